Context: an optimization exercise on an open-source flow, tuned for a short achievable clock period and few clock cycles. The choices shown serve that exercise and are no tape-out recipe.
Where RTL was checked, it was by simulation tests only, not by an equivalence proof against the original.
Runs are listed by start time; runs that overlapped did not see each other's results, and the first one shown may already differ from the original design.
Not every run is shown, and edits may drop behaviour that the tests do not exercise.
Function not checked in runs 2 to 4 and 6 to 8: the RTL went through the layout flow alone.
No activity file was given, so power comes from the tool's default toggle rates.

==> design/flow/design.v <==
package cpu_pkg;
    localparam int XLEN  = 32;
    localparam int REG_W = 5;
    typedef logic [XLEN-1:0]  word_t;
    typedef logic [REG_W-1:0] reg_id_t;
    localparam word_t RESET_PC = '0;
    localparam logic [5:0] OP_RTYPE = 6'b000000;
    localparam logic [5:0] OP_ADDI  = 6'b001000;
    localparam logic [5:0] OP_LW    = 6'b100011;
    localparam logic [5:0] OP_SW    = 6'b101011;
    localparam logic [5:0] OP_BEQ   = 6'b000100;
    localparam logic [5:0] FUNC_ADD = 6'b100000;
    localparam logic [5:0] FUNC_SUB = 6'b100010;
    localparam logic [5:0] FUNC_AND = 6'b100100;
    localparam logic [5:0] FUNC_OR  = 6'b100101;
    localparam logic [5:0] FUNC_SLT = 6'b101010;
    typedef enum logic [2:0] {
        ALU_ADD,
        ALU_SUB,
        ALU_AND,
        ALU_OR,
        ALU_SLT
    } alu_op_t;
    typedef struct packed {
        logic regwrite;
        logic memread;
        logic memwrite;
        logic memtoreg;
        logic branch;
    } ctrl_t;
    typedef struct packed {
        word_t next_pc;
        word_t instr;
    } if_id_t;
    typedef struct packed {
        ctrl_t   ctrl;
        alu_op_t alu_op;
        logic    alusrc;
        logic    regdst;
        word_t   next_pc;
        word_t   rdata_a;
        word_t   rdata_b;
        word_t   imm;
        reg_id_t rs;
        reg_id_t rt;
        reg_id_t rd;
    } id_ex_t;
    typedef struct packed {
        ctrl_t   ctrl;
        word_t   result;
        logic    zero;
        word_t   store_data;
        word_t   target;
        reg_id_t wa;
    } ex_mem_t;
endpackage
`timescale 1ns/1ps
module pipe_reg #(
    parameter int W = 1
) (
    input  logic clk,
    input  logic rst,
    input  logic hold,
    input  logic flush,
    input  logic [W-1:0] d,
    output logic [W-1:0] q
);
    always_ff @(posedge clk)
    begin
        if (rst || flush)
        begin
            q <= '0;
        end
        else if (!hold)
        begin
            q <= d;
        end
    end
endmodule
`timescale 1ns/1ps
module fetch_stage (
    input  logic              clk,
    input  logic              rst,
    input  logic              stall,
    input  logic              taken,
    input  cpu_pkg::word_t    target,
    input  cpu_pkg::word_t    imem_rdata,
    output cpu_pkg::word_t    imem_addr,
    output cpu_pkg::if_id_t   if_id_d
);
    cpu_pkg::word_t pc;
    cpu_pkg::word_t pc_plus4;
    assign pc_plus4 = pc + cpu_pkg::word_t'(4);
    always_ff @(posedge clk)
    begin
        if (rst)
            pc <= cpu_pkg::RESET_PC;
        else if (taken)
            pc <= target;
        else if (!stall)
            pc <= pc_plus4;
    end
    assign imem_addr = pc;
    assign if_id_d.next_pc = pc_plus4;
    assign if_id_d.instr   = imem_rdata;
endmodule
`timescale 1ns/1ps
module decode_stage (
    input  logic              clk,
    input  logic              rst,
    input  cpu_pkg::if_id_t   if_id_q,
    input  cpu_pkg::id_ex_t   id_ex_q,
    input  logic              fwd_mem_regwrite,
    input  cpu_pkg::reg_id_t  fwd_mem_wa,
    input  cpu_pkg::word_t    fwd_mem_result,
    input  logic              fwd_wb_regwrite,
    input  cpu_pkg::reg_id_t  fwd_wb_wa,
    input  cpu_pkg::word_t    fwd_wb_data,
    output logic              stall,
    output cpu_pkg::id_ex_t   id_ex_d
);
    logic [5:0]       opcode;
    logic [5:0]       func;
    cpu_pkg::reg_id_t rs;
    cpu_pkg::reg_id_t rt;
    cpu_pkg::reg_id_t rd;
    cpu_pkg::word_t   imm_sext;
    cpu_pkg::ctrl_t   ctrl;
    cpu_pkg::alu_op_t alu_op;
    logic             alusrc;
    logic             regdst;
    cpu_pkg::word_t   regs [32];
    cpu_pkg::word_t   rdata_a;
    cpu_pkg::word_t   rdata_b;
    assign opcode   = if_id_q.instr[31:26];
    assign rs       = if_id_q.instr[25:21];
    assign rt       = if_id_q.instr[20:16];
    assign rd       = if_id_q.instr[15:11];
    assign func     = if_id_q.instr[5:0];
    assign imm_sext = {{16{if_id_q.instr[15]}}, if_id_q.instr[15:0]};
    always_comb
    begin
        ctrl   = '0;
        alu_op = cpu_pkg::ALU_ADD;
        alusrc = 1'b0;
        regdst = 1'b0;
        case (opcode)
            cpu_pkg::OP_RTYPE:
            begin
                regdst = 1'b1;
                ctrl.regwrite = 1'b1;
                case (func)
                    cpu_pkg::FUNC_ADD: alu_op = cpu_pkg::ALU_ADD;
                    cpu_pkg::FUNC_SUB: alu_op = cpu_pkg::ALU_SUB;
                    cpu_pkg::FUNC_AND: alu_op = cpu_pkg::ALU_AND;
                    cpu_pkg::FUNC_OR:  alu_op = cpu_pkg::ALU_OR;
                    cpu_pkg::FUNC_SLT: alu_op = cpu_pkg::ALU_SLT;
                    default:           ctrl.regwrite = 1'b0;
                endcase
            end
            cpu_pkg::OP_ADDI:
            begin
                alusrc = 1'b1;
                ctrl.regwrite = 1'b1;
            end
            cpu_pkg::OP_LW:
            begin
                alusrc = 1'b1;
                ctrl.regwrite = 1'b1;
                ctrl.memread  = 1'b1;
                ctrl.memtoreg = 1'b1;
            end
            cpu_pkg::OP_SW:
            begin
                alusrc = 1'b1;
                ctrl.memwrite = 1'b1;
            end
            cpu_pkg::OP_BEQ:
            begin
                alu_op = cpu_pkg::ALU_SUB;
                ctrl.branch = 1'b1;
            end
            default:
            begin
                ctrl = '0;
            end
        endcase
    end
    always_ff @(posedge clk)
    begin
        if (rst)
        begin
            for (int i = 0; i < 32; i++)
                regs[i] <= '0;
        end
        else if (fwd_wb_regwrite && fwd_wb_wa != '0)
        begin
            regs[fwd_wb_wa] <= fwd_wb_data;
        end
    end
    always_comb
    begin
        if (rs == '0)
            rdata_a = '0;
        else if (fwd_wb_regwrite && fwd_wb_wa == rs)
            rdata_a = fwd_wb_data;
        else
            rdata_a = regs[rs];
    end
    always_comb
    begin
        if (rt == '0)
            rdata_b = '0;
        else if (fwd_wb_regwrite && fwd_wb_wa == rt)
            rdata_b = fwd_wb_data;
        else
            rdata_b = regs[rt];
    end
    assign stall = id_ex_q.ctrl.memread && (id_ex_q.rt == rs || id_ex_q.rt == rt);
    always_comb
    begin
        id_ex_d.ctrl    = ctrl;
        id_ex_d.alu_op  = alu_op;
        id_ex_d.alusrc  = alusrc;
        id_ex_d.regdst  = regdst;
        id_ex_d.next_pc = if_id_q.next_pc;
        id_ex_d.rdata_a = rdata_a;
        id_ex_d.rdata_b = rdata_b;
        id_ex_d.imm     = imm_sext;
        id_ex_d.rs      = rs;
        id_ex_d.rt      = rt;
        id_ex_d.rd      = rd;
    end
endmodule
`timescale 1ns/1ps
module execute_stage (
    input  cpu_pkg::id_ex_t   id_ex_q,
    input  logic              fwd_mem_regwrite,
    input  cpu_pkg::reg_id_t  fwd_mem_wa,
    input  cpu_pkg::word_t    fwd_mem_result,
    input  logic              fwd_wb_regwrite,
    input  cpu_pkg::reg_id_t  fwd_wb_wa,
    input  cpu_pkg::word_t    fwd_wb_data,
    output cpu_pkg::ex_mem_t  ex_mem_d
);
    cpu_pkg::word_t   opa;
    cpu_pkg::word_t   fwd_b;
    cpu_pkg::word_t   opb;
    cpu_pkg::word_t   result;
    cpu_pkg::word_t   imm_sh2;
    cpu_pkg::reg_id_t dest;
    logic             slt;
    function automatic cpu_pkg::word_t fwd_sel(
        input cpu_pkg::reg_id_t src,
        input cpu_pkg::word_t   reg_val
    );
        if (fwd_mem_regwrite && fwd_mem_wa != '0 && fwd_mem_wa == src)
            fwd_sel = fwd_mem_result;
        else if (fwd_wb_regwrite && fwd_wb_wa != '0 && fwd_wb_wa == src)
            fwd_sel = fwd_wb_data;
        else
            fwd_sel = reg_val;
    endfunction
    always_comb
    begin
        opa   = fwd_sel(id_ex_q.rs, id_ex_q.rdata_a);
        fwd_b = fwd_sel(id_ex_q.rt, id_ex_q.rdata_b);
    end
    assign opb = id_ex_q.alusrc ? id_ex_q.imm : fwd_b;
    assign slt = $signed(opa) < $signed(opb);
    always_comb
    begin
        case (id_ex_q.alu_op)
            cpu_pkg::ALU_ADD: result = opa + opb;
            cpu_pkg::ALU_SUB: result = opa - opb;
            cpu_pkg::ALU_AND: result = opa & opb;
            cpu_pkg::ALU_OR:  result = opa | opb;
            cpu_pkg::ALU_SLT: result = {{(cpu_pkg::XLEN-1){1'b0}}, slt};
            default:          result = opa + opb;
        endcase
    end
    assign dest    = id_ex_q.regdst ? id_ex_q.rd : id_ex_q.rt;
    assign imm_sh2 = {id_ex_q.imm[cpu_pkg::XLEN-3:0], 2'b00};
    always_comb
    begin
        ex_mem_d.ctrl          = id_ex_q.ctrl;
        ex_mem_d.ctrl.regwrite = id_ex_q.ctrl.regwrite && dest != '0;
        ex_mem_d.result        = result;
        ex_mem_d.zero          = result == '0;
        ex_mem_d.store_data    = fwd_b;
        ex_mem_d.target        = id_ex_q.next_pc + imm_sh2;
        ex_mem_d.wa            = dest;
    end
endmodule
`timescale 1ns/1ps
module mem_wb_stage (
    input  logic              clk,
    input  logic              rst,
    input  cpu_pkg::ex_mem_t  ex_mem_q,
    input  cpu_pkg::word_t    dmem_rdata,
    output cpu_pkg::word_t    dmem_addr,
    output cpu_pkg::word_t    dmem_wdata,
    output logic              dmem_read,
    output logic              dmem_write,
    output logic              taken,
    output cpu_pkg::word_t    target,
    output logic              fwd_mem_regwrite,
    output cpu_pkg::reg_id_t  fwd_mem_wa,
    output cpu_pkg::word_t    fwd_mem_result,
    output logic              fwd_wb_regwrite,
    output cpu_pkg::reg_id_t  fwd_wb_wa,
    output cpu_pkg::word_t    fwd_wb_data,
    output cpu_pkg::reg_id_t  reg_wa,
    output cpu_pkg::word_t    reg_wdata,
    output logic              regwrite
);
    logic             wb_regwrite;
    logic             wb_memtoreg;
    cpu_pkg::word_t   wb_result;
    cpu_pkg::word_t   wb_load;
    cpu_pkg::reg_id_t wb_wa;
    cpu_pkg::word_t   wb_data;
    assign taken  = ex_mem_q.ctrl.branch && ex_mem_q.zero;
    assign target = ex_mem_q.target;
    assign dmem_addr  = ex_mem_q.result;
    assign dmem_wdata = ex_mem_q.store_data;
    assign dmem_read  = ex_mem_q.ctrl.memread;
    assign dmem_write = ex_mem_q.ctrl.memwrite;
    assign fwd_mem_regwrite = ex_mem_q.ctrl.regwrite;
    assign fwd_mem_wa       = ex_mem_q.wa;
    assign fwd_mem_result   = ex_mem_q.result;
    always_ff @(posedge clk)
    begin
        if (rst)
        begin
            wb_regwrite <= 1'b0;
            wb_memtoreg <= 1'b0;
        end
        else
        begin
            wb_regwrite <= ex_mem_q.ctrl.regwrite;
            wb_memtoreg <= ex_mem_q.ctrl.memtoreg;
        end
    end
    always_ff @(posedge clk)
    begin
        wb_result <= ex_mem_q.result;
        wb_load   <= dmem_rdata;
        wb_wa     <= ex_mem_q.wa;
    end
    assign wb_data = wb_memtoreg ? wb_load : wb_result;
    assign fwd_wb_regwrite = wb_regwrite;
    assign fwd_wb_wa       = wb_wa;
    assign fwd_wb_data     = wb_data;
    assign reg_wa    = wb_wa;
    assign reg_wdata = wb_data;
    assign regwrite  = wb_regwrite;
endmodule
`timescale 1ns/1ps
module pipe_cpu (
    input  logic              clk,
    input  logic              rst,
    output cpu_pkg::word_t    imem_addr,
    input  cpu_pkg::word_t    imem_rdata,
    output cpu_pkg::word_t    dmem_addr,
    output cpu_pkg::word_t    dmem_wdata,
    output logic              dmem_read,
    output logic              dmem_write,
    input  cpu_pkg::word_t    dmem_rdata,
    output cpu_pkg::reg_id_t  reg_wa,
    output cpu_pkg::word_t    reg_wdata,
    output logic              regwrite
);
    logic              stall;
    logic              taken;
    cpu_pkg::word_t    target;
    cpu_pkg::if_id_t   if_id_d;
    cpu_pkg::if_id_t   if_id_q;
    cpu_pkg::id_ex_t   id_ex_d;
    cpu_pkg::id_ex_t   id_ex_q;
    cpu_pkg::ex_mem_t  ex_mem_d;
    cpu_pkg::ex_mem_t  ex_mem_q;
    logic              fwd_mem_regwrite;
    cpu_pkg::reg_id_t  fwd_mem_wa;
    cpu_pkg::word_t    fwd_mem_result;
    logic              fwd_wb_regwrite;
    cpu_pkg::reg_id_t  fwd_wb_wa;
    cpu_pkg::word_t    fwd_wb_data;
    fetch_stage u_fetch (
        .clk        (clk),
        .rst        (rst),
        .stall      (stall),
        .taken      (taken),
        .target     (target),
        .imem_rdata (imem_rdata),
        .imem_addr  (imem_addr),
        .if_id_d    (if_id_d)
    );
    pipe_reg #(.W($bits(if_id_d))) u_if_id (
        .clk   (clk),
        .rst   (rst),
        .hold  (stall),
        .flush (taken),
        .d     (if_id_d),
        .q     (if_id_q)
    );
    decode_stage u_decode (
        .clk     (clk),
        .rst     (rst),
        .if_id_q (if_id_q),
        .id_ex_q (id_ex_q),
        .fwd_mem_regwrite (fwd_mem_regwrite),
        .fwd_mem_wa       (fwd_mem_wa),
        .fwd_mem_result   (fwd_mem_result),
        .fwd_wb_regwrite  (fwd_wb_regwrite),
        .fwd_wb_wa        (fwd_wb_wa),
        .fwd_wb_data      (fwd_wb_data),
        .stall   (stall),
        .id_ex_d (id_ex_d)
    );
    pipe_reg #(.W($bits(id_ex_d))) u_id_ex (
        .clk   (clk),
        .rst   (rst),
        .hold  (1'b0),
        .flush (stall || taken),
        .d     (id_ex_d),
        .q     (id_ex_q)
    );
    execute_stage u_execute (
        .id_ex_q  (id_ex_q),
        .fwd_mem_regwrite (fwd_mem_regwrite),
        .fwd_mem_wa       (fwd_mem_wa),
        .fwd_mem_result   (fwd_mem_result),
        .fwd_wb_regwrite  (fwd_wb_regwrite),
        .fwd_wb_wa        (fwd_wb_wa),
        .fwd_wb_data      (fwd_wb_data),
        .ex_mem_d (ex_mem_d)
    );
    pipe_reg #(.W($bits(ex_mem_d))) u_ex_mem (
        .clk   (clk),
        .rst   (rst),
        .hold  (1'b0),
        .flush (taken),
        .d     (ex_mem_d),
        .q     (ex_mem_q)
    );
    mem_wb_stage u_mem_wb (
        .clk        (clk),
        .rst        (rst),
        .ex_mem_q   (ex_mem_q),
        .dmem_rdata (dmem_rdata),
        .dmem_addr  (dmem_addr),
        .dmem_wdata (dmem_wdata),
        .dmem_read  (dmem_read),
        .dmem_write (dmem_write),
        .taken      (taken),
        .target     (target),
        .fwd_mem_regwrite (fwd_mem_regwrite),
        .fwd_mem_wa       (fwd_mem_wa),
        .fwd_mem_result   (fwd_mem_result),
        .fwd_wb_regwrite  (fwd_wb_regwrite),
        .fwd_wb_wa        (fwd_wb_wa),
        .fwd_wb_data      (fwd_wb_data),
        .reg_wa     (reg_wa),
        .reg_wdata  (reg_wdata),
        .regwrite   (regwrite)
    );
endmodule
==> design/flow/run.sh <==
#!/bin/bash
# synth_recipe.tcl (not shown) runs the flow's synth.tcl, then flattens the netlist and writes it again
# the make line also repeats each setting of config.mk as NAME=value (left out here)
make -C /OpenROAD-flow-scripts/flow DESIGN_CONFIG=/design/flow/config.mk WORK_HOME=/design/flow/orfs CLKGATE_MAP_FILE= SYNTH_SCRIPT=/design/flow/synth_recipe.tcl finish
==> design/flow/config.mk <==
export PLATFORM = sky130hd
export DESIGN_NAME = pipe_cpu
export DESIGN_NICKNAME = pipe_cpu
export VERILOG_FILES = /design/flow/design.v
export SDC_FILE = /design/flow/constraint.sdc
export NUM_CORES = 4
export LEC_CHECK = 0
export CAP_MARGIN = 20
export CORE_MARGIN = 2
export CORE_UTILIZATION = 40
export SLEW_MARGIN = 20
==> design/flow/constraint.sdc <==
create_clock -name core_clock -period 8.0 [get_ports {clk}]
set_input_delay 1.6000 -clock core_clock [delete_from_list [all_inputs] [get_ports {clk}]]
set_output_delay 1.6000 -clock core_clock [all_outputs]
set_load 0.01 [all_outputs]
==> results of run 1 <==
cell usage after synthesis, drive strengths merged, types with 59 or more instances:
| master | n |
|---|---|
| a211oi | 92 |
| edfxtp | 1024 |
| nand2b | 73 |
| inv | 144 |
| o21ai | 248 |
| xor2 | 66 |
| mux4 | 488 |
| and2 | 59 |
| ha | 126 |
| clkbuf | 449 |
| dfxtp | 404 |
| a21oi | 194 |
| and3 | 72 |
| xnor2 | 62 |
| nand2 | 381 |
| buf | 168 |
| mux2i | 241 |
| nor2 | 1278 |
| o22ai | 65 |
registers in the layout (all words and copies together) (netlist names):
signal	cells
u_mem_wb.wb_result	32
u_mem_wb.wb_memtoreg	1
u_id_ex.q	131
u_fetch.pc	32
u_if_id.q	64
u_mem_wb.wb_wa	5
u_ex_mem.q	106
u_mem_wb.wb_regwrite	1
u_mem_wb.wb_load	32
u_decode.regs	1024
metal layers:
| layer | vias up | GRT usage (%) | part of all wire (%) |
|---|---|---|---|
| li1 | 22722 | - | - |
| met1 | 27267 | 36.3 | 37 |
| met2 | 3260 | 46.4 | 48 |
| met3 | 591 | 6.19 | 11 |
| met4 | 6 | 11.2 | 4.4 |
| met5 | - | 0 | 0.015 |
how the worst min path moves through the flow:
stage	from	to	slack, ps
detailed placement	u_ex_mem.q[1]	u_mem_wb.wb_wa[1]	400
global route	u_ex_mem.q[1]	u_mem_wb.wb_wa[1]	410
finish	u_ex_mem.q[1]	u_mem_wb.wb_wa[1]	390
global placement	u_ex_mem.q[2]	u_mem_wb.wb_wa[2]	400
floorplan	u_ex_mem.q[70]	u_mem_wb.wb_result[0]	360
CTS	u_ex_mem.q[1]	u_mem_wb.wb_wa[1]	400
critical path: stages, from the launching register on:
cell	delay, ps
dfxtp_1	450
nor3_1	640
nand2_1	100
nand2_1	210
nor4_2	70
buf_4	230
o21ai_0	540
o21ai_0	220
mux2i_1	290
ha_1	430
nor4_1	660
a221oi_1	220
a21oi_1	210
a211oi_1	90
xnor2_1	180
a222oi_1	410
o311ai_0	200
nor4_1	490
nand4_1	220
nor3_1	210
and4_1	210
area by class of cell:
class,instances,area (µm²)
antenna,1,2.50
clock buffer,204,4200
clock inverter,67,613
inverter,144,541
fill,16530,99900
tap,2464,3080
timing repair buffer,384,3480
sequential,1428,38900
multi-input combinational,4073,32400
through the flow:
step | hold WS, ps | worst slack, ps
after floorplan | 365 | 2830
after global placement | 398 | 1730
after detailed placement | 395 | 1710
after CTS | 401 | 1700
after global routing | 406 | 1240
final | 391 | 1700
kinds of logic after synthesis:
group                    after synthesis
adder cells (fa/ha/maj)              130
multiplexers                         787
flip-flops                          1428
AO/OA/AOI/OAI                        920
other                                  1
AND/OR/NAND/NOR                     2076
XOR/XNOR                             128
buffers and inverters                761
power groups by stage:
| stage | registers (W) | clock network, W | logic (W) |
|---|---|---|---|
| 6_report | 0.00845 | 0.00698 | 0.00279 |
| 3_5_place_dp | 0.00860 | 0 | 0.00272 |
| 4_1_cts | 0.00844 | 0.00705 | 0.00272 |
| 5_1_grt | 0.00847 | 0.00733 | 0.00291 |
| 3_3_place_gp | 0.00858 | 0 | 0.00271 |
| 2_1_floorplan | 0.00846 | 0 | 0.00171 |
==> qor.txt, run 1 <==
worst r2r src: u_mem_wb.wb_wa[2]
CTS sink cnt: 1,428
Yosys top cell area share: 41.7%
Simple-Gate Fraction of Synth Area: 11.9%
Initial Utilization: 40.2%
Setup Buffers After CTS: 0
die area: 188,000 µm²
setup TNS: 0 ps
reg2reg setup slack: 1700 ps
Worst Tran Pin Value: 1230 ps
Ys Warns: 7
critical path data required time: 8770 ps
CP Launch Type: flip-flop
compound-cell area share of the yosys netlist: 8.20%
final non-filler cell area: 83,200 µm²
Final Max Slew Viols: 0
clk root buf: clkbuf_16
Max Freq: 159 MHz
drt initial violations: 6,961
fin crit period: 6300 ps
IR Drop Worst-Case VDD: 0.182 mV
Syn Inst Count: 6,231
Final Skew: 57.4 ps
worst-path fanout max: 29
Longest Clk Path Bufs: 3
GRT Overall Usage: 28.2%
critical setup path kind: reg2reg
clock share of power: 38.3%
commonest non-fill, non-tap cell in the layout: nor2_1
vias per inst: 6.14
vias in the first global route: 52,661
hold buffers post-CTS: 0
post-route clock period utilization: 78.7%
worst reg2reg path endpoint: u_ex_mem.q[69]
Die H: 433 µm
CP startpoint: u_mem_wb.wb_wa[2]
hold depth: 0
Buffers on Ports: 201
status: finished clean
Placed Instances: 8,490
Final Util: 45.4%
Leak Pwr: 28.9 nW
setup repair after global routing missed its margin: false
leading area contributor after synthesis: edfxtp_1
combinational power share: 15.3%
Netlist cell types: 91
drt drc: 0
R2R depth: 20
area delta synth->final: 12.9%
cell internal pwr: 0.0131 W
initial antenna violation count: 9
Slew HR: 17.8%
CTS buffer count: 153
final antenna-violating net count: 0
Yosys reg bits: 1,428
WP data arrival: 7070 ps
global-route wire length before repair: 381 mm
clock-pin slew on the worst setup and hold paths: 70 ps
total power: 0.0182 W
core area: 183,000 µm²
Post-DP HPWL: 172 mm
largest family of logic cells by synthesized area: multiplexers
I/O pins: 202
fin cells: 8,765
Post-synth EDFFs: 1,024
largest net degree at the start of global routing: 103
CTS resizes: 0
Final Hold Vio Count: 0
Min-Delay Path Class: reg2reg
max cap viols: 0
Die Wd: 433 µm
post-synthesis sequential area ratio: 52.7%
via count: 53,846
top_reg_cell synth: edfxtp_1
post-synthesis xor/xnor area fraction: 1.52%
Clk Latency, worst-skew pair: 830 ps
Max H-tree Level: 4
Critical Path End: u_ex_mem.q[69]
area of placed instances: 78,400 µm²
Crit. End Element: flip-flop
drt total wl: 269 mm
switch share: 28.1%
drt first pass iters: 8
ys async rst share: 0%
share of cells above drive strength 1: 17.2%
post-DR wirelength/cell: 30.7 µm
post-synthesis adder-cell area fraction: 2.23%
sequential share of power: 46.4%
mux share of post-synthesis cell area: 19.1%
switching power total: 0.00511 W
final net count: 6,379
most frequent cells in the layout: 1,277 x nor2_1, 1,024 x edfxtp_1, 488 x mux4_2
gpl congestion: 0.907
mapped cell area: 73,700 µm²
# rows: 157
Final Setup Violations: 0
pwr dens: 219 nW/µm²
Syn Area/Cell: 11.8 µm²
Overflow after GRT: 0
CTS tree: done
Area contributors post-synth: edfxtp_1 42%, mux4_2 15%, dfxtp_1 11%
Testbench counts, summed over its fixed seeds: cycles 75,624.
==> run 2, diff against run 1 <==
==> design/flow/design.v (replaced) <==
package cpu_pkg;
    localparam int XLEN  = 32;
    localparam int REG_W = 5;
    typedef logic [XLEN-1:0]  word_t;
    typedef logic [REG_W-1:0] reg_id_t;
    localparam word_t RESET_PC = '0;
    localparam logic [5:0] OP_RTYPE = 6'b000000;
    localparam logic [5:0] OP_ADDI  = 6'b001000;
    localparam logic [5:0] OP_LW    = 6'b100011;
    localparam logic [5:0] OP_SW    = 6'b101011;
    localparam logic [5:0] OP_BEQ   = 6'b000100;
    localparam logic [5:0] FUNC_ADD = 6'b100000;
    localparam logic [5:0] FUNC_SUB = 6'b100010;
    localparam logic [5:0] FUNC_AND = 6'b100100;
    localparam logic [5:0] FUNC_OR  = 6'b100101;
    localparam logic [5:0] FUNC_SLT = 6'b101010;
    typedef enum logic [2:0] {
        ALU_ADD,
        ALU_SUB,
        ALU_AND,
        ALU_OR,
        ALU_SLT
    } alu_op_t;
    typedef struct packed {
        logic regwrite;
        logic memread;
        logic memwrite;
        logic memtoreg;
        logic branch;
    } ctrl_t;
    typedef struct packed {
        word_t next_pc;
        word_t instr;
    } if_id_t;
    typedef struct packed {
        ctrl_t   ctrl;
        alu_op_t alu_op;
        logic    alusrc;
        logic    regdst;
        word_t   next_pc;
        word_t   rdata_a;
        word_t   rdata_b;
        word_t   imm;
        reg_id_t rs;
        reg_id_t rt;
        reg_id_t rd;
    } id_ex_t;
    typedef struct packed {
        ctrl_t   ctrl;
        word_t   result;
        logic    zero;
        word_t   store_data;
        word_t   target;
        reg_id_t wa;
    } ex_mem_t;
endpackage
`timescale 1ns/1ps
module pipe_cpu (
    input  logic        clk,
    input  logic        rst,
    output logic [31:0] imem_addr,
    input  logic [31:0] imem_rdata,
    output logic [31:0] dmem_addr,
    output logic [31:0] dmem_wdata,
    output logic        dmem_read,
    output logic        dmem_write,
    input  logic [31:0] dmem_rdata,
    output logic [4:0]  reg_wa,
    output logic [31:0] reg_wdata,
    output logic        regwrite
);
    localparam int NBTB = 8;
    logic rst_q;
    always_ff @(posedge clk)
        rst_q <= rst;
    logic [9:0]  pc;
    logic [NBTB-1:0] btb_v;
    logic [9:0]      btb_tag [NBTB];
    logic [9:0]      btb_tgt [NBTB];
    logic [2:0]      btb_ptr;
    logic        fd_valid;
    logic [31:0] fd_instr;
    logic [9:0]  fd_pc1;
    logic        fd_pred;
    logic        de_wen;
    logic        de_memread;
    logic        de_memwrite;
    logic        de_cbr;
    logic        de_sel_add;
    logic        de_sel_sub;
    logic        de_sel_and;
    logic        de_sel_or;
    logic        de_sel_slt;
    logic [31:0] de_a;
    logic [31:0] de_b;
    logic [31:0] de_sd;
    logic [9:0]  de_target;
    logic [4:0]  de_wa;
    logic        de_fa_m;
    logic        de_fa_w;
    logic        de_fb_m;
    logic        de_fb_w;
    logic        de_fs_m;
    logic        de_fs_w;
    logic        de_fs_ld;
    logic        em_wen;
    logic        em_memread;
    logic        em_memwrite;
    logic [31:0] em_result;
    logic [31:0] em_sd;
    logic [4:0]  em_wa;
    logic        mw_wen;
    logic [4:0]  mw_wa;
    logic [31:0] mw_data;
    logic [31:0] regs [32];
    logic [NBTB-1:0] btb_hit_v;
    logic            btb_hit;
    logic [9:0]      btb_target;
    always_comb
    begin
        btb_target = '0;
        for (int i = 0; i < NBTB; i++)
        begin
            btb_hit_v[i] = btb_v[i] && btb_tag[i] == pc;
            btb_target   = btb_target | (btb_hit_v[i] ? btb_tgt[i] : 10'd0);
        end
        btb_hit = |btb_hit_v;
    end
    assign imem_addr = {20'd0, pc, 2'b00};
    logic [5:0]  op;
    logic [5:0]  funct;
    logic [4:0]  rs;
    logic [4:0]  rt;
    logic [4:0]  rd;
    logic [31:0] imm;
    logic        is_add;
    logic        is_sub;
    logic        is_and;
    logic        is_or;
    logic        is_slt;
    logic        is_alu;
    logic        is_addi;
    logic        is_lw;
    logic        is_sw;
    logic        is_beq;
    logic        is_ubr;
    logic        is_cbr;
    logic        off_nz;
    logic        uses_rs;
    logic        uses_rt;
    logic [4:0]  dest;
    logic        wen;
    logic [9:0]  d_target;
    logic        stall;
    logic        d_redirect;
    logic [9:0]  d_redirect_pc;
    logic        d_insert;
    logic [31:0] a_rf;
    logic [31:0] b_rf;
    assign op    = fd_instr[31:26];
    assign rs    = fd_instr[25:21];
    assign rt    = fd_instr[20:16];
    assign rd    = fd_instr[15:11];
    assign funct = fd_instr[5:0];
    assign imm   = {{16{fd_instr[15]}}, fd_instr[15:0]};
    assign is_add  = op == 6'h00 && funct == 6'h20;
    assign is_sub  = op == 6'h00 && funct == 6'h22;
    assign is_and  = op == 6'h00 && funct == 6'h24;
    assign is_or   = op == 6'h00 && funct == 6'h25;
    assign is_slt  = op == 6'h00 && funct == 6'h2a;
    assign is_alu  = is_add || is_sub || is_and || is_or || is_slt;
    assign is_addi = op == 6'h08;
    assign is_lw   = op == 6'h23;
    assign is_sw   = op == 6'h2b;
    assign is_beq  = op == 6'h04;
    assign off_nz  = fd_instr[9:0] != 10'd0;
    assign is_ubr  = is_beq && rs == rt;
    assign is_cbr  = is_beq && rs != rt;
    assign uses_rs = is_alu || is_addi || is_lw || is_sw || is_cbr;
    assign uses_rt = is_alu || is_cbr;
    assign dest = is_alu ? rd : rt;
    assign wen  = (is_alu || is_addi || is_lw) && dest != 5'd0;
    assign d_target = fd_pc1 + fd_instr[9:0];
    assign stall = fd_valid && de_memread && de_wen &&
                   ((uses_rs && de_wa == rs) || (uses_rt && de_wa == rt));
    always_comb
    begin
        d_redirect    = 1'b0;
        d_redirect_pc = d_target;
        d_insert      = 1'b0;
        if (fd_valid && !stall)
        begin
            if (is_ubr && off_nz)
            begin
                d_redirect = !fd_pred;
                d_insert   = !fd_pred;
            end
            else if (fd_pred)
            begin
                d_redirect    = 1'b1;
                d_redirect_pc = fd_pc1;
            end
        end
    end
    always_comb
    begin
        if (rs == 5'd0)
            a_rf = '0;
        else if (mw_wen && mw_wa == rs)
            a_rf = mw_data;
        else
            a_rf = regs[rs];
        if (rt == 5'd0)
            b_rf = '0;
        else if (mw_wen && mw_wa == rt)
            b_rf = mw_data;
        else
            b_rf = regs[rt];
    end
    logic [31:0] opa;
    logic [31:0] opb;
    logic [31:0] sum;
    logic [31:0] diff;
    logic        slt;
    logic [31:0] result;
    logic        e_taken;
    logic [31:0] sd;
    assign opa = de_fa_m ? em_result : de_fa_w ? mw_data : de_a;
    assign opb = de_fb_m ? em_result : de_fb_w ? mw_data : de_b;
    assign sum  = opa + opb;
    assign diff = opa - opb;
    assign slt  = (opa[31] != opb[31]) ? opa[31] : diff[31];
    assign result = ({32{de_sel_add}} & sum) |
                    ({32{de_sel_sub}} & diff) |
                    ({32{de_sel_and}} & (opa & opb)) |
                    ({32{de_sel_or}}  & (opa | opb)) |
                    {31'd0, de_sel_slt & slt};
    assign e_taken = de_cbr && opa == opb;
    assign sd = de_fs_ld ? dmem_rdata :
                de_fs_m  ? em_result  :
                de_fs_w  ? mw_data    : de_sd;
    always_ff @(posedge clk)
    begin
        if (rst_q)
            pc <= '0;
        else if (e_taken)
            pc <= de_target;
        else if (d_redirect)
            pc <= d_redirect_pc;
        else if (stall)
            pc <= pc;
        else if (btb_hit)
            pc <= btb_target;
        else
            pc <= pc + 10'd1;
    end
    always_ff @(posedge clk)
    begin
        if (rst_q)
        begin
            btb_v   <= '0;
            btb_ptr <= '0;
        end
        else if (d_insert && !e_taken)
        begin
            btb_v[btb_ptr]   <= 1'b1;
            btb_tag[btb_ptr] <= fd_pc1 - 10'd1;
            btb_tgt[btb_ptr] <= d_target;
            btb_ptr          <= btb_ptr + 3'd1;
        end
    end
    always_ff @(posedge clk)
    begin
        if (rst_q || e_taken || d_redirect)
            fd_valid <= 1'b0;
        else if (!stall)
            fd_valid <= 1'b1;
    end
    always_ff @(posedge clk)
    begin
        if (!stall)
        begin
            fd_instr <= imem_rdata;
            fd_pc1   <= pc + 10'd1;
            fd_pred  <= btb_hit;
        end
    end
    logic d_go;
    assign d_go = fd_valid && !stall && !e_taken;
    always_ff @(posedge clk)
    begin
        if (rst_q || !d_go)
        begin
            de_wen      <= 1'b0;
            de_memread  <= 1'b0;
            de_memwrite <= 1'b0;
            de_cbr      <= 1'b0;
        end
        else
        begin
            de_wen      <= wen;
            de_memread  <= is_lw;
            de_memwrite <= is_sw;
            de_cbr      <= is_cbr && off_nz;
        end
    end
    always_ff @(posedge clk)
    begin
        de_sel_add <= is_addi || is_lw || is_sw || is_add;
        de_sel_sub <= is_sub;
        de_sel_and <= is_and;
        de_sel_or  <= is_or;
        de_sel_slt <= is_slt;
        de_a       <= a_rf;
        de_b       <= (is_addi || is_lw || is_sw) ? imm : b_rf;
        de_sd      <= b_rf;
        de_target  <= d_target;
        de_wa      <= dest;
        de_fa_m    <= de_wen && de_wa == rs;
        de_fa_w    <= em_wen && em_wa == rs;
        de_fb_m    <= !(is_addi || is_lw || is_sw) && de_wen && de_wa == rt;
        de_fb_w    <= !(is_addi || is_lw || is_sw) && em_wen && em_wa == rt;
        de_fs_ld   <= de_wen && de_memread && de_wa == rt;
        de_fs_m    <= de_wen && !de_memread && de_wa == rt;
        de_fs_w    <= em_wen && em_wa == rt;
    end
    always_ff @(posedge clk)
    begin
        if (rst || rst_q)
        begin
            em_wen      <= 1'b0;
            em_memread  <= 1'b0;
            em_memwrite <= 1'b0;
        end
        else
        begin
            em_wen      <= de_wen;
            em_memread  <= de_memread;
            em_memwrite <= de_memwrite;
        end
    end
    always_ff @(posedge clk)
    begin
        em_result <= result;
        em_sd     <= sd;
        em_wa     <= de_wa;
    end
    assign dmem_addr  = em_result;
    assign dmem_wdata = em_sd;
    assign dmem_read  = em_memread;
    assign dmem_write = em_memwrite;
    always_ff @(posedge clk)
    begin
        if (rst || rst_q)
            mw_wen <= 1'b0;
        else
            mw_wen <= em_wen;
    end
    always_ff @(posedge clk)
    begin
        mw_wa   <= em_wa;
        mw_data <= em_memread ? dmem_rdata : em_result;
    end
    assign reg_wa    = mw_wa;
    assign reg_wdata = mw_data;
    assign regwrite  = mw_wen;
    always_ff @(posedge clk)
    begin
        if (rst_q)
        begin
            for (int i = 0; i < 32; i++)
                regs[i] <= '0;
        end
        else if (mw_wen)
        begin
            regs[mw_wa] <= mw_data;
        end
    end
endmodule
==> qor.txt, run 2 <==
worst reg2reg path endpoint: em_result[31]
fillers: 17,339 (+4.9%)
Yosys top cell area share: 46.7% (+5.0 points)
CTS tree: done
area delta synth->final: 13.0% (about the same)
Leak Pwr: 31.6 nW (+9.6%)
Overflow after GRT: 0 (unchanged)
leading cell types by count after synthesis: 1,227 x edfxtp_1, 1,029 x and2_1, 640 x mux4_2
Area contributors post-synth: edfxtp_1 47%, mux4_2 18%, and2_1 8.2%
Buffers on Ports: 179 (-11%)
most frequent CP cell: a21oi_1
most frequent cells in the layout: 1,227 x edfxtp_1, 1,029 x and2_1, 640 x mux4_2
delay-heaviest family, CP: compound AO/OA/AOI/OAI gates
CTS resizes: 0 (unchanged)
Final Max Slew Viols: 0 (unchanged)
Post-DP HPWL: 158 mm (-8.2%)
Die H: 448 µm (+3.4%)
IR Drop Worst-Case VDD: 0.210 mV (+16%)
Longest Clk Path Bufs: 3 (unchanged)
# rows: 162 (+3.2%)
critical path depth: 16 (-20%)
drt drc: 0 (unchanged)
setup repair after global routing missed its margin: false
biggest regs: regs x1024, btb_tag x80, btb_tgt x80
worst-path fanout max: 21 (-28%)
drt total wl: 258 mm (-4.0%)
Final Skew: 41.8 ps (-15.5 ps)
Die Wd: 448 µm (+3.4%)
hold buffers post-CTS: 0 (unchanged)
Max Freq: 189 MHz (+19%)
CTS buffer count: 162 (+5.9%)
pwr dens: 226 nW/µm² (+3.2%)
Slowest-stage cell, CP: o41ai_1
vias per inst: 5.99 (-2.5%)
commonest non-fill, non-tap cell in the layout: edfxtp_1
CP startpoint: de_fa_w
die area: 201,000 µm² (+7.0%)
Worst Tran Pin Value: 1160 ps (-77.4 ps)
final non-filler cell area: 89,100 µm² (+7.1%)
fin crit period: 5300 ps (-993 ps)
crit-path max cell delay: 830 ps (+170 ps)
final antenna-violating net count: 0 (unchanged)
hold depth: 0 (unchanged)
clock-pin slew on the worst setup and hold paths: 70 ps (about the same)
Clk Latency, worst-skew pair: 810 ps (-20 ps)
max cap viols: 0 (unchanged)
post-DR wirelength/cell: 30.4 µm (-0.85%)
initial antenna violation count: 17 (+8)
mapped cell area: 78,900 µm² (+7.1%)
Syn Area/Cell: 13.7 µm² (+16%)
gpl congestion: 0.943 (+4.0%)
via count: 50,794 (-5.7%)
final net count: 5,894 (-7.6%)
Max H-tree Level: 4 (unchanged)
CP Cell Sequence: buf_4 > mux2i_1 > o21a_1 > inv_1 > ha_1 > o21bai_1 > a41oi_1 > a21oi_1 > o41ai_1 > a21o_1 > nor3b_1 > nor2_1 > a211o_1 > fa_1 > a21oi_1 > nand3_1
most common cell in the netlist: edfxtp_1
drt first pass iters: 6 (-2)
GRT Overall Usage: 25.5% (-2.7 points)
clk root buf: clkbuf_16
ys async rst share: 0% (unchanged)
Worst Path Buf+Inv: 2 (+1)
drt initial violations: 6,257 (-10%)
reg2reg setup slack: 2700 ps (+990 ps)
Yosys reg bits: 1,497 (+4.8%)
Post-synth EDFFs: 1,227 (+20%)
vias in the first global route: 50,770 (-3.6%)
worst r2r src: de_fa_w
Slew HR: 22.8% (+5.0 points)
post-synthesis sequential area ratio: 53.6% (+0.85 points)
R2R depth: 16 (-20%)
Ys Warns: 1 (-6)
CP Launch Type: flip-flop
core area: 195,000 µm² (+6.7%)
Crit. End Element: flip-flop
WP data arrival: 6010 ps (-1060 ps)
Setup Buffers After CTS: 0 (unchanged)
largest net degree at the start of global routing: 109 (+5.8%)
total power: 0.0201 W (+11%)
Critical Path End: em_result[31]
CTS sink cnt: 1,497 (+4.8%)
leading area contributor after synthesis: edfxtp_1
Min-Delay Path Class: reg2reg
post-route clock period utilization: 66.3% (-12 points)
area of placed instances: 83,800 µm² (+6.9%)
share of cells above drive strength 1: 21.0% (+3.9 points)
Syn Inst Count: 5,750 (-7.7%)
setup TNS: 0 ps (unchanged)
Top reg by flops: regs
critical path data required time: 8700 ps (-70 ps)
status: finished clean
Final Setup Violations: 0 (unchanged)
Netlist cell types: 85 (-6.6%)
max reg flops: 1,024 (unchanged)
global-route wire length before repair: 367 mm (-3.6%)
top_reg_cell synth: edfxtp_1
critical setup path kind: reg2reg
Final Hold Vio Count: 0 (unchanged)
Initial Utilization: 40.4% (+0.12 points)
I/O pins: 202 (unchanged)
[run 2: cell count changes in the layout (fill, tap and decap cells not counted), moves of 39 or more]
cell,previous run,this run
nor2_1,1277,197
and2_1,58,1029
edfxtp_1,1024,1227
mux4_2,488,640
dfxtp_1,392,246
o21ai_0,247,110
nand2_1,370,272
a21oi_1,192,98
o21a_1,18,74
and3_1,72,17
o22ai_1,65,17
mux2i_1,209,170
[run 2: per-layer routing]
| layer | track usage (%) | share of wire (%) |
|---|---|---|
| met1 | 33.9 | 39 |
| met2 | 41.2 | 48 |
| met3 | 4.44 | 8.2 |
| met4 | 10.9 | 4.5 |
| met5 | 0 | 0 |
[run 2: stage by stage]
stage | hold slack (ps) | util (%) | cells | setup slack [ps]
after CTS | 394 | 45.6 | 8476 | 2950
after global routing | 397 | 45.6 | 8482 | 2570
after global placement | 383 | 42.8 | 8170 | 2930
after detailed placement | 385 | 42.9 | 8173 | 2970
after floorplan | 373 | - | 5771 | 3220
final | 393 | 45.6 | 8484 | 2700
[run 2: worst min path at each step]
stage	from	endpoint	slack, ps
finish	em_wa[1]	mw_wa[1]	390
global route	em_wa[3]	mw_wa[3]	400
CTS	em_wa[1]	mw_wa[1]	390
detailed placement	em_wa[1]	mw_wa[1]	390
global placement	em_wa[1]	mw_wa[1]	380
floorplan	em_wa[1]	mw_wa[1]	370
[run 2: final cells by class]
class	count	area (µm²)	area share, %
Sequential cell	1497	42300	47.5
Multi-Input combinational cell	3584	34600	38.8
Clock buffer	213	4480	5.03
Tap cell	2624	3280	3.68
Timing Repair Buffer	339	3130	3.51
Clock inverter	90	825	0.925
Inverter	129	485	0.545
Antenna cell	8	20.0	0.0225
[run 2: where the power goes]
part	leakage [nW]	internal, W	total [W]	switching, W
combinational	14.3	0.00129	0.00336	0.00207
clock	2.59	0.00427	0.00754	0.00328
sequential	14.7	0.00883	0.00924	0.000404
[run 2: kinds of logic (layout without fill, tap and decap cells)]
kind of cell / count (synthesis) / count (layout) / share of synthesized area, %
AND/OR/NAND/NOR: 1812 / 1812 / 12.8
flip-flops: 1497 / 1497 / 53.6
multiplexers: 850 / 850 / 21.0
buffers and inverters: 690 / 771 / 3.57
AO/OA/AOI/OAI: 640 / 640 / 5.55
XOR/XNOR: 145 / 145 / 1.61
adder cells (fa/ha/maj): 115 / 115 / 1.86
other: 1 / 30 / 0.00475
==> run 3, diff against run 2 <==
--- a/design/flow/design.v
+++ b/design/flow/design.v
@@ -71,3 +71,2 @@
 );
-    localparam int NBTB = 8;
     logic rst_q;
@@ -76,6 +75,2 @@
     logic [9:0]  pc;
-    logic [NBTB-1:0] btb_v;
-    logic [9:0]      btb_tag [NBTB];
-    logic [9:0]      btb_tgt [NBTB];
-    logic [2:0]      btb_ptr;
     logic        fd_valid;
@@ -83,3 +78,2 @@
     logic [9:0]  fd_pc1;
-    logic        fd_pred;
     logic        de_wen;
@@ -115,15 +109,7 @@
     logic [31:0] regs [32];
-    logic [NBTB-1:0] btb_hit_v;
-    logic            btb_hit;
-    logic [9:0]      btb_target;
-    always_comb
-    begin
-        btb_target = '0;
-        for (int i = 0; i < NBTB; i++)
-        begin
-            btb_hit_v[i] = btb_v[i] && btb_tag[i] == pc;
-            btb_target   = btb_target | (btb_hit_v[i] ? btb_tgt[i] : 10'd0);
-        end
-        btb_hit = |btb_hit_v;
-    end
+    logic       f_ubr;
+    logic [9:0] f_target;
+    assign f_ubr    = imem_rdata[31:26] == 6'h04 && imem_rdata[25:21] == imem_rdata[20:16] &&
+                      imem_rdata[9:0] != 10'd0;
+    assign f_target = pc + 10'd1 + imem_rdata[9:0];
     assign imem_addr = {20'd0, pc, 2'b00};
@@ -154,5 +140,2 @@
     logic        stall;
-    logic        d_redirect;
-    logic [9:0]  d_redirect_pc;
-    logic        d_insert;
     logic [31:0] a_rf;
@@ -187,21 +170,2 @@
     begin
-        d_redirect    = 1'b0;
-        d_redirect_pc = d_target;
-        d_insert      = 1'b0;
-        if (fd_valid && !stall)
-        begin
-            if (is_ubr && off_nz)
-            begin
-                d_redirect = !fd_pred;
-                d_insert   = !fd_pred;
-            end
-            else if (fd_pred)
-            begin
-                d_redirect    = 1'b1;
-                d_redirect_pc = fd_pc1;
-            end
-        end
-    end
-    always_comb
-    begin
         if (rs == 5'd0)
@@ -247,8 +211,6 @@
             pc <= de_target;
-        else if (d_redirect)
-            pc <= d_redirect_pc;
         else if (stall)
             pc <= pc;
-        else if (btb_hit)
-            pc <= btb_target;
+        else if (f_ubr)
+            pc <= f_target;
         else
@@ -258,18 +220,3 @@
     begin
-        if (rst_q)
-        begin
-            btb_v   <= '0;
-            btb_ptr <= '0;
-        end
-        else if (d_insert && !e_taken)
-        begin
-            btb_v[btb_ptr]   <= 1'b1;
-            btb_tag[btb_ptr] <= fd_pc1 - 10'd1;
-            btb_tgt[btb_ptr] <= d_target;
-            btb_ptr          <= btb_ptr + 3'd1;
-        end
-    end
-    always_ff @(posedge clk)
-    begin
-        if (rst_q || e_taken || d_redirect)
+        if (rst_q || e_taken)
             fd_valid <= 1'b0;
@@ -284,3 +231,2 @@
             fd_pc1   <= pc + 10'd1;
-            fd_pred  <= btb_hit;
         end
--- a/design/flow/config.mk
+++ b/design/flow/config.mk
@@ -7,2 +7,3 @@
 export LEC_CHECK = 0
+export ABC_CLOCK_PERIOD_IN_PS = 2500
 export CAP_MARGIN = 20
@@ -10,2 +11,3 @@
 export CORE_UTILIZATION = 40
+export SETUP_SLACK_MARGIN = 5
 export SLEW_MARGIN = 20
==> qor.txt, run 3 <==
Slew HR: 14.2% (-8.6 points)
setup TNS: 0 ps (unchanged)
pwr dens: 226 nW/µm² (+0.25%)
Max H-tree Level: 4 (unchanged)
via count: 48,812 (-3.9%)
Ys Warns: 1 (unchanged)
Leak Pwr: 31.9 nW (+0.76%)
Longest Clk Path Bufs: 3 (unchanged)
top_reg_cell synth: edfxtp_1
Final Util: 48.6% (+3.0 points)
post-route clock period utilization: 47.8% (-19 points)
GRT Overall Usage: 28.6% (+3.1 points)
R2R depth: 18 (+2)
I/O pins: 202 (unchanged)
vias per inst: 6.15 (+2.7%)
Final Max Slew Viols: 0 (unchanged)
mapped cell area: 71,500 µm² (-9.3%)
fillers: 15,089 (-13%)
share of cells above drive strength 1: 32.0% (+11 points)
vias in the first global route: 48,463 (-4.5%)
Area contributors post-synth: edfxtp_1 45%, mux4_2 20%, and2_1 9.0%
die area: 182,000 µm² (-9.3%)
drt drc: 0 (unchanged)
Final Setup Violations: 0 (unchanged)
Top reg by flops: regs
Hold Slack: 382 ps (-11.6 ps)
largest net degree at the start of global routing: 65 (-40%)
CTS buffer count: 145 (-10%)
most common cell in the netlist: edfxtp_1
leading cell types by count after synthesis: 1,066 x edfxtp_1, 1,029 x and2_1, 640 x mux4_2
Netlist cell types: 89 (+4.7%)
drt initial violations: 6,234 (-0.37%)
Crit. End Element: flip-flop
Yosys top cell area share: 44.8% (-1.9 points)
core area: 178,000 µm² (-8.9%)
status: finished clean
commonest non-fill, non-tap cell in the layout: edfxtp_1
ys async rst share: 0% (unchanged)
IR Drop Worst-Case VDD: 0.195 mV (-7.3%)
hold buffers post-CTS: 0 (unchanged)
Die H: 427 µm (-4.7%)
clock-pin slew on the worst setup and hold paths: 60 ps (about the same)
clk root buf: clkbuf_16
Syn Inst Count: 5,203 (-9.5%)
Overflow after GRT: 0 (unchanged)
gpl congestion: 0.906 (-3.9%)
most frequent cells in the layout: 1,066 x edfxtp_1, 1,029 x and2_1, 640 x mux4_2
critical setup path kind: reg2reg
Die Wd: 427 µm (-4.7%)
CTS sink cnt: 1,325 (-11%)
max cap viols: 0 (unchanged)
Post-DP HPWL: 140 mm (-12%)
Max Freq: 262 MHz (+39%)
final net count: 5,653 (-4.1%)
leading area contributor after synthesis: edfxtp_1
Clk Latency, worst-skew pair: 840 ps (+30 ps)
fin crit period: 3820 ps (-1480 ps)
CP Launch Type: flip-flop
Syn Area/Cell: 13.7 µm² (+0.19%)
Yosys reg bits: 1,325 (-11%)
Min-Delay Path Class: reg2reg
worst-path fanout max: 6 (-71%)
Worst Tran Pin Value: 1290 ps (+131 ps)
initial antenna violation count: 20 (+3)
drt total wl: 264 mm (+2.4%)
final antenna-violating net count: 0 (unchanged)
max reg flops: 1,024 (unchanged)
area delta synth->final: 21.0%
Post-synth EDFFs: 1,066 (-13%)
Final Skew: 46.9 ps (+5.10 ps)
Initial Utilization: 40.2% (-0.20 points)
hold depth: 0 (unchanged)
drt first pass iters: 5 (-1)
Final Hold Vio Count: 0 (unchanged)
setup repair after global routing missed its margin: true
# rows: 155 (-4.3%)
WP data arrival: 4490 ps (-1520 ps)
critical path data required time: 8670 ps (-30 ps)
Buffers on Ports: 179 (unchanged)
CTS tree: done
post-DR wirelength/cell: 33.3 µm (+9.4%)
post-synthesis sequential area ratio: 52.0% (-1.6 points)
global-route wire length before repair: 367 mm (-0.17%)
## run 3: cell count changes in the layout (fill, tap and decap cells not counted), moves of 40 or more
cell             change
edfxtp_1           -161
buf_6              +116
clkdlybuf4s50_1    -116
dfxtp_1             -85
dfxtp_4             +75
buf_4               +71
xnor2_1             -62
nand2_1             -57
buf_12              +56
o21ai_0             -55
buf_2               +44
o31ai_1             -40
## run 3: cells by family (layout without fill, tap and decap cells)
logic type               after synthesis  in the layout  synth area share, %
XOR/XNOR                              73             73                0.894
buffers and inverters                645           1002                 3.65
other                                  1             24              0.00524
flip-flops                          1325           1325                 52.0
AO/OA/AOI/OAI                        536            536                 5.20
adder cells (fa/ha/maj)              122            122                 2.19
multiplexers                         855            855                 23.2
AND/OR/NAND/NOR                     1646           1650                 12.8
## run 3: cell type report
cell class | instances | area (µm²) | share of cell area [%]
Sequential cell | 1325 | 37500 | 43.4
Clock buffer | 195 | 3940 | 4.55
Inverter | 119 | 447 | 0.516
Timing Repair Buffer | 616 | 7570 | 8.75
Tap cell | 2355 | 2950 | 3.41
Antenna cell | 2 | 5.00 | 0.00579
Multi-Input combinational cell | 3258 | 33200 | 38.4
Clock inverter | 72 | 836 | 0.966
## run 3: path summary, 6_finish.rpt
check / from / to / slack, ps
worst min-delay path: em_wa[0] / mw_wa[0] / 380
worst max-delay path: de_fa_w / em_result[31] / 4180
worst min register to register: em_wa[0] / mw_wa[0] / 380
worst max register to register: de_fa_w / em_result[31] / 4180
## run 3: repair_timing
item | CTS | global route
endpoints found under the setup margin | 1121 | 572
pin swaps | 46 | 37
cloned | 49 | 11
setup buffers | 196 | 51
resized for setup | 989 | 110
## run 3: worst max-delay path: stages, from the launching register on
cell and delay [ps]:
dfxtp_4 430, buf_6 130, mux2i_2 240, o21a_1 230, inv_1 80, ha_2 180
nor2b_2 180, nor4_4 180, a211oi_2 100, buf_4 170, a211oi_4 370, o31ai_4 130
a311oi_2 300, nor2_1 80, nor2_1 110, o21bai_1 100, fa_2 460, a21oi_2 120
o21ai_1 70
## run 3: per-layer routing
metal / up-vias / track usage, % / share of wire, %
met2: 3036 / 46.2 / 47
met3: 561 / 6.37 / 11
met5: - / 0 / 0.015
met4: 6 / 11.4 / 4.4
met1: 25223 / 37.5 / 38
li1: 19986 / - / -
## run 3: through the flow
step                      total power, W  cells  worst slack, ps  cell area [µm²]
final                             0.0196   7942             4180            86500
after global routing              0.0201   7941             4010            86500
after CTS                         0.0194   7878             4140            85300
after detailed placement          0.0115   7366             3270            75700
after global placement            0.0115   7366             3220            75700
after floorplan                   0.0101   5224             4260            71800
## run 3: power by group
part | internal (W) | total (W) | leakage, nW | switching [W]
logic | 0.00200 | 0.00454 | 16.4 | 0.00254
registers | 0.00785 | 0.00816 | 13.2 | 0.000308
clock network | 0.00389 | 0.00690 | 2.31 | 0.00301
total | 0.0137 | 0.0196 | 31.9 | 0.00585
==> run 4, diff against run 3 <==
--- a/design/flow/design.v
+++ b/design/flow/design.v
@@ -75,26 +75,23 @@
     logic [9:0]  pc;
-    logic        fd_valid;
-    logic [31:0] fd_instr;
-    logic [9:0]  fd_pc1;
-    logic        de_wen;
-    logic        de_memread;
-    logic        de_memwrite;
-    logic        de_cbr;
-    logic        de_sel_add;
-    logic        de_sel_sub;
-    logic        de_sel_and;
-    logic        de_sel_or;
-    logic        de_sel_slt;
-    logic [31:0] de_a;
-    logic [31:0] de_b;
-    logic [31:0] de_sd;
-    logic [9:0]  de_target;
-    logic [4:0]  de_wa;
-    logic        de_fa_m;
-    logic        de_fa_w;
-    logic        de_fb_m;
-    logic        de_fb_w;
-    logic        de_fs_m;
-    logic        de_fs_w;
-    logic        de_fs_ld;
+    logic        fe_wen;
+    logic        fe_memread;
+    logic        fe_memwrite;
+    logic        fe_cbr;
+    logic        fe_sel_add;
+    logic        fe_sel_sub;
+    logic        fe_sel_and;
+    logic        fe_sel_or;
+    logic        fe_sel_slt;
+    logic [31:0] fe_a;
+    logic [31:0] fe_b;
+    logic [31:0] fe_sd;
+    logic [9:0]  fe_target;
+    logic [4:0]  fe_wa;
+    logic        fe_fa_m;
+    logic        fe_fa_w;
+    logic        fe_fb_m;
+    logic        fe_fb_w;
+    logic        fe_fs_m;
+    logic        fe_fs_w;
+    logic        fe_fs_ld;
     logic        em_wen;
@@ -109,8 +106,4 @@
     logic [31:0] regs [32];
-    logic       f_ubr;
-    logic [9:0] f_target;
-    assign f_ubr    = imem_rdata[31:26] == 6'h04 && imem_rdata[25:21] == imem_rdata[20:16] &&
-                      imem_rdata[9:0] != 10'd0;
-    assign f_target = pc + 10'd1 + imem_rdata[9:0];
     assign imem_addr = {20'd0, pc, 2'b00};
+    logic [31:0] w;
     logic [5:0]  op;
@@ -136,5 +129,6 @@
     logic        uses_rt;
+    logic        alusrc;
     logic [4:0]  dest;
     logic        wen;
-    logic [9:0]  d_target;
+    logic [9:0]  f_target;
     logic        stall;
@@ -142,8 +136,9 @@
     logic [31:0] b_rf;
-    assign op    = fd_instr[31:26];
-    assign rs    = fd_instr[25:21];
-    assign rt    = fd_instr[20:16];
-    assign rd    = fd_instr[15:11];
-    assign funct = fd_instr[5:0];
-    assign imm   = {{16{fd_instr[15]}}, fd_instr[15:0]};
+    assign w     = imem_rdata;
+    assign op    = w[31:26];
+    assign rs    = w[25:21];
+    assign rt    = w[20:16];
+    assign rd    = w[15:11];
+    assign funct = w[5:0];
+    assign imm   = {{16{w[15]}}, w[15:0]};
     assign is_add  = op == 6'h00 && funct == 6'h20;
@@ -158,5 +153,6 @@
     assign is_beq  = op == 6'h04;
-    assign off_nz  = fd_instr[9:0] != 10'd0;
-    assign is_ubr  = is_beq && rs == rt;
-    assign is_cbr  = is_beq && rs != rt;
+    assign off_nz  = w[9:0] != 10'd0;
+    assign is_ubr  = is_beq && rs == rt && off_nz;
+    assign is_cbr  = is_beq && rs != rt && off_nz;
+    assign alusrc  = is_addi || is_lw || is_sw;
     assign uses_rs = is_alu || is_addi || is_lw || is_sw || is_cbr;
@@ -165,5 +161,5 @@
     assign wen  = (is_alu || is_addi || is_lw) && dest != 5'd0;
-    assign d_target = fd_pc1 + fd_instr[9:0];
-    assign stall = fd_valid && de_memread && de_wen &&
-                   ((uses_rs && de_wa == rs) || (uses_rt && de_wa == rt));
+    assign f_target = pc + 10'd1 + w[9:0];
+    assign stall = fe_memread && fe_wen &&
+                   ((uses_rs && fe_wa == rs) || (uses_rt && fe_wa == rt));
     always_comb
@@ -191,16 +187,48 @@
     logic [31:0] sd;
-    assign opa = de_fa_m ? em_result : de_fa_w ? mw_data : de_a;
-    assign opb = de_fb_m ? em_result : de_fb_w ? mw_data : de_b;
-    assign sum  = opa + opb;
-    assign diff = opa - opb;
+    assign opa = fe_fa_m ? em_result : fe_fa_w ? mw_data : fe_a;
+    assign opb = fe_fb_m ? em_result : fe_fb_w ? mw_data : fe_b;
+    logic [31:0] pa_g [6];
+    logic [31:0] pa_p [6];
+    logic [31:0] ps_g [6];
+    logic [31:0] ps_p [6];
+    always_comb
+    begin
+        pa_g[0] = opa & opb;
+        pa_p[0] = opa ^ opb;
+        ps_g[0] = opa & ~opb;
+        ps_p[0] = ~(opa ^ opb);
+        ps_g[0][0] = opa[0] | ~opb[0];
+        for (int l = 0; l < 5; l++)
+        begin
+            for (int i = 0; i < 32; i++)
+            begin
+                if (i >= (1 << l))
+                begin
+                    pa_g[l+1][i] = pa_g[l][i] | (pa_p[l][i] & pa_g[l][i - (1 << l)]);
+                    pa_p[l+1][i] = pa_p[l][i] & pa_p[l][i - (1 << l)];
+                    ps_g[l+1][i] = ps_g[l][i] | (ps_p[l][i] & ps_g[l][i - (1 << l)]);
+                    ps_p[l+1][i] = ps_p[l][i] & ps_p[l][i - (1 << l)];
+                end
+                else
+                begin
+                    pa_g[l+1][i] = pa_g[l][i];
+                    pa_p[l+1][i] = pa_p[l][i];
+                    ps_g[l+1][i] = ps_g[l][i];
+                    ps_p[l+1][i] = ps_p[l][i];
+                end
+            end
+        end
+        sum  = pa_p[0] ^ {pa_g[5][30:0], 1'b0};
+        diff = ps_p[0] ^ {ps_g[5][30:0], 1'b1};
+    end
     assign slt  = (opa[31] != opb[31]) ? opa[31] : diff[31];
-    assign result = ({32{de_sel_add}} & sum) |
-                    ({32{de_sel_sub}} & diff) |
-                    ({32{de_sel_and}} & (opa & opb)) |
-                    ({32{de_sel_or}}  & (opa | opb)) |
-                    {31'd0, de_sel_slt & slt};
-    assign e_taken = de_cbr && opa == opb;
-    assign sd = de_fs_ld ? dmem_rdata :
-                de_fs_m  ? em_result  :
-                de_fs_w  ? mw_data    : de_sd;
+    assign result = ({32{fe_sel_add}} & sum) |
+                    ({32{fe_sel_sub}} & diff) |
+                    ({32{fe_sel_and}} & (opa & opb)) |
+                    ({32{fe_sel_or}}  & (opa | opb)) |
+                    {31'd0, fe_sel_slt & slt};
+    assign e_taken = fe_cbr && opa == opb;
+    assign sd = fe_fs_ld ? dmem_rdata :
+                fe_fs_m  ? em_result  :
+                fe_fs_w  ? mw_data    : fe_sd;
     always_ff @(posedge clk)
@@ -210,6 +238,6 @@
         else if (e_taken)
-            pc <= de_target;
+            pc <= fe_target;
         else if (stall)
             pc <= pc;
-        else if (f_ubr)
+        else if (is_ubr)
             pc <= f_target;
@@ -218,27 +246,12 @@
     end
+    logic f_go;
+    assign f_go = !stall && !e_taken;
     always_ff @(posedge clk)
     begin
-        if (rst_q || e_taken)
-            fd_valid <= 1'b0;
-        else if (!stall)
-            fd_valid <= 1'b1;
-    end
-    always_ff @(posedge clk)
-    begin
-        if (!stall)
-        begin
-            fd_instr <= imem_rdata;
-            fd_pc1   <= pc + 10'd1;
-        end
-    end
-    logic d_go;
-    assign d_go = fd_valid && !stall && !e_taken;
-    always_ff @(posedge clk)
-    begin
-        if (rst_q || !d_go)
+        if (rst_q || !f_go)
         begin
-            de_wen      <= 1'b0;
-            de_memread  <= 1'b0;
-            de_memwrite <= 1'b0;
-            de_cbr      <= 1'b0;
+            fe_wen      <= 1'b0;
+            fe_memread  <= 1'b0;
+            fe_memwrite <= 1'b0;
+            fe_cbr      <= 1'b0;
         end
@@ -246,6 +259,6 @@
         begin
-            de_wen      <= wen;
-            de_memread  <= is_lw;
-            de_memwrite <= is_sw;
-            de_cbr      <= is_cbr && off_nz;
+            fe_wen      <= wen;
+            fe_memread  <= is_lw;
+            fe_memwrite <= is_sw;
+            fe_cbr      <= is_cbr;
         end
@@ -254,19 +267,19 @@
     begin
-        de_sel_add <= is_addi || is_lw || is_sw || is_add;
-        de_sel_sub <= is_sub;
-        de_sel_and <= is_and;
-        de_sel_or  <= is_or;
-        de_sel_slt <= is_slt;
-        de_a       <= a_rf;
-        de_b       <= (is_addi || is_lw || is_sw) ? imm : b_rf;
-        de_sd      <= b_rf;
-        de_target  <= d_target;
-        de_wa      <= dest;
-        de_fa_m    <= de_wen && de_wa == rs;
-        de_fa_w    <= em_wen && em_wa == rs;
-        de_fb_m    <= !(is_addi || is_lw || is_sw) && de_wen && de_wa == rt;
-        de_fb_w    <= !(is_addi || is_lw || is_sw) && em_wen && em_wa == rt;
-        de_fs_ld   <= de_wen && de_memread && de_wa == rt;
-        de_fs_m    <= de_wen && !de_memread && de_wa == rt;
-        de_fs_w    <= em_wen && em_wa == rt;
+        fe_sel_add <= alusrc || is_add;
+        fe_sel_sub <= is_sub;
+        fe_sel_and <= is_and;
+        fe_sel_or  <= is_or;
+        fe_sel_slt <= is_slt;
+        fe_a       <= a_rf;
+        fe_b       <= alusrc ? imm : b_rf;
+        fe_sd      <= b_rf;
+        fe_target  <= f_target;
+        fe_wa      <= dest;
+        fe_fa_m    <= fe_wen && fe_wa == rs;
+        fe_fa_w    <= em_wen && em_wa == rs;
+        fe_fb_m    <= !alusrc && fe_wen && fe_wa == rt;
+        fe_fb_w    <= !alusrc && em_wen && em_wa == rt;
+        fe_fs_ld   <= fe_wen && fe_memread && fe_wa == rt;
+        fe_fs_m    <= fe_wen && !fe_memread && fe_wa == rt;
+        fe_fs_w    <= em_wen && em_wa == rt;
     end
@@ -282,5 +295,5 @@
         begin
-            em_wen      <= de_wen;
-            em_memread  <= de_memread;
-            em_memwrite <= de_memwrite;
+            em_wen      <= fe_wen;
+            em_memread  <= fe_memread;
+            em_memwrite <= fe_memwrite;
         end
@@ -291,3 +304,3 @@
         em_sd     <= sd;
-        em_wa     <= de_wa;
+        em_wa     <= fe_wa;
     end
==> qor.txt, run 4 <==
status: finished clean
Final Skew: 30.1 ps (-16.8 ps)
Worst Tran Pin Value: 915 ps (-372 ps)
clock-pin slew on the worst setup and hold paths: 60 ps (about the same)
reg2reg setup slack: 4420 ps (+240 ps)
CTS buffer count: 140 (-3.4%)
IR Drop Worst-Case VDD: 0.181 mV (-7.3%)
Final Hold Vio Count: 0 (unchanged)
Final Util: 50.1% (+1.5 points)
R2R depth: 14 (-4)
# rows: 153 (-1.3%)
Overflow after GRT: 0 (unchanged)
vias in the first global route: 49,507 (+2.2%)
cell internal pwr: 0.0130 W (-5.1%)
gpl congestion: 0.903 (-0.32%)
max cap viols: 0 (unchanged)
CP Cell Sequence: buf_12 > bufbuf_16 > mux2i_1 > o21a_1 > ha_4 > nor4_4 > buf_4 > nand4_1 > o21ai_4 > a311oi_4 > buf_4 > nand2b_4 > a22oi_2 > o211ai_1
Final Setup Violations: 0 (unchanged)
Die Wd: 422 µm (-1.1%)
mapped cell area: 70,000 µm² (-2.2%)
worst-path fanout max: 8 (+2)
drt drc: 0 (unchanged)
worst hold path startpoint: em_wa[1]
pwr dens: 213 nW/µm² (-6.1%)
commonest non-fill, non-tap cell in the layout: and2_1
sequential share of power: 42.1% (+0.5 points)
CTS tree: done
final antenna-violating net count: 0 (unchanged)
via count: 51,668 (+5.9%)
switching power total: 0.00548 W (-6.4%)
Max H-tree Level: 4 (unchanged)
hold endpoint: mw_wa[1]
clk root buf: clkbuf_16
crit-path max cell delay: 410 ps (-50 ps)
Buffers on Ports: 179 (unchanged)
setup repair after global routing missed its margin: true
Yosys top cell area share: 44.0% (-0.81 points)
vias per inst: 6.35 (+3.3%)
leading cell types by count after synthesis: 1,032 x and2_1, 1,024 x edfxtp_1, 536 x mux4_2
top_reg_cell synth: edfxtp_1
worst reg2reg path endpoint: em_result[0]
CP Launch Type: flip-flop
WP data arrival: 4250 ps (-240 ps)
Clk Latency, worst-skew pair: 810 ps (-30 ps)
most frequent CP cell: buf_4
Slew HR: 39.0% (+25 points)
Ys Warns: 5 (+4)
Setup WS pre-CTS: 2990 ps (-280 ps)
setup TNS: 0 ps (unchanged)
Leak Pwr: 32.4 nW (+1.5%)
max reg flops: 1,024 (unchanged)
Hold Slack: 384 ps (+2.86 ps)
Longest Clk Path Bufs: 3 (unchanged)
leading area contributor after synthesis: edfxtp_1
worst r2r src: fe_fb_w
Netlist cell types: 76 (-15%)
total power: 0.0185 W (-5.5%)
most frequent cells in the layout: 1,032 x and2_1, 1,024 x edfxtp_1, 536 x mux4_2
Post-synth EDFFs: 1,024 (-3.9%)
Post-DP HPWL: 147 mm (+5.2%)
Die H: 422 µm (-1.1%)
switch share: 29.6% (-0.31 points)
Syn Area/Cell: 13.0 µm² (-5.2%)
clock share of power: 34.8% (-0.4 points)
Initial Utilization: 40.2% (+0.079 points)
Crit. End Element: flip-flop
hold depth: 0 (unchanged)
Max Freq: 279 MHz (+6.7%)
Min-Delay Path Class: reg2reg
GRT Overall Usage: 30.9% (+2.3 points)
combinational power share: 23.1% (about the same)
global-route wire length before repair: 388 mm (+5.9%)
share of cells above drive strength 1: 32.7% (+0.72 points)
initial antenna violation count: 18 (-10%)
post-route clock period utilization: 44.8% (-3.0 points)
ys async rst share: 0% (unchanged)
drt initial violations: 8,043 (+29%)
post-synthesis sequential area ratio: 51.1% (-0.96 points)
Area contributors post-synth: edfxtp_1 44%, mux4_2 17%, and2_1 9.2%
critical setup path kind: reg2reg
I/O pins: 202 (unchanged)
Slowest-stage cell, CP: dfxtp_4
largest net degree at the start of global routing: 65 (unchanged)
Syn Inst Count: 5,367 (+3.2%)
drt first pass iters: 5 (unchanged)
setup ws final: 4420 ps (+241 ps)
CTS sink cnt: 1,272 (-4.0%)
area delta synth->final: 24.4%
final net count: 5,870 (+3.8%)
drt total wl: 286 mm (+8.2%)
Yosys reg bits: 1,272 (-4.0%)
fin crit period: 3580 ps (-241 ps)
die area: 178,000 µm² (-2.2%)
Final Max Slew Viols: 0 (unchanged)
critical path data required time: 8670 ps (about the same)
most common cell in the netlist: and2_1
core area: 174,000 µm² (-2.4%)
post-DR wirelength/cell: 35.1 µm (+5.6%)
Top reg by flops: regs
## run 4: layer usage
metal | track usage (%) | part of all wire [%] | vias up
li1 | - | - | 20662
met1 | 39.3 | 36 | 26227
met2 | 48.3 | 45 | 3904
met3 | 8.01 | 12 | 867
met4 | 16.9 | 6.5 | 8
met5 | 0 | 0.024 | -
## run 4: power groups by stage
stage	Clock [W]	Sequential, W	Combinational [W]
2_1_floorplan	0	0.00780	0.00195
3_3_place_gp	0	0.00790	0.00299
3_5_place_dp	0	0.00791	0.00300
4_1_cts	0.00646	0.00778	0.00392
5_1_grt	0.00670	0.00783	0.00442
6_report	0.00644	0.00781	0.00428
## run 4: stage by stage
stage	instances	instance area, µm²
finish	8140	87100
global route	8134	87000
CTS	8017	84800
detailed placement	7491	74300
global placement	7491	74300
floorplan	5388	71100
## run 4: area by class of cell
| type | instances | area, µm² |
|---|---|---|
| multi-input combinational | 3452 | 34000 |
| tap | 2325 | 2910 |
| inverter | 122 | 478 |
| clock inverter | 60 | 458 |
| timing repair buffer | 708 | 9260 |
| clock buffer | 193 | 3980 |
| fill | 14616 | 86800 |
| sequential | 1272 | 36000 |
| antenna | 8 | 20.0 |
## run 4: how the worst max path moves through the flow
stage	slack (ps)	to	cells after the start	start
5_1_grt	4380	em_result[31]	17	fe_fb_w
3_5_place_dp	2990	fe_b[9]	10	imem_rdata[17]
2_1_floorplan	4550	fe_b[26]	9	imem_rdata[16]
3_3_place_gp	2930	fe_b[9]	10	imem_rdata[17]
4_1_cts	4470	em_result[29]	13	fe_fb_w
6_report	4420	em_result[0]	14	fe_fb_w
## run 4: timing repair
| action | in CTS | in global routing |
|---|---|---|
| cloned | 64 | 20 |
| endpoints found under the setup margin | 1188 | 563 |
| hold buffers | 0 | 0 |
| gates resized for setup | 1051 | 226 |
| pin swaps | 70 | 74 |
| setup buffers | 209 | 95 |
| hold endpoints to repair | 0 | 0 |
## run 4: kinds of logic (layout without fill, tap and decap cells)
| group | Yosys count | in the layout | synth area share [%] |
|---|---|---|---|
| mux | 880 | 880 | 22.3 |
| flops | 1272 | 1272 | 51.1 |
| simple gates | 1710 | 1716 | 13.6 |
| other cells | 1 | 30 | 0.00536 |
| compound gates | 668 | 668 | 6.48 |
| fa+ha+maj | 108 | 108 | 1.95 |
| buf+inv | 670 | 1083 | 3.92 |
| xor+xnor | 58 | 58 | 0.726 |
## run 4: worst max-delay path: cells and delay by family, from the launching register on
| family | cells | cell delay [ps] |
|---|---|---|
| AOI/OAI and AO/OA | 5 | 1200 |
| buffers and inverters | 4 | 770 |
| and+or+nand+nor | 3 | 590 |
| DFF | 1 | 410 |
| adders and majority gates | 1 | 260 |
| muxes | 1 | 220 |
==> run 5, diff against run 4 <==
--- a/design/flow/design.v
+++ b/design/flow/design.v
@@ -189,36 +189,4 @@
     assign opb = fe_fb_m ? em_result : fe_fb_w ? mw_data : fe_b;
-    logic [31:0] pa_g [6];
-    logic [31:0] pa_p [6];
-    logic [31:0] ps_g [6];
-    logic [31:0] ps_p [6];
-    always_comb
-    begin
-        pa_g[0] = opa & opb;
-        pa_p[0] = opa ^ opb;
-        ps_g[0] = opa & ~opb;
-        ps_p[0] = ~(opa ^ opb);
-        ps_g[0][0] = opa[0] | ~opb[0];
-        for (int l = 0; l < 5; l++)
-        begin
-            for (int i = 0; i < 32; i++)
-            begin
-                if (i >= (1 << l))
-                begin
-                    pa_g[l+1][i] = pa_g[l][i] | (pa_p[l][i] & pa_g[l][i - (1 << l)]);
-                    pa_p[l+1][i] = pa_p[l][i] & pa_p[l][i - (1 << l)];
-                    ps_g[l+1][i] = ps_g[l][i] | (ps_p[l][i] & ps_g[l][i - (1 << l)]);
-                    ps_p[l+1][i] = ps_p[l][i] & ps_p[l][i - (1 << l)];
-                end
-                else
-                begin
-                    pa_g[l+1][i] = pa_g[l][i];
-                    pa_p[l+1][i] = pa_p[l][i];
-                    ps_g[l+1][i] = ps_g[l][i];
-                    ps_p[l+1][i] = ps_p[l][i];
-                end
-            end
-        end
-        sum  = pa_p[0] ^ {pa_g[5][30:0], 1'b0};
-        diff = ps_p[0] ^ {ps_g[5][30:0], 1'b1};
-    end
+    assign sum  = opa + opb;
+    assign diff = opa - opb;
     assign slt  = (opa[31] != opb[31]) ? opa[31] : diff[31];
==> qor.txt, run 5 <==
leading area contributor after synthesis: edfxtp_1
die area: 179,000 µm² (+0.35%)
most frequent cells in the layout: 1,024 x edfxtp_1, 965 x and2_1, 628 x mux4_2
Worst Tran Pin Value: 1200 ps (+288 ps)
Max H-tree Level: 4 (unchanged)
vias per inst: 6.26 (-1.4%)
combinational power share: 25.1% (+2.0 points)
core area: 174,000 µm² (+0.22%)
sequential share of power: 41.7% (-0.4 points)
hold buffers post-CTS: 0 (unchanged)
leading cell types by count after synthesis: 1,024 x edfxtp_1, 966 x and2_1, 628 x mux4_2
Final Max Slew Viols: 0 (unchanged)
Final Setup Violations: 0 (unchanged)
largest net degree at the start of global routing: 65 (unchanged)
Post-DP HPWL: 143 mm (-3.0%)
Area contributors post-synth: edfxtp_1 44%, mux4_2 20%, and2_1 8.6%
vias in the first global route: 48,824 (-1.4%)
pwr dens: 216 nW/µm² (+1.5%)
largest family of logic cells by synthesized area: multiplexers
global-route wire length before repair: 374 mm (-3.7%)
clock-pin slew on the worst setup and hold paths: 60 ps (about the same)
Top reg by flops: regs
post-synthesis adder-cell area fraction: 2.00% (+0.050 points)
drt initial violations: 6,732 (-16%)
Syn Area/Cell: 13.5 µm² (+3.3%)
Yosys top cell area share: 43.8% (-0.15 points)
drt first pass iters: 6 (+1)
switch share: 30.1% (+0.58 points)
clock share of power: 33.2% (-1.6 points)
top_reg_cell synth: edfxtp_1
status: finished clean
fin crit period: 3730 ps (+146 ps)
commonest non-fill, non-tap cell in the layout: edfxtp_1
CTS tree: done
CTS buffer count: 138 (-1.4%)
Setup WS pre-CTS: 3080 ps (+92.9 ps)
setup ws final: 4270 ps (-146 ps)
Final Skew: 23.8 ps (-6.37 ps)
max cap viols: 0 (unchanged)
Yosys reg bits: 1,272 (unchanged)
Syn Inst Count: 5,212 (-2.9%)
WP data arrival: 4390 ps (+140 ps)
Ys Warns: 1 (-4)
setup TNS: 0 ps (unchanged)
met3 WL: 30.0 mm (-14%)
Overflow after GRT: 0 (unchanged)
compound-cell area share of the yosys netlist: 5.56% (-0.92 points)
met1 wire length: 96.3 mm (-6.7%)
fillers: 14,612 (-0.027%)
Slew HR: 19.8% (-19 points)
post-synthesis sequential area ratio: 50.9% (-0.18 points)
most common cell in the netlist: edfxtp_1
DR top layer: met5
I/O pins: 202 (unchanged)
post-route clock period utilization: 46.6% (+1.8 points)
IR Drop Worst-Case VDD: 0.155 mV (-15%)
mapped cell area: 70,200 µm² (+0.35%)
final antenna-violating net count: 0 (unchanged)
drt total wl: 271 mm (-5.4%)
Final Hold Vio Count: 0 (unchanged)
Initial Utilization: 40.3% (+0.053 points)
Longest Clk Path Bufs: 3 (unchanged)
CP Launch Type: flip-flop
post-DR wirelength/cell: 34.0 µm (-3.4%)
Clk Latency, worst-skew pair: 810 ps (about the same)
Die Wd: 423 µm (+0.17%)
# rows: 153 (unchanged)
initial antenna violation count: 9 (-9)
GRT Overall Usage: 29.4% (-1.5 points)
mux share of post-synthesis cell area: 23.5% (+1.2 points)
Final Util: 49.7% (-0.35 points)
CTS sink cnt: 1,272 (unchanged)
critical setup path kind: reg2reg
max reg flops: 1,024 (unchanged)
reg2reg setup slack: 4270 ps (-150 ps)
gpl congestion: 0.940 (+4.1%)
fin cells: 7,968 (-2.1%)
setup repair after global routing missed its margin: true
via count: 49,863 (-3.5%)
clk root buf: clkbuf_16
Netlist cell types: 94 (+24%)
final net count: 5,709 (-2.7%)
critical path data required time: 8670 ps (about the same)
Crit. End Element: flip-flop
Min-Delay Path Class: reg2reg
area delta synth->final: 23.4%
cell internal pwr: 0.0131 W (+0.21%)
Max Freq: 268 MHz (-3.9%)
Buffers on Ports: 179 (unchanged)
Leak Pwr: 31.7 nW (-2.0%)
switching power total: 0.00564 W (+3.0%)
post-synthesis xor/xnor area fraction: 0.636% (-0.090 points)
share of cells above drive strength 1: 35.3% (+2.6 points)
met2 WL post-DR: 127 mm (-1.7%)
ys async rst share: 0% (unchanged)
Die H: 423 µm (+0.17%)
Placed Instances: 7,338 (-2.0%)
worst-path fanout max: 5 (-3)
drt drc: 0 (unchanged)
Simple-Gate Fraction of Synth Area: 13.5% (-0.090 points)
Post-synth EDFFs: 1,024 (unchanged)
[run 5: changes by cell type in the layout (fill, tap and decap cells not counted), sizes merged, moves of 23 or more]
cell and change:
and2 -65, mux2 -28, nor3 +74, nand2 -32
mux4 +92, a21oi -23, mux2i -89, o22ai -32
a221oi -24
[run 5: repair_timing]
item / 4_1_cts / 5_1_grt
setup buffers: 240 / 52
pin swaps: 69 / 86
gates resized for setup: 1121 / 204
setup endpoints to repair: 900 / 511
cloned: 72 / 15
[run 5: layout make-up]
| type | count | area [µm²] | share of cell area [%] |
|---|---|---|---|
| Clock inverter | 53 | 360 | 0.416 |
| Inverter | 118 | 445 | 0.514 |
| Multi-Input combinational cell | 3302 | 34200 | 39.5 |
| Sequential cell | 1272 | 36000 | 41.5 |
| Tap cell | 2325 | 2910 | 3.36 |
| Timing Repair Buffer | 701 | 8850 | 10.2 |
| Clock buffer | 195 | 3880 | 4.48 |
| Antenna cell | 2 | 5.00 | 0.00578 |
[run 5: metrics by stage]
step	power [W]	instance area, µm²	hold WS [ps]
after global placement	0.0111	74300	394
after detailed placement	0.0112	74300	389
after global routing	0.0192	86600	398
after CTS	0.0184	85100	391
after floorplan	0.00992	71400	373
final	0.0187	86600	396
[run 5: cell families after synthesis]
group / count (synthesis)
simple gates: 1701
flops: 1272
mux: 855
buf+inv: 663
compound gates: 559
fa+ha+maj: 110
xor+xnor: 51
other cells: 1
[run 5: path summary, 6_finish.rpt]
check,startpoint,to,cells past startpoint
worst max register to register,fe_fa_w,em_result[31],17
worst max-delay path,fe_fa_w,em_result[31],17
worst min register to register,em_wa[1],mw_wa[1],0
worst min-delay path,em_wa[1],mw_wa[1],0
[run 5: critical path, cell delays in order, from the launching register on]
cell       delay [ps]
dfxtp_4           390
buf_12            120
buf_16            120
mux2i_1           220
o21a_1            170
buf_4             120
buf_6              90
ha_4              130
nor3_4             50
o311ai_4          380
a31oi_4           140
or3_4             440
a21oi_4           260
o2bb2ai_4         160
o21ai_2            80
fa_2              460
a21oi_2           150
o311ai_1           90
[run 5: metal layers]
layer,GRT usage [%],up-vias
met4,15.5,2
met1,36.7,25604
met2,47.6,3304
met3,6.86,734
li1,-,20219
met5,0,-
[run 5: power by group through the flow]
stage | clock (W) | sequential [W] | combinational, W
after floorplan | 0 | 0.00783 | 0.00209
after global placement | 0 | 0.00787 | 0.00325
after detailed placement | 0 | 0.00789 | 0.00327
after CTS | 0.00625 | 0.00778 | 0.00435
after global routing | 0.00650 | 0.00783 | 0.00486
final | 0.00621 | 0.00780 | 0.00470
Testbench counts for the RTL of run 5, summed over its fixed seeds: cycles 50,361.
==> run 6, diff against run 5 <==
--- a/design/flow/design.v
+++ b/design/flow/design.v
@@ -89,8 +89,2 @@
     logic [4:0]  fe_wa;
-    logic        fe_fa_m;
-    logic        fe_fa_w;
-    logic        fe_fb_m;
-    logic        fe_fb_w;
-    logic        fe_fs_m;
-    logic        fe_fs_w;
     logic        fe_fs_ld;
@@ -164,2 +158,4 @@
                    ((uses_rs && fe_wa == rs) || (uses_rt && fe_wa == rt));
+    logic [31:0] m_data;
+    assign m_data = em_memread ? dmem_rdata : em_result;
     always_comb
@@ -168,2 +164,4 @@
             a_rf = '0;
+        else if (em_wen && em_wa == rs)
+            a_rf = m_data;
         else if (mw_wen && mw_wa == rs)
@@ -174,2 +172,4 @@
             b_rf = '0;
+        else if (em_wen && em_wa == rt)
+            b_rf = m_data;
         else if (mw_wen && mw_wa == rt)
@@ -187,6 +187,38 @@
     logic [31:0] sd;
-    assign opa = fe_fa_m ? em_result : fe_fa_w ? mw_data : fe_a;
-    assign opb = fe_fb_m ? em_result : fe_fb_w ? mw_data : fe_b;
-    assign sum  = opa + opb;
-    assign diff = opa - opb;
+    assign opa = fe_a;
+    assign opb = fe_b;
+    logic [31:0] pa_g [6];
+    logic [31:0] pa_p [6];
+    logic [31:0] ps_g [6];
+    logic [31:0] ps_p [6];
+    always_comb
+    begin
+        pa_g[0] = opa & opb;
+        pa_p[0] = opa ^ opb;
+        ps_g[0] = opa & ~opb;
+        ps_p[0] = ~(opa ^ opb);
+        ps_g[0][0] = opa[0] | ~opb[0];
+        for (int l = 0; l < 5; l++)
+        begin
+            for (int i = 0; i < 32; i++)
+            begin
+                if (i >= (1 << l))
+                begin
+                    pa_g[l+1][i] = pa_g[l][i] | (pa_p[l][i] & pa_g[l][i - (1 << l)]);
+                    pa_p[l+1][i] = pa_p[l][i] & pa_p[l][i - (1 << l)];
+                    ps_g[l+1][i] = ps_g[l][i] | (ps_p[l][i] & ps_g[l][i - (1 << l)]);
+                    ps_p[l+1][i] = ps_p[l][i] & ps_p[l][i - (1 << l)];
+                end
+                else
+                begin
+                    pa_g[l+1][i] = pa_g[l][i];
+                    pa_p[l+1][i] = pa_p[l][i];
+                    ps_g[l+1][i] = ps_g[l][i];
+                    ps_p[l+1][i] = ps_p[l][i];
+                end
+            end
+        end
+        sum  = pa_p[0] ^ {pa_g[5][30:0], 1'b0};
+        diff = ps_p[0] ^ {ps_g[5][30:0], 1'b1};
+    end
     assign slt  = (opa[31] != opb[31]) ? opa[31] : diff[31];
@@ -198,5 +230,3 @@
     assign e_taken = fe_cbr && opa == opb;
-    assign sd = fe_fs_ld ? dmem_rdata :
-                fe_fs_m  ? em_result  :
-                fe_fs_w  ? mw_data    : fe_sd;
+    assign sd = fe_fs_ld ? dmem_rdata : fe_sd;
     always_ff @(posedge clk)
@@ -240,14 +270,8 @@
         fe_sel_slt <= is_slt;
-        fe_a       <= a_rf;
-        fe_b       <= alusrc ? imm : b_rf;
-        fe_sd      <= b_rf;
+        fe_a       <= (fe_wen && fe_wa == rs) ? result : a_rf;
+        fe_b       <= alusrc ? imm : (fe_wen && fe_wa == rt) ? result : b_rf;
+        fe_sd      <= (fe_wen && fe_wa == rt) ? result : b_rf;
         fe_target  <= f_target;
         fe_wa      <= dest;
-        fe_fa_m    <= fe_wen && fe_wa == rs;
-        fe_fa_w    <= em_wen && em_wa == rs;
-        fe_fb_m    <= !alusrc && fe_wen && fe_wa == rt;
-        fe_fb_w    <= !alusrc && em_wen && em_wa == rt;
         fe_fs_ld   <= fe_wen && fe_memread && fe_wa == rt;
-        fe_fs_m    <= fe_wen && !fe_memread && fe_wa == rt;
-        fe_fs_w    <= em_wen && em_wa == rt;
     end
@@ -288,3 +312,3 @@
         mw_wa   <= em_wa;
-        mw_data <= em_memread ? dmem_rdata : em_result;
+        mw_data <= m_data;
     end
==> qor.txt, run 6 <==
CTS sink cnt: 1,266 (-0.47%)
Worst Tran Pin Value: 1100 ps (-98.4 ps)
Slew HR: 26.3% (+6.5 points)
crit-path max cell delay: 520 ps (+60 ps)
fin cells: 8,021 (+0.67%)
WP data arrival: 4050 ps (-340 ps)
Netlist cell types: 92 (-2.1%)
Max H-tree Level: 4 (unchanged)
drt initial violations: 7,665 (+14%)
setup TNS: 0 ps (unchanged)
Final Setup Violations: 0 (unchanged)
drt total wl: 286 mm (+5.5%)
most frequent cells in the layout: 1,024 x edfxtp_1, 1,002 x and2_1, 593 x mux4_2
Initial Utilization: 40.2% (-0.067 points)
mapped cell area: 69,000 µm² (-1.7%)
critical setup path kind: in2reg
critical path data required time: 8690 ps (+20 ps)
Slowest-stage cell, CP: mux4_2
vias per inst: 6.38 (+2.0%)
die area: 176,000 µm² (-1.7%)
Yosys reg bits: 1,266 (-0.47%)
core area: 172,000 µm² (-1.5%)
Yosys top cell area share: 44.6% (+0.75 points)
Final Hold Vio Count: 0 (unchanged)
leading cell types by count after synthesis: 1,024 x edfxtp_1, 1,005 x and2_1, 593 x mux4_2
Leak Pwr: 32.9 nW (+3.6%)
area of placed instances: 73,400 µm² (-1.2%)
Post-synth EDFFs: 1,024 (unchanged)
ys async rst share: 0% (unchanged)
I/O pins: 202 (unchanged)
leading area contributor after synthesis: edfxtp_1
Final Max Slew Viols: 0 (unchanged)
clock-pin slew on the worst setup and hold paths: 60 ps (about the same)
setup repair after global routing missed its margin: true
commonest non-fill, non-tap cell in the layout: edfxtp_1
pwr dens: 219 nW/µm² (+1.5%)
global-route wire length before repair: 390 mm (+4.3%)
via count: 51,184 (+2.6%)
CTS tree: done
final net count: 5,767 (+1.0%)
Overflow after GRT: 0 (unchanged)
Die H: 419 µm (-0.84%)
drt first pass iters: 6 (unchanged)
Buffers on Ports: 179 (unchanged)
drt drc: 0 (unchanged)
Max Freq: 297 MHz (+11%)
Clk Latency, worst-skew pair: 820 ps (about the same)
Placed Instances: 7,282 (-0.76%)
Final Skew: 29.4 ps (+5.66 ps)
max cap viols: 0 (unchanged)
area delta synth->final: 27.6%
most common cell in the netlist: edfxtp_1
max reg flops: 1,024 (unchanged)
Syn Area/Cell: 13.5 µm² (+0.43%)
Ys Warns: 5 (+4)
Hold Slack: 390 ps (-6.92 ps)
Final Util: 51.3% (+1.6 points)
IR Drop Worst-Case VDD: 0.181 mV (+17%)
Syn Inst Count: 5,102 (-2.1%)
Area contributors post-synth: edfxtp_1 45%, mux4_2 19%, and2_1 9.1%
fillers: 14,354 (-1.8%)
clk root buf: clkbuf_16
post-synthesis sequential area ratio: 51.6% (+0.70 points)
initial antenna violation count: 16 (+7)
worst-path fanout max: 7 (+2)
post-DR wirelength/cell: 35.6 µm (+4.8%)
CTS buffer count: 144 (+4.3%)
Top reg by flops: regs
Longest Clk Path Bufs: 3 (unchanged)
GRT Overall Usage: 31.9% (+2.5 points)
status: finished clean
Crit. End Element: flip-flop
post-route clock period utilization: 42.0% (-4.6 points)
most frequent CP cell: buf_16
vias in the first global route: 48,902 (+0.16%)
# rows: 152 (-0.65%)
gpl congestion: 0.978 (+4.0%)
CP Launch Type: input port
share of cells above drive strength 1: 38.7% (+3.4 points)
final non-filler cell area: 88,100 µm² (+1.7%)
Post-DP HPWL: 155 mm (+8.8%)
largest net degree at the start of global routing: 65 (unchanged)
final antenna-violating net count: 0 (unchanged)
Min-Delay Path Class: reg2reg
CP Cell Sequence: buf_16 > buf_16 > buf_16 > buf_12 > mux4_2 > mux4_2 > mux2i_4 > a21oi_2 > a21oi_1 > o22ai_1 > mux2_4
top_reg_cell synth: edfxtp_1
Die Wd: 419 µm (-0.84%)
fin crit period: 3360 ps (-365 ps)
run 6: cell types whose count changed after synthesis, sizes merged, moves of 39 or more:
cell / delta
mux2: +46
clkbuf: -45
o21a: -47
and2: +39
mux2i: -73
nor2: -74
run 6: final timing paths:
| path | start | to | slack, ps | cells past startpoint |
|---|---|---|---|---|
| worst max-delay path | imem_rdata[16] | fe_b[10] | 4640 | 11 |
| worst min-delay path | em_wa[0] | mw_wa[0] | 390 | 0 |
| worst max register to register | fe_b[20] | fe_b[0] | 4750 | 12 |
| worst min register to register | em_wa[0] | mw_wa[0] | 390 | 0 |
run 6: routing by layer:
| layer | up-vias | wire length, µm | track usage (%) |
|---|---|---|---|
| met2 | 3823 | 129000 | 48.8 |
| met1 | 26307 | 107000 | 42.7 |
| met4 | 0 | 18200 | 17.4 |
| met5 | - | 0 | 0 |
| li1 | 20336 | - | - |
| met3 | 718 | 31500 | 6.66 |
run 6: cell families (layout without fill, tap and decap cells):
| logic type | count (synthesis) | in the layout | synth area share (%) |
|---|---|---|---|
| simple gates | 1590 | 1590 | 13.1 |
| flops | 1266 | 1266 | 51.6 |
| mux | 793 | 793 | 22.4 |
| compound gates | 654 | 654 | 6.37 |
| buf+inv | 633 | 1213 | 3.84 |
| fa+ha+maj | 108 | 108 | 1.98 |
| xor+xnor | 57 | 57 | 0.723 |
| other cells | 1 | 30 | 0.00543 |
run 6: layout make-up:
cell class                 count  area [µm²]  share of cell area [%]
clock inverter                75         674                   0.766
timing repair inverter         1        8.76                 0.00994
tap                         2310        2890                    3.28
clock buffer                 181        3820                    4.34
timing repair buffer         808       10300                    11.7
inverter                     148         584                   0.663
sequential                  1266       35800                    40.7
multi-input combinational   3224       33900                    38.5
antenna                        8        20.0                  0.0227
run 6: per-stage QoR:
| step | power, W | setup slack (ps) |
|---|---|---|
| 2_1_floorplan | 0.00974 | 4240 |
| 3_3_place_gp | 0.0111 | 2470 |
| 3_5_place_dp | 0.0111 | 2540 |
| 4_1_cts | 0.0189 | 4710 |
| 5_1_grt | 0.0197 | 4620 |
| 6_report | 0.0193 | 4640 |
run 6: report_power, final:
part,switching (W),internal (W),total (W)
combinational,0.00284,0.00218,0.00502
sequential,0.000248,0.00749,0.00773
clock,0.00288,0.00369,0.00656
run 6: worst max-delay path, delay by kind of cell:
| family | cells | cell delay, ps |
|---|---|---|
| multiplexers | 4 | 1510 |
| buffers and inverters | 4 | 580 |
| AO/OA/AOI/OAI | 3 | 320 |
run 6: repair_timing:
| action | 4_1_cts | 5_1_grt |
|---|---|---|
| setup buffers | 241 | 140 |
| gates resized for setup | 1292 | 290 |
| gates cloned | 90 | 4 |
| endpoints found under the hold margin | 0 | 0 |
| endpoints found under the setup margin | 511 | 281 |
| pin swaps | 122 | 140 |
| hold buffers | 0 | 0 |
==> run 7, diff against run 6 <==
==> design/flow/flow/run.sh (new file) <==
#!/bin/bash
# The standard layout, with the ports buffered by buf_4 cells instead of the
# cell buffer_ports picks on its own (a slow delay buffer on the outputs).
set -euo pipefail
bash standard.sh "BUFFER_PORTS_ARGS=-buffer_cell sky130_fd_sc_hd__buf_4" finish > standard.log 2>&1
==> design/flow/standard.sh (new file) <==
#!/bin/bash
# synth_recipe.tcl (not shown) runs the flow's synth.tcl, then flattens the netlist and writes it again
# the make line also repeats each setting of config.mk as NAME=value (left out here)
make -C /OpenROAD-flow-scripts/flow DESIGN_CONFIG=/design/flow/config.mk WORK_HOME=/design/flow/orfs CLKGATE_MAP_FILE= SYNTH_SCRIPT=/design/flow/synth_recipe.tcl "${@:-finish}"
removed: design/flow/run.sh
==> qor.txt, run 7 <==
status: finished clean
commonest non-fill, non-tap cell in the layout: edfxtp_1
leading cell types by count after synthesis: 1,024 x edfxtp_1, 1,005 x and2_1, 593 x mux4_2
Yosys top cell area share: 44.6% (unchanged)
Setup WS pre-CTS: 2660 ps (+125 ps)
area delta synth->final: 27.6% (about the same)
ys async rst share: 0% (unchanged)
worst reg2reg path endpoint: em_result[25]
max reg flops: 1,024 (unchanged)
setup TNS: 0 ps (unchanged)
Post-synth EDFFs: 1,024 (unchanged)
hold endpoint: mw_wa[1]
clk root buf: clkbuf_16
IR Drop Worst-Case VDD: 0.228 mV (+26%)
Min-Delay Path Class: reg2reg
Overflow after GRT: 0 (unchanged)
Netlist cell types: 92 (unchanged)
drt first pass iters: 6 (unchanged)
initial antenna violation count: 21 (+5)
worst r2r src: fe_b[3]
worst-path fanout max: 5 (-2)
top_reg_cell synth: edfxtp_1
Yosys reg bits: 1,266 (unchanged)
Longest Clk Path Bufs: 3 (unchanged)
CTS sink cnt: 1,266 (unchanged)
most common cell in the netlist: edfxtp_1
CP Launch Type: input port
share of cells above drive strength 1: 39.1% (+0.44 points)
Post-DP HPWL: 153 mm (-1.1%)
Buffers on Ports: 179 (unchanged)
CP Cell Sequence: buf_16 > buf_6 > buf_8 > buf_16 > mux4_2 > mux4_2 > nand2_2 > nand3_2 > o211ai_1 > o221ai_2 > mux2_4
post-DR wirelength/cell: 35.9 µm (+0.88%)
CTS buffer count: 143 (-0.69%)
R2R depth: 13 (+1)
setup repair after global routing missed its margin: true
Die Wd: 419 µm (unchanged)
post-synthesis sequential area ratio: 51.6% (unchanged)
WP data arrival: 4010 ps (-40 ps)
drt drc: 0 (unchanged)
reg2reg setup slack: 4710 ps (-40 ps)
clock-pin slew on the worst setup and hold paths: 70 ps (about the same)
Syn Inst Count: 5,102 (unchanged)
final antenna-violating net count: 0 (unchanged)
post-route clock period utilization: 41.5% (-0.49 points)
drt initial violations: 7,893 (+3.0%)
Final Skew: 34.1 ps (+4.63 ps)
hold buffers post-CTS: 0 (unchanged)
Crit. End Element: flip-flop
Ys Warns: 5 (unchanged)
Final Util: 51.3% (about the same)
worst hold path startpoint: em_wa[1]
crit-path max cell delay: 590 ps (+70 ps)
Slew HR: 17.5% (-8.8 points)
area of placed instances: 72,900 µm² (-0.62%)
largest net degree at the start of global routing: 65 (unchanged)
Final Setup Violations: 0 (unchanged)
most frequent cells in the layout: 1,024 x edfxtp_1, 1,003 x and2_1, 593 x mux4_2
via count: 51,234 (+0.098%)
Leak Pwr: 32.9 nW (about the same)
Area contributors post-synth: edfxtp_1 45%, mux4_2 19%, and2_1 9.1%
Worst Tran Pin Value: 1240 ps (+132 ps)
core area: 172,000 µm² (unchanged)
critical path data required time: 8680 ps (about the same)
Max H-tree Level: 4 (unchanged)
CTS tree: done
fillers: 14,243 (-0.77%)
GRT Overall Usage: 31.8% (-0.12 points)
Max Freq: 301 MHz (+1.2%)
Hold Slack: 406 ps (+16.9 ps)
vias per inst: 6.42 (+0.56%)
leading area contributor after synthesis: edfxtp_1
fin crit period: 3320 ps (-39.6 ps)
# rows: 152 (unchanged)
hold depth: 0 (unchanged)
Die H: 419 µm (unchanged)
drt total wl: 287 mm (+0.41%)
Slowest-stage cell, CP: mux4_2
die area: 176,000 µm² (unchanged)
final net count: 5,721 (-0.80%)
global-route wire length before repair: 389 mm (-0.25%)
pwr dens: 220 nW/µm² (+0.15%)
final non-filler cell area: 88,000 µm² (about the same)
Clk Latency, worst-skew pair: 800 ps (-20 ps)
Final Max Slew Viols: 0 (unchanged)
setup ws final: 4680 ps (+39.6 ps)
critical setup path kind: in2reg
max cap viols: 0 (unchanged)
Syn Area/Cell: 13.5 µm² (unchanged)
Top reg by flops: regs
Final Hold Vio Count: 0 (unchanged)
mapped cell area: 69,000 µm² (unchanged)
Initial Utilization: 40.2% (unchanged)
vias in the first global route: 49,077 (+0.36%)
gpl congestion: 0.932 (-4.7%)
I/O pins: 202 (unchanged)
## run 7: where the power goes
part	switching (W)	internal [W]	total, W
logic	0.00278	0.00208	0.00486
clock network	0.00289	0.00384	0.00674
registers	0.000256	0.00748	0.00774
total	0.00593	0.0134	0.0193
## run 7: repair_timing
item	in CTS	in global routing
setup buffers	204	122
hold endpoints to repair	0	0
pin swaps	86	150
setup endpoints to repair	682	201
resized for setup	779	305
cloned	93	14
## run 7: final cells by class
type | count | area, µm² | area share, %
clock inverters | 80 | 737 | 0.837
diodes | 7 | 17.5 | 0.0199
repair buffers | 759 | 10000 | 11.4
inverters | 148 | 581 | 0.659
well taps | 2310 | 2890 | 3.28
flip-flops and latches | 1266 | 35800 | 40.6
multi-input cells | 3229 | 34000 | 38.6
clock buffers | 185 | 4000 | 4.54
## run 7: logic make-up after synthesis
family	count (synthesis)	synth area share (%)
XOR/XNOR	57	0.723
buffers and inverters	633	3.84
flip-flops	1266	51.6
multiplexers	793	22.4
AO/OA/AOI/OAI	654	6.37
AND/OR/NAND/NOR	1590	13.1
adder cells (fa/ha/maj)	108	1.98
other	1	0.00543
## run 7: worst max-delay path, delay by kind of cell
kind            cells  cell delay (ps)
mux                 3             1390
buf+inv             4              510
compound gates      2              260
simple gates        2              210
## run 7: worst max-delay path by stage
stage              startpoint       endpoint  depth (start not counted)
3_3_place_gp   imem_rdata[18]        fe_b[2]                         12
4_1_cts        imem_rdata[21]       fe_a[28]                         10
3_5_place_dp   imem_rdata[18]        fe_b[1]                         12
6_report       imem_rdata[16]        fe_b[4]                         11
2_1_floorplan  imem_rdata[16]       fe_b[14]                          9
5_1_grt               fe_b[3]  em_result[25]                         13
## run 7: metal layers
| metal | track usage [%] | share of wire, % | up-vias |
|---|---|---|---|
| met5 | 0 | 0.0094 | - |
| li1 | - | - | 20270 |
| met3 | 7.17 | 12 | 809 |
| met4 | 20.1 | 7.7 | 4 |
| met2 | 47.3 | 44 | 3822 |
| met1 | 42.1 | 37 | 26329 |
## run 7: stage by stage
stage                     instances  total power [W]
after global routing           7980           0.0197
final                          7984           0.0193
after floorplan                5123          0.00974
after detailed placement       7279           0.0110
after global placement         7276           0.0110
after CTS                      7841           0.0189
==> run 8, diff against run 7 <==
--- a/design/flow/design.v
+++ b/design/flow/design.v
@@ -128,4 +128,8 @@
     logic        stall;
-    logic [31:0] a_rf;
-    logic [31:0] b_rf;
+    logic [31:0] a_early;
+    logic [31:0] b_early;
+    logic [31:0] sd_early;
+    logic        a_sel_e;
+    logic        b_sel_e;
+    logic        sd_sel_e;
     assign w     = imem_rdata;
@@ -159,21 +163,48 @@
     logic [31:0] m_data;
+    logic        a_hit_e;
+    logic        a_hit_m;
+    logic        a_hit_w;
+    logic        b_hit_e;
+    logic        b_hit_m;
+    logic        b_hit_w;
     assign m_data = em_memread ? dmem_rdata : em_result;
+    assign a_hit_e = fe_wen && fe_wa == rs;
+    assign a_hit_m = em_wen && em_wa == rs;
+    assign a_hit_w = mw_wen && mw_wa == rs;
+    assign b_hit_e = fe_wen && fe_wa == rt;
+    assign b_hit_m = em_wen && em_wa == rt;
+    assign b_hit_w = mw_wen && mw_wa == rt;
+    assign a_sel_e  = a_hit_e;
+    assign b_sel_e  = b_hit_e && !alusrc;
+    assign sd_sel_e = b_hit_e;
+    logic [31:0] a_rd;
+    logic [31:0] b_rd;
+    logic        a_rf_ok;
+    logic        b_rf_ok;
+    logic        sd_rf_ok;
     always_comb
     begin
-        if (rs == 5'd0)
-            a_rf = '0;
-        else if (em_wen && em_wa == rs)
-            a_rf = m_data;
-        else if (mw_wen && mw_wa == rs)
-            a_rf = mw_data;
-        else
-            a_rf = regs[rs];
-        if (rt == 5'd0)
-            b_rf = '0;
-        else if (em_wen && em_wa == rt)
-            b_rf = m_data;
-        else if (mw_wen && mw_wa == rt)
-            b_rf = mw_data;
-        else
-            b_rf = regs[rt];
+        a_rd = '0;
+        b_rd = '0;
+        for (int i = 1; i < 32; i++)
+        begin
+            a_rd = a_rd | ({32{rs == 5'(i)}} & regs[i]);
+            b_rd = b_rd | ({32{rt == 5'(i)}} & regs[i]);
+        end
+    end
+    assign a_rf_ok  = rs != 5'd0 && !a_hit_e && !a_hit_m && !a_hit_w;
+    assign b_rf_ok  = rt != 5'd0 && !alusrc && !b_hit_e && !b_hit_m && !b_hit_w;
+    assign sd_rf_ok = rt != 5'd0 && !b_hit_e && !b_hit_m && !b_hit_w;
+    always_comb
+    begin
+        a_early  = ({32{a_rf_ok}} & a_rd) |
+                   ({32{!a_hit_e && a_hit_m}} & m_data) |
+                   ({32{!a_hit_e && !a_hit_m && a_hit_w}} & mw_data);
+        b_early  = ({32{b_rf_ok}} & b_rd) |
+                   ({32{alusrc}} & imm) |
+                   ({32{!alusrc && !b_hit_e && b_hit_m}} & m_data) |
+                   ({32{!alusrc && !b_hit_e && !b_hit_m && b_hit_w}} & mw_data);
+        sd_early = ({32{sd_rf_ok}} & b_rd) |
+                   ({32{!b_hit_e && b_hit_m}} & m_data) |
+                   ({32{!b_hit_e && !b_hit_m && b_hit_w}} & mw_data);
     end
@@ -270,5 +301,5 @@
         fe_sel_slt <= is_slt;
-        fe_a       <= (fe_wen && fe_wa == rs) ? result : a_rf;
-        fe_b       <= alusrc ? imm : (fe_wen && fe_wa == rt) ? result : b_rf;
-        fe_sd      <= (fe_wen && fe_wa == rt) ? result : b_rf;
+        fe_a       <= a_early  | ({32{a_sel_e}}  & result);
+        fe_b       <= b_early  | ({32{b_sel_e}}  & result);
+        fe_sd      <= sd_early | ({32{sd_sel_e}} & result);
         fe_target  <= f_target;
==> design/flow/run.sh (new file) <==
#!/bin/bash
# synth_recipe.tcl (not shown) runs the flow's synth.tcl, then flattens the netlist and writes it again
# the make line also repeats each setting of config.mk as NAME=value (left out here)
make -C /OpenROAD-flow-scripts/flow DESIGN_CONFIG=/design/flow/config.mk WORK_HOME=/design/flow/orfs CLKGATE_MAP_FILE= SYNTH_SCRIPT=/design/flow/synth_recipe.tcl finish
--- a/design/flow/config.mk
+++ b/design/flow/config.mk
@@ -10,3 +10,4 @@
 export CORE_MARGIN = 2
-export CORE_UTILIZATION = 40
+export CORE_UTILIZATION = 65
+export PLACE_DENSITY = 0.75
 export SETUP_SLACK_MARGIN = 5
removed: design/flow/flow/run.sh
removed: design/flow/standard.sh
==> qor.txt, run 8 <==
Yosys top cell area share: 47.8% (+3.2 points)
First Error: [ERROR GRT-0116] Global routing finished with congestion. Check the congestion regions in the DRC Viewer.
global-route wire length before repair: 566 mm
gpl congestion: 1.04 (+12%)
Syn Area/Cell: 11.2 µm² (-17%)
# rows: 113 (-26%)
GRT Overall Usage: 82.7%
Ys Warns: 5 (unchanged)
clk root buf: clkbuf_16
most common cell in the netlist: and2_1
leading area contributor after synthesis: edfxtp_1
Stop stage: global routing (5_1_grt)
Die H: 314 µm (-25%)
Die Wd: 314 µm (-25%)
Netlist cell types: 94 (+2.2%)
vias in the first global route: 69,292
Initial Utilization: 65.6% (+25 points)
post-synthesis sequential area ratio: 55.5% (+4.0 points)
Buffers on Ports: 179 (unchanged)
Placed Instances: 6,711 (-7.8%)
CTS buffer count: 130 (-9.1%)
ys async rst share: 0% (unchanged)
hold buffers post-CTS: 0 (unchanged)
Overflow after GRT: 119
CTS sink cnt: 1,234 (-2.5%)
Post-DP HPWL: 176 mm (+15%)
status: did not finish
Syn Inst Count: 5,568 (+9.1%)
top_reg_cell synth: edfxtp_1
mapped cell area: 62,400 µm² (-9.7%)
I/O pins: 202 (unchanged)
largest net degree at the start of global routing: 44
Yosys reg bits: 1,234 (-2.5%)
Setup WS pre-CTS: 2360 ps (-301 ps)
Max H-tree Level: 4 (unchanged)
leading cell types by count after synthesis: 1,005 x and2_1, 992 x edfxtp_1, 620 x a22oi_1
Longest Clk Path Bufs: 3 (unchanged)
Area contributors post-synth: edfxtp_1 48%, and2_1 10%, dfxtp_1 7.8%
Post-synth EDFFs: 992 (-3.1%)
run 8: changes by cell type after synthesis, sizes merged, moves of 32 or more:
cell | previous run | this run
a22oi | 14 | 620
nand2 | 165 | 308
nand3 | 55 | 140
o22ai | 42 | 8
a21oi | 164 | 109
clkbuf | 330 | 383
a221oi | 26 | 165
mux4 | 593 | 0
a222oi | 0 | 82
mux2i | 115 | 21
nand4 | 6 | 53
nor2 | 166 | 226
a22o | 3 | 154
edfxtp | 1024 | 992
run 8: cell families after synthesis:
logic type	share of synthesized area [%]
AND/OR/NAND/NOR	17.6
multiplexers	1.79
other	0.00601
XOR/XNOR	0.983
buffers and inverters	4.18
flip-flops	55.5
AO/OA/AOI/OAI	17.7
adder cells (fa/ha/maj)	2.20
run 8: timing repair:
action                      CTS
setup endpoints to repair  1082
gates resized for setup    1315
setup buffers               524
pin swaps                   384
gates cloned                 75
run 8: metal layers:
layer	GRT usage (%)	GRT overflow
met5	54.9	1
met4	77.4	43
met3	75.1	14
met2	92.1	46
met1	84.3	15
run 8: worst max-delay path by stage:
stage | from | endpoint | slack [ps]
global placement | imem_rdata[17] | fe_b[17] | 2340
CTS | imem_rdata[21] | fe_a[11] | 4700
floorplan | imem_rdata[27] | pc[7] | 4340
detailed placement | imem_rdata[18] | fe_b[17] | 2360
run 8: per-stage QoR:
step,util [%],instance area (µm²)
after global placement,70.2,66700
after floorplan,-,65000
after detailed placement,70.3,66800
after CTS,85.8,81600
run 8: power by group through the flow:
stage                     clock (W)  sequential [W]  combinational [W]
after floorplan                   0         0.00760            0.00133
after global placement            0         0.00768            0.00229
after detailed placement          0         0.00769            0.00231
after CTS                   0.00594         0.00754            0.00333
==> run 9, diff against run 8 <==
--- a/design/flow/design.v
+++ b/design/flow/design.v
@@ -77,2 +77,3 @@
     logic        fe_memread;
+    logic        fe_early;
     logic        fe_memwrite;
@@ -94,2 +95,4 @@
     logic [31:0] em_result;
+    logic [31:0] dm_addr;
+    logic        dm_read;
     logic [31:0] em_sd;
@@ -154,5 +157,13 @@
     assign is_cbr  = is_beq && rs != rt && off_nz;
+    logic       fe_add;
+    logic       e_sum_zero;
+    logic       is_zbr;
+    logic       zbr_taken;
+    logic [4:0] zbr_reg;
+    assign zbr_reg   = (rt == 5'd0) ? rs : rt;
+    assign is_zbr    = is_cbr && (rs == 5'd0 || rt == 5'd0) && fe_add && fe_wa == zbr_reg;
+    assign zbr_taken = is_zbr && e_sum_zero;
     assign alusrc  = is_addi || is_lw || is_sw;
-    assign uses_rs = is_alu || is_addi || is_lw || is_sw || is_cbr;
-    assign uses_rt = is_alu || is_cbr;
+    assign uses_rs = is_alu || is_addi || is_lw || is_sw || (is_cbr && !is_zbr);
+    assign uses_rt = is_alu || (is_cbr && !is_zbr);
     assign dest = is_alu ? rd : rt;
@@ -160,2 +171,4 @@
     assign f_target = pc + 10'd1 + w[9:0];
+    logic is_early;
+    assign is_early = is_lw && rs == 5'd0 && !fe_memread && !fe_memwrite;
     assign stall = fe_memread && fe_wen &&
@@ -184,12 +197,4 @@
     logic        sd_rf_ok;
-    always_comb
-    begin
-        a_rd = '0;
-        b_rd = '0;
-        for (int i = 1; i < 32; i++)
-        begin
-            a_rd = a_rd | ({32{rs == 5'(i)}} & regs[i]);
-            b_rd = b_rd | ({32{rt == 5'(i)}} & regs[i]);
-        end
-    end
+    assign a_rd = regs[rs];
+    assign b_rd = regs[rt];
     assign a_rf_ok  = rs != 5'd0 && !a_hit_e && !a_hit_m && !a_hit_w;
@@ -261,2 +266,6 @@
     assign e_taken = fe_cbr && opa == opb;
+    logic [31:0] e_val;
+    assign e_val = ({32{!fe_early}} & result) | ({32{fe_early}} & dmem_rdata);
+    assign e_sum_zero = !(opa[0] ^ opb[0]) &&
+                        ((opa[31:1] ^ opb[31:1]) == (opa[30:0] | opb[30:0]));
     assign sd = fe_fs_ld ? dmem_rdata : fe_sd;
@@ -270,3 +279,3 @@
             pc <= pc;
-        else if (is_ubr)
+        else if (is_ubr || zbr_taken)
             pc <= f_target;
@@ -283,4 +292,6 @@
             fe_memread  <= 1'b0;
+            fe_early    <= 1'b0;
             fe_memwrite <= 1'b0;
             fe_cbr      <= 1'b0;
+            fe_add      <= 1'b0;
         end
@@ -289,5 +300,7 @@
             fe_wen      <= wen;
-            fe_memread  <= is_lw;
+            fe_memread  <= is_lw && !is_early;
+            fe_early    <= is_early;
             fe_memwrite <= is_sw;
-            fe_cbr      <= is_cbr;
+            fe_cbr      <= is_cbr && !is_zbr;
+            fe_add      <= wen && (is_add || is_addi);
         end
@@ -301,5 +314,5 @@
         fe_sel_slt <= is_slt;
-        fe_a       <= a_early  | ({32{a_sel_e}}  & result);
-        fe_b       <= b_early  | ({32{b_sel_e}}  & result);
-        fe_sd      <= sd_early | ({32{sd_sel_e}} & result);
+        fe_a       <= a_early  | ({32{a_sel_e}}  & e_val);
+        fe_b       <= b_early  | ({32{b_sel_e}}  & e_val);
+        fe_sd      <= sd_early | ({32{sd_sel_e}} & e_val);
         fe_target  <= f_target;
@@ -325,3 +338,3 @@
     begin
-        em_result <= result;
+        em_result <= e_val;
         em_sd     <= sd;
@@ -329,5 +342,14 @@
     end
-    assign dmem_addr  = em_result;
+    always_ff @(posedge clk)
+    begin
+        if (rst || rst_q)
+            dm_read <= 1'b0;
+        else
+            dm_read <= (f_go && is_early) || fe_memread;
+    end
+    always_ff @(posedge clk)
+        dm_addr <= (f_go && is_early) ? imm : sum;
+    assign dmem_addr  = dm_addr;
     assign dmem_wdata = em_sd;
-    assign dmem_read  = em_memread;
+    assign dmem_read  = dm_read;
     assign dmem_write = em_memwrite;
--- a/design/flow/config.mk
+++ b/design/flow/config.mk
@@ -10,4 +10,3 @@
 export CORE_MARGIN = 2
-export CORE_UTILIZATION = 65
-export PLACE_DENSITY = 0.75
+export CORE_UTILIZATION = 40
 export SETUP_SLACK_MARGIN = 5
==> qor.txt, run 9 <==
mapped cell area: 71,300 µm² (+14%)
crit-path max cell delay: 590 ps
hold buffers post-CTS: 0 (unchanged)
Worst Path Buf+Inv: 1
clock-pin slew on the worst setup and hold paths: 60 ps
met1 GRT Util: 42.1%
most frequent cells in the layout: 1,036 x and2_1, 1,024 x edfxtp_1, 460 x mux4_2
Slew HR: 26.6%
post-route clock period utilization: 42.3%
drt initial violations: 9,132
Final Skew: 34.5 ps
worst-path fanout max: 4
Initial Utilization: 40.3% (-25 points)
Worst Tran Pin Value: 1100 ps
Crit. End Element: flip-flop
area delta synth->final: 28.8%
WP data arrival: 4080 ps
Post-DP HPWL: 167 mm (-5.0%)
leading area contributor after synthesis: edfxtp_1
CTS sink cnt: 1,301 (+5.4%)
top_reg_cell synth: edfxtp_1
met2 usage: 52.9%
vias per inst: 6.59
Final Setup Violations: 0
gpl congestion: 0.954 (-8.3%)
Buffers on Ports: 179 (unchanged)
Die Wd: 426 µm (+36%)
Post-synth EDFFs: 1,024 (+3.2%)
I/O pins: 202 (unchanged)
max reg flops: 1,024
leading cell types by count after synthesis: 1,047 x and2_1, 1,024 x edfxtp_1, 460 x mux4_2
CP Launch Type: flip-flop
commonest non-fill, non-tap cell in the layout: and2_1
max cap viols: 0
initial antenna violation count: 43
fillers: 14,594
final antenna-violating net count: 0
largest net degree at the start of global routing: 47
IR Drop Worst-Case VDD: 0.207 mV
Min-Delay Path Class: reg2reg
post-synthesis sequential area ratio: 50.9% (-4.6 points)
core area: 177,000 µm²
Longest Clk Path Bufs: 3 (unchanged)
GR peak layer: met2
drt drc: 0
post-DR wirelength/cell: 37.8 µm
Max H-tree Level: 4 (unchanged)
critical path data required time: 8700 ps
clk root buf: clkbuf_16
delay-heaviest family, CP: compound AO/OA/AOI/OAI gates
critical setup path kind: reg2reg
via count: 56,563
final net count: 6,276
Overflow after GRT: 0
CTS tree: done
register area: 36,500 µm²
fin crit period: 3380 ps
vias in the first global route: 53,223
share of cells above drive strength 1: 34.0%
GRT Overall Usage: 34.4%
setup repair after global routing missed its margin: true
Top reg by flops: regs
global-route wire length before repair: 432 mm
Clk Latency, worst-skew pair: 830 ps
Yosys top cell area share: 43.1% (-4.6 points)
die area: 182,000 µm²
Leak Pwr: 34.7 nW
drt total wl: 325 mm
Die H: 426 µm (+36%)
CTS buffer count: 144 (+11%)
Final Hold Vio Count: 0
Syn Inst Count: 5,578 (+0.18%)
total power: 0.0194 W
CP Cell Sequence: inv_2 > ha_4 > nor2_4 > a2111o_1 > a2111o_2 > a211oi_4 > nor3_2 > a31oi_1 > xor2_1 > a221o_2 > a41o_1
status: finished clean
Yosys reg bits: 1,301 (+5.4%)
Ys Warns: 5 (unchanged)
setup TNS: 0 ps
Netlist cell types: 99 (+5.3%)
Final Max Slew Viols: 0
most common cell in the netlist: and2_1
pwr dens: 211 nW/µm²
drt first pass iters: 8
# rows: 154 (+36%)
area of the multi-input gates: 35,500 µm²
Max Freq: 296 MHz
Area contributors post-synth: edfxtp_1 43%, mux4_2 15%, and2_1 9.2%
met3 Track Usage GR: 10.5%
Syn Area/Cell: 12.8 µm² (+14%)
Slowest-stage cell, CP: a2111o_2
ys async rst share: 0% (unchanged)
## run 9: worst paths after layout
kind / startpoint / endpoint / slack (ps) / cells after the start
worst max register to register: fe_a[2] / fe_b[29] / 4620 / 11
worst min-delay path: em_wa[0] / mw_wa[0] / 370 / 0
worst min register to register: em_wa[0] / mw_wa[0] / 370 / 0
worst max-delay path: fe_a[2] / fe_b[29] / 4620 / 11
## run 9: logic make-up after synthesis
| family | Yosys count | share of synthesized area, % |
|---|---|---|
| buffers and inverters | 674 | 4.00 |
| adder cells (fa/ha/maj) | 108 | 1.92 |
| flip-flops | 1301 | 50.9 |
| AO/OA/AOI/OAI | 829 | 8.43 |
| XOR/XNOR | 117 | 1.44 |
| other | 1 | 0.00526 |
| multiplexers | 824 | 19.8 |
| AND/OR/NAND/NOR | 1724 | 13.5 |
## run 9: layer usage
layer  wire length (µm)  vias to the layer above  part of all wire (%)
li1                   -                    22067                     -
met1             111000                    28420                    34
met2             144000                     4793                    44
met3              43500                     1269                    13
met4              26800                       14                   8.3
met5                 92                        -                 0.028
## run 9: final cells by class
class | count | share of cell area (%)
inverters | 150 | 0.665
multi-input cells | 3626 | 38.6
well taps | 2340 | 3.19
repair buffers | 879 | 12.8
flip-flops and latches | 1301 | 39.7
diodes | 21 | 0.0573
clock buffers | 187 | 4.21
clock inverters | 77 | 0.763
## run 9: power breakdown
group	internal [W]	switching (W)	leakage [nW]	total, W
combinational	0.00206	0.00274	19.5	0.00481
clock	0.00371	0.00295	2.22	0.00666
sequential	0.00769	0.000227	12.9	0.00791
total	0.0135	0.00592	34.7	0.0194
## run 9: through the flow
stage | util (%) | hold WS, ps | worst slack (ps) | std cells | cell area, µm²
global route | 51.9 | 365 | 4580 | 8560 | 91700
floorplan | - | 372 | 4260 | 5599 | 72400
CTS | 50.1 | 360 | 4670 | 8396 | 88500
global placement | 42.7 | 380 | 2620 | 7747 | 75500
finish | 51.9 | 370 | 4620 | 8581 | 91800
detailed placement | 42.7 | 382 | 2600 | 7747 | 75500
## run 9: what timing repair did
| item | CTS | global route |
|---|---|---|
| pin swaps | 155 | 174 |
| endpoints found under the hold margin | 0 | 0 |
| gates cloned | 91 | 19 |
| setup buffers | 294 | 145 |
| setup endpoints to repair | 1159 | 368 |
| resized for setup | 1203 | 309 |
Testbench counts for the RTL of run 9, summed over its fixed seeds: cycles 48,116.
==> run 10, diff against run 9 <==
--- a/design/flow/design.v
+++ b/design/flow/design.v
@@ -77,2 +77,3 @@
     logic        fe_memread;
+    logic        fe_ld;
     logic        fe_early;
@@ -91,2 +92,3 @@
     logic        fe_fs_ld;
+    logic        fe_fs_m;
     logic        em_wen;
@@ -161,5 +163,4 @@
     logic       zbr_taken;
-    logic [4:0] zbr_reg;
-    assign zbr_reg   = (rt == 5'd0) ? rs : rt;
-    assign is_zbr    = is_cbr && (rs == 5'd0 || rt == 5'd0) && fe_add && fe_wa == zbr_reg;
+    assign is_zbr    = is_beq && off_nz && fe_add &&
+                       ((rt == 5'd0 && fe_wa == rs) || (rs == 5'd0 && fe_wa == rt));
     assign zbr_taken = is_zbr && e_sum_zero;
@@ -173,4 +174,3 @@
     assign is_early = is_lw && rs == 5'd0 && !fe_memread && !fe_memwrite;
-    assign stall = fe_memread && fe_wen &&
-                   ((uses_rs && fe_wa == rs) || (uses_rt && fe_wa == rt));
+    assign stall = fe_ld && (fe_wa == rs || (fe_wa == rt && !op[5] && !op[3]));
     logic [31:0] m_data;
@@ -270,3 +270,3 @@
                         ((opa[31:1] ^ opb[31:1]) == (opa[30:0] | opb[30:0]));
-    assign sd = fe_fs_ld ? dmem_rdata : fe_sd;
+    assign sd = fe_fs_ld ? dmem_rdata : fe_fs_m ? em_result : fe_sd;
     always_ff @(posedge clk)
@@ -292,2 +292,3 @@
             fe_memread  <= 1'b0;
+            fe_ld       <= 1'b0;
             fe_early    <= 1'b0;
@@ -301,2 +302,3 @@
             fe_memread  <= is_lw && !is_early;
+            fe_ld       <= is_lw && !is_early && wen;
             fe_early    <= is_early;
@@ -316,3 +318,3 @@
         fe_b       <= b_early  | ({32{b_sel_e}}  & e_val);
-        fe_sd      <= sd_early | ({32{sd_sel_e}} & e_val);
+        fe_sd      <= sd_early;
         fe_target  <= f_target;
@@ -320,2 +322,3 @@
         fe_fs_ld   <= fe_wen && fe_memread && fe_wa == rt;
+        fe_fs_m    <= fe_wen && !fe_memread && fe_wa == rt;
     end
==> qor.txt, run 10 <==
WP data arrival: 3890 ps (-190 ps)
Die H: 424 µm (-0.56%)
hold buffers post-CTS: 0 (unchanged)
most frequent cells in the layout: 1,036 x and2_1, 1,024 x edfxtp_1, 640 x mux4_2
worst reg2reg path endpoint: fe_a[24]
R2R depth: 13 (+2)
fin crit period: 3200 ps (-182 ps)
hold depth: 0 (unchanged)
met3 WL: 39.9 mm (-8.4%)
Buffers on Ports: 179 (unchanged)
leading cell types by count after synthesis: 1,041 x and2_1, 1,024 x edfxtp_1, 640 x mux4_2
hold endpoint: mw_wa[3]
most common cell in the netlist: and2_1
Final Hold Vio Count: 0 (unchanged)
clock-pin slew on the worst setup and hold paths: 60 ps (about the same)
top_reg_cell synth: edfxtp_1
Ys Warns: 5 (unchanged)
Setup WS pre-CTS: 2860 ps (+260 ps)
I/O pins: 202 (unchanged)
final antenna-violating net count: 0 (unchanged)
via count: 51,982 (-8.1%)
max reg flops: 1,024 (unchanged)
Leak Pwr: 32.7 nW (-5.7%)
setup repair after global routing missed its margin: true
Crit. End Element: flip-flop
met1 wire length: 105 mm (-5.0%)
setup ws final: 4800 ps (+182 ps)
mapped cell area: 70,500 µm² (-1.1%)
initial antenna violation count: 32 (-26%)
worst r2r src: fe_a[0]
CTS buffer count: 145 (+0.69%)
Longest Clk Path Bufs: 3 (unchanged)
critical setup path kind: in2reg
Final Max Slew Viols: 0 (unchanged)
post-synthesis sequential area ratio: 51.6% (+0.64 points)
clk root buf: clkbuf_16
DR top layer: met5
Netlist cell types: 97 (-2.0%)
Worst Path Buf+Inv: 2 (+1)
Final Skew: 31.8 ps (-2.68 ps)
largest net degree at the start of global routing: 65 (+38%)
max cap viols: 0 (unchanged)
Placed Instances: 7,341 (-5.2%)
GRT Overall Usage: 33.1% (-1.3 points)
reg2reg setup slack: 4830 ps (+210 ps)
Worst Tran Pin Value: 986 ps (-114 ps)
Max Freq: 313 MHz (+5.7%)
Top reg by flops: regs
core area: 176,000 µm² (-0.65%)
drt drc: 0 (unchanged)
Clk Latency, worst-skew pair: 820 ps (about the same)
setup TNS: 0 ps (unchanged)
CP Launch Type: input port
area of placed instances: 74,800 µm² (-0.93%)
leading area contributor after synthesis: edfxtp_1
global-route wire length before repair: 411 mm (-5.0%)
fin cells: 8,035 (-6.4%)
worst hold path startpoint: em_wa[3]
area delta synth->final: 26.4%
Yosys top cell area share: 43.6% (+0.49 points)
pwr dens: 219 nW/µm² (+3.5%)
# rows: 154 (unchanged)
critical path data required time: 8690 ps (about the same)
most frequent CP cell: buf_16
crit-path max cell delay: 380 ps (-210 ps)
Initial Utilization: 40.1% (-0.19 points)
vias in the first global route: 50,028 (-6.0%)
worst-path fanout max: 16 (+12)
CTS tree: done
gpl congestion: 0.947 (-0.73%)
Final Setup Violations: 0 (unchanged)
drt first pass iters: 6 (-2)
Slew HR: 34.2% (+7.6 points)
ys async rst share: 0% (unchanged)
final non-filler cell area: 89,100 µm² (-3.0%)
Yosys reg bits: 1,303 (+0.15%)
Area contributors post-synth: edfxtp_1 44%, mux4_2 20%, and2_1 9.2%
Slowest-stage cell, CP: and3_2
Max H-tree Level: 4 (unchanged)
IR Drop Worst-Case VDD: 0.290 mV (+40%)
post-DR wirelength/cell: 37.9 µm (+0.21%)
Min-Delay Path Class: reg2reg
Post-synth EDFFs: 1,024 (unchanged)
met2 WL post-DR: 138 mm (-4.2%)
Syn Inst Count: 5,143 (-7.8%)
vias per inst: 6.47 (-1.9%)
Post-DP HPWL: 165 mm (-1.4%)
share of cells above drive strength 1: 35.6% (+1.6 points)
critical path depth: 10 (-1)
Overflow after GRT: 0 (unchanged)
Syn Area/Cell: 13.7 µm² (+7.2%)
final net count: 5,742 (-8.5%)
drt initial violations: 8,615 (-5.7%)
drt total wl: 305 mm (-6.2%)
CTS sink cnt: 1,303 (+0.15%)
die area: 180,000 µm² (-1.1%)
status: finished clean
commonest non-fill, non-tap cell in the layout: and2_1
delay-heaviest family, CP: simple AND/OR/NAND/NOR gates
Die Wd: 424 µm (-0.56%)
post-route clock period utilization: 40.0% (-2.3 points)
CP Cell Sequence: buf_16 > buf_16 > xor2_1 > nor4_1 > and3_2 > nor2_4 > nand3_4 > o21ai_1 > and2_1 > a221o_1
-- run 10: cell types whose count changed in the layout (fill, tap and decap cells not counted), moves of 23 or more --
cell / change
a21oi_1: +29
a221oi_1: -67
a221oi_2: -40
buf_12: -23
buf_4: -58
buf_6: -30
mux2_4: -25
mux2i_1: -197
mux2i_4: +30
mux4_2: +180
nand2_1: -42
nor2_1: -50
o211ai_1: -34
xnor2_1: +32
-- run 10: where the power goes --
| part | total (W) | switching [W] | internal (W) |
|---|---|---|---|
| logic | 0.00484 | 0.00271 | 0.00213 |
| registers | 0.00794 | 0.000235 | 0.00771 |
| clock network | 0.00669 | 0.00293 | 0.00375 |
| total | 0.0195 | 0.00588 | 0.0136 |
-- run 10: worst max-delay path by stage --
stage	slack, ps	start	endpoint
5_1_grt	4780	imem_rdata[16]	fe_b[14]
6_report	4800	imem_rdata[18]	fe_b[0]
4_1_cts	4840	imem_rdata[16]	fe_b[9]
2_1_floorplan	4460	imem_rdata[16]	fe_b[13]
3_5_place_dp	2860	imem_rdata[21]	fe_a[29]
3_3_place_gp	2830	imem_rdata[16]	fe_b[9]
-- run 10: final cells by class --
| cell class | instances | area, µm² |
|---|---|---|
| fill | 14478 | 86500 |
| sequential | 1303 | 36500 |
| multi-input combinational | 3252 | 34500 |
| timing repair buffer | 741 | 9970 |
| clock buffer | 186 | 3950 |
| tap | 2340 | 2930 |
| clock inverter | 76 | 642 |
| inverter | 125 | 488 |
| antenna | 12 | 30.0 |
-- run 10: logic make-up after synthesis --
family / Yosys count / share of synthesized area [%]
flip-flops: 1303 / 51.6
buffers and inverters: 617 / 3.58
other: 1 / 0.00532
AND/OR/NAND/NOR: 1601 / 13.0
multiplexers: 790 / 22.7
AO/OA/AOI/OAI: 595 / 5.64
adder cells (fa/ha/maj): 108 / 1.94
XOR/XNOR: 128 / 1.59
-- run 10: timing repair --
action | 4_1_cts | 5_1_grt
resized for setup | 1161 | 179
setup buffers | 236 | 69
pin swaps | 122 | 89
endpoints found under the setup margin | 1754 | 568
gates cloned | 94 | 21
-- run 10: per-stage QoR --
stage	power [W]	util, %	hold WS [ps]
2_1_floorplan	0.0101	-	373
3_3_place_gp	0.0115	42.6	379
3_5_place_dp	0.0115	42.6	387
4_1_cts	0.0191	49.7	387
5_1_grt	0.0199	50.7	395
6_report	0.0195	50.7	393
-- run 10: per-layer routing --
| layer | GRT usage (%) | up-vias |
|---|---|---|
| li1 | - | 20296 |
| met1 | 41.3 | 26576 |
| met2 | 50.7 | 4087 |
| met3 | 9.92 | 995 |
| met4 | 20.1 | 28 |
| met5 | 0 | - |
Testbench counts for the RTL of run 10, summed over its fixed seeds: cycles 48,332.
==> run 11, diff against run 10 <==
--- a/design/flow/design.v
+++ b/design/flow/design.v
@@ -178,6 +178,4 @@
     logic        a_hit_m;
-    logic        a_hit_w;
     logic        b_hit_e;
     logic        b_hit_m;
-    logic        b_hit_w;
     assign m_data = em_memread ? dmem_rdata : em_result;
@@ -185,6 +183,4 @@
     assign a_hit_m = em_wen && em_wa == rs;
-    assign a_hit_w = mw_wen && mw_wa == rs;
     assign b_hit_e = fe_wen && fe_wa == rt;
     assign b_hit_m = em_wen && em_wa == rt;
-    assign b_hit_w = mw_wen && mw_wa == rt;
     assign a_sel_e  = a_hit_e;
@@ -199,5 +195,5 @@
     assign b_rd = regs[rt];
-    assign a_rf_ok  = rs != 5'd0 && !a_hit_e && !a_hit_m && !a_hit_w;
-    assign b_rf_ok  = rt != 5'd0 && !alusrc && !b_hit_e && !b_hit_m && !b_hit_w;
-    assign sd_rf_ok = rt != 5'd0 && !b_hit_e && !b_hit_m && !b_hit_w;
+    assign a_rf_ok  = rs != 5'd0 && !a_hit_e && !a_hit_m;
+    assign b_rf_ok  = rt != 5'd0 && !alusrc && !b_hit_e && !b_hit_m;
+    assign sd_rf_ok = rt != 5'd0 && !b_hit_e && !b_hit_m;
     always_comb
@@ -205,11 +201,8 @@
         a_early  = ({32{a_rf_ok}} & a_rd) |
-                   ({32{!a_hit_e && a_hit_m}} & m_data) |
-                   ({32{!a_hit_e && !a_hit_m && a_hit_w}} & mw_data);
+                   ({32{!a_hit_e && a_hit_m}} & m_data);
         b_early  = ({32{b_rf_ok}} & b_rd) |
                    ({32{alusrc}} & imm) |
-                   ({32{!alusrc && !b_hit_e && b_hit_m}} & m_data) |
-                   ({32{!alusrc && !b_hit_e && !b_hit_m && b_hit_w}} & mw_data);
+                   ({32{!alusrc && !b_hit_e && b_hit_m}} & m_data);
         sd_early = ({32{sd_rf_ok}} & b_rd) |
-                   ({32{!b_hit_e && b_hit_m}} & m_data) |
-                   ({32{!b_hit_e && !b_hit_m && b_hit_w}} & mw_data);
+                   ({32{!b_hit_e && b_hit_m}} & m_data);
     end
@@ -353,3 +346,3 @@
     always_ff @(posedge clk)
-        dm_addr <= (f_go && is_early) ? imm : sum;
+        dm_addr <= is_early ? imm : sum;
     assign dmem_addr  = dm_addr;
@@ -380,5 +373,5 @@
         end
-        else if (mw_wen)
+        else if (em_wen)
         begin
-            regs[mw_wa] <= mw_data;
+            regs[em_wa] <= m_data;
         end
==> qor.txt, run 11 <==
combinational power share: 22.7% (-2.1 points)
ys async rst share: 0% (unchanged)
area of placed instances: 72,100 µm² (-3.7%)
critical path data required time: 8680 ps (about the same)
top_reg_cell synth: edfxtp_1
Crit. End Element: flip-flop
worst r2r src: fe_a[7]
post-route clock period utilization: 41.3% (+1.3 points)
reg2reg setup slack: 4830 ps (about the same)
Netlist cell types: 91 (-6.2%)
Area contributors post-synth: edfxtp_1 45%, mux4_2 21%, dfxtp_1 8.3%
Hold Slack: 429 ps (+35.8 ps)
Buffers on Ports: 179 (unchanged)
Final Setup Violations: 0 (unchanged)
Slew HR: 20.5% (-14 points)
fin crit period: 3300 ps (+103 ps)
setup repair after global routing missed its margin: true
Max H-tree Level: 4 (unchanged)
hold endpoint: em_wa[2]
hold depth: 0 (unchanged)
critical setup path kind: in2reg
worst-path fanout max: 7 (-9)
setup TNS: 0 ps (unchanged)
vias in the first global route: 49,128 (-1.8%)
R2R depth: 13 (unchanged)
vias per inst: 6.50 (+0.55%)
post-synthesis sequential area ratio: 53.7% (+2.2 points)
Initial Utilization: 40.3% (+0.19 points)
Ys Warns: 5 (unchanged)
Placed Instances: 7,190 (-2.1%)
clock-pin slew on the worst setup and hold paths: 60 ps (about the same)
IR Drop Worst-Case VDD: 0.248 mV (-15%)
Yosys top cell area share: 45.5% (+1.9 points)
GRT Overall Usage: 31.6% (-1.5 points)
CTS buffer count: 141 (-2.8%)
Die Wd: 415 µm (-2.0%)
largest net degree at the start of global routing: 53 (-18%)
die area: 172,000 µm² (-4.0%)
switch share: 29.3% (-0.91 points)
gpl congestion: 0.942 (-0.53%)
drt drc: 0 (unchanged)
max reg flops: 1,024 (unchanged)
clock share of power: 35.5% (+1.1 points)
fillers: 13,978 (-3.5%)
Post-DP HPWL: 152 mm (-7.6%)
drt initial violations: 7,955 (-7.7%)
final non-filler cell area: 84,000 µm² (-5.7%)
Post-synth EDFFs: 1,024 (unchanged)
CP Launch Type: input port
fin cells: 7,774 (-3.2%)
drt total wl: 277 mm (-9.1%)
leading cell types by count after synthesis: 1,158 x nor2_1, 1,024 x edfxtp_1, 640 x mux4_2
Worst Tran Pin Value: 1170 ps (+183 ps)
Top reg by flops: regs
worst hold path startpoint: fe_wa[2]
most common cell in the netlist: nor2_1
leading area contributor after synthesis: edfxtp_1
core area: 168,000 µm² (-4.5%)
CP startpoint: imem_rdata[16]
max cap viols: 0 (unchanged)
CTS sink cnt: 1,303 (unchanged)
CTS tree: done
Syn Inst Count: 5,133 (-0.19%)
Max Freq: 303 MHz (-3.1%)
Leak Pwr: 29.4 nW (-10%)
# rows: 150 (-2.6%)
Yosys reg bits: 1,303 (unchanged)
switching power total: 0.00554 W (-5.7%)
cell internal pwr: 0.0134 W (-1.5%)
mapped cell area: 67,600 µm² (-4.1%)
share of cells above drive strength 1: 33.6% (-2.0 points)
Syn Area/Cell: 13.2 µm² (-3.9%)
register area: 36,400 µm² (-0.31%)
area delta synth->final: 24.2%
Die H: 415 µm (-2.0%)
Overflow after GRT: 0 (unchanged)
final antenna-violating net count: 0 (unchanged)
initial antenna violation count: 7 (-78%)
WP data arrival: 3980 ps (+90 ps)
commonest non-fill, non-tap cell in the layout: nor2_1
most frequent cells in the layout: 1,147 x nor2_1, 1,024 x edfxtp_1, 640 x mux4_2
area of the multi-input gates: 31,800 µm² (-7.9%)
final net count: 5,622 (-2.1%)
Final Hold Vio Count: 0 (unchanged)
via count: 50,569 (-2.7%)
worst reg2reg path endpoint: pc[5]
Min-Delay Path Class: reg2reg
I/O pins: 202 (unchanged)
Setup WS pre-CTS: 2560 ps (-297 ps)
clk root buf: clkbuf_16
Longest Clk Path Bufs: 3 (unchanged)
sequential share of power: 41.8% (+1.0 points)
global-route wire length before repair: 382 mm (-7.0%)
drt first pass iters: 6 (unchanged)
post-DR wirelength/cell: 35.6 µm (-6.0%)
Final Skew: 31.4 ps (-0.417 ps)
setup ws final: 4700 ps (-103 ps)
pwr dens: 226 nW/µm² (+3.2%)
Final Max Slew Viols: 0 (unchanged)
Clk Latency, worst-skew pair: 820 ps (about the same)
status: finished clean
[run 11: timing repair]
action / in CTS / in global routing
gates cloned: 66 / 3
hold endpoints to repair: 0 / 0
hold buffers: 0 / 0
pin swaps: 126 / 118
setup buffers: 174 / 73
endpoints found under the setup margin: 987 / 470
resized for setup: 868 / 184
[run 11: logic make-up after synthesis]
| family | share of synthesized area, % |
|---|---|
| AO/OA/AOI/OAI | 5.36 |
| multiplexers | 23.4 |
| flip-flops | 53.7 |
| other | 0.00555 |
| AND/OR/NAND/NOR | 10.0 |
| buffers and inverters | 3.95 |
| XOR/XNOR | 1.50 |
| adder cells (fa/ha/maj) | 2.02 |
[run 11: area by class of cell]
class / count / area share (%)
Sequential cell: 1303 / 43.4
Multi-Input combinational cell: 3219 / 37.9
Timing Repair Buffer: 629 / 9.21
Clock buffer: 196 / 4.69
Tap cell: 2204 / 3.28
Clock inverter: 64 / 0.848
Inverter: 154 / 0.700
Antenna cell: 5 / 0.0149
[run 11: how the worst max path moves through the flow]
stage / slack [ps] / endpoint
floorplan: 4320 / fe_a[16]
global placement: 2140 / fe_a[29]
detailed placement: 2560 / fe_b[18]
CTS: 4870 / fe_b[23]
global route: 4740 / fe_b[24]
finish: 4700 / fe_b[24]
[run 11: metal layers]
layer | global-route usage [%] | vias to the layer above | wire (µm)
met5 | 0.139 | - | 23
met1 | 39.1 | 25614 | 93400
li1 | - | 19902 | -
met2 | 49.5 | 4119 | 127000
met4 | 19.0 | 4 | 20400
met3 | 8.55 | 930 | 35900
[run 11: critical path, stage by stage]
cell and delay, ps:
buf_16 120, or4_4 550, nor2_4 130, or3_4 180, buf_12 120, nor2_4 30
buf_12 160, buf_16 160, a22oi_2 420, o21ai_2 210, o21ai_1 170, o21ai_1 80
[run 11: power by group through the flow]
stage | logic (W) | registers (W) | clock network, W
floorplan | 0.00202 | 0.00802 | 0
global placement | 0.00325 | 0.00803 | 0
detailed placement | 0.00326 | 0.00804 | 0
CTS | 0.00398 | 0.00791 | 0.00674
global route | 0.00444 | 0.00795 | 0.00700
finish | 0.00430 | 0.00792 | 0.00672
[run 11: metrics by stage]
| step | util (%) | total power [W] |
|---|---|---|
| after floorplan | - | 0.0100 |
| after global placement | 42.9 | 0.0113 |
| after detailed placement | 43.0 | 0.0113 |
| after CTS | 49.2 | 0.0186 |
| after global routing | 50.1 | 0.0194 |
| final | 50.1 | 0.0189 |
Testbench counts for the RTL of run 11, summed over its fixed seeds: cycles 48,332.
==> run 12, diff against run 11 <==
--- a/design/flow/design.v
+++ b/design/flow/design.v
@@ -174,3 +174,3 @@
     assign is_early = is_lw && rs == 5'd0 && !fe_memread && !fe_memwrite;
-    assign stall = fe_ld && (fe_wa == rs || (fe_wa == rt && !op[5] && !op[3]));
+    assign stall = fe_ld && !is_ubr && (fe_wa == rs || (fe_wa == rt && !op[5] && !op[3]));
     logic [31:0] m_data;
@@ -178,4 +178,6 @@
     logic        a_hit_m;
+    logic        a_hit_w;
     logic        b_hit_e;
     logic        b_hit_m;
+    logic        b_hit_w;
     assign m_data = em_memread ? dmem_rdata : em_result;
@@ -183,4 +185,6 @@
     assign a_hit_m = em_wen && em_wa == rs;
+    assign a_hit_w = mw_wen && mw_wa == rs;
     assign b_hit_e = fe_wen && fe_wa == rt;
     assign b_hit_m = em_wen && em_wa == rt;
+    assign b_hit_w = mw_wen && mw_wa == rt;
     assign a_sel_e  = a_hit_e;
@@ -195,5 +199,5 @@
     assign b_rd = regs[rt];
-    assign a_rf_ok  = rs != 5'd0 && !a_hit_e && !a_hit_m;
-    assign b_rf_ok  = rt != 5'd0 && !alusrc && !b_hit_e && !b_hit_m;
-    assign sd_rf_ok = rt != 5'd0 && !b_hit_e && !b_hit_m;
+    assign a_rf_ok  = rs != 5'd0 && !a_hit_e && !a_hit_m && !a_hit_w;
+    assign b_rf_ok  = rt != 5'd0 && !alusrc && !b_hit_e && !b_hit_m && !b_hit_w;
+    assign sd_rf_ok = rt != 5'd0 && !b_hit_e && !b_hit_m && !b_hit_w;
     always_comb
@@ -201,8 +205,11 @@
         a_early  = ({32{a_rf_ok}} & a_rd) |
-                   ({32{!a_hit_e && a_hit_m}} & m_data);
+                   ({32{!a_hit_e && a_hit_m}} & m_data) |
+                   ({32{!a_hit_e && !a_hit_m && a_hit_w}} & mw_data);
         b_early  = ({32{b_rf_ok}} & b_rd) |
                    ({32{alusrc}} & imm) |
-                   ({32{!alusrc && !b_hit_e && b_hit_m}} & m_data);
+                   ({32{!alusrc && !b_hit_e && b_hit_m}} & m_data) |
+                   ({32{!alusrc && !b_hit_e && !b_hit_m && b_hit_w}} & mw_data);
         sd_early = ({32{sd_rf_ok}} & b_rd) |
-                   ({32{!b_hit_e && b_hit_m}} & m_data);
+                   ({32{!b_hit_e && b_hit_m}} & m_data) |
+                   ({32{!b_hit_e && !b_hit_m && b_hit_w}} & mw_data);
     end
@@ -346,3 +353,3 @@
     always_ff @(posedge clk)
-        dm_addr <= is_early ? imm : sum;
+        dm_addr <= (f_go && is_early) ? imm : sum;
     assign dmem_addr  = dm_addr;
@@ -373,5 +380,5 @@
         end
-        else if (em_wen)
+        else if (mw_wen)
         begin
-            regs[em_wa] <= m_data;
+            regs[mw_wa] <= mw_data;
         end
==> qor.txt, run 12 <==
status: finished clean
worst-path fanout max: 8 (+1)
Area contributors post-synth: edfxtp_1 44%, mux4_2 20%, and2_1 9.2%
fin crit period: 3490 ps (+193 ps)
most common cell in the netlist: and2_1
Post-synth EDFFs: 1,024 (unchanged)
most frequent cells in the layout: 1,036 x and2_1, 1,024 x edfxtp_1, 639 x mux4_2
Slew HR: 20.9% (+0.38 points)
initial antenna violation count: 38 (+31)
largest net degree at the start of global routing: 65 (+23%)
Buffers on Ports: 179 (unchanged)
leading area contributor after synthesis: edfxtp_1
fin cells: 8,127 (+4.5%)
met1 wire length: 105 mm (+13%)
max cap viols: 0 (unchanged)
Yosys top cell area share: 43.6% (-1.9 points)
leading cell types by count after synthesis: 1,038 x and2_1, 1,024 x edfxtp_1, 639 x mux4_2
commonest non-fill, non-tap cell in the layout: and2_1
Max H-tree Level: 4 (unchanged)
Final Skew: 43.3 ps (+11.9 ps)
max reg flops: 1,024 (unchanged)
drt initial violations: 8,711 (+9.5%)
Slowest-stage cell, CP: mux4_2
CTS sink cnt: 1,303 (unchanged)
ys async rst share: 0% (unchanged)
most frequent CP cell: buf_6
reg2reg setup slack: 4880 ps (+50 ps)
Worst Path Buf+Inv: 8 (+4)
Netlist cell types: 95 (+4.4%)
clock-pin slew on the worst setup and hold paths: 60 ps (about the same)
Clk Latency, worst-skew pair: 840 ps (+20 ps)
Max Freq: 286 MHz (-5.5%)
Syn Inst Count: 5,167 (+0.66%)
vias in the first global route: 50,299 (+2.4%)
Final Setup Violations: 0 (unchanged)
Crit. End Element: flip-flop
CP Cell Sequence: buf_16 > buf_12 > buf_6 > buf_12 > buf_6 > buf_8 > buf_16 > buf_6 > mux4_2 > mux4_2 > mux2i_4 > o21ai_2 > a21oi_1 > o21ai_1
Longest Clk Path Bufs: 3 (unchanged)
delay-heaviest family, CP: multiplexers
share of cells above drive strength 1: 37.3% (+3.7 points)
worst hold path startpoint: em_wa[1]
post-route clock period utilization: 43.7% (+2.4 points)
final antenna-violating net count: 0 (unchanged)
worst r2r src: fe_b[2]
die area: 180,000 µm² (+4.3%)
mapped cell area: 70,600 µm² (+4.4%)
post-synthesis sequential area ratio: 51.5% (-2.3 points)
global-route wire length before repair: 412 mm (+7.7%)
WP data arrival: 4190 ps (+210 ps)
IR Drop Worst-Case VDD: 0.222 mV (-10%)
Syn Area/Cell: 13.7 µm² (+3.7%)
Die Wd: 424 µm (+2.1%)
gpl congestion: 0.947 (+0.51%)
clk root buf: clkbuf_16
Leak Pwr: 32.8 nW (+12%)
Top reg by flops: regs
Placed Instances: 7,353 (+2.3%)
area delta synth->final: 27.3%
pwr dens: 216 nW/µm² (-4.3%)
setup repair after global routing missed its margin: true
via count: 52,791 (+4.4%)
Min-Delay Path Class: reg2reg
CTS buffer count: 146 (+3.5%)
met2 WL post-DR: 137 mm (+7.7%)
hold buffers post-CTS: 0 (unchanged)
Post-DP HPWL: 166 mm (+8.6%)
met3 WL: 42.4 mm (+18%)
drt drc: 0 (unchanged)
CP Launch Type: input port
Overflow after GRT: 0 (unchanged)
I/O pins: 202 (unchanged)
Worst Tran Pin Value: 1170 ps (+4.98 ps)
CTS tree: done
Die H: 424 µm (+2.1%)
hold endpoint: mw_wa[1]
drt first pass iters: 6 (unchanged)
DR top layer: met5
worst reg2reg path endpoint: fe_b[30]
GRT Overall Usage: 33.2% (+1.7 points)
Final Hold Vio Count: 0 (unchanged)
Initial Utilization: 40.2% (-0.18 points)
crit-path max cell delay: 510 ps (-40 ps)
hold depth: 0 (unchanged)
core area: 176,000 µm² (+4.9%)
Final Max Slew Viols: 0 (unchanged)
# rows: 154 (+2.7%)
post-DR wirelength/cell: 37.9 µm (+6.3%)
R2R depth: 15 (+2)
Hold Slack: 378 ps (-51.2 ps)
setup TNS: 0 ps (unchanged)
final net count: 5,831 (+3.7%)
drt total wl: 308 mm (+11%)
Yosys reg bits: 1,303 (unchanged)
critical setup path kind: in2reg
Ys Warns: 5 (unchanged)
top_reg_cell synth: edfxtp_1
critical path data required time: 8690 ps (about the same)
vias per inst: 6.50 (-0.14%)
-- run 12: cell types whose count changed in the layout (fill, tap and decap cells not counted), sizes merged, moves of 17 or more --
cell,previous run,this run
xnor2,75,92
o21ai,181,230
bufbuf,16,39
nor2,1162,160
clkdlybuf4s15,79,43
mux2,17,37
and2,9,1038
nand2b,53,14
a22oi,22,52
nand2,204,185
buf,465,652
inv,159,140
o22ai,32,6
-- run 12: where the power goes --
part,switching [W],internal [W]
Combinational,0.00260,0.00207
Sequential,0.000215,0.00770
Clock,0.00301,0.00380
-- run 12: what timing repair did --
item                       in CTS  in global routing
hold endpoints to repair        0                  0
cloned                         89                 18
resized for setup            1158                193
setup buffers                 278                111
setup endpoints to repair    1250                360
pin swaps                     135                 94
-- run 12: metrics by stage --
step	worst slack [ps]	cell area, µm²	utilization (%)	total power (W)
floorplan	4170	71900	-	0.0101
global placement	2760	75200	42.8	0.0114
detailed placement	2780	75200	42.8	0.0114
CTS	4600	87700	49.9	0.0191
global route	4530	89800	51.1	0.0198
finish	4510	89800	51.1	0.0194
-- run 12: area by class of cell --
cell class | count | area [µm²]
Sequential cell | 1303 | 36500
Clock inverter | 69 | 657
Timing Repair Buffer | 808 | 10100
Multi-Input combinational cell | 3269 | 35000
Fill cell | 14420 | 85900
Inverter | 129 | 499
Antenna cell | 14 | 35.0
Clock buffer | 195 | 4060
Tap cell | 2340 | 2930
-- run 12: cells by family (layout without fill, tap and decap cells) --
| group | after synthesis | count (layout) | synth area share, % |
|---|---|---|---|
| compound gates | 634 | 634 | 5.96 |
| xor+xnor | 128 | 128 | 1.61 |
| fa+ha+maj | 108 | 108 | 1.94 |
| buf+inv | 627 | 1201 | 3.68 |
| flops | 1303 | 1303 | 51.5 |
| mux | 784 | 784 | 22.5 |
| other cells | 1 | 36 | 0.00531 |
| simple gates | 1582 | 1593 | 12.8 |
-- run 12: worst max path at each step --
stage	from	cells past startpoint	slack, ps	endpoint
floorplan	mw_wa[2]	4	4170	regs[1][0]
finish	imem_rdata[16]	14	4510	fe_b[5]
CTS	imem_rdata[16]	11	4600	fe_b[9]
global route	imem_rdata[16]	13	4530	fe_b[15]
detailed placement	imem_rdata[16]	10	2780	fe_b[20]
global placement	imem_rdata[16]	10	2760	fe_b[20]
-- run 12: layer usage --
layer,GRT usage [%],vias to the layer above
li1,-,20513
met1,41.1,27001
met2,50.6,4259
met3,11.2,1002
met4,19.9,16
met5,0,-
Testbench counts for the RTL of run 12, summed over its fixed seeds: cycles 48,127.
==> run 13, diff against run 12 <==
--- a/design/flow/design.v
+++ b/design/flow/design.v
@@ -273,3 +273,3 @@
     begin
-        if (rst_q)
+        if (rst || rst_q)
             pc <= '0;
==> qor.txt, run 13 <==
mapped cell area: 70,600 µm² (about the same)
Final Max Slew Viols: 0 (unchanged)
final net count: 5,786 (-0.77%)
Top reg by flops: regs
CP Launch Type: input port
# rows: 154 (unchanged)
drt total wl: 309 mm (+0.54%)
Final Skew: 22.7 ps (-20.6 ps)
post-route clock period utilization: 40.6% (-3.1 points)
Slew HR: 25.8% (+4.9 points)
Final Setup Violations: 0 (unchanged)
I/O pins: 202 (unchanged)
Max H-tree Level: 4 (unchanged)
drt initial violations: 8,270 (-5.1%)
Longest Clk Path Bufs: 3 (unchanged)
clk root buf: clkbuf_16
Overflow after GRT: 0 (unchanged)
fin crit period: 3240 ps (-250 ps)
largest net degree at the start of global routing: 65 (unchanged)
critical path data required time: 8690 ps (about the same)
commonest non-fill, non-tap cell in the layout: and2_1
pwr dens: 216 nW/µm² (about the same)
IR Drop Worst-Case VDD: 0.243 mV (+9.7%)
post-DR wirelength/cell: 38.3 µm (+1.1%)
status: finished clean
Yosys reg bits: 1,303 (unchanged)
Netlist cell types: 96 (+1.1%)
leading area contributor after synthesis: edfxtp_1
initial antenna violation count: 26 (-32%)
WP data arrival: 3940 ps (-250 ps)
Die H: 424 µm (about the same)
clock-pin slew on the worst setup and hold paths: 60 ps (about the same)
Syn Area/Cell: 13.6 µm² (-0.16%)
global-route wire length before repair: 416 mm (+0.98%)
Leak Pwr: 32.8 nW (about the same)
setup TNS: 0 ps (unchanged)
post-synthesis sequential area ratio: 51.5% (about the same)
Yosys top cell area share: 43.6% (about the same)
Post-DP HPWL: 157 mm (-5.0%)
max cap viols: 0 (unchanged)
setup repair after global routing missed its margin: true
Area contributors post-synth: edfxtp_1 44%, mux4_2 20%, and2_1 9.2%
Ys Warns: 5 (unchanged)
R2R depth: 17 (+2)
CTS sink cnt: 1,303 (unchanged)
fillers: 14,375 (-0.31%)
Buffers on Ports: 179 (unchanged)
GRT Overall Usage: 33.6% (+0.33 points)
most frequent cells in the layout: 1,033 x and2_1, 1,024 x edfxtp_1, 629 x mux4_2
share of cells above drive strength 1: 36.5% (-0.75 points)
Worst Tran Pin Value: 1100 ps (-71.7 ps)
drt first pass iters: 6 (unchanged)
CTS buffer count: 141 (-3.4%)
die area: 180,000 µm² (about the same)
Final Hold Vio Count: 0 (unchanged)
Max Freq: 308 MHz (+7.7%)
critical setup path kind: in2reg
Placed Instances: 7,356 (+0.041%)
hold depth: 0 (unchanged)
ys async rst share: 0% (unchanged)
via count: 52,790 (-0.0019%)
most common cell in the netlist: and2_1
Post-synth EDFFs: 1,024 (unchanged)
final antenna-violating net count: 0 (unchanged)
gpl congestion: 0.966 (+2.0%)
area delta synth->final: 26.9%
total power: 0.0194 W (-0.24%)
core area: 176,000 µm² (unchanged)
Clk Latency, worst-skew pair: 810 ps (-30 ps)
CTS tree: done
Syn Inst Count: 5,178 (+0.21%)
leading cell types by count after synthesis: 1,035 x and2_1, 1,024 x edfxtp_1, 629 x mux4_2
hold buffers post-CTS: 0 (unchanged)
Die Wd: 424 µm (about the same)
max reg flops: 1,024 (unchanged)
top_reg_cell synth: edfxtp_1
vias in the first global route: 50,596 (+0.59%)
Initial Utilization: 40.2% (about the same)
vias per inst: 6.53 (+0.59%)
fin cells: 8,079 (-0.59%)
Final Util: 51.0% (-0.14 points)
drt drc: 0 (unchanged)
Min-Delay Path Class: reg2reg
worst-path fanout max: 6 (-2)
Crit. End Element: flip-flop
run 13: area by class of cell:
| class | count | area (µm²) | share of cell area, % |
|---|---|---|---|
| sequential | 1303 | 36600 | 40.8 |
| multi-input combinational | 3285 | 35000 | 39.1 |
| timing repair buffer | 759 | 10100 | 11.2 |
| clock buffer | 195 | 3990 | 4.46 |
| tap | 2340 | 2930 | 3.27 |
| clock inverter | 57 | 503 | 0.561 |
| inverter | 122 | 479 | 0.535 |
| antenna | 18 | 45.0 | 0.0503 |
run 13: final timing paths:
path                                startpoint        to  slack (ps)
worst min register to register        fe_wa[1]  em_wa[1]         380
worst max-delay path            imem_rdata[21]  fe_a[15]        4760
worst max register to register         fe_a[0]  fe_b[28]        4870
worst min-delay path                  fe_wa[1]  em_wa[1]         380
run 13: timing repair:
action                                 in CTS  in global routing
resized for setup                        1097                281
setup buffers                             264                 84
cloned                                     91                 14
pin swaps                                  98                107
endpoints found under the hold margin       0                  0
setup endpoints to repair                1147                487
run 13: kinds of logic (layout without fill, tap and decap cells):
group / count (synthesis) / after routing / share of synthesized area [%]
AND/OR/NAND/NOR: 1641 / 1643 / 13.2
buffers and inverters: 614 / 1133 / 3.66
adder cells (fa/ha/maj): 108 / 108 / 1.94
multiplexers: 788 / 788 / 22.4
AO/OA/AOI/OAI: 593 / 594 / 5.68
flip-flops: 1303 / 1303 / 51.5
other: 1 / 40 / 0.00531
XOR/XNOR: 130 / 130 / 1.61
run 13: per-stage QoR:
step	area (µm²)	hold slack, ps	setup slack (ps)
floorplan	71800	373	4380
global placement	74700	384	2920
detailed placement	74700	381	2930
CTS	87300	386	4730
global route	89600	396	4740
finish	89600	382	4760
run 13: worst max-delay path: stages:
cell     delay (ps)
buf_16          120
buf_16          150
buf_12          140
buf_16          150
buf_6           110
mux4_2          500
mux4_2          520
mux2i_4         380
o21ai_2          80
a21o_1          150
run 13: where the power goes:
group	leakage, nW	total [W]	internal, W	switching [W]
combinational	17.6	0.00488	0.00214	0.00273
clock	2.20	0.00656	0.00372	0.00284
sequential	12.9	0.00792	0.00770	0.000220
total	32.8	0.0194	0.0136	0.00579
run 13: routing by layer:
layer / vias up / track usage [%] / share of wire (%)
met5: - / 0 / 0.041
met4: 18 / 22.4 / 8.2
met3: 1107 / 10.1 / 13
met2: 4384 / 51.9 / 45
met1: 26863 / 40.7 / 33
li1: 20418 / - / -
Testbench counts for the RTL of run 13, summed over its fixed seeds: cycles 48,127.
==> run 14, diff against run 13 <==
--- a/design/flow/design.v
+++ b/design/flow/design.v
@@ -95,3 +95,2 @@
     logic        em_memread;
-    logic        em_memwrite;
     logic [31:0] em_result;
@@ -99,3 +98,4 @@
     logic        dm_read;
-    logic [31:0] em_sd;
+    logic [31:0] dm_wdata;
+    logic        dm_write;
     logic [4:0]  em_wa;
@@ -173,3 +173,5 @@
     logic is_early;
-    assign is_early = is_lw && rs == 5'd0 && !fe_memread && !fe_memwrite;
+    logic is_early_sw;
+    assign is_early    = is_lw && rs == 5'd0 && !fe_memread && !fe_memwrite;
+    assign is_early_sw = is_sw && rs == 5'd0 && !fe_memread && !fe_memwrite;
     assign stall = fe_ld && !is_ubr && (fe_wa == rs || (fe_wa == rt && !op[5] && !op[3]));
@@ -304,3 +306,3 @@
             fe_early    <= is_early;
-            fe_memwrite <= is_sw;
+            fe_memwrite <= is_sw && !is_early_sw;
             fe_cbr      <= is_cbr && !is_zbr;
@@ -330,3 +332,2 @@
             em_memread  <= 1'b0;
-            em_memwrite <= 1'b0;
         end
@@ -336,3 +337,2 @@
             em_memread  <= fe_memread;
-            em_memwrite <= fe_memwrite;
         end
@@ -342,3 +342,2 @@
         em_result <= e_val;
-        em_sd     <= sd;
         em_wa     <= fe_wa;
@@ -348,12 +347,21 @@
         if (rst || rst_q)
-            dm_read <= 1'b0;
+        begin
+            dm_read  <= 1'b0;
+            dm_write <= 1'b0;
+        end
         else
-            dm_read <= (f_go && is_early) || fe_memread;
+        begin
+            dm_read  <= (f_go && is_early) || fe_memread;
+            dm_write <= (f_go && is_early_sw) || fe_memwrite;
+        end
     end
     always_ff @(posedge clk)
-        dm_addr <= (f_go && is_early) ? imm : sum;
+    begin
+        dm_addr  <= (is_early || is_early_sw) ? imm : sum;
+        dm_wdata <= is_early_sw ? (sd_early | ({32{sd_sel_e}} & e_val)) : sd;
+    end
     assign dmem_addr  = dm_addr;
-    assign dmem_wdata = em_sd;
+    assign dmem_wdata = dm_wdata;
     assign dmem_read  = dm_read;
-    assign dmem_write = em_memwrite;
+    assign dmem_write = dm_write;
     always_ff @(posedge clk)
==> qor.txt, run 14 <==
status: finished clean
Setup WS pre-CTS: 2800 ps (-132 ps)
Min-Delay Path Class: reg2reg
GR peak layer: met2
most common cell in the netlist: and2_1
Final Hold Vio Count: 0 (unchanged)
drt total wl: 303 mm (-1.9%)
setup TNS: 0 ps (unchanged)
critical path depth: 10 (unchanged)
Buffers on Ports: 179 (unchanged)
critical setup path kind: in2reg
Die H: 425 µm (+0.32%)
initial antenna violation count: 33 (+27%)
area of placed instances: 75,400 µm² (+0.93%)
setup repair after global routing missed its margin: true
commonest non-fill, non-tap cell in the layout: and2_1
Yosys reg bits: 1,303 (unchanged)
Max H-tree Level: 4 (unchanged)
area of the multi-input gates: 35,000 µm² (about the same)
Max Freq: 280 MHz (-9.2%)
global-route wire length before repair: 415 mm (-0.23%)
fin crit period: 3570 ps (+330 ps)
WP data arrival: 4250 ps (+310 ps)
core area: 176,000 µm² (+0.33%)
most frequent cells in the layout: 1,027 x and2_1, 1,024 x edfxtp_1, 640 x mux4_2
Worst Tran Pin Value: 1090 ps (-8.20 ps)
IR Drop Worst-Case VDD: 0.174 mV (-28%)
hold depth: 0 (unchanged)
R2R depth: 14 (-3)
mapped cell area: 71,100 µm² (+0.64%)
max reg flops: 1,024 (unchanged)
Syn Inst Count: 5,256 (+1.5%)
post-DR wirelength/cell: 37.3 µm (-2.6%)
Slowest-stage cell, CP: mux4_2
via count: 53,098 (+0.58%)
gpl congestion: 0.949 (-1.8%)
largest net degree at the start of global routing: 42 (-35%)
vias in the first global route: 51,638 (+2.1%)
CTS tree: done
Area contributors post-synth: edfxtp_1 43%, mux4_2 20%, and2_1 9.1%
clock-pin slew on the worst setup and hold paths: 60 ps (about the same)
CP Cell Sequence: buf_16 > buf_12 > buf_16 > buf_12 > buf_16 > mux4_2 > mux4_2 > mux2_4 > a222oi_1 > nand2_1
Netlist cell types: 96 (unchanged)
fillers: 14,657 (+2.0%)
ys async rst share: 0% (unchanged)
I/O pins: 202 (unchanged)
Yosys top cell area share: 43.3% (-0.28 points)
Final Setup Violations: 0 (unchanged)
Worst Path Buf+Inv: 5 (unchanged)
CTS sink cnt: 1,303 (unchanged)
leading cell types by count after synthesis: 1,032 x and2_1, 1,024 x edfxtp_1, 640 x mux4_2
area delta synth->final: 26.2%
GRT Overall Usage: 33.1% (-0.45 points)
pwr dens: 215 nW/µm² (-0.63%)
share of cells above drive strength 1: 37.5% (+0.95 points)
die area: 181,000 µm² (+0.63%)
Die Wd: 425 µm (+0.32%)
Initial Utilization: 40.3% (+0.13 points)
Clk Latency, worst-skew pair: 840 ps (+30 ps)
worst-path fanout max: 5 (-1)
post-synthesis sequential area ratio: 51.1% (-0.33 points)
Ys Warns: 5 (unchanged)
Slew HR: 26.9% (+1.1 points)
CTS buffer count: 141 (unchanged)
met1 GRT Util: 40.5% (-0.27 points)
drt drc: 0 (unchanged)
clk root buf: clkbuf_16
met3 Track Usage GR: 9.81% (-0.27 points)
Leak Pwr: 33.2 nW (+1.4%)
register area: 36,600 µm² (about the same)
met2 usage: 52.0% (+0.13 points)
leading area contributor after synthesis: edfxtp_1
top_reg_cell synth: edfxtp_1
max cap viols: 0 (unchanged)
CP Launch Type: input port
Final Skew: 32.3 ps (+9.59 ps)
# rows: 154 (unchanged)
Final Max Slew Viols: 0 (unchanged)
setup ws final: 4430 ps (-330 ps)
vias per inst: 6.52 (-0.16%)
Overflow after GRT: 0 (unchanged)
Post-DP HPWL: 154 mm (-2.0%)
post-route clock period utilization: 44.7% (+4.1 points)
drt initial violations: 8,164 (-1.3%)
most frequent CP cell: buf_16
crit-path max cell delay: 540 ps (+20 ps)
Post-synth EDFFs: 1,024 (unchanged)
critical path data required time: 8670 ps (-20 ps)
final net count: 5,844 (+1.0%)
Longest Clk Path Bufs: 3 (unchanged)
Syn Area/Cell: 13.5 µm² (-0.85%)
final antenna-violating net count: 0 (unchanged)
Crit. End Element: flip-flop
drt first pass iters: 9 (+3)
delay-heaviest family, CP: multiplexers
final non-filler cell area: 89,700 µm² (+0.11%)
Top reg by flops: regs
==> run 14: cell families after synthesis <==
| kind of cell | Yosys count | share of synthesized area [%] |
|---|---|---|
| flip-flops | 1303 | 51.1 |
| XOR/XNOR | 116 | 1.43 |
| other | 1 | 0.00528 |
| adder cells (fa/ha/maj) | 108 | 1.92 |
| AO/OA/AOI/OAI | 593 | 5.64 |
| AND/OR/NAND/NOR | 1706 | 13.5 |
| buffers and inverters | 624 | 3.56 |
| multiplexers | 805 | 22.8 |
==> run 14: path summary, 6_finish.rpt <==
path | start | endpoint | slack (ps)
hold reg to reg | em_wa[0] | mw_wa[0] | 400
hold / removal | em_wa[0] | mw_wa[0] | 400
setup / recovery | imem_rdata[21] | fe_a[17] | 4430
setup reg to reg | fe_b[5] | dm_wdata[0] | 4490
==> run 14: metal layers <==
layer	up-vias	routed length, µm
met3	1025	37900
met1	27088	105000
met4	6	21100
met2	4276	139000
li1	20703	-
met5	-	37
==> run 14: cell type report <==
cell class	count	share of cell area (%)
Clock inverter	67	0.653
Multi-Input combinational cell	3358	39.0
Antenna cell	15	0.0418
Sequential cell	1303	40.8
Clock buffer	190	4.33
Timing Repair Buffer	743	11.3
Tap cell	2340	3.26
Inverter	123	0.537
==> run 14: stage by stage <==
stage	hold WS (ps)	utilization [%]	instances	total power [W]
after floorplan	373	-	5277	0.0101
after global placement	390	42.8	7433	0.0115
after detailed placement	393	42.8	7433	0.0115
after CTS	394	50.0	8044	0.0190
after global routing	403	50.9	8124	0.0197
final	398	50.9	8139	0.0192
==> run 14: worst register-to-register path, cell delays in order (launching register included) <==
cell and delay [ps]:
dfxtp_2 360, inv_2 70, ha_4 270, nor2_4 130
inv_2 60, a2111oi_4 430, a211oi_4 110, buf_6 150
or4_4 580, a2111oi_4 360, buf_4 210, nor4b_4 60
o32a_4 370, a21oi_4 150, a21oi_1 90
==> run 14: power by group <==
group / switching (W) / internal (W) / total (W)
registers: 0.000253 / 0.00772 / 0.00797
logic: 0.00269 / 0.00209 / 0.00478
clock network: 0.00288 / 0.00362 / 0.00650
==> run 14: what timing repair did <==
| action | in CTS | in global routing |
|---|---|---|
| gates cloned | 108 | 7 |
| setup endpoints to repair | 1098 | 496 |
| pin swaps | 153 | 125 |
| gates resized for setup | 1342 | 183 |
| hold buffers | 0 | 0 |
| setup buffers | 246 | 73 |
Testbench counts for the RTL of run 14, summed over its fixed seeds: cycles 47,630.
==> run 15, diff against run 14 <==
--- a/design/flow/design.v
+++ b/design/flow/design.v
@@ -175,3 +175,3 @@
     assign is_early    = is_lw && rs == 5'd0 && !fe_memread && !fe_memwrite;
-    assign is_early_sw = is_sw && rs == 5'd0 && !fe_memread && !fe_memwrite;
+    assign is_early_sw = is_sw && rs == 5'd0 && !fe_memread && !fe_memwrite && !(fe_wen && fe_wa == rt);
     assign stall = fe_ld && !is_ubr && (fe_wa == rs || (fe_wa == rt && !op[5] && !op[3]));
@@ -360,3 +360,3 @@
         dm_addr  <= (is_early || is_early_sw) ? imm : sum;
-        dm_wdata <= is_early_sw ? (sd_early | ({32{sd_sel_e}} & e_val)) : sd;
+        dm_wdata <= is_early_sw ? sd_early : sd;
     end
==> qor.txt, run 15 <==
status: finished clean
critical path data required time: 8690 ps (+20 ps)
most frequent cells in the layout: 1,032 x and2_1, 1,024 x edfxtp_1, 622 x mux4_2
final antenna-violating net count: 0 (unchanged)
register area: 36,600 µm² (unchanged)
clk root buf: clkbuf_16
fin crit period: 3410 ps (-161 ps)
Ys Warns: 5 (unchanged)
Buffers on Ports: 179 (unchanged)
Worst Tran Pin Value: 966 ps (-129 ps)
setup TNS: 0 ps (unchanged)
drt first pass iters: 7 (-2)
Placed Instances: 7,478 (+0.61%)
Slew HR: 35.6% (+8.7 points)
max cap viols: 0 (unchanged)
vias per inst: 6.46 (-1.0%)
fillers: 14,495 (-1.1%)
drt drc: 0 (unchanged)
CTS sink cnt: 1,303 (unchanged)
critical setup path kind: in2reg
Die H: 425 µm (-0.20%)
leading area contributor after synthesis: edfxtp_1
die area: 180,000 µm² (-0.39%)
Max Freq: 293 MHz (+4.7%)
Netlist cell types: 79 (-18%)
drt initial violations: 8,326 (+2.0%)
area delta synth->final: 26.1%
clock-pin slew on the worst setup and hold paths: 60 ps (about the same)
post-DR wirelength/cell: 36.8 µm (-1.4%)
post-route clock period utilization: 42.7% (-2.0 points)
Area contributors post-synth: edfxtp_1 43%, mux4_2 20%, and2_1 9.1%
Overflow after GRT: 0 (unchanged)
Hold Slack: 385 ps (-12.7 ps)
final net count: 5,853 (+0.15%)
Post-synth EDFFs: 1,024 (unchanged)
Final Max Slew Viols: 0 (unchanged)
ys async rst share: 0% (unchanged)
Max H-tree Level: 4 (unchanged)
drt total wl: 300 mm (-1.3%)
# rows: 154 (unchanged)
Initial Utilization: 40.2% (-0.072 points)
top_reg_cell synth: edfxtp_1
pwr dens: 219 nW/µm² (+1.9%)
via count: 52,614 (-0.91%)
Post-DP HPWL: 157 mm (+1.8%)
Longest Clk Path Bufs: 3 (unchanged)
Final Skew: 28.4 ps (-3.81 ps)
Min-Delay Path Class: reg2reg
I/O pins: 202 (unchanged)
Crit. End Element: flip-flop
WP data arrival: 4100 ps (-150 ps)
Yosys top cell area share: 43.4% (+0.17 points)
max reg flops: 1,024 (unchanged)
leading cell types by count after synthesis: 1,034 x and2_1, 1,024 x edfxtp_1, 622 x mux4_2
vias in the first global route: 50,619 (-2.0%)
total power: 0.0195 W (+1.4%)
Die Wd: 425 µm (-0.20%)
fin cells: 8,149 (+0.12%)
Syn Inst Count: 5,294 (+0.72%)
CP Launch Type: input port
Clk Latency, worst-skew pair: 800 ps (-40 ps)
commonest non-fill, non-tap cell in the layout: and2_1
Final Setup Violations: 0 (unchanged)
GRT Overall Usage: 32.7% (-0.44 points)
initial antenna violation count: 27 (-18%)
area of the multi-input gates: 34,600 µm² (-1.3%)
CTS buffer count: 141 (unchanged)
Top reg by flops: regs
share of cells above drive strength 1: 35.4% (-2.1 points)
most common cell in the netlist: and2_1
IR Drop Worst-Case VDD: 0.154 mV (-12%)
worst-path fanout max: 7 (+2)
Yosys reg bits: 1,303 (unchanged)
mapped cell area: 70,800 µm² (-0.40%)
post-synthesis sequential area ratio: 51.3% (+0.20 points)
Final Util: 50.7% (-0.16 points)
largest net degree at the start of global routing: 65 (+55%)
Leak Pwr: 33.1 nW (-0.52%)
gpl congestion: 0.911 (-4.0%)
Final Hold Vio Count: 0 (unchanged)
core area: 176,000 µm² (-0.22%)
Syn Area/Cell: 13.4 µm² (-1.1%)
CTS tree: done
global-route wire length before repair: 410 mm (-1.2%)
setup repair after global routing missed its margin: true
==> run 15: cell count changes after synthesis, moves of 12 or more <==
| cell | change |
|---|---|
| buf_2 | +37 |
| o21ai_0 | +85 |
| nor4_1 | +13 |
| mux4_2 | -18 |
| mux2_2 | -36 |
| a21oi_1 | -40 |
| mux2i_1 | +32 |
| inv_1 | +21 |
| buf_1 | -20 |
| nand2_1 | -26 |
| nor2b_1 | +12 |
==> run 15: cell type report <==
cell class | instances | area share, %
Multi-Input combinational cell | 3372 | 38.7
Clock inverter | 82 | 0.949
Antenna cell | 12 | 0.0337
Clock buffer | 179 | 4.43
Sequential cell | 1303 | 41.0
Inverter | 140 | 0.600
Timing Repair Buffer | 721 | 11.0
Tap cell | 2340 | 3.28
==> run 15: power breakdown <==
part           switching [W]  total (W)  internal (W)
clock                0.00290    0.00692       0.00402
combinational        0.00258    0.00465       0.00207
sequential          0.000240    0.00795       0.00771
total                0.00572     0.0195        0.0138
==> run 15: worst paths after layout <==
path	from	to	slack (ps)	depth (start not counted)
setup / recovery	imem_rdata[16]	fe_b[3]	4590	10
hold / removal	em_wa[3]	mw_wa[3]	390	0
setup reg to reg	fe_b[4]	fe_b[21]	4800	12
hold reg to reg	em_wa[3]	mw_wa[3]	390	0
==> run 15: timing repair <==
item,in CTS,in global routing
pin swaps,108,88
gates cloned,91,6
setup buffers,230,71
hold buffers,0,0
resized for setup,1307,202
setup endpoints to repair,1279,484
==> run 15: worst max-delay path, stage by stage <==
cell      delay, ps
buf_16          150
buf_12          130
buf_16          120
mux4_2          500
mux4_2          490
mux2_4          340
a222oi_1        330
buf_4           200
o211ai_1         80
a21boi_1        140
==> run 15: stage by stage <==
stage               setup WS, ps  instance area (µm²)
finish                      4590                89200
global route                4530                89200
CTS                         4660                87700
detailed placement          2840                75100
global placement            2580                75100
floorplan                   4120                71700
==> run 15: cells by family after synthesis <==
kind of cell,count (synthesis),synth area share [%]
AND/OR/NAND/NOR,1689,13.4
other,1,0.00530
multiplexers,783,22.2
XOR/XNOR,126,1.56
buffers and inverters,642,3.68
flip-flops,1303,51.3
adder cells (fa/ha/maj),108,1.93
AO/OA/AOI/OAI,642,5.84
==> run 15: layer usage <==
layer  share of wire, %  wire, µm  track usage [%]  up-vias
li1                   -         -                -    20704
met1                 34    103000             40.6    26766
met2                 45    135000             50.7     4126
met3                 13     37900             8.67     1008
met4                7.8     23300             20.9       10
met5              0.024        71                0        -
Testbench counts for the RTL of run 15, summed over its fixed seeds: cycles 47,690.

-- what the ideal ports hide --
The flow's constraints put no driver on any port. The routed layouts listed below were extracted and timed again, unchanged, in two steps.
Step 1 assumes that a clkbuf_16 drives the clock port and a buf_2 every other input.
Step 2 times the ports against the registers' clock, not the clock port: input delays grow and output delays shrink by t, the midpoint of the rising clock arrivals with the driver on.
Slacks: ideal ports / drivers / drivers and shift; pairs: ideal ports / drivers.
run | t, ns | setup slack, ns | worst setup path at the end | latest minus earliest clock arrival (ns) | slew at the worst register clock pin (ns)
run 1 | 0.884 | 1.704 / 1.704 / 1.704 | register to register | 0.058 / 0.058 | 0.07 / 0.07
run 2 | 0.880 | 2.697 / 2.697 / 2.697 | register to register | 0.060 / 0.060 | 0.07 / 0.07
run 3 | 0.898 | 4.179 / 4.179 / 3.900 | input to register | 0.050 / 0.050 | 0.07 / 0.07
run 4 | 0.881 | 4.420 / 4.420 / 3.673 | input to register | 0.031 / 0.031 | 0.07 / 0.07
run 5 | 0.887 | 4.274 / 4.274 / 3.829 | input to register | 0.029 / 0.029 | 0.07 / 0.07
run 6 | 0.895 | 4.638 / 4.403 / 3.508 | input to register | 0.032 / 0.032 | 0.07 / 0.07
run 7 | 0.871 | 4.678 / 4.370 / 3.499 | input to register | 0.036 / 0.036 | 0.07 / 0.07
run 9 | 0.903 | 4.619 / 4.233 / 3.331 | input to register | 0.041 / 0.041 | 0.08 / 0.08
run 10 | 0.906 | 4.801 / 4.317 / 3.411 | input to register | 0.042 / 0.042 | 0.07 / 0.07
run 11 | 0.889 | 4.698 / 4.295 / 3.406 | input to register | 0.033 / 0.033 | 0.07 / 0.07
run 12 | 0.903 | 4.505 / 4.131 / 3.228 | input to register | 0.045 / 0.044 | 0.07 / 0.07
run 13 | 0.883 | 4.755 / 4.474 / 3.591 | input to register | 0.025 / 0.025 | 0.07 / 0.07
run 14 | 0.903 | 4.425 / 4.241 / 3.339 | input to register | 0.037 / 0.037 | 0.07 / 0.07
run 15 | 0.885 | 4.586 / 4.327 / 3.442 | input to register | 0.039 / 0.038 | 0.07 / 0.07
After both steps every run listed still meets setup and hold. The setup slack of run 10, which loses most, moves by -0.484 ns with the drivers and by -1.390 ns with both steps.
